What follows belongs to an exercise in optimizing a design on an open flow for a short achievable clock period and few clock cycles; a production flow would make more cautious choices.
In this exercise RTL edits were held to simulation tests only and were not proved equivalent to the original.
The runs stand in the order in which they began. Some may have run side by side, so a run need not build on the results above it, and the first need not be the original design.
Not every run is shown, and edits may drop behaviour that the tests do not exercise.
Power figures rest on the tool's default switching activity, not on a simulated workload.

**config.mk**
```make
export PLATFORM = sky130hd
export DESIGN_NAME = cache_bank
export DESIGN_NICKNAME = cache_bank
export VERILOG_FILES = /design/flow/design.v
export SDC_FILE = /design/flow/constraint.sdc
export NUM_CORES = 4
export LEC_CHECK = 0
export CAP_MARGIN = 20
export CORE_MARGIN = 2
export CORE_UTILIZATION = 40
export SLEW_MARGIN = 20
```
**constraint.sdc**
```tcl
create_clock -name core_clock -period 5.2 [get_ports {clk}]
set_input_delay 1.0400 -clock core_clock [delete_from_list [all_inputs] [get_ports {clk}]]
set_output_delay 1.0400 -clock core_clock [all_outputs]
set_load 0.01 [all_outputs]
```
**design.v**
```verilog
package cache_geom_pkg;
    localparam int WORD_BYTES = 4;
    localparam int WORDS_PER_LINE = 4;
    localparam int LINE_ADDR_WIDTH = 12;
    typedef logic [WORD_BYTES*8-1:0] word_t;
    typedef logic [WORDS_PER_LINE*WORD_BYTES*8-1:0] line_t;
    typedef logic [LINE_ADDR_WIDTH-1:0] line_addr_t;
    typedef logic [$clog2(WORDS_PER_LINE)-1:0] word_sel_t;
    typedef logic [WORD_BYTES-1:0] word_byteen_t;
    typedef logic [WORDS_PER_LINE*WORD_BYTES-1:0] line_byteen_t;
endpackage
package cache_msg_pkg;
    localparam int REQ_TAG_WIDTH = 4;
    localparam int REQ_SEL_WIDTH = 2;
    typedef logic [REQ_TAG_WIDTH-1:0] req_tag_t;
    typedef logic [REQ_SEL_WIDTH-1:0] req_sel_t;
    typedef enum logic [0:0] {
        ctrl_run,
        ctrl_wait_fill
    } ctrl_state_e;
endpackage
module cache_tag_store #(
    parameter int NUM_LINES = 16
) (
    input  logic                       clk,
    input  logic                       rst_n,
    input  cache_geom_pkg::line_addr_t lookup_addr,
    input  logic                       fill_en,
    input  cache_geom_pkg::line_addr_t fill_addr,
    output logic                       hit
);
    localparam int INDEX_WIDTH = $clog2(NUM_LINES);
    typedef logic [INDEX_WIDTH-1:0] set_idx_t;
    logic [NUM_LINES-1:0] valid_q;
    cache_geom_pkg::line_addr_t           tag_q [0:NUM_LINES-1];
    set_idx_t lookup_idx;
    set_idx_t fill_idx;
    assign lookup_idx = lookup_addr[INDEX_WIDTH-1:0];
    assign fill_idx   = fill_addr[INDEX_WIDTH-1:0];
    assign hit = valid_q[lookup_idx] && (tag_q[lookup_idx] == lookup_addr);
    always_ff @(posedge clk or negedge rst_n) begin
        if (!rst_n) begin
            valid_q <= '0;
        end else if (fill_en) begin
            valid_q[fill_idx] <= 1'b1;
        end
    end
    always_ff @(posedge clk) begin
        if (fill_en) begin
            tag_q[fill_idx] <= fill_addr;
        end
    end
endmodule
module cache_data_store #(
    parameter int NUM_LINES = 16
) (
    input  logic                         clk,
    input  logic                         rst_n,
    input  cache_geom_pkg::line_addr_t   lookup_addr,
    input  logic                         write_en,
    input  cache_geom_pkg::word_sel_t    write_wsel,
    input  cache_geom_pkg::word_byteen_t write_byteen,
    input  cache_geom_pkg::word_t        write_word,
    input  logic                         fill_en,
    input  cache_geom_pkg::line_addr_t   fill_addr,
    input  cache_geom_pkg::line_t        fill_line,
    output cache_geom_pkg::line_t        read_line
);
    localparam int INDEX_WIDTH = $clog2(NUM_LINES);
    localparam int WORD_WIDTH  = cache_geom_pkg::WORD_BYTES * 8;
    typedef logic [INDEX_WIDTH-1:0] set_idx_t;
    cache_geom_pkg::line_t line_q [0:NUM_LINES-1];
    set_idx_t lookup_idx;
    set_idx_t fill_idx;
    assign lookup_idx = lookup_addr[INDEX_WIDTH-1:0];
    assign fill_idx   = fill_addr[INDEX_WIDTH-1:0];
    assign read_line = line_q[lookup_idx];
    always_ff @(posedge clk) begin
        if (fill_en) begin
            line_q[fill_idx] <= fill_line;
        end else if (write_en) begin
            for (int w = 0; w < cache_geom_pkg::WORDS_PER_LINE; w++) begin
                for (int b = 0; b < cache_geom_pkg::WORD_BYTES; b++) begin
                    if (write_wsel == w && write_byteen[b]) begin
                        line_q[lookup_idx][w*WORD_WIDTH + b*8 +: 8] <= write_word[b*8 +: 8];
                    end
                end
            end
        end
    end
endmodule
module cache_bank_ctrl #(
    parameter int NUM_LINES = 16
) (
    input  logic                        clk,
    input  logic                        rst_n,
    input  logic                        core_req_valid,
    output logic                        core_req_ready,
    input  logic                        core_req_rw,
    input  cache_geom_pkg::line_addr_t  core_req_addr,
    input  cache_geom_pkg::word_sel_t   core_req_wsel,
    input  cache_geom_pkg::word_byteen_t core_req_byteen,
    input  cache_geom_pkg::word_t       core_req_data,
    input  cache_msg_pkg::req_tag_t     core_req_tag,
    input  cache_msg_pkg::req_sel_t     core_req_idx,
    output logic                        core_rsp_valid,
    input  logic                        core_rsp_ready,
    output cache_geom_pkg::word_t       core_rsp_data,
    output cache_msg_pkg::req_tag_t     core_rsp_tag,
    output cache_msg_pkg::req_sel_t     core_rsp_idx,
    output logic                        mem_req_valid,
    input  logic                        mem_req_ready,
    output logic                        mem_req_rw,
    output cache_geom_pkg::line_addr_t  mem_req_addr,
    output cache_geom_pkg::line_byteen_t mem_req_byteen,
    output cache_geom_pkg::line_t       mem_req_data,
    input  logic                        mem_rsp_valid,
    output logic                        mem_rsp_ready,
    input  cache_geom_pkg::line_t       mem_rsp_data,
    output cache_geom_pkg::line_addr_t  acc_lookup_addr,
    output logic                        acc_write_en,
    output cache_geom_pkg::word_sel_t   acc_write_wsel,
    output cache_geom_pkg::word_byteen_t acc_write_byteen,
    output cache_geom_pkg::word_t       acc_write_word,
    output logic                        acc_fill_en,
    output cache_geom_pkg::line_addr_t  acc_fill_addr,
    output cache_geom_pkg::line_t       acc_fill_line,
    input  logic                        acc_hit,
    input  cache_geom_pkg::line_t       acc_read_line
);
    localparam int WORD_WIDTH  = cache_geom_pkg::WORD_BYTES * 8;
    localparam int LINE_WIDTH  = cache_geom_pkg::WORDS_PER_LINE * WORD_WIDTH;
    localparam int LINE_BYTES  = cache_geom_pkg::WORDS_PER_LINE * cache_geom_pkg::WORD_BYTES;
    localparam int WSEL_WIDTH  = $clog2(cache_geom_pkg::WORDS_PER_LINE);
    function automatic logic [WORD_WIDTH-1:0] pick_word(input logic [LINE_WIDTH-1:0] line_in,
                                                        input logic [WSEL_WIDTH-1:0] sel);
        pick_word = line_in[sel*WORD_WIDTH +: WORD_WIDTH];
    endfunction
    function automatic logic [LINE_BYTES-1:0] place_byteen(
        input logic [cache_geom_pkg::WORD_BYTES-1:0] be, input logic [WSEL_WIDTH-1:0] sel);
        logic [LINE_BYTES-1:0] res;
        res = '0;
        res[sel*cache_geom_pkg::WORD_BYTES +: cache_geom_pkg::WORD_BYTES] = be;
        place_byteen = res;
    endfunction
    cache_msg_pkg::ctrl_state_e state_q;
    logic         stg_valid_q;
    logic         stg_rw_q;
    cache_geom_pkg::line_addr_t   stg_addr_q;
    cache_geom_pkg::word_sel_t    stg_wsel_q;
    cache_geom_pkg::word_byteen_t stg_byteen_q;
    cache_geom_pkg::word_t        stg_data_q;
    cache_msg_pkg::req_tag_t     stg_tag_q;
    cache_msg_pkg::req_sel_t     stg_idx_q;
    cache_geom_pkg::line_addr_t   pend_addr_q;
    cache_geom_pkg::word_sel_t    pend_wsel_q;
    cache_msg_pkg::req_tag_t     pend_tag_q;
    cache_msg_pkg::req_sel_t     pend_idx_q;
    logic rsp_free, mreq_free;
    logic read_hit, stg_done, stg_load, miss_issue, fill_fire;
    assign rsp_free  = !core_rsp_valid || core_rsp_ready;
    assign mreq_free = !mem_req_valid || mem_req_ready;
    assign read_hit  = !stg_rw_q && acc_hit;
    assign stg_done = stg_valid_q && (state_q == cache_msg_pkg::ctrl_run) && (read_hit ? rsp_free : mreq_free);
    assign miss_issue = stg_done && !stg_rw_q && !acc_hit;
    assign core_req_ready = (state_q == cache_msg_pkg::ctrl_run) && (!stg_valid_q || stg_done);
    assign stg_load       = core_req_valid && core_req_ready;
    assign mem_rsp_ready = (state_q == cache_msg_pkg::ctrl_wait_fill) && rsp_free;
    assign fill_fire     = mem_rsp_valid && mem_rsp_ready;
    assign acc_lookup_addr  = stg_addr_q;
    assign acc_write_en     = stg_done && stg_rw_q && acc_hit;
    assign acc_write_wsel   = stg_wsel_q;
    assign acc_write_byteen = stg_byteen_q;
    assign acc_write_word   = stg_data_q;
    assign acc_fill_en      = fill_fire;
    assign acc_fill_addr    = pend_addr_q;
    assign acc_fill_line    = mem_rsp_data;
    always_ff @(posedge clk or negedge rst_n) begin
        if (!rst_n) begin
            state_q        <= cache_msg_pkg::ctrl_run;
            stg_valid_q    <= 1'b0;
            core_rsp_valid <= 1'b0;
            mem_req_valid  <= 1'b0;
        end else begin
            if (miss_issue) begin
                state_q <= cache_msg_pkg::ctrl_wait_fill;
            end else if (fill_fire) begin
                state_q <= cache_msg_pkg::ctrl_run;
            end
            if (stg_load) begin
                stg_valid_q <= 1'b1;
            end else if (stg_done) begin
                stg_valid_q <= 1'b0;
            end
            if ((stg_done && read_hit) || fill_fire) begin
                core_rsp_valid <= 1'b1;
            end else if (core_rsp_ready) begin
                core_rsp_valid <= 1'b0;
            end
            if (stg_done && !read_hit) begin
                mem_req_valid <= 1'b1;
            end else if (mem_req_ready) begin
                mem_req_valid <= 1'b0;
            end
        end
    end
    always_ff @(posedge clk) begin
        if (stg_load) begin
            stg_rw_q     <= core_req_rw;
            stg_addr_q   <= core_req_addr;
            stg_wsel_q   <= core_req_wsel;
            stg_byteen_q <= core_req_byteen;
            stg_data_q   <= core_req_data;
            stg_tag_q    <= core_req_tag;
            stg_idx_q    <= core_req_idx;
        end
        if (miss_issue) begin
            pend_addr_q <= stg_addr_q;
            pend_wsel_q <= stg_wsel_q;
            pend_tag_q  <= stg_tag_q;
            pend_idx_q  <= stg_idx_q;
        end
        if (fill_fire) begin
            core_rsp_data <= pick_word(mem_rsp_data, pend_wsel_q);
            core_rsp_tag  <= pend_tag_q;
            core_rsp_idx  <= pend_idx_q;
        end else if (stg_done && read_hit) begin
            core_rsp_data <= pick_word(acc_read_line, stg_wsel_q);
            core_rsp_tag  <= stg_tag_q;
            core_rsp_idx  <= stg_idx_q;
        end
        if (stg_done && !read_hit) begin
            mem_req_rw     <= stg_rw_q;
            mem_req_addr   <= stg_addr_q;
            mem_req_byteen <= stg_rw_q ? place_byteen(stg_byteen_q, stg_wsel_q) : '1;
            mem_req_data   <= {cache_geom_pkg::WORDS_PER_LINE{stg_data_q}};
        end
    end
endmodule
module cache_bank #(
    parameter int NUM_LINES = 16
) (
    input  logic                         clk,
    input  logic                         rst_n,
    input  logic                         core_req_valid,
    output logic                         core_req_ready,
    input  logic                         core_req_rw,
    input  cache_geom_pkg::line_addr_t   core_req_addr,
    input  cache_geom_pkg::word_sel_t    core_req_wsel,
    input  cache_geom_pkg::word_byteen_t core_req_byteen,
    input  cache_geom_pkg::word_t        core_req_data,
    input  cache_msg_pkg::req_tag_t      core_req_tag,
    input  cache_msg_pkg::req_sel_t      core_req_idx,
    output logic                         core_rsp_valid,
    input  logic                         core_rsp_ready,
    output cache_geom_pkg::word_t        core_rsp_data,
    output cache_msg_pkg::req_tag_t      core_rsp_tag,
    output cache_msg_pkg::req_sel_t      core_rsp_idx,
    output logic                         mem_req_valid,
    input  logic                         mem_req_ready,
    output logic                         mem_req_rw,
    output cache_geom_pkg::line_addr_t   mem_req_addr,
    output cache_geom_pkg::line_byteen_t mem_req_byteen,
    output cache_geom_pkg::line_t        mem_req_data,
    input  logic                         mem_rsp_valid,
    output logic                         mem_rsp_ready,
    input  cache_geom_pkg::line_t        mem_rsp_data
);
    cache_geom_pkg::line_addr_t   acc_lookup_addr;
    logic                         acc_write_en;
    cache_geom_pkg::word_sel_t    acc_write_wsel;
    cache_geom_pkg::word_byteen_t acc_write_byteen;
    cache_geom_pkg::word_t        acc_write_word;
    logic                         acc_fill_en;
    cache_geom_pkg::line_addr_t   acc_fill_addr;
    cache_geom_pkg::line_t        acc_fill_line;
    logic                         acc_hit;
    cache_geom_pkg::line_t        acc_read_line;
    cache_bank_ctrl #(
        .NUM_LINES (NUM_LINES)
    ) ctrl_i (
        .clk             (clk),
        .rst_n           (rst_n),
        .core_req_valid  (core_req_valid),
        .core_req_ready  (core_req_ready),
        .core_req_rw     (core_req_rw),
        .core_req_addr   (core_req_addr),
        .core_req_wsel   (core_req_wsel),
        .core_req_byteen (core_req_byteen),
        .core_req_data   (core_req_data),
        .core_req_tag    (core_req_tag),
        .core_req_idx    (core_req_idx),
        .core_rsp_valid  (core_rsp_valid),
        .core_rsp_ready  (core_rsp_ready),
        .core_rsp_data   (core_rsp_data),
        .core_rsp_tag    (core_rsp_tag),
        .core_rsp_idx    (core_rsp_idx),
        .mem_req_valid   (mem_req_valid),
        .mem_req_ready   (mem_req_ready),
        .mem_req_rw      (mem_req_rw),
        .mem_req_addr    (mem_req_addr),
        .mem_req_byteen  (mem_req_byteen),
        .mem_req_data    (mem_req_data),
        .mem_rsp_valid   (mem_rsp_valid),
        .mem_rsp_ready   (mem_rsp_ready),
        .mem_rsp_data    (mem_rsp_data),
        .acc_lookup_addr  (acc_lookup_addr),
        .acc_write_en     (acc_write_en),
        .acc_write_wsel   (acc_write_wsel),
        .acc_write_byteen (acc_write_byteen),
        .acc_write_word   (acc_write_word),
        .acc_fill_en      (acc_fill_en),
        .acc_fill_addr    (acc_fill_addr),
        .acc_fill_line    (acc_fill_line),
        .acc_hit          (acc_hit),
        .acc_read_line    (acc_read_line)
    );
    cache_tag_store #(
        .NUM_LINES (NUM_LINES)
    ) tag_store_i (
        .clk   (clk),
        .rst_n       (rst_n),
        .lookup_addr (acc_lookup_addr),
        .fill_en     (acc_fill_en),
        .fill_addr   (acc_fill_addr),
        .hit         (acc_hit)
    );
    cache_data_store #(
        .NUM_LINES (NUM_LINES)
    ) data_store_i (
        .clk   (clk),
        .rst_n        (rst_n),
        .lookup_addr  (acc_lookup_addr),
        .write_en     (acc_write_en),
        .write_wsel   (acc_write_wsel),
        .write_byteen (acc_write_byteen),
        .write_word   (acc_write_word),
        .fill_en      (acc_fill_en),
        .fill_addr    (acc_fill_addr),
        .fill_line    (acc_fill_line),
        .read_line    (acc_read_line)
    );
endmodule
```
**run.sh**
```bash
#!/bin/bash
# synth_recipe.tcl (not shown) runs the flow's synth.tcl, then flattens the netlist and writes it again
# the make line also repeats each setting of config.mk as NAME=value (left out here)
make -C /OpenROAD-flow-scripts/flow DESIGN_CONFIG=/design/flow/config.mk WORK_HOME=/design/flow/orfs CLKGATE_MAP_FILE= SYNTH_SCRIPT=/design/flow/synth_recipe.tcl finish
```
==> flow_summary_export.csv, run 1 <==
group,metric,value,unit
grt,grt_first_pass_wirelength,359000,um
layout,multiInputGateArea,0.0217,mm2
critical_path,setup.worst_path.class,"register to output port",
layout,share_of_layout_cells_above_drive_strength_1,30.9,%
clock_tree,tritoncts,"done",
clock_tree,htree_levels,5,
critical_path,critical_path.cell_chain,"clkbuf_4, buf_4, clkbuf_16, mux2i_2, a221oi_2, o2bb2ai_1, xor2_1, nor4_2, and2_1, buf_12, nand2_1, nor3b_2, dlygate4sd2_1",
floorplanning,initial_utilization,40.3,%
critical_path,startpoint_type,"register",
sta,max_clock_freq,196,MHz
clock_tree,cts.sink_count,2440,
sta,maxSlewHeadroom,22.1,%
sta,final_min_period_over_clock_period,98.0,%
layout,layout.cells.most_common_list,"edfxtp_1 (2416), mux4_2 (741), clkdlybuf4s50_1 (387), buf_4 (317), clkbuf_16 (283)",
power,report.power.total,53100,uW
drt,number_of_drc_markers_after_the_initial_detailed_route_iteration,5259,
sta,final.setup_skew,0.0609,ns
critical_path,rr_endpoint,"ctrl_i.core_rsp_data[14]",
layout,final_core_util,47.6,%
drt,drc,0,
drt,vias,47600,
grt,global_route.overflow_total,0,
drt,dr.pass1.iters,5,
critical_path,critical-path-max-stage-delay,0.42,ns
placed_design,buffer_ports.inserted,389,
critical_path,timing.critical_path.to_type,"output port",
synthesis,synth_cell_type_count,51,
clock_tree,clk_root_buffer_cell,"clkbuf_16",
layout,number_of_fill_cells_in_the_layout,19600,
sta,hold_viol,0,
synthesis,synth.ff_latch_count,2440,
drt,routed_via_density,5.60,
drt,wire_per_inst,30.1,um
grt,groute.usage.overall,20.6,%
synthesis,synthesis.yosys.warnings,3,
synthesis,number_of_synthesized_flops_with_an_enable_pin,2416,
synthesis,ys_seq_area_share,75.4,%
sta,timing.final.crit_period,5.10,ns
grt,grt_start_max_net_pins,146,
grt,first_global_vias,48000,
floorplanning,std_cell_rows,180,
placed_design,post-dp-hpwl,165000,um
sta,finalSetupViolCount,0,
critical_path,critical_path.slowest_cell,"dfxtp_4",
clock_tree,cts-buffers-inserted,276,
layout,seqCellArea,0.0731,mm2
power,ir_drop,275,uV
clock_tree,ctsLongestPathBuffers,4,
clock_tree,clk-insertion-delay-late,0.94,ns
floorplanning,floorplan.io_pins,390,
placed_design,place_ws,0.301,ns
worst_hold_path,timing.hold.worst.class,"input pin to async pin",
synthesis,post_synth.cell_area_avg,21.8,um2
clock_tree,cts_clk_pin_slew_worst_paths,0.06,ns
synthesis,mappedNetlistArea,0.0970,mm2
critical_path,timing.reg2reg.setup_slack,0.51,ns
floorplanning,die_area,0.246,mm2
floorplanning,die-width,496,um
critical_path,r2r_cells,9,
floorplanning,chip_height,496,um
run_status,outcome,"no timing/DRC/antenna violations",
sta,setup_slack,0.104,ns
grt,antenna_violations_before_repair,10,
floorplanning,core,0.241,mm2
synthesis,syn_inst,4440,
layout,layout.cells.most_common,"edfxtp_1",
drt,final_antenna_net_count,0,
sta,worst_hold_slack,0.100,ns
placed_design,gpl.final_weighted_congestion,0.794,
synthesis,async_flop_share,0.820,%
drt,sum_of_routed_wire_length_over_all_layers,256000,um
synthesis,ys_dominant_reg_cell,"edfxtp_1",
power,cellLeakagePower,0.0365,uW
critical_path,timing.critical_path.arrival,4.06,ns
sta,worstMarginPinSlew,1.16,ns
critical_path,worstPathMaxFanout,19,
critical_path,timing.critical_path.required,4.16,ns
run,cap_viol_max_count,0,
synthesis,synthesized_netlist_net_count,4640,
layout,flow.area_growth_from_synthesis,18.3,%
layout,fin_nets,5318,
power,power.density,463,mW/mm2
sta,report.final.slew_viol_count,0,
## power breakdown
part | leakage (uW) | internal, uW | switching (uW)
combinational | 0.0104 | 5470 | 5990
sequential | 0.0221 | 22800 | 541
clock | 0.00405 | 10700 | 7630
total | 0.0365 | 38900 | 14200
## cell usage after synthesis (12+ instances only)
cell / number / area [um2]
buf_1: 13 / 48.8
buf_2: 75 / 375
buf_4: 119 / 893
buf_6: 19 / 214
clkbuf_1: 117 / 439
dfrtp_1: 20 / 500
edfxtp_1: 2416 / 72500
inv_1: 137 / 514
mux2_2: 52 / 586
mux2i_1: 43 / 430
mux4_2: 741 / 16700
nand2_1: 70 / 263
nand2b_1: 12 / 75.1
nor2_1: 257 / 965
nor2_2: 60 / 375
o21ai_0: 140 / 701
xnor2_1: 12 / 105
## kinds of logic (layout without fill, tap and decap cells)
kind of cell             after synthesis  count (layout)  synth area share (%)
other                                  0               5                     0
AO/OA/AOI/OAI                        205             205                  1.31
multiplexers                         846             846                  18.4
XOR/XNOR                              19              19                 0.172
adder cells (fa/ha/maj)                9               9                 0.116
buffers and inverters                482            1353                  2.57
AND/OR/NAND/NOR                      439             439                  2.01
flip-flops                          2440            2440                  75.4
## sequential cells by signal (all words and copies together) (netlist names), 4 cells and up, named ones only
name                   count
data_store_i.line_q     2048
tag_store_i.tag_q        192
ctrl_i.core_rsp_data      32
ctrl_i.mem_req_data       32
ctrl_i.stg_data_q         32
ctrl_i.mem_req_byteen     16
tag_store_i.valid_q       16
ctrl_i.mem_req_addr       12
ctrl_i.pend_addr_q        12
ctrl_i.stg_addr_q         12
ctrl_i.core_rsp_tag        4
ctrl_i.pend_tag_q          4
ctrl_i.stg_byteen_q        4
ctrl_i.stg_tag_q           4
## final cells by class
cell class / instances / share of cell area, %
Antenna cell: 5 / 0.0109
Tap cell: 3185 / 3.48
Sequential cell: 2440 / 63.8
Multi-Input combinational cell: 1518 / 18.9
Clock buffer: 347 / 6.37
Timing Repair Buffer: 743 / 6.08
Clock inverter: 124 / 0.902
Inverter: 139 / 0.465
## routing by layer
metal	global-route usage, %	vias to the layer above	routed length [um]
met5	0	-	0
met4	5.88	0	7190
met2	34.7	1800	130000
met3	3.61	350	16500
met1	27.7	25800	102000
li1	-	19600	-
## timing repair
item,in CTS,in global routing
hold endpoints to repair,0,0
endpoints found under the setup margin,1,1
cloned,0,1
setup buffers,10,4
gates resized for setup,7,12
pin swaps,0,2
hold buffers,0,0
## worst max-delay path, delay by kind of cell, from the launching register on
kind	cells	cell delay (ns)
AOI/OAI and AO/OA	2	0.28
xor gates and xnor gates	1	0.21
buffers and inverters	5	1.05
DFF	1	0.42
muxes	1	0.29
and+or+nand+nor	4	0.89
## worst max-delay path by stage
stage	to	slack, ns	start	cells past startpoint
2_1_floorplan	ctrl_i.mem_req_addr[0]	0.19	ctrl_i.stg_addr_q[0]	7
5_1_grt	core_req_ready	-0.06	register	13
4_1_cts	core_req_ready	0.04	register	11
3_3_place_gp	core_req_ready	0.28	register	10
6_report	core_req_ready	0.10	register	13
3_5_place_dp	core_req_ready	0.30	register	10
## metrics by stage
stage	cell area, um2	std cells	setup TNS (ns)
final	115000	8501	0
after global routing	115000	8497	-0.0646
after CTS	115000	8491	0
after detailed placement	106000	8010	0
after global placement	106000	8008	0
after floorplan	97000	4440	0
Testbench counts, summed over its fixed seeds: cycles 62,619.
==> run 2, diff against run 1 <==
==> design.v (replaced) <==
package cache_geom_pkg;
    localparam int WORD_BYTES = 4;
    localparam int WORDS_PER_LINE = 4;
    localparam int LINE_ADDR_WIDTH = 12;
    typedef logic [WORD_BYTES*8-1:0] word_t;
    typedef logic [WORDS_PER_LINE*WORD_BYTES*8-1:0] line_t;
    typedef logic [LINE_ADDR_WIDTH-1:0] line_addr_t;
    typedef logic [$clog2(WORDS_PER_LINE)-1:0] word_sel_t;
    typedef logic [WORD_BYTES-1:0] word_byteen_t;
    typedef logic [WORDS_PER_LINE*WORD_BYTES-1:0] line_byteen_t;
endpackage
package cache_msg_pkg;
    localparam int REQ_TAG_WIDTH = 4;
    localparam int REQ_SEL_WIDTH = 2;
    typedef logic [REQ_TAG_WIDTH-1:0] req_tag_t;
    typedef logic [REQ_SEL_WIDTH-1:0] req_sel_t;
    typedef enum logic [0:0] {
        ctrl_run,
        ctrl_wait_fill
    } ctrl_state_e;
endpackage
module cache_tag_store #(
    parameter int NUM_LINES = 16
) (
    input  logic                       clk,
    input  logic                       rst_n,
    input  cache_geom_pkg::line_addr_t lookup_addr,
    output logic                       hit,
    input  logic                       alloc_en,
    input  cache_geom_pkg::line_addr_t alloc_addr
);
    localparam int INDEX_WIDTH = $clog2(NUM_LINES);
    localparam int TAG_WIDTH   = cache_geom_pkg::LINE_ADDR_WIDTH - INDEX_WIDTH;
    logic [NUM_LINES-1:0] valid_q;
    logic [TAG_WIDTH-1:0] tag_q [0:NUM_LINES-1];
    logic [NUM_LINES-1:0] match;
    always_comb begin
        for (int s = 0; s < NUM_LINES; s++) begin
            match[s] = valid_q[s] && (tag_q[s] == lookup_addr[cache_geom_pkg::LINE_ADDR_WIDTH-1:INDEX_WIDTH]);
        end
    end
    assign hit = match[lookup_addr[INDEX_WIDTH-1:0]];
    always_ff @(posedge clk or negedge rst_n) begin
        if (!rst_n) begin
            valid_q <= '0;
        end else if (alloc_en) begin
            valid_q[alloc_addr[INDEX_WIDTH-1:0]] <= 1'b1;
        end
    end
    always_ff @(posedge clk) begin
        for (int s = 0; s < NUM_LINES; s++) begin
            if (alloc_en && alloc_addr[INDEX_WIDTH-1:0] == s) begin
                tag_q[s] <= alloc_addr[cache_geom_pkg::LINE_ADDR_WIDTH-1:INDEX_WIDTH];
            end
        end
    end
endmodule
module cache_data_store #(
    parameter int NUM_LINES = 16
) (
    input  logic                         clk,
    input  logic [$clog2(NUM_LINES)-1:0] rd_set,
    input  cache_geom_pkg::word_sel_t    rd_wsel,
    output cache_geom_pkg::word_t        rd_word,
    input  logic [NUM_LINES-1:0]         wr_sethot,
    input  cache_geom_pkg::line_byteen_t wr_mask,
    input  cache_geom_pkg::line_t        wr_line
);
    localparam int WORD_WIDTH = cache_geom_pkg::WORD_BYTES * 8;
    localparam int WPL        = cache_geom_pkg::WORDS_PER_LINE;
    localparam int LINE_WIDTH = WPL * WORD_WIDTH;
    localparam int LINE_BYTES = WPL * cache_geom_pkg::WORD_BYTES;
    logic [NUM_LINES*LINE_WIDTH-1:0] store_q;
    always_comb begin
        rd_word = '0;
        for (int i = 0; i < NUM_LINES * WPL; i++) begin
            if ({rd_set, rd_wsel} == i) begin
                rd_word = rd_word | store_q[i*WORD_WIDTH +: WORD_WIDTH];
            end
        end
    end
    always_ff @(posedge clk) begin
        for (int s = 0; s < NUM_LINES; s++) begin
            for (int b = 0; b < LINE_BYTES; b++) begin
                if (wr_sethot[s] && wr_mask[b]) begin
                    store_q[s*LINE_WIDTH + b*8 +: 8] <= wr_line[b*8 +: 8];
                end
            end
        end
    end
endmodule
module cache_bank_ctrl #(
    parameter int NUM_LINES = 16
) (
    input  logic                        clk,
    input  logic                        rst_n,
    input  logic                        core_req_valid,
    output logic                        core_req_ready,
    input  logic                        core_req_rw,
    input  cache_geom_pkg::line_addr_t  core_req_addr,
    input  cache_geom_pkg::word_sel_t   core_req_wsel,
    input  cache_geom_pkg::word_byteen_t core_req_byteen,
    input  cache_geom_pkg::word_t       core_req_data,
    input  cache_msg_pkg::req_tag_t     core_req_tag,
    input  cache_msg_pkg::req_sel_t     core_req_idx,
    output logic                        core_rsp_valid,
    input  logic                        core_rsp_ready,
    output cache_geom_pkg::word_t       core_rsp_data,
    output cache_msg_pkg::req_tag_t     core_rsp_tag,
    output cache_msg_pkg::req_sel_t     core_rsp_idx,
    output logic                        mem_req_valid,
    input  logic                        mem_req_ready,
    output logic                        mem_req_rw,
    output cache_geom_pkg::line_addr_t  mem_req_addr,
    output cache_geom_pkg::line_byteen_t mem_req_byteen,
    output cache_geom_pkg::line_t       mem_req_data,
    input  logic                        mem_rsp_valid,
    output logic                        mem_rsp_ready,
    input  cache_geom_pkg::line_t       mem_rsp_data,
    output cache_geom_pkg::line_addr_t  tag_lookup_addr,
    input  logic                        tag_hit,
    output logic                        tag_alloc_en,
    output cache_geom_pkg::line_addr_t  tag_alloc_addr,
    output logic [$clog2(NUM_LINES)-1:0] dat_rd_set,
    output cache_geom_pkg::word_sel_t   dat_rd_wsel,
    input  cache_geom_pkg::word_t       dat_rd_word,
    output logic [NUM_LINES-1:0]        dat_wr_sethot,
    output cache_geom_pkg::line_byteen_t dat_wr_mask,
    output cache_geom_pkg::line_t       dat_wr_line
);
    localparam int IW  = $clog2(NUM_LINES);
    localparam int WPL = cache_geom_pkg::WORDS_PER_LINE;
    localparam int WB  = cache_geom_pkg::WORD_BYTES;
    localparam int QD = 16;   
    localparam int MD = 8;    
    localparam int FD = 4;    
    localparam int RD = 4;    
    localparam int QW = $clog2(QD);
    localparam int MW = $clog2(MD);
    localparam int FW = $clog2(FD);
    localparam int RW = $clog2(RD);
    typedef logic [IW-1:0] set_t;
    function automatic cache_geom_pkg::word_t pick_word(input cache_geom_pkg::line_t l,
                                                       input cache_geom_pkg::word_sel_t sel);
        pick_word = l[sel*32 +: 32];
    endfunction
    function automatic cache_geom_pkg::line_byteen_t place_byteen(input cache_geom_pkg::word_byteen_t be,
                                                                 input cache_geom_pkg::word_sel_t sel);
        cache_geom_pkg::line_byteen_t res;
        res = '0;
        res[sel*WB +: WB] = be;
        place_byteen = res;
    endfunction
    logic                         req_rdy_q;
    logic                         a_v;
    logic                         a_rw;
    cache_geom_pkg::line_addr_t   a_addr;
    cache_geom_pkg::word_sel_t    a_wsel;
    cache_geom_pkg::word_byteen_t a_be;
    cache_geom_pkg::word_t        a_data;
    cache_msg_pkg::req_tag_t      a_tag;
    cache_msg_pkg::req_sel_t      a_idx;
    assign core_req_ready = req_rdy_q;
    always_ff @(posedge clk or negedge rst_n) begin
        if (!rst_n) a_v <= 1'b0;
        else        a_v <= core_req_valid && req_rdy_q;
    end
    always_ff @(posedge clk) begin
        a_rw   <= core_req_rw;
        a_addr <= core_req_addr;
        a_wsel <= core_req_wsel;
        a_be   <= core_req_byteen;
        a_data <= core_req_data;
        a_tag  <= core_req_tag;
        a_idx  <= core_req_idx;
    end
    logic                         b_v;
    logic                         b_rw;
    cache_geom_pkg::line_addr_t   b_addr;
    cache_geom_pkg::word_sel_t    b_wsel;
    cache_geom_pkg::word_byteen_t b_be;
    cache_geom_pkg::word_t        b_data;
    cache_msg_pkg::req_tag_t      b_tag;
    cache_msg_pkg::req_sel_t      b_idx;
    logic                         b_rawhit, b_fset, b_faddr;
    logic                         c_alloc;    
    assign tag_lookup_addr = a_addr;
    always_ff @(posedge clk or negedge rst_n) begin
        if (!rst_n) begin
            b_v     <= 1'b0;
            c_alloc <= 1'b0;
        end else begin
            b_v     <= a_v;
            c_alloc <= tag_alloc_en;
        end
    end
    always_ff @(posedge clk) begin
        b_rw     <= a_rw;
        b_addr   <= a_addr;
        b_wsel   <= a_wsel;
        b_be     <= a_be;
        b_data   <= a_data;
        b_tag    <= a_tag;
        b_idx    <= a_idx;
        b_rawhit <= tag_hit;
        b_fset   <= (a_addr[IW-1:0] == b_addr[IW-1:0]);
        b_faddr  <= (a_addr == b_addr);
    end
    logic b_hit, b_pushq, b_pushm;
    assign b_hit   = (b_fset && c_alloc) ? b_faddr : b_rawhit;
    assign b_pushq = b_v && (!b_rw || b_hit);
    assign b_pushm = b_v && (b_rw || !b_hit);
    assign tag_alloc_en   = b_v && !b_rw && !b_hit;
    assign tag_alloc_addr = b_addr;
    logic                         mq_rw   [0:MD-1];
    cache_geom_pkg::line_addr_t   mq_addr [0:MD-1];
    cache_geom_pkg::line_byteen_t mq_be   [0:MD-1];
    cache_geom_pkg::word_t        mq_data [0:MD-1];
    logic [MW:0]                  mwp, mrp;
    logic [MW:0]                  mcount;
    logic                         mpop;
    assign mcount = mwp - mrp;
    assign mpop   = (!mem_req_valid || mem_req_ready) && (mcount != 0);
    always_ff @(posedge clk) begin
        if (b_v) begin
            mq_rw[mwp[MW-1:0]]   <= b_rw;
            mq_addr[mwp[MW-1:0]] <= b_addr;
            mq_be[mwp[MW-1:0]]   <= b_rw ? place_byteen(b_be, b_wsel) : '1;
            mq_data[mwp[MW-1:0]] <= b_data;
        end
        if (mpop) begin
            mem_req_rw     <= mq_rw[mrp[MW-1:0]];
            mem_req_addr   <= mq_addr[mrp[MW-1:0]];
            mem_req_byteen <= mq_be[mrp[MW-1:0]];
            mem_req_data   <= {WPL{mq_data[mrp[MW-1:0]]}};
        end
    end
    always_ff @(posedge clk or negedge rst_n) begin
        if (!rst_n) begin
            mwp           <= '0;
            mrp           <= '0;
            mem_req_valid <= 1'b0;
        end else begin
            if (b_pushm) mwp <= mwp + 1'b1;
            if (mpop) mrp <= mrp + 1'b1;
            if (mpop) mem_req_valid <= 1'b1;
            else if (mem_req_ready) mem_req_valid <= 1'b0;
        end
    end
    logic                         cq_rd   [0:QD-1];
    logic                         cq_miss [0:QD-1];
    set_t                         cq_set  [0:QD-1];
    cache_geom_pkg::word_sel_t    cq_wsel [0:QD-1];
    cache_geom_pkg::word_byteen_t cq_be   [0:QD-1];
    cache_geom_pkg::word_t        cq_data [0:QD-1];
    cache_msg_pkg::req_tag_t      cq_tag  [0:QD-1];
    cache_msg_pkg::req_sel_t      cq_idx  [0:QD-1];
    logic [QW:0]                  qwp, qrp;
    logic [QW:0]                  qcount;
    assign qcount = qwp - qrp;
    always_ff @(posedge clk) begin
        if (b_v) begin
            cq_rd[qwp[QW-1:0]]   <= !b_rw;
            cq_miss[qwp[QW-1:0]] <= !b_hit;
            cq_set[qwp[QW-1:0]]  <= b_addr[IW-1:0];
            cq_wsel[qwp[QW-1:0]] <= b_wsel;
            cq_be[qwp[QW-1:0]]   <= b_be;
            cq_data[qwp[QW-1:0]] <= b_data;
            cq_tag[qwp[QW-1:0]]  <= b_tag;
            cq_idx[qwp[QW-1:0]]  <= b_idx;
        end
    end
    logic                  rsp_rdy_q;
    logic                  st_v;
    cache_geom_pkg::line_t st_data;
    cache_geom_pkg::line_t fq_line [0:FD-1];
    logic [FW:0]           fwp, frp;
    logic [FW:0]           fcount;
    logic                  fpop;
    assign mem_rsp_ready = rsp_rdy_q;
    assign fcount = fwp - frp;
    always_ff @(posedge clk) begin
        st_data <= mem_rsp_data;
        if (st_v) fq_line[fwp[FW-1:0]] <= st_data;
    end
    cache_geom_pkg::word_t   rq_data [0:RD-1];
    cache_msg_pkg::req_tag_t rq_tag  [0:RD-1];
    cache_msg_pkg::req_sel_t rq_idx  [0:RD-1];
    logic [RW:0]             rwp, rrp;
    logic [RW:0]             rcount;
    logic                    rpop, rpush;
    cache_geom_pkg::word_t   k2_word;
    assign rcount = rwp - rrp;
    assign rpop   = (!core_rsp_valid || core_rsp_ready) && (rcount != 0);
    logic                         k1_v;
    logic                         k1_rd, k1_miss;
    set_t                         k1_set;
    cache_geom_pkg::word_sel_t    k1_wsel;
    cache_geom_pkg::word_byteen_t k1_be;
    cache_geom_pkg::word_t        k1_data;
    cache_msg_pkg::req_tag_t      k1_tag;
    cache_msg_pkg::req_sel_t      k1_idx;
    logic                         k2_v;
    logic                         k2_rd, k2_miss;
    set_t                         k2_set;
    cache_geom_pkg::word_sel_t    k2_wsel;
    cache_geom_pkg::word_byteen_t k2_be;
    cache_msg_pkg::req_tag_t      k2_tag;
    cache_msg_pkg::req_sel_t      k2_idx;
    cache_geom_pkg::word_t        k2_rdword;    
    cache_geom_pkg::line_t        k2_line;      
    logic [NUM_LINES-1:0]         k2_sethot;    
    cache_geom_pkg::line_byteen_t k2_mask;      
    cache_geom_pkg::word_t        k2_fwd_data;  
    cache_geom_pkg::word_byteen_t k2_fwd_be;
    logic adv1, ld1, rsp_ok, fill_ok;
    assign rsp_ok  = ({1'b0, rcount} + (k2_v && k2_rd)) < RD;
    assign fill_ok = (fcount != 0);
    assign adv1    = k1_v && (!k1_rd || (rsp_ok && (!k1_miss || fill_ok)));
    assign ld1     = (!k1_v || adv1) && (qcount != 0);
    assign fpop    = adv1 && k1_rd && k1_miss;
    assign dat_rd_set  = k1_set;
    assign dat_rd_wsel = k1_wsel;
    always_ff @(posedge clk) begin
        if (ld1) begin
            k1_rd   <= cq_rd[qrp[QW-1:0]];
            k1_miss <= cq_miss[qrp[QW-1:0]];
            k1_set  <= cq_set[qrp[QW-1:0]];
            k1_wsel <= cq_wsel[qrp[QW-1:0]];
            k1_be   <= cq_be[qrp[QW-1:0]];
            k1_data <= cq_data[qrp[QW-1:0]];
            k1_tag  <= cq_tag[qrp[QW-1:0]];
            k1_idx  <= cq_idx[qrp[QW-1:0]];
        end
    end
    logic k1_sameset, k1_sameword;
    assign k1_sameset  = k2_v && (k2_set == k1_set);
    assign k1_sameword = k1_sameset && (k2_wsel == k1_wsel);
    always_ff @(posedge clk) begin
        if (adv1) begin
            k2_rd     <= k1_rd;
            k2_miss   <= k1_miss;
            k2_set    <= k1_set;
            k2_wsel   <= k1_wsel;
            k2_be     <= k1_be;
            k2_tag    <= k1_tag;
            k2_idx    <= k1_idx;
            k2_rdword <= dat_rd_word;
            k2_line   <= k1_rd ? fq_line[frp[FW-1:0]] : {WPL{k1_data}};
            k2_mask   <= k1_rd ? '1 : place_byteen(k1_be, k1_wsel);
            if (k1_sameset && k2_rd && k2_miss) begin
                k2_fwd_data <= pick_word(k2_line, k1_wsel);
                k2_fwd_be   <= '1;
            end else if (k1_sameword && !k2_rd) begin
                k2_fwd_data <= pick_word(k2_line, k1_wsel);
                k2_fwd_be   <= k2_be;
            end else begin
                k2_fwd_data <= pick_word(k2_line, k1_wsel);
                k2_fwd_be   <= '0;
            end
        end
    end
    always_ff @(posedge clk or negedge rst_n) begin
        if (!rst_n) begin
            k1_v      <= 1'b0;
            k2_v      <= 1'b0;
            k2_sethot <= '0;
            qrp       <= '0;
        end else begin
            if (ld1) k1_v <= 1'b1;
            else if (adv1) k1_v <= 1'b0;
            if (ld1) qrp <= qrp + 1'b1;
            k2_v <= adv1;
            k2_sethot <= '0;
            if (adv1 && (!k1_rd || k1_miss)) k2_sethot[k1_set] <= 1'b1;
        end
    end
    assign dat_wr_sethot = k2_sethot;
    assign dat_wr_mask   = k2_mask;
    assign dat_wr_line   = k2_line;
    always_comb begin
        if (k2_miss) begin
            k2_word = pick_word(k2_line, k2_wsel);
        end else begin
            for (int b = 0; b < WB; b++) begin
                k2_word[b*8 +: 8] = k2_fwd_be[b] ? k2_fwd_data[b*8 +: 8] : k2_rdword[b*8 +: 8];
            end
        end
    end
    assign rpush = k2_v && k2_rd;
    always_ff @(posedge clk) begin
        if (rpush) begin
            rq_data[rwp[RW-1:0]] <= k2_word;
            rq_tag[rwp[RW-1:0]]  <= k2_tag;
            rq_idx[rwp[RW-1:0]]  <= k2_idx;
        end
        if (rpop) begin
            core_rsp_data <= rq_data[rrp[RW-1:0]];
            core_rsp_tag  <= rq_tag[rrp[RW-1:0]];
            core_rsp_idx  <= rq_idx[rrp[RW-1:0]];
        end
    end
    always_ff @(posedge clk or negedge rst_n) begin
        if (!rst_n) begin
            rwp            <= '0;
            rrp            <= '0;
            core_rsp_valid <= 1'b0;
        end else begin
            if (rpush) rwp <= rwp + 1'b1;
            if (rpop) rrp <= rrp + 1'b1;
            if (rpop) core_rsp_valid <= 1'b1;
            else if (core_rsp_ready) core_rsp_valid <= 1'b0;
        end
    end
    logic [QW+1:0] q_need;
    logic [MW+1:0] m_need;
    logic [FW+1:0] f_need;
    assign q_need = qcount + a_v + b_v + req_rdy_q;
    assign m_need = mcount + a_v + b_v + req_rdy_q;
    assign f_need = fcount + st_v + rsp_rdy_q;
    always_ff @(posedge clk or negedge rst_n) begin
        if (!rst_n) begin
            qwp       <= '0;
            fwp       <= '0;
            frp       <= '0;
            st_v      <= 1'b0;
            req_rdy_q <= 1'b0;
            rsp_rdy_q <= 1'b0;
        end else begin
            if (b_pushq) qwp <= qwp + 1'b1;
            st_v <= mem_rsp_valid && rsp_rdy_q;
            if (st_v) fwp <= fwp + 1'b1;
            if (fpop) frp <= frp + 1'b1;
            req_rdy_q <= (q_need < QD) && (m_need < MD);
            rsp_rdy_q <= (f_need < FD);
        end
    end
endmodule
module cache_bank #(
    parameter int NUM_LINES = 16
) (
    input  logic                         clk,
    input  logic                         rst_n,
    input  logic                         core_req_valid,
    output logic                         core_req_ready,
    input  logic                         core_req_rw,
    input  cache_geom_pkg::line_addr_t   core_req_addr,
    input  cache_geom_pkg::word_sel_t    core_req_wsel,
    input  cache_geom_pkg::word_byteen_t core_req_byteen,
    input  cache_geom_pkg::word_t        core_req_data,
    input  cache_msg_pkg::req_tag_t      core_req_tag,
    input  cache_msg_pkg::req_sel_t      core_req_idx,
    output logic                         core_rsp_valid,
    input  logic                         core_rsp_ready,
    output cache_geom_pkg::word_t        core_rsp_data,
    output cache_msg_pkg::req_tag_t      core_rsp_tag,
    output cache_msg_pkg::req_sel_t      core_rsp_idx,
    output logic                         mem_req_valid,
    input  logic                         mem_req_ready,
    output logic                         mem_req_rw,
    output cache_geom_pkg::line_addr_t   mem_req_addr,
    output cache_geom_pkg::line_byteen_t mem_req_byteen,
    output cache_geom_pkg::line_t        mem_req_data,
    input  logic                         mem_rsp_valid,
    output logic                         mem_rsp_ready,
    input  cache_geom_pkg::line_t        mem_rsp_data
);
    cache_geom_pkg::line_addr_t   tag_lookup_addr;
    logic                         tag_hit;
    logic                         tag_alloc_en;
    cache_geom_pkg::line_addr_t   tag_alloc_addr;
    logic [$clog2(NUM_LINES)-1:0] dat_rd_set;
    cache_geom_pkg::word_sel_t    dat_rd_wsel;
    cache_geom_pkg::word_t        dat_rd_word;
    logic [NUM_LINES-1:0]         dat_wr_sethot;
    cache_geom_pkg::line_byteen_t dat_wr_mask;
    cache_geom_pkg::line_t        dat_wr_line;
    cache_bank_ctrl #(
        .NUM_LINES (NUM_LINES)
    ) ctrl_i (
        .clk             (clk),
        .rst_n           (rst_n),
        .core_req_valid  (core_req_valid),
        .core_req_ready  (core_req_ready),
        .core_req_rw     (core_req_rw),
        .core_req_addr   (core_req_addr),
        .core_req_wsel   (core_req_wsel),
        .core_req_byteen (core_req_byteen),
        .core_req_data   (core_req_data),
        .core_req_tag    (core_req_tag),
        .core_req_idx    (core_req_idx),
        .core_rsp_valid  (core_rsp_valid),
        .core_rsp_ready  (core_rsp_ready),
        .core_rsp_data   (core_rsp_data),
        .core_rsp_tag    (core_rsp_tag),
        .core_rsp_idx    (core_rsp_idx),
        .mem_req_valid   (mem_req_valid),
        .mem_req_ready   (mem_req_ready),
        .mem_req_rw      (mem_req_rw),
        .mem_req_addr    (mem_req_addr),
        .mem_req_byteen  (mem_req_byteen),
        .mem_req_data    (mem_req_data),
        .mem_rsp_valid   (mem_rsp_valid),
        .mem_rsp_ready   (mem_rsp_ready),
        .mem_rsp_data    (mem_rsp_data),
        .tag_lookup_addr (tag_lookup_addr),
        .tag_hit         (tag_hit),
        .tag_alloc_en    (tag_alloc_en),
        .tag_alloc_addr  (tag_alloc_addr),
        .dat_rd_set      (dat_rd_set),
        .dat_rd_wsel     (dat_rd_wsel),
        .dat_rd_word     (dat_rd_word),
        .dat_wr_sethot   (dat_wr_sethot),
        .dat_wr_mask     (dat_wr_mask),
        .dat_wr_line     (dat_wr_line)
    );
    cache_tag_store #(
        .NUM_LINES (NUM_LINES)
    ) tag_store_i (
        .clk         (clk),
        .rst_n       (rst_n),
        .lookup_addr (tag_lookup_addr),
        .hit         (tag_hit),
        .alloc_en    (tag_alloc_en),
        .alloc_addr  (tag_alloc_addr)
    );
    cache_data_store #(
        .NUM_LINES (NUM_LINES)
    ) data_store_i (
        .clk       (clk),
        .rd_set    (dat_rd_set),
        .rd_wsel   (dat_rd_wsel),
        .rd_word   (dat_rd_word),
        .wr_sethot (dat_wr_sethot),
        .wr_mask   (dat_wr_mask),
        .wr_line   (dat_wr_line)
    );
endmodule
==> run 2 against run 1 <==
Via count rose by 110%; critical path type is now register to register; hold slack gained 0.23 ns; still clean on timing, DRC and antenna; fmax rose by 7.5%; critical endpoint is now ctrl_i.k2_rdword[24]; highest routed layer is now met5; largest power group unchanged; synthesized cell count up 100%.
==> flow_summary_export.csv, run 2 <==
group,metric,value,unit
run_status,outcome,"no timing/DRC/antenna violations",
critical_path,worstPathMaxFanout,17,
synthesis,synth_cell_type_count,74,
clock_tree,cts-buffers-inserted,484,
synthesis,async_flop_share,1.49,%
sta,hold_viol,0,
drt,vias,100000,
placed_design,gpl.final_weighted_congestion,1.01,
floorplanning,initial_utilization,40.1,%
layout,layout.cells.most_common,"edfxtp_1",
synthesis,synth.ff_latch_count,4824,
worst_hold_path,timing.hold.worst.class,"register to register",
floorplanning,chip_height,672,um
layout,layout.cells.non_filler,16100,
synthesis,synth_largest_area_cell,"edfxtp_1",
floorplanning,core,0.445,mm2
drt,number_of_drc_markers_after_the_initial_detailed_route_iteration,17000,
layout,max_flop_register,"data_store_i.store_q",
drt,routed_via_density,6.24,
critical_path,startpoint_type,"register",
grt,antenna_violations_before_repair,92,
sta,report.final.slew_viol_count,0,
grt,grt_start_max_net_pins,165,
sta,final.setup_skew,0.113,ns
critical_path,endpoint_of_the_worst_setup_timing_path,"ctrl_i.k2_rdword[24]",
synthesis,synthesized_netlist_net_count,9210,
sta,final_min_period_over_clock_period,91.2,%
placed_design,place_ws,0.835,ns
sta,worst_hold_slack,0.327,ns
clock_tree,clk-insertion-delay-late,1.09,ns
grt,grt_first_pass_wirelength,876000,um
synthesis,post_synth_main_area_contributors,"edfxtp_1 (76%), mux4_2 (7.6%), dfxtp_1 (2.7%), a22oi_1 (1.6%), nand2_1 (1.3%)",
clock_tree,cts_repair_resize_count,0,
placed_design,buffer_ports.inserted,389,
layout,fin_nets,9942,
layout,flow.area_growth_from_synthesis,16.4,%
drt,drc,0,
sta,maxSlewHeadroom,11.0,%
synthesis,number_of_synthesized_flops_with_an_enable_pin,4507,
drt,final_antenna_net_count,0,
floorplanning,std_cell_rows,245,
critical_path,timing.critical_path.to_type,"register",
floorplanning,die-width,672,um
synthesis,ys_dominant_reg_cell,"edfxtp_1",
sta,setup_slack,0.457,ns
placed_design,placed_cells_incl_taps,15100,
synthesis,synthesis.yosys.warnings,4,
synthesis,mappedNetlistArea,0.178,mm2
critical_path,r2r_cells,9,
drt,wire_per_inst,41.1,um
power,ir_drop,588,uV
sta,max_clock_freq,211,MHz
drt,dr.pass1.iters,8,
grt,groute.usage.overall,28.7,%
clock_tree,htree_levels,5,
synthesis,synth_top_area_share,75.8,%
sta,timing.final.crit_period,4.74,ns
drt,sum_of_routed_wire_length_over_all_layers,661000,um
layout,largest_reg_flops,2048,
clock_tree,ctsLongestPathBuffers,4,
synthesis,synth.top_cells.by_count,"edfxtp_1 (4507), mux4_2 (602), nand2_1 (596)",
clock_tree,clk_root_buffer_cell,"clkbuf_16",
power,cellLeakagePower,0.0680,uW
floorplanning,floorplan.io_pins,390,
grt,global_route.overflow_total,0,
run,cap_viol_max_count,0,
sta,unrepaired_setup_endpoints_after_global_routing,"no",
clock_tree,cts.sink_count,4824,
synthesis,ys_seq_area_share,79.6,%
critical_path,critical_path.slowest_cell,"edfxtp_1",
critical_path,setup.worst_path.class,"register to register",
critical_path,timing.rr.start,"ctrl_i.k1_wsel[1]",
synthesis,syn_inst,8969,
clock_tree,post-cts-setup-buffers,0,
grt,first_global_vias,96700,
clock_tree,cts_clk_pin_slew_worst_paths,0.06,ns
critical_path,timing.critical_path.from,"ctrl_i.k1_wsel[1]",
critical_path,timing.reg2reg.setup_slack,0.46,ns
critical_path,timing.critical_path.arrival,5.55,ns
synthesis,post_synth.cell_area_avg,19.9,um2
clock_tree,tritoncts,"done",
sta,worstMarginPinSlew,1.34,ns
critical_path,timing.critical_path.required,6.01,ns
critical_path,critical-path-max-stage-delay,0.87,ns
power,power.density,615,mW/mm2
critical_path,critical_path.cell_chain,"inv_1, ha_1, buf_4, and4b_2, buf_4, a22oi_1, nand4_1, nor4_1, nand2_1",
critical_path,rr_endpoint,"ctrl_i.k2_rdword[24]",
critical_path,worst_path_most_repeated_cell,"buf_4",
layout,share_of_layout_cells_above_drive_strength_1,19.3,%
placed_design,post-dp-hpwl,421000,um
layout,layout.cells.most_common_list,"edfxtp_1 (4507), mux4_2 (602), nand2_1 (596), clkbuf_16 (494), buf_4 (416)",
synthesis,synth.most_common_cell,"edfxtp_1",
sta,finalSetupViolCount,0,
floorplanning,die_area,0.451,mm2
-- run 2: cell types whose count changed in the layout (fill, tap and decap cells not counted), sizes merged, moves of 130 or more --
| cell | before | now |
|---|---|---|
| edfxtp | 2416 | 4507 |
| dfxtp | 4 | 245 |
| nand4 | 0 | 142 |
| clkbuf | 349 | 618 |
| nor2 | 317 | 72 |
| a221oi | 9 | 247 |
| clkinv | 90 | 220 |
| nand2 | 70 | 596 |
| mux4 | 741 | 602 |
| a22oi | 2 | 389 |
| a22o | 0 | 210 |
| and2 | 3 | 290 |
-- run 2: kinds of logic after synthesis --
kind of cell / after synthesis / synth area share (%)
AO/OA/AOI/OAI: 1093 / 4.89
XOR/XNOR: 178 / 0.890
adder cells (fa/ha/maj): 50 / 0.376
buffers and inverters: 639 / 1.60
flip-flops: 4824 / 79.6
multiplexers: 752 / 8.47
AND/OR/NAND/NOR: 1433 / 4.16
-- run 2: critical path, delay by kind of cell, from the launching register on --
family,cells,cell delay [ns]
and+or+nand+nor,4,1.63
AOI/OAI and AO/OA,1,0.54
buffers and inverters,3,0.92
adders and majority gates,1,0.46
DFF,1,0.87
-- run 2: repair_timing --
action                     in CTS  in global routing
setup endpoints to repair       0                  0
hold endpoints to repair       11                  0
hold buffers                    1                  0
-- run 2: area by class of cell --
cell class	instances	area (um2)
well taps	5928	7420
flip-flops and latches	4824	142000
diodes	28	70.1
clock buffers	618	13100
fillers	36600	237000
inverters	47	181
repair buffers	838	7670
clock inverters	301	3160
multi-input cells	3506	34100
-- run 2: where the power goes --
group          switching (uW)  internal, uW  total, uW
combinational           24700         11300      35900
clock                   15400         20200      35600
sequential               3820         52400      56200
total                   43900         83800     128000
-- run 2: worst min-delay path by stage --
| stage | end | cells past startpoint | slack [ns] | from |
|---|---|---|---|---|
| final | ctrl_i.b_data[27] | 0 | 0.33 | ctrl_i.a_data[27] |
| after global routing | ctrl_i.b_data[14] | 0 | 0.33 | ctrl_i.a_data[14] |
| after CTS | ctrl_i.b_data[9] | 0 | 0.33 | ctrl_i.a_data[9] |
| after detailed placement | ctrl_i.b_data[15] | 0 | 0.31 | ctrl_i.a_data[15] |
| after global placement | ctrl_i.b_data[15] | 0 | 0.31 | ctrl_i.a_data[15] |
| after floorplan | ctrl_i.b_be[0] | 0 | 0.31 | ctrl_i.a_be[0] |
-- run 2: layer usage --
layer	GRT usage, %	part of all wire (%)	routed length (um)
met4	16.0	7.0	46000
met1	37.4	36	241000
met3	8.33	12	80900
met5	0.0850	0.056	371
met2	43.4	44	293000
-- run 2: per-stage QoR --
stage | TNS, ns | power (uW) | instance area, um2 | utilization, %
floorplan | -163.81 | 72000 | 179000 | -
global placement | 0 | 91600 | 191000 | 43.0
detailed placement | 0 | 91900 | 191000 | 43.0
CTS | 0 | 127000 | 208000 | 46.7
global route | 0 | 130000 | 208000 | 46.7
finish | 0 | 128000 | 208000 | 46.7
Testbench counts for the RTL of run 2, summed over its fixed seeds: cycles 24,173.
==> run 3, diff against run 2 <==
--- a/design.v
+++ b/design.v
@@ -60,7 +60,6 @@
 ) (
     input  logic                         clk,
-    input  logic [$clog2(NUM_LINES)-1:0] rd_set,
-    input  cache_geom_pkg::word_sel_t    rd_wsel,
-    output cache_geom_pkg::word_t        rd_word,
+    input  logic [15:0]                  rd_sel,
+    output logic [NUM_LINES/4*32-1:0]    rd_part,
     input  logic [NUM_LINES-1:0]         wr_sethot,
     input  cache_geom_pkg::line_byteen_t wr_mask,
@@ -71,10 +70,14 @@
     localparam int LINE_WIDTH = WPL * WORD_WIDTH;
     localparam int LINE_BYTES = WPL * cache_geom_pkg::WORD_BYTES;
+    localparam int GROUPS     = NUM_LINES / 4;
     logic [NUM_LINES*LINE_WIDTH-1:0] store_q;
     always_comb begin
-        rd_word = '0;
-        for (int i = 0; i < NUM_LINES * WPL; i++) begin
-            if ({rd_set, rd_wsel} == i) begin
-                rd_word = rd_word | store_q[i*WORD_WIDTH +: WORD_WIDTH];
+        rd_part = '0;
+        for (int g = 0; g < GROUPS; g++) begin
+            for (int i = 0; i < 16; i++) begin
+                if (rd_sel[i]) begin
+                    rd_part[g*WORD_WIDTH +: WORD_WIDTH] = rd_part[g*WORD_WIDTH +: WORD_WIDTH]
+                        | store_q[(g*4 + i/WPL)*LINE_WIDTH + (i%WPL)*WORD_WIDTH +: WORD_WIDTH];
+                end
             end
         end
@@ -122,7 +125,6 @@
     output logic                        tag_alloc_en,
     output cache_geom_pkg::line_addr_t  tag_alloc_addr,
-    output logic [$clog2(NUM_LINES)-1:0] dat_rd_set,
-    output cache_geom_pkg::word_sel_t   dat_rd_wsel,
-    input  cache_geom_pkg::word_t       dat_rd_word,
+    output logic [15:0]                 dat_rd_sel,
+    input  logic [NUM_LINES/4*32-1:0]   dat_rd_part,
     output logic [NUM_LINES-1:0]        dat_wr_sethot,
     output cache_geom_pkg::line_byteen_t dat_wr_mask,
@@ -217,33 +219,67 @@
     cache_geom_pkg::line_byteen_t mq_be   [0:MD-1];
     cache_geom_pkg::word_t        mq_data [0:MD-1];
-    logic [MW:0]                  mwp, mrp;
+    logic [MD-1:0]                mwp;         
+    logic [MD-1:0]                mh;          
     logic [MW:0]                  mcount;
-    logic                         mpop;
-    assign mcount = mwp - mrp;
-    assign mpop   = (!mem_req_valid || mem_req_ready) && (mcount != 0);
+    logic                         mtake;
+    assign mtake = mem_req_valid && mem_req_ready;
+    logic                         mc_rw,   mn_rw;
+    cache_geom_pkg::line_addr_t   mc_addr, mn_addr;
+    cache_geom_pkg::line_byteen_t mc_be,   mn_be;
+    cache_geom_pkg::line_t        mc_data, mn_data;
+    cache_geom_pkg::word_t        mc_word, mn_word;
+    always_comb begin
+        mc_rw   = 1'b0;
+        mc_addr = '0;
+        mc_be   = '0;
+        mc_word = '0;
+        mn_rw   = 1'b0;
+        mn_addr = '0;
+        mn_be   = '0;
+        mn_word = '0;
+        for (int i = 0; i < MD; i++) begin
+            if (mh[i]) begin
+                mc_rw   = mc_rw   | mq_rw[i];
+                mc_addr = mc_addr | mq_addr[i];
+                mc_be   = mc_be   | mq_be[i];
+                mc_word = mc_word | mq_data[i];
+            end
+            if (mh[(i+MD-1)%MD]) begin
+                mn_rw   = mn_rw   | mq_rw[i];
+                mn_addr = mn_addr | mq_addr[i];
+                mn_be   = mn_be   | mq_be[i];
+                mn_word = mn_word | mq_data[i];
+            end
+        end
+        for (int b = 0; b < WPL*WB; b++) begin
+            mc_data[b*8 +: 8] = mc_be[b] ? mc_word[(b%WB)*8 +: 8] : 8'h00;
+            mn_data[b*8 +: 8] = mn_be[b] ? mn_word[(b%WB)*8 +: 8] : 8'h00;
+        end
+    end
     always_ff @(posedge clk) begin
-        if (b_v) begin
-            mq_rw[mwp[MW-1:0]]   <= b_rw;
-            mq_addr[mwp[MW-1:0]] <= b_addr;
-            mq_be[mwp[MW-1:0]]   <= b_rw ? place_byteen(b_be, b_wsel) : '1;
-            mq_data[mwp[MW-1:0]] <= b_data;
-        end
-        if (mpop) begin
-            mem_req_rw     <= mq_rw[mrp[MW-1:0]];
-            mem_req_addr   <= mq_addr[mrp[MW-1:0]];
-            mem_req_byteen <= mq_be[mrp[MW-1:0]];
-            mem_req_data   <= {WPL{mq_data[mrp[MW-1:0]]}};
+        for (int i = 0; i < MD; i++) begin
+            if (b_v && mwp[i]) begin
+                mq_rw[i]   <= b_rw;
+                mq_addr[i] <= b_addr;
+                mq_be[i]   <= b_rw ? place_byteen(b_be, b_wsel) : '1;
+                mq_data[i] <= b_data;
+            end
         end
+        mem_req_rw     <= mtake ? mn_rw   : mc_rw;
+        mem_req_addr   <= mtake ? mn_addr : mc_addr;
+        mem_req_byteen <= mtake ? mn_be   : mc_be;
+        mem_req_data   <= mtake ? mn_data : mc_data;
     end
     always_ff @(posedge clk or negedge rst_n) begin
         if (!rst_n) begin
-            mwp           <= '0;
-            mrp           <= '0;
+            mwp           <= MD'(1);
+            mh            <= MD'(1);
+            mcount        <= '0;
             mem_req_valid <= 1'b0;
         end else begin
-            if (b_pushm) mwp <= mwp + 1'b1;
-            if (mpop) mrp <= mrp + 1'b1;
-            if (mpop) mem_req_valid <= 1'b1;
-            else if (mem_req_ready) mem_req_valid <= 1'b0;
+            if (b_pushm) mwp <= {mwp[MD-2:0], mwp[MD-1]};
+            if (mtake) mh <= {mh[MD-2:0], mh[MD-1]};
+            mcount        <= mcount + b_pushm - mtake;
+            mem_req_valid <= mtake ? (mcount > 1) : (mcount != 0);
         end
     end
@@ -256,41 +292,43 @@
     cache_msg_pkg::req_tag_t      cq_tag  [0:QD-1];
     cache_msg_pkg::req_sel_t      cq_idx  [0:QD-1];
-    logic [QW:0]                  qwp, qrp;
+    logic [QD-1:0]                qwp;         
+    logic [QW:0]                  qrp;
     logic [QW:0]                  qcount;
-    assign qcount = qwp - qrp;
     always_ff @(posedge clk) begin
-        if (b_v) begin
-            cq_rd[qwp[QW-1:0]]   <= !b_rw;
-            cq_miss[qwp[QW-1:0]] <= !b_hit;
-            cq_set[qwp[QW-1:0]]  <= b_addr[IW-1:0];
-            cq_wsel[qwp[QW-1:0]] <= b_wsel;
-            cq_be[qwp[QW-1:0]]   <= b_be;
-            cq_data[qwp[QW-1:0]] <= b_data;
-            cq_tag[qwp[QW-1:0]]  <= b_tag;
-            cq_idx[qwp[QW-1:0]]  <= b_idx;
+        for (int i = 0; i < QD; i++) begin
+            if (b_v && qwp[i]) begin
+                cq_rd[i]   <= !b_rw;
+                cq_miss[i] <= !b_hit;
+                cq_set[i]  <= b_addr[IW-1:0];
+                cq_wsel[i] <= b_wsel;
+                cq_be[i]   <= b_be;
+                cq_data[i] <= b_data;
+                cq_tag[i]  <= b_tag;
+                cq_idx[i]  <= b_idx;
+            end
         end
     end
     logic                  rsp_rdy_q;
-    logic                  st_v;
-    cache_geom_pkg::line_t st_data;
     cache_geom_pkg::line_t fq_line [0:FD-1];
-    logic [FW:0]           fwp, frp;
+    logic [FD-1:0]         fwp;         
+    logic [FW:0]           frp;
     logic [FW:0]           fcount;
-    logic                  fpop;
+    logic                  fpush, fpop;
     assign mem_rsp_ready = rsp_rdy_q;
-    assign fcount = fwp - frp;
+    assign fpush  = mem_rsp_valid && rsp_rdy_q;
     always_ff @(posedge clk) begin
-        st_data <= mem_rsp_data;
-        if (st_v) fq_line[fwp[FW-1:0]] <= st_data;
+        for (int i = 0; i < FD; i++) begin
+            if (fpush && fwp[i]) fq_line[i] <= mem_rsp_data;
+        end
     end
     cache_geom_pkg::word_t   rq_data [0:RD-1];
     cache_msg_pkg::req_tag_t rq_tag  [0:RD-1];
     cache_msg_pkg::req_sel_t rq_idx  [0:RD-1];
-    logic [RW:0]             rwp, rrp;
+    logic [RD-1:0]           rwp;         
+    logic [RW-1:0]           rh, rh1;     
     logic [RW:0]             rcount;
-    logic                    rpop, rpush;
+    logic                    rtake, rpush;
     cache_geom_pkg::word_t   k2_word;
-    assign rcount = rwp - rrp;
-    assign rpop   = (!core_rsp_valid || core_rsp_ready) && (rcount != 0);
+    assign rtake   = core_rsp_valid && core_rsp_ready;
     logic                         k1_v;
     logic                         k1_rd, k1_miss;
@@ -301,4 +339,5 @@
     cache_msg_pkg::req_tag_t      k1_tag;
     cache_msg_pkg::req_sel_t      k1_idx;
+    logic [15:0]                  k1_sel;       
     logic                         k2_v;
     logic                         k2_rd, k2_miss;
@@ -308,5 +347,6 @@
     cache_msg_pkg::req_tag_t      k2_tag;
     cache_msg_pkg::req_sel_t      k2_idx;
-    cache_geom_pkg::word_t        k2_rdword;    
+    logic [NUM_LINES/4*32-1:0]    k2_part;      
+    logic [NUM_LINES/4-1:0]       k2_grp;       
     cache_geom_pkg::line_t        k2_line;      
     logic [NUM_LINES-1:0]         k2_sethot;    
@@ -315,11 +355,14 @@
     cache_geom_pkg::word_byteen_t k2_fwd_be;
     logic adv1, ld1, rsp_ok, fill_ok;
-    assign rsp_ok  = ({1'b0, rcount} + (k2_v && k2_rd)) < RD;
-    assign fill_ok = (fcount != 0);
+    logic r_lt_m1, r_lt, f_ne, q_ne;
+    logic [RW:0] rcount_next;
+    logic [FW:0] fcount_next;
+    logic [QW:0] qcount_next;
+    assign rsp_ok  = (k2_v && k2_rd) ? r_lt_m1 : r_lt;
+    assign fill_ok = f_ne;
     assign adv1    = k1_v && (!k1_rd || (rsp_ok && (!k1_miss || fill_ok)));
-    assign ld1     = (!k1_v || adv1) && (qcount != 0);
+    assign ld1     = (!k1_v || adv1) && q_ne;
     assign fpop    = adv1 && k1_rd && k1_miss;
-    assign dat_rd_set  = k1_set;
-    assign dat_rd_wsel = k1_wsel;
+    assign dat_rd_sel = k1_sel;
     always_ff @(posedge clk) begin
         if (ld1) begin
@@ -332,4 +375,5 @@
             k1_tag  <= cq_tag[qrp[QW-1:0]];
             k1_idx  <= cq_idx[qrp[QW-1:0]];
+            k1_sel  <= 16'b1 << {cq_set[qrp[QW-1:0]][1:0], cq_wsel[qrp[QW-1:0]]};
         end
     end
@@ -338,25 +382,22 @@
     assign k1_sameword = k1_sameset && (k2_wsel == k1_wsel);
     always_ff @(posedge clk) begin
-        if (adv1) begin
-            k2_rd     <= k1_rd;
-            k2_miss   <= k1_miss;
-            k2_set    <= k1_set;
-            k2_wsel   <= k1_wsel;
-            k2_be     <= k1_be;
-            k2_tag    <= k1_tag;
-            k2_idx    <= k1_idx;
-            k2_rdword <= dat_rd_word;
-            k2_line   <= k1_rd ? fq_line[frp[FW-1:0]] : {WPL{k1_data}};
-            k2_mask   <= k1_rd ? '1 : place_byteen(k1_be, k1_wsel);
-            if (k1_sameset && k2_rd && k2_miss) begin
-                k2_fwd_data <= pick_word(k2_line, k1_wsel);
-                k2_fwd_be   <= '1;
-            end else if (k1_sameword && !k2_rd) begin
-                k2_fwd_data <= pick_word(k2_line, k1_wsel);
-                k2_fwd_be   <= k2_be;
-            end else begin
-                k2_fwd_data <= pick_word(k2_line, k1_wsel);
-                k2_fwd_be   <= '0;
-            end
+        k2_rd   <= k1_rd;
+        k2_miss <= k1_miss;
+        k2_set  <= k1_set;
+        k2_wsel <= k1_wsel;
+        k2_be   <= k1_be;
+        k2_tag  <= k1_tag;
+        k2_idx  <= k1_idx;
+        k2_part <= dat_rd_part;
+        k2_grp  <= 4'b1 << k1_set[IW-1:IW-2];
+        k2_line <= k1_rd ? fq_line[frp[FW-1:0]] : {WPL{k1_data}};
+        k2_mask <= k1_rd ? '1 : place_byteen(k1_be, k1_wsel);
+        k2_fwd_data <= pick_word(k2_line, k1_wsel);
+        if (k1_sameset && k2_rd && k2_miss) begin
+            k2_fwd_be <= '1;
+        end else if (k1_sameword && !k2_rd) begin
+            k2_fwd_be <= k2_be;
+        end else begin
+            k2_fwd_be <= '0;
         end
     end
@@ -379,5 +420,10 @@
     assign dat_wr_mask   = k2_mask;
     assign dat_wr_line   = k2_line;
+    cache_geom_pkg::word_t k2_rdword;
     always_comb begin
+        k2_rdword = '0;
+        for (int g = 0; g < NUM_LINES/4; g++) begin
+            if (k2_grp[g]) k2_rdword = k2_rdword | k2_part[g*32 +: 32];
+        end
         if (k2_miss) begin
             k2_word = pick_word(k2_line, k2_wsel);
@@ -389,26 +435,38 @@
     end
     assign rpush = k2_v && k2_rd;
+    assign rcount_next = rcount + rpush - rtake;
+    assign fcount_next = fcount + fpush - fpop;
+    assign qcount_next = qcount + b_pushq - ld1;
     always_ff @(posedge clk) begin
-        if (rpush) begin
-            rq_data[rwp[RW-1:0]] <= k2_word;
-            rq_tag[rwp[RW-1:0]]  <= k2_tag;
-            rq_idx[rwp[RW-1:0]]  <= k2_idx;
-        end
-        if (rpop) begin
-            core_rsp_data <= rq_data[rrp[RW-1:0]];
-            core_rsp_tag  <= rq_tag[rrp[RW-1:0]];
-            core_rsp_idx  <= rq_idx[rrp[RW-1:0]];
+        for (int i = 0; i < RD; i++) begin
+            if (rpush && rwp[i]) begin
+                rq_data[i] <= k2_word;
+                rq_tag[i]  <= k2_tag;
+                rq_idx[i]  <= k2_idx;
+            end
         end
+        core_rsp_data <= rtake ? rq_data[rh1] : rq_data[rh];
+        core_rsp_tag  <= rtake ? rq_tag[rh1]  : rq_tag[rh];
+        core_rsp_idx  <= rtake ? rq_idx[rh1]  : rq_idx[rh];
     end
     always_ff @(posedge clk or negedge rst_n) begin
         if (!rst_n) begin
-            rwp            <= '0;
-            rrp            <= '0;
+            rwp            <= RD'(1);
+            rh             <= '0;
+            rh1            <= RW'(1);
+            rcount         <= '0;
+            r_lt_m1        <= 1'b1;
+            r_lt           <= 1'b1;
             core_rsp_valid <= 1'b0;
         end else begin
-            if (rpush) rwp <= rwp + 1'b1;
-            if (rpop) rrp <= rrp + 1'b1;
-            if (rpop) core_rsp_valid <= 1'b1;
-            else if (core_rsp_ready) core_rsp_valid <= 1'b0;
+            if (rpush) rwp <= {rwp[RD-2:0], rwp[RD-1]};
+            if (rtake) begin
+                rh  <= rh1;
+                rh1 <= rh1 + 1'b1;
+            end
+            rcount         <= rcount_next;
+            r_lt_m1        <= rcount_next < RD - 1;
+            r_lt           <= rcount_next < RD;
+            core_rsp_valid <= rtake ? (rcount > 1) : (rcount != 0);
         end
     end
@@ -418,18 +476,24 @@
     assign q_need = qcount + a_v + b_v + req_rdy_q;
     assign m_need = mcount + a_v + b_v + req_rdy_q;
-    assign f_need = fcount + st_v + rsp_rdy_q;
+    assign f_need = fcount + rsp_rdy_q;
     always_ff @(posedge clk or negedge rst_n) begin
         if (!rst_n) begin
-            qwp       <= '0;
-            fwp       <= '0;
+            qwp       <= QD'(1);
+            qcount    <= '0;
+            q_ne      <= 1'b0;
+            fwp       <= FD'(1);
             frp       <= '0;
-            st_v      <= 1'b0;
+            fcount    <= '0;
+            f_ne      <= 1'b0;
             req_rdy_q <= 1'b0;
             rsp_rdy_q <= 1'b0;
         end else begin
-            if (b_pushq) qwp <= qwp + 1'b1;
-            st_v <= mem_rsp_valid && rsp_rdy_q;
-            if (st_v) fwp <= fwp + 1'b1;
+            if (b_pushq) qwp <= {qwp[QD-2:0], qwp[QD-1]};
+            if (fpush) fwp <= {fwp[FD-2:0], fwp[FD-1]};
             if (fpop) frp <= frp + 1'b1;
+            qcount <= qcount_next;
+            q_ne   <= b_pushq || (qcount > 1) || (q_ne && !ld1);
+            fcount <= fcount_next;
+            f_ne   <= fpush || (fcount > 1) || (f_ne && !fpop);
             req_rdy_q <= (q_need < QD) && (m_need < MD);
             rsp_rdy_q <= (f_need < FD);
@@ -470,7 +534,6 @@
     logic                         tag_alloc_en;
     cache_geom_pkg::line_addr_t   tag_alloc_addr;
-    logic [$clog2(NUM_LINES)-1:0] dat_rd_set;
-    cache_geom_pkg::word_sel_t    dat_rd_wsel;
-    cache_geom_pkg::word_t        dat_rd_word;
+    logic [15:0]                  dat_rd_sel;
+    logic [NUM_LINES/4*32-1:0]    dat_rd_part;
     logic [NUM_LINES-1:0]         dat_wr_sethot;
     cache_geom_pkg::line_byteen_t dat_wr_mask;
@@ -508,7 +571,6 @@
         .tag_alloc_en    (tag_alloc_en),
         .tag_alloc_addr  (tag_alloc_addr),
-        .dat_rd_set      (dat_rd_set),
-        .dat_rd_wsel     (dat_rd_wsel),
-        .dat_rd_word     (dat_rd_word),
+        .dat_rd_sel      (dat_rd_sel),
+        .dat_rd_part     (dat_rd_part),
         .dat_wr_sethot   (dat_wr_sethot),
         .dat_wr_mask     (dat_wr_mask),
@@ -529,7 +591,6 @@
     ) data_store_i (
         .clk       (clk),
-        .rd_set    (dat_rd_set),
-        .rd_wsel   (dat_rd_wsel),
-        .rd_word   (dat_rd_word),
+        .rd_sel    (dat_rd_sel),
+        .rd_part   (dat_rd_part),
         .wr_sethot (dat_wr_sethot),
         .wr_mask   (dat_wr_mask),
--- a/config.mk
+++ b/config.mk
@@ -6,6 +6,10 @@
 export NUM_CORES = 4
 export LEC_CHECK = 0
+export ABC_CLOCK_PERIOD_IN_PS = 2000
 export CAP_MARGIN = 20
 export CORE_MARGIN = 2
-export CORE_UTILIZATION = 40
+export CORE_UTILIZATION = 50
+export CTS_CLUSTER_DIAMETER = 150
+export CTS_CLUSTER_SIZE = 24
+export SETUP_SLACK_MARGIN = 2.6
 export SLEW_MARGIN = 20
==> run 3 against run 2 <==
Setup slack better by 2.1 ns; fmax is 79% higher; first-iteration DRC count is 3.1% lower; clock-buffer cell count is 199 lower; synthesized cell count is 15% higher; flip-flop and latch count is 122 higher; wire length is 10% lower; largest power group unchanged; sequential share of layout area is 3.4 points higher; highest routed layer unchanged; utilization is 8.7 points higher; non-clock buffer count is 48 lower.
==> flow_summary_export.csv, run 3 <==
group,metric,value,unit
run_status,outcome,"no timing/DRC/antenna violations",
critical_path,setup.worst_path.class,"register to output port",
clock_tree,tritoncts,"done",
synthesis,synthesized_netlist_net_count,10600,
sta,hold_viol,0,
power,ir_drop,742,uV
critical_path,critical_path.slowest_cell,"dfrtp_2",
clock_tree,ctsLongestPathBuffers,4,
critical_path,critical-path-max-stage-delay,0.48,ns
power,sequential_share_of_power,51.0,%
power,power.density,543,mW/mm2
layout,layout.cells.most_common,"edfxtp_1",
sta,timing.final.crit_period,2.65,ns
synthesis,synth_top_area_share,70.2,%
clock_tree,clk_root_buffer_cell,"clkbuf_16",
synthesis,syn_inst,10300,
grt,groute.usage.overall,31.9,%
layout,number_of_fill_cells_in_the_layout,27500,
critical_path,startpoint_type,"register",
synthesis,synthesis.yosys.warnings,20,
synthesis,number_of_synthesized_flops_with_an_enable_pin,4194,
layout,share_of_layout_cells_above_drive_strength_1,11.9,%
placed_design,post-dp-hpwl,350000,um
sta,report.final.slew_viol_count,0,
clock_tree,cts.sink_count,4946,
layout,layout.cells.most_common_list,"edfxtp_1 (4194), a22oi_1 (621), a221oi_1 (588), a22o_1 (578), dfxtp_1 (539)",
layout,fin_nets,10900,
sta,final_total_negative_setup_slack,0,ns
floorplanning,die-width,603,um
drt,wire_per_inst,38.0,um
synthesis,post_synth.cell_area_avg,17.4,um2
sta,unrepaired_setup_endpoints_after_global_routing,"yes",
synthesis,synth.most_common_cell,"edfxtp_1",
placed_design,gpl.final_weighted_congestion,0.859,
critical_path,critical_path.cell_chain,"buf_6",
sta,finalSetupViolCount,0,
grt,grt_first_pass_wirelength,815000,um
synthesis,mappedNetlistArea,0.179,mm2
critical_path,timing.critical_path.to_type,"output port",
drt,routed_via_density,6.81,
run,cap_viol_max_count,0,
floorplanning,core,0.356,mm2
power,cellInternalPower,68200,uW
grt,first_global_vias,103000,
synthesis,synth.top_cells.by_count,"edfxtp_1 (4194), dfxtp_1 (642), a22oi_1 (624)",
critical_path,worstPathMaxFanout,2,
clock_tree,htree_levels,4,
layout,flow.area_growth_from_synthesis,10.1,%
power,sw_frac_of_total,36.4,%
sta,maxSlewHeadroom,17.8,%
power,report.power.total,107000,uW
drt,vias,107000,
sta,final_min_period_over_clock_period,50.9,%
sta,final.setup_skew,0.0779,ns
power,p_clk_share,19.4,%
clock_tree,cts_clk_pin_slew_worst_paths,0.09,ns
grt,grt_start_max_net_pins,129,
synthesis,ys_seq_area_share,78.9,%
floorplanning,die_area,0.364,mm2
floorplanning,std_cell_rows,219,
drt,final_antenna_net_count,0,
synthesis,synth.ff_latch_count,4946,
floorplanning,chip_height,603,um
synthesis,synth_cell_type_count,78,
layout,max_flop_register,"data_store_i.store_q",
critical_path,combined_buffer_and_inverter_count_along_the_critical_path,1,
synthesis,async_flop_share,2.22,%
placed_design,buffer_ports.inserted,389,
power,cellLeakagePower,0.0636,uW
sta,max_clock_freq,378,MHz
power,switching_power,39000,uW
layout,largest_reg_flops,2048,
critical_path,critical-path-top-delay-family,"flip-flops",
floorplanning,initial_utilization,50.3,%
power,share_comb_of_total_power,29.7,%
synthesis,post_synth_main_area_contributors,"edfxtp_1 (70%), dfxtp_1 (7.2%), a221oi_1 (2.9%), a22o_1 (2.8%), a22oi_1 (2.6%)",
worst_hold_path,timing.hold.worst.class,"input pin to async pin",
synthesis,synth_largest_area_cell,"edfxtp_1",
clock_tree,postCtsHoldBufs,0,
drt,drc,0,
layout,final_cell_area,0.197,mm2
clock_tree,cts-buffers-inserted,229,
drt,sum_of_routed_wire_length_over_all_layers,595000,um
layout,layout.cells.non_filler,15700,
grt,antenna_violations_before_repair,93,
synthesis,ys_dominant_reg_cell,"edfxtp_1",
sta,worstMarginPinSlew,1.23,ns
drt,dr.pass1.iters,8,
placed_design,placed_area,0.189,mm2
critical_path,timing.critical_path.arrival,1.61,ns
placed_design,placed_cells_incl_taps,15100,
floorplanning,floorplan.io_pins,390,
critical_path,timing.critical_path.required,4.16,ns
drt,number_of_drc_markers_after_the_initial_detailed_route_iteration,16400,
grt,global_route.overflow_total,0,
clock_tree,clk-insertion-delay-late,0.99,ns
## run 3: changes by cell type in the layout (fill, tap and decap cells not counted), sizes merged, moves of 125 or more
cell / before / now
a22oi: 389 / 624
a22o: 210 / 578
a222oi: 18 / 209
buf: 449 / 588
mux4: 602 / 103
o22ai: 12 / 137
o21ai: 72 / 300
clkinv: 220 / 6
nand2: 596 / 400
edfxtp: 4507 / 4194
dfxtp: 245 / 642
clkdlybuf4s50: 388 / 189
clkbuf: 618 / 426
a221oi: 247 / 590
## run 3: worst reg2reg max path, stage by stage, from the launching register on
cell and delay [ns]:
dfrtp_1 0.46, inv_1 0.19, ha_4 0.39, buf_4 0.45, a222oi_1 0.18, o21ai_0 0.44
a21o_1 0.38
## run 3: worst paths after layout
| path | start | cells past startpoint | slack (ns) | to |
|---|---|---|---|---|
| max in group asynchronous | rst_n | 2 | 4.07 | ctrl_i.qrp[2] |
| max reg2reg | ctrl_i.frp[1] | 6 | 2.59 | ctrl_i.k2_line[117] |
| min reg2reg | ctrl_i.a_data[14] | 0 | 0.33 | ctrl_i.b_data[14] |
| min | rst_n | 1 | 0.06 | tag_store_i.valid_q[15] |
| min in group core_clock | ctrl_i.a_data[14] | 0 | 0.33 | ctrl_i.b_data[14] |
| max | ctrl_i.core_rsp_valid | 1 | 2.55 | core_rsp_valid |
## run 3: power by group through the flow
stage	Combinational (uW)	Sequential [uW]	Clock, uW
after floorplan	15000	52700	0
after global placement	28900	55300	0
after detailed placement	29200	55400	0
after CTS	30400	54500	20900
after global routing	32600	54800	22200
final	31800	54700	20800
## run 3: logic make-up (layout without fill, tap and decap cells)
family                   after synthesis  count (layout)  share of synthesized area (%)
other                                  0              84                              0
adder cells (fa/ha/maj)               56              56                          0.416
XOR/XNOR                             159             159                          0.776
multiplexers                         193             193                           1.83
AO/OA/AOI/OAI                       2826            2826                           12.4
flip-flops                          4946            4946                           78.9
buffers and inverters                774            1294                           1.70
AND/OR/NAND/NOR                     1358            1362                           4.00
## run 3: routing by layer
layer,global-route usage (%),routed length [um],vias up,share of wire (%)
met4,16.0,34400,18,5.8
met1,42.1,219000,55500,37
li1,-,-,42800,-
met5,0,158,-,0.027
met3,6.31,62200,1268,10
met2,50.8,280000,7079,47
## run 3: cell type report
cell class / count / area [um2] / share of cell area [%]
Tap cell: 4751 / 5940 / 3.01
Clock buffer: 419 / 6460 / 3.27
Antenna cell: 84 / 210 / 0.106
Timing Repair Buffer: 790 / 7070 / 3.58
Sequential cell: 4946 / 142000 / 71.8
Inverter: 74 / 285 / 0.144
Multi-Input combinational cell: 4596 / 35500 / 18.0
Clock inverter: 11 / 151 / 0.0767
## run 3: metrics by stage
step	setup WS, ns	utilization [%]	hold slack [ns]
2_1_floorplan	2.26	-	0.310
3_5_place_dp	1.39	53.1	0.312
3_3_place_gp	1.52	53.1	0.310
6_report	2.55	55.4	0.0556
4_1_cts	2.47	55.1	0.0402
5_1_grt	2.35	55.4	0.0728
## run 3: repair_timing
action	CTS	global route
cloned	4	4
pin swaps	12	24
setup buffers	58	29
endpoints found under the setup margin	1333	277
resized for setup	1061	98
Testbench counts for the RTL of run 3, summed over its fixed seeds: cycles 24,129.
==> run 4, diff against run 3 <==
--- a/design.v
+++ b/design.v
@@ -26,6 +26,7 @@
     input  logic                       rst_n,
     input  cache_geom_pkg::line_addr_t lookup_addr,
+    input  logic [NUM_LINES-1:0]       lookup_sethot,   
     output logic                       hit,
-    input  logic                       alloc_en,
+    input  logic [NUM_LINES-1:0]       alloc_sethot,    
     input  cache_geom_pkg::line_addr_t alloc_addr
 );
@@ -40,15 +41,15 @@
         end
     end
-    assign hit = match[lookup_addr[INDEX_WIDTH-1:0]];
+    assign hit = |(match & lookup_sethot);
     always_ff @(posedge clk or negedge rst_n) begin
         if (!rst_n) begin
             valid_q <= '0;
-        end else if (alloc_en) begin
-            valid_q[alloc_addr[INDEX_WIDTH-1:0]] <= 1'b1;
+        end else begin
+            valid_q <= valid_q | alloc_sethot;
         end
     end
     always_ff @(posedge clk) begin
         for (int s = 0; s < NUM_LINES; s++) begin
-            if (alloc_en && alloc_addr[INDEX_WIDTH-1:0] == s) begin
+            if (alloc_sethot[s]) begin
                 tag_q[s] <= alloc_addr[cache_geom_pkg::LINE_ADDR_WIDTH-1:INDEX_WIDTH];
             end
@@ -122,6 +123,7 @@
     input  cache_geom_pkg::line_t       mem_rsp_data,
     output cache_geom_pkg::line_addr_t  tag_lookup_addr,
+    output logic [NUM_LINES-1:0]        tag_lookup_sethot,
     input  logic                        tag_hit,
-    output logic                        tag_alloc_en,
+    output logic [NUM_LINES-1:0]        tag_alloc_sethot,
     output cache_geom_pkg::line_addr_t  tag_alloc_addr,
     output logic [15:0]                 dat_rd_sel,
@@ -154,6 +156,9 @@
         place_byteen = res;
     endfunction
-    logic                         req_rdy_q;
+    logic                         req_rdy_q;   
+    logic                         req_rdy_n;   
     logic                         a_v;
+    logic [NUM_LINES-1:0]         a_sethot;
+    cache_geom_pkg::line_byteen_t a_be16;
     logic                         a_rw;
     cache_geom_pkg::line_addr_t   a_addr;
@@ -166,5 +171,5 @@
     always_ff @(posedge clk or negedge rst_n) begin
         if (!rst_n) a_v <= 1'b0;
-        else        a_v <= core_req_valid && req_rdy_q;
+        else        a_v <= core_req_valid && !req_rdy_n;
     end
     always_ff @(posedge clk) begin
@@ -176,4 +181,6 @@
         a_tag  <= core_req_tag;
         a_idx  <= core_req_idx;
+        a_sethot <= NUM_LINES'(1) << core_req_addr[IW-1:0];
+        a_be16   <= place_byteen(core_req_byteen, core_req_wsel);
     end
     logic                         b_v;
@@ -185,7 +192,13 @@
     cache_msg_pkg::req_tag_t      b_tag;
     cache_msg_pkg::req_sel_t      b_idx;
-    logic                         b_rawhit, b_fset, b_faddr;
+    logic                         b_fset;
+    logic [NUM_LINES-1:0]         b_sethot;
+    cache_geom_pkg::line_byteen_t b_be16;     
+    logic                         b_h0, b_h1, b_q0, b_q1, b_m0, b_m1, b_al0, b_al1;
     logic                         c_alloc;    
-    assign tag_lookup_addr = a_addr;
+    assign tag_lookup_addr   = a_addr;
+    assign tag_lookup_sethot = a_sethot;
+    logic a_faddr;
+    assign a_faddr = (a_addr == b_addr);
     always_ff @(posedge clk or negedge rst_n) begin
         if (!rst_n) begin
@@ -194,5 +207,5 @@
         end else begin
             b_v     <= a_v;
-            c_alloc <= tag_alloc_en;
+            c_alloc <= b_alloc;
         end
     end
@@ -205,14 +218,24 @@
         b_tag    <= a_tag;
         b_idx    <= a_idx;
-        b_rawhit <= tag_hit;
         b_fset   <= (a_addr[IW-1:0] == b_addr[IW-1:0]);
-        b_faddr  <= (a_addr == b_addr);
-    end
-    logic b_hit, b_pushq, b_pushm;
-    assign b_hit   = (b_fset && c_alloc) ? b_faddr : b_rawhit;
-    assign b_pushq = b_v && (!b_rw || b_hit);
-    assign b_pushm = b_v && (b_rw || !b_hit);
-    assign tag_alloc_en   = b_v && !b_rw && !b_hit;
-    assign tag_alloc_addr = b_addr;
+        b_sethot <= a_sethot;
+        b_be16   <= a_rw ? a_be16 : '1;
+        b_h0     <= tag_hit;
+        b_h1     <= a_faddr;
+        b_q0     <= a_v && (!a_rw || tag_hit);
+        b_q1     <= a_v && (!a_rw || a_faddr);
+        b_m0     <= a_v && (a_rw || !tag_hit);
+        b_m1     <= a_v && (a_rw || !a_faddr);
+        b_al0    <= a_v && !a_rw && !tag_hit;
+        b_al1    <= a_v && !a_rw && !a_faddr;
+    end
+    logic b_fwd, b_hit, b_pushq, b_pushm, b_alloc;
+    assign b_fwd   = b_fset && c_alloc;
+    assign b_hit   = b_fwd ? b_h1  : b_h0;
+    assign b_pushq = b_fwd ? b_q1  : b_q0;
+    assign b_pushm = b_fwd ? b_m1  : b_m0;
+    assign b_alloc = b_fwd ? b_al1 : b_al0;
+    assign tag_alloc_sethot = b_alloc ? b_sethot : '0;
+    assign tag_alloc_addr   = b_addr;
     logic                         mq_rw   [0:MD-1];
     cache_geom_pkg::line_addr_t   mq_addr [0:MD-1];
@@ -223,5 +246,6 @@
     logic [MW:0]                  mcount;
     logic                         mtake;
-    assign mtake = mem_req_valid && mem_req_ready;
+    logic mreq_v_n;   
+    assign mtake = !mreq_v_n && mem_req_ready;
     logic                         mc_rw,   mn_rw;
     cache_geom_pkg::line_addr_t   mc_addr, mn_addr;
@@ -259,8 +283,8 @@
     always_ff @(posedge clk) begin
         for (int i = 0; i < MD; i++) begin
-            if (b_v && mwp[i]) begin
+            if (mwp[i]) begin
                 mq_rw[i]   <= b_rw;
                 mq_addr[i] <= b_addr;
-                mq_be[i]   <= b_rw ? place_byteen(b_be, b_wsel) : '1;
+                mq_be[i]   <= b_be16;
                 mq_data[i] <= b_data;
             end
@@ -277,4 +301,5 @@
             mcount        <= '0;
             mem_req_valid <= 1'b0;
+            mreq_v_n      <= 1'b1;
         end else begin
             if (b_pushm) mwp <= {mwp[MD-2:0], mwp[MD-1]};
@@ -282,4 +307,5 @@
             mcount        <= mcount + b_pushm - mtake;
             mem_req_valid <= mtake ? (mcount > 1) : (mcount != 0);
+            mreq_v_n      <= mtake ? (mcount < 2) : (mcount == 0);
         end
     end
@@ -297,5 +323,5 @@
     always_ff @(posedge clk) begin
         for (int i = 0; i < QD; i++) begin
-            if (b_v && qwp[i]) begin
+            if (qwp[i]) begin
                 cq_rd[i]   <= !b_rw;
                 cq_miss[i] <= !b_hit;
@@ -309,5 +335,6 @@
         end
     end
-    logic                  rsp_rdy_q;
+    logic                  rsp_rdy_q;   
+    logic                  rsp_rdy_n;   
     cache_geom_pkg::line_t fq_line [0:FD-1];
     logic [FD-1:0]         fwp;         
@@ -316,8 +343,8 @@
     logic                  fpush, fpop;
     assign mem_rsp_ready = rsp_rdy_q;
-    assign fpush  = mem_rsp_valid && rsp_rdy_q;
+    assign fpush  = mem_rsp_valid && !rsp_rdy_n;
     always_ff @(posedge clk) begin
         for (int i = 0; i < FD; i++) begin
-            if (fpush && fwp[i]) fq_line[i] <= mem_rsp_data;
+            if (fwp[i]) fq_line[i] <= mem_rsp_data;
         end
     end
@@ -330,5 +357,6 @@
     logic                    rtake, rpush;
     cache_geom_pkg::word_t   k2_word;
-    assign rtake   = core_rsp_valid && core_rsp_ready;
+    logic crsp_v_n;   
+    assign rtake   = !crsp_v_n && core_rsp_ready;
     logic                         k1_v;
     logic                         k1_rd, k1_miss;
@@ -459,4 +487,5 @@
             r_lt           <= 1'b1;
             core_rsp_valid <= 1'b0;
+            crsp_v_n       <= 1'b1;
         end else begin
             if (rpush) rwp <= {rwp[RD-2:0], rwp[RD-1]};
@@ -469,4 +498,5 @@
             r_lt           <= rcount_next < RD;
             core_rsp_valid <= rtake ? (rcount > 1) : (rcount != 0);
+            crsp_v_n       <= rtake ? (rcount < 2) : (rcount == 0);
         end
     end
@@ -474,7 +504,7 @@
     logic [MW+1:0] m_need;
     logic [FW+1:0] f_need;
-    assign q_need = qcount + a_v + b_v + req_rdy_q;
-    assign m_need = mcount + a_v + b_v + req_rdy_q;
-    assign f_need = fcount + rsp_rdy_q;
+    assign q_need = qcount + a_v + b_v + !req_rdy_n;
+    assign m_need = mcount + a_v + b_v + !req_rdy_n;
+    assign f_need = fcount + !rsp_rdy_n;
     always_ff @(posedge clk or negedge rst_n) begin
         if (!rst_n) begin
@@ -487,5 +517,7 @@
             f_ne      <= 1'b0;
             req_rdy_q <= 1'b0;
+            req_rdy_n <= 1'b1;
             rsp_rdy_q <= 1'b0;
+            rsp_rdy_n <= 1'b1;
         end else begin
             if (b_pushq) qwp <= {qwp[QD-2:0], qwp[QD-1]};
@@ -496,6 +528,8 @@
             fcount <= fcount_next;
             f_ne   <= fpush || (fcount > 1) || (f_ne && !fpop);
-            req_rdy_q <= (q_need < QD) && (m_need < MD);
-            rsp_rdy_q <= (f_need < FD);
+            req_rdy_q <= (q_need < QD - 1) && (m_need < MD - 1);
+            req_rdy_n <= !((q_need < QD - 1) && (m_need < MD - 1));
+            rsp_rdy_q <= (f_need < FD - 1);
+            rsp_rdy_n <= !(f_need < FD - 1);
         end
     end
@@ -531,6 +565,7 @@
 );
     cache_geom_pkg::line_addr_t   tag_lookup_addr;
+    logic [NUM_LINES-1:0]         tag_lookup_sethot;
     logic                         tag_hit;
-    logic                         tag_alloc_en;
+    logic [NUM_LINES-1:0]         tag_alloc_sethot;
     cache_geom_pkg::line_addr_t   tag_alloc_addr;
     logic [15:0]                  dat_rd_sel;
@@ -568,6 +603,7 @@
         .mem_rsp_data    (mem_rsp_data),
         .tag_lookup_addr (tag_lookup_addr),
+        .tag_lookup_sethot (tag_lookup_sethot),
         .tag_hit         (tag_hit),
-        .tag_alloc_en    (tag_alloc_en),
+        .tag_alloc_sethot (tag_alloc_sethot),
         .tag_alloc_addr  (tag_alloc_addr),
         .dat_rd_sel      (dat_rd_sel),
@@ -583,6 +619,7 @@
         .rst_n       (rst_n),
         .lookup_addr (tag_lookup_addr),
+        .lookup_sethot (tag_lookup_sethot),
         .hit         (tag_hit),
-        .alloc_en    (tag_alloc_en),
+        .alloc_sethot (tag_alloc_sethot),
         .alloc_addr  (tag_alloc_addr)
     );
==> run 4 against run 3 <==
Fmax fell by 0.30%; flip-flop and latch count rose by 74; final cell count rose by 0.61%; sequential share of layout area rose by 0.19 points; power rose by 1.0%; highest routed layer unchanged.
==> flow_summary_export.csv, run 4 <==
group,metric,value,unit
power,power.density,544,mW/mm2
sta,final_min_period_over_clock_period,51.1,%
sta,worstMarginPinSlew,1.23,ns
synthesis,synth.top_cells.by_count,"edfxtp_1 (4194), dfxtp_1 (712), a22o_1 (602)",
placed_design,post-dp-hpwl,354000,um
critical_path,worstPathMaxFanout,2,
critical_path,critical_path.cell_chain,"buf_6, fa_1, inv_1, ha_2, inv_2, fa_2, inv_1, a31oi_1, o21ai_1, or3_4, inv_1",
floorplanning,std_cell_rows,220,
sta,timing.final.crit_period,2.66,ns
synthesis,number_of_synthesized_flops_with_an_enable_pin,4194,
layout,layout.cells.most_common_list,"edfxtp_1 (4194), a22o_1 (602), dfxtp_1 (589), a221oi_1 (587), a22oi_1 (581)",
drt,dr.pass1.iters,7,
floorplanning,initial_utilization,50.3,%
critical_path,timing.critical_path.to_type,"register",
critical_path,timing.critical_path.required,6.13,ns
sta,report.final.slew_viol_count,0,
synthesis,async_flop_share,2.27,%
power,cellLeakagePower,0.0643,uW
drt,final_antenna_net_count,0,
drt,drc,0,
critical_path,startpoint_type,"register",
drt,routed_via_density,6.76,
sta,worst_hold_slack,0.331,ns
critical_path,critical-path-max-stage-delay,0.57,ns
synthesis,synthesized_netlist_net_count,10600,
layout,largest_reg_flops,2048,
placed_design,placed_area,0.191,mm2
layout,fin_nets,11000,
drt,vias,107000,
synthesis,synthesis.yosys.warnings,20,
grt,groute.usage.overall,32.1,%
layout,flow.area_growth_from_synthesis,10.0,%
critical_path,critical_path.slowest_cell,"dfstp_2",
run_status,outcome,"no timing/DRC/antenna violations",
drt,sum_of_routed_wire_length_over_all_layers,601000,um
worst_hold_path,timing.hold.worst.class,"register to register",
sta,finalSetupViolCount,0,
synthesis,synth.ff_latch_count,5020,
floorplanning,floorplan.io_pins,390,
synthesis,synth_cell_type_count,61,
grt,global_route.overflow_total,0,
layout,number_of_fill_cells_in_the_layout,27700,
grt,grt_first_pass_wirelength,820000,um
placed_design,placed_cells_incl_taps,15200,
drt,wire_per_inst,38.1,um
critical_path,combined_buffer_and_inverter_count_along_the_critical_path,5,
sta,max_clock_freq,377,MHz
sta,final.setup_skew,0.0623,ns
floorplanning,core,0.360,mm2
layout,max_flop_register,"data_store_i.store_q",
clock_tree,htree_levels,4,
sta,final_total_negative_setup_slack,0,ns
sta,unrepaired_setup_endpoints_after_global_routing,"yes",
clock_tree,clk-insertion-delay-late,1.01,ns
run,cap_viol_max_count,0,
clock_tree,ctsLongestPathBuffers,4,
layout,final_cell_area,0.199,mm2
synthesis,synth-compound-area-share,12.1,%
drt,number_of_drc_markers_after_the_initial_detailed_route_iteration,16600,
synthesis,synth_largest_area_cell,"edfxtp_1",
synthesis,yosys.area_share.xor_xnor,0.779,%
critical_path,worst_path_most_repeated_cell,"inv_1",
clock_tree,cts_clk_pin_slew_worst_paths,0.10,ns
critical_path,setup.worst_path.class,"register to register",
synthesis,synth_comb_area_leader,"compound AO/OA/AOI/OAI gates",
synthesis,synth.area.mux_share,1.96,%
clock_tree,cts-buffers-inserted,232,
layout,seqCellArea,0.143,mm2
synthesis,synth.most_common_cell,"edfxtp_1",
critical_path,critical-path-top-delay-family,"adder cells",
sta,maxSlewHeadroom,17.6,%
layout,share_of_layout_cells_above_drive_strength_1,12.1,%
synthesis,post_synth.cell_area_avg,17.4,um2
clock_tree,clk_root_buffer_cell,"clkbuf_16",
power,ir_drop,575,uV
floorplanning,chip_height,606,um
synthesis,ys_seq_area_share,79.0,%
synthesis,syn_inst,10400,
clock_tree,tritoncts,"done",
grt,antenna_violations_before_repair,93,
grt,first_global_vias,102000,
grt,grt_start_max_net_pins,129,
layout,multiInputGateArea,0.0354,mm2
synthesis,post_synth_main_area_contributors,"edfxtp_1 (70%), dfxtp_1 (7.9%), a22o_1 (2.9%), a221oi_1 (2.9%), a22oi_1 (2.4%)",
sta,hold_viol,0,
placed_design,gpl.final_weighted_congestion,0.880,
layout,layout.cells.non_filler,15800,
synthesis,synth_fa_ha_area_share,0.448,%
floorplanning,die-width,606,um
critical_path,timing.critical_path.arrival,3.59,ns
synthesis,mappedNetlistArea,0.181,mm2
synthesis,synth_simple_gate_area_share,3.97,%
floorplanning,die_area,0.367,mm2
layout,layout.cells.most_common,"edfxtp_1",
placed_design,buffer_ports.inserted,389,
clock_tree,cts.sink_count,5020,
synthesis,ys_dominant_reg_cell,"edfxtp_1",
synthesis,synth_top_area_share,69.6,%
==> run 4: cell count changes after synthesis, sizes merged, moves of 11 or more <==
cell	previous run	this run
nand2	400	377
nor3	36	19
or2	3	18
nor2	163	174
xor2	61	79
a31oi	49	34
a21oi	90	120
xnor2	98	82
nand2b	18	31
a22oi	624	581
dfxtp	642	712
a21o	156	140
mux2	51	65
a22o	578	602
==> run 4: path summary, 6_finish.rpt <==
path	to	depth (start not counted)	slack (ns)	startpoint
max	ctrl_i.req_rdy_q	11	2.54	ctrl_i.req_rdy_n
min	ctrl_i.b_data[22]	0	0.33	ctrl_i.a_data[22]
max reg2reg	ctrl_i.req_rdy_q	11	2.54	ctrl_i.req_rdy_n
min reg2reg	ctrl_i.b_data[22]	0	0.33	ctrl_i.a_data[22]
max in group asynchronous	ctrl_i.fwp[3]	3	3.37	rst_n
min in group asynchronous	ctrl_i.mem_req_valid	2	0.59	rst_n
==> run 4: area by class of cell <==
type	count	area share, %
clock buffer	428	3.35
multi-input combinational	4597	17.8
antenna	77	0.0968
clock inverter	8	0.0647
timing repair buffer	788	3.55
tap	4773	3.00
sequential	5020	72.0
inverter	76	0.147
==> run 4: kinds of logic after synthesis <==
| logic type | count (synthesis) |
|---|---|
| flip-flops | 5020 |
| AO/OA/AOI/OAI | 2804 |
| AND/OR/NAND/NOR | 1358 |
| buffers and inverters | 778 |
| multiplexers | 213 |
| XOR/XNOR | 161 |
| adder cells (fa/ha/maj) | 60 |
==> run 4: per-layer routing <==
metal	up-vias	GRT usage, %	part of all wire (%)
met3	1237	6.27	10
met4	42	17.1	6.0
met2	7114	51.1	47
met5	-	0	0.045
li1	43100	-	-
met1	55100	41.9	36
==> run 4: worst reg2reg max path, delay by kind of cell (launching register included) <==
family | cells | cell delay [ns]
buffers and inverters | 5 | 0.32
AND/OR/NAND/NOR | 1 | 0.39
flip-flops | 1 | 0.57
adder cells (fa/ha/maj) | 3 | 1.09
AO/OA/AOI/OAI | 2 | 0.24
==> run 4: what timing repair did <==
item	4_1_cts	5_1_grt
endpoints found under the setup margin	586	156
setup buffers	48	28
pin swaps	19	21
hold buffers	1	0
gates cloned	3	0
hold endpoints to repair	26	0
gates resized for setup	1131	60
==> run 4: metrics by stage <==
step	util [%]	setup slack [ns]	total power, uW
detailed placement	53.1	1.58	85700
floorplan	-	2.37	68400
finish	55.4	2.54	108000
global route	55.3	2.45	111000
CTS	55.2	2.52	107000
global placement	53.1	1.64	85400
==> run 4: power by group <==
group          switching, uW  internal, uW
registers               4460         50300
clock network          12400          8750
logic                  22500          9920
total                  39400         68900
Testbench counts for the RTL of run 4, summed over its fixed seeds: cycles 24,178.
==> run 5, diff against run 4 <==
--- a/design.v
+++ b/design.v
@@ -26,6 +26,5 @@
     input  logic                       rst_n,
     input  cache_geom_pkg::line_addr_t lookup_addr,
-    input  logic [NUM_LINES-1:0]       lookup_sethot,   
-    output logic                       hit,
+    output logic [NUM_LINES-1:0]       match,           
     input  logic [NUM_LINES-1:0]       alloc_sethot,    
     input  cache_geom_pkg::line_addr_t alloc_addr
@@ -35,5 +34,4 @@
     logic [NUM_LINES-1:0] valid_q;
     logic [TAG_WIDTH-1:0] tag_q [0:NUM_LINES-1];
-    logic [NUM_LINES-1:0] match;
     always_comb begin
         for (int s = 0; s < NUM_LINES; s++) begin
@@ -41,5 +39,4 @@
         end
     end
-    assign hit = |(match & lookup_sethot);
     always_ff @(posedge clk or negedge rst_n) begin
         if (!rst_n) begin
@@ -123,6 +120,5 @@
     input  cache_geom_pkg::line_t       mem_rsp_data,
     output cache_geom_pkg::line_addr_t  tag_lookup_addr,
-    output logic [NUM_LINES-1:0]        tag_lookup_sethot,
-    input  logic                        tag_hit,
+    input  logic [NUM_LINES-1:0]        tag_match,
     output logic [NUM_LINES-1:0]        tag_alloc_sethot,
     output cache_geom_pkg::line_addr_t  tag_alloc_addr,
@@ -195,8 +191,8 @@
     logic [NUM_LINES-1:0]         b_sethot;
     cache_geom_pkg::line_byteen_t b_be16;     
-    logic                         b_h0, b_h1, b_q0, b_q1, b_m0, b_m1, b_al0, b_al1;
+    logic [NUM_LINES-1:0]         b_match;    
+    logic                         b_faddr;    
     logic                         c_alloc;    
     assign tag_lookup_addr   = a_addr;
-    assign tag_lookup_sethot = a_sethot;
     logic a_faddr;
     assign a_faddr = (a_addr == b_addr);
@@ -221,19 +217,13 @@
         b_sethot <= a_sethot;
         b_be16   <= a_rw ? a_be16 : '1;
-        b_h0     <= tag_hit;
-        b_h1     <= a_faddr;
-        b_q0     <= a_v && (!a_rw || tag_hit);
-        b_q1     <= a_v && (!a_rw || a_faddr);
-        b_m0     <= a_v && (a_rw || !tag_hit);
-        b_m1     <= a_v && (a_rw || !a_faddr);
-        b_al0    <= a_v && !a_rw && !tag_hit;
-        b_al1    <= a_v && !a_rw && !a_faddr;
+        b_match  <= tag_match;
+        b_faddr  <= a_faddr;
     end
     logic b_fwd, b_hit, b_pushq, b_pushm, b_alloc;
     assign b_fwd   = b_fset && c_alloc;
-    assign b_hit   = b_fwd ? b_h1  : b_h0;
-    assign b_pushq = b_fwd ? b_q1  : b_q0;
-    assign b_pushm = b_fwd ? b_m1  : b_m0;
-    assign b_alloc = b_fwd ? b_al1 : b_al0;
+    assign b_hit   = b_fwd ? b_faddr : |(b_match & b_sethot);
+    assign b_pushq = b_v && (!b_rw || b_hit);
+    assign b_pushm = b_v && (b_rw || !b_hit);
+    assign b_alloc = b_v && !b_rw && !b_hit;
     assign tag_alloc_sethot = b_alloc ? b_sethot : '0;
     assign tag_alloc_addr   = b_addr;
@@ -516,8 +506,4 @@
             fcount    <= '0;
             f_ne      <= 1'b0;
-            req_rdy_q <= 1'b0;
-            req_rdy_n <= 1'b1;
-            rsp_rdy_q <= 1'b0;
-            rsp_rdy_n <= 1'b1;
         end else begin
             if (b_pushq) qwp <= {qwp[QD-2:0], qwp[QD-1]};
@@ -528,10 +514,12 @@
             fcount <= fcount_next;
             f_ne   <= fpush || (fcount > 1) || (f_ne && !fpop);
-            req_rdy_q <= (q_need < QD - 1) && (m_need < MD - 1);
-            req_rdy_n <= !((q_need < QD - 1) && (m_need < MD - 1));
-            rsp_rdy_q <= (f_need < FD - 1);
-            rsp_rdy_n <= !(f_need < FD - 1);
         end
     end
+    always_ff @(posedge clk) begin
+        req_rdy_q <= (q_need < QD - 1) && (m_need < MD - 1);
+        req_rdy_n <= !((q_need < QD - 1) && (m_need < MD - 1));
+        rsp_rdy_q <= (f_need < FD - 1);
+        rsp_rdy_n <= !(f_need < FD - 1);
+    end
 endmodule
 module cache_bank #(
@@ -565,6 +553,5 @@
 );
     cache_geom_pkg::line_addr_t   tag_lookup_addr;
-    logic [NUM_LINES-1:0]         tag_lookup_sethot;
-    logic                         tag_hit;
+    logic [NUM_LINES-1:0]         tag_match;
     logic [NUM_LINES-1:0]         tag_alloc_sethot;
     cache_geom_pkg::line_addr_t   tag_alloc_addr;
@@ -603,6 +590,5 @@
         .mem_rsp_data    (mem_rsp_data),
         .tag_lookup_addr (tag_lookup_addr),
-        .tag_lookup_sethot (tag_lookup_sethot),
-        .tag_hit         (tag_hit),
+        .tag_match       (tag_match),
         .tag_alloc_sethot (tag_alloc_sethot),
         .tag_alloc_addr  (tag_alloc_addr),
@@ -619,6 +605,5 @@
         .rst_n       (rst_n),
         .lookup_addr (tag_lookup_addr),
-        .lookup_sethot (tag_lookup_sethot),
-        .hit         (tag_hit),
+        .match       (tag_match),
         .alloc_sethot (tag_alloc_sethot),
         .alloc_addr  (tag_alloc_addr)
==> run 5 against run 4 <==
Still clean; combinational power increased by 4%; wire length down 1.3%; sequential share of layout area decreased by 0.071 points; cell area increased by 0.21%; die area grew 0.13%; final cell count up 0.15%; clock-buffer cell count fell by 2; hold slack worse by 0.27 ns; non-clock buffer count increased by 36; critical path depth grew 5; utilization down 0.18 points; via count increased by 0.65%; critical endpoint is now ctrl_i.qcount[4].
==> flow_summary_export.csv, run 5 <==
group,metric,value,unit
synthesis,synth.top_cells.by_count,"edfxtp_1 (4194), dfxtp_1 (725), a22o_1 (613)",
layout,final_cell_area,0.200,mm2
clock_tree,postCtsHoldBufs,0,
critical_path,rr_endpoint,"ctrl_i.qcount[4]",
critical_path,endpoint_of_the_worst_setup_timing_path,"ctrl_i.qcount[4]",
layout,number_of_fill_cells_in_the_layout,28000,
placed_design,post-dp-hpwl,344000,um
grt,grt_start_max_net_pins,129,
critical_path,timing.critical_path.from,"ctrl_i.b_match[9]",
grt,first_global_vias,104000,
floorplanning,std_cell_rows,221,
critical_path,critical-path-max-stage-delay,0.34,ns
critical_path,r2r_cells,16,
clock_tree,cts-buffers-inserted,231,
grt,groute.usage.overall,31.5,%
placed_design,placed_cells_incl_taps,15200,
critical_path,timing.critical_path.required,6.07,ns
sta,report.final.slew_viol_count,0,
synthesis,synth.most_common_cell,"edfxtp_1",
floorplanning,core,0.362,mm2
synthesis,synth_cell_type_count,75,
clock_tree,cts.sink_count,5029,
power,ir_drop,634,uV
power,cellLeakagePower,0.0646,uW
sta,final_min_period_over_clock_period,58.4,%
grt,global_route.overflow_total,0,
placed_design,buffer_ports.inserted,389,
floorplanning,initial_utilization,50.1,%
clock_tree,clk-insertion-delay-late,1.01,ns
critical_path,timing.critical_path.arrival,3.91,ns
critical_path,critical_path.cell_chain,"a222oi_1, and3_1, nand4_1, o22ai_4, buf_12, a21bo_4, ha_4, inv_4, ha_4, inv_2, fa_2, nor2_1, nor2_1, nor2_1, nor2_1, xor2_1",
critical_path,timing.reg2reg.setup_slack,2.16,ns
layout,final_core_util,55.2,%
clock_tree,cts_clk_pin_slew_worst_paths,0.10,ns
grt,antenna_violations_before_repair,71,
synthesis,number_of_synthesized_flops_with_an_enable_pin,4194,
synthesis,ys_dominant_reg_cell,"edfxtp_1",
sta,worst_hold_slack,0.0569,ns
synthesis,post_synth.cell_area_avg,17.5,um2
sta,final.setup_skew,0.0599,ns
sta,timing.final.crit_period,3.04,ns
sta,maxSlewHeadroom,13.6,%
sta,worstMarginPinSlew,1.30,ns
run_status,outcome,"no timing/DRC/antenna violations",
layout,layout.cells.non_filler,15800,
layout,largest_reg_flops,2048,
floorplanning,die_area,0.367,mm2
critical_path,startpoint_type,"register",
floorplanning,floorplan.io_pins,390,
floorplanning,die-width,606,um
critical_path,timing.critical_path.to_type,"register",
layout,share_of_layout_cells_above_drive_strength_1,12.4,%
synthesis,synth_top_area_share,69.5,%
synthesis,synth.ff_latch_count,5029,
synthesis,synthesized_netlist_net_count,10600,
layout,flow.area_growth_from_synthesis,10.1,%
synthesis,async_flop_share,2.19,%
sta,final_total_negative_setup_slack,0,ns
drt,dr.pass1.iters,9,
placed_design,placed_area,0.192,mm2
placed_design,gpl.final_weighted_congestion,0.858,
layout,max_flop_register,"data_store_i.store_q",
critical_path,worst_path_most_repeated_cell,"nor2_1",
layout,layout.cells.most_common,"edfxtp_1",
sta,finalSetupViolCount,0,
drt,vias,107000,
run,cap_viol_max_count,0,
drt,routed_via_density,6.79,
worst_hold_path,timing.hold.worst.class,"input pin to async pin",
critical_path,worstPathMaxFanout,4,
power,power.density,544,mW/mm2
synthesis,ys_seq_area_share,79.0,%
critical_path,critical_path.slowest_cell,"fa_2",
synthesis,syn_inst,10400,
layout,layout.cells.most_common_list,"edfxtp_1 (4194), a22o_1 (613), a22oi_1 (591), dfxtp_1 (590), a221oi_1 (587)",
synthesis,post_synth_main_area_contributors,"edfxtp_1 (69%), dfxtp_1 (8.0%), a22o_1 (3.0%), a221oi_1 (2.8%), a22oi_1 (2.4%)",
critical_path,timing.rr.start,"ctrl_i.b_match[9]",
critical_path,setup.worst_path.class,"register to register",
drt,drc,0,
drt,sum_of_routed_wire_length_over_all_layers,593000,um
sta,unrepaired_setup_endpoints_after_global_routing,"yes",
clock_tree,tritoncts,"done",
sta,max_clock_freq,329,MHz
clock_tree,ctsLongestPathBuffers,4,
clock_tree,clk_root_buffer_cell,"clkbuf_16",
layout,fin_nets,11000,
synthesis,synthesis.yosys.warnings,20,
clock_tree,htree_levels,4,
sta,hold_viol,0,
floorplanning,chip_height,606,um
synthesis,mappedNetlistArea,0.181,mm2
drt,wire_per_inst,37.6,um
drt,number_of_drc_markers_after_the_initial_detailed_route_iteration,16800,
grt,grt_first_pass_wirelength,814000,um
drt,final_antenna_net_count,0,
synthesis,synth_largest_area_cell,"edfxtp_1",
## run 5: repair_timing
action | CTS | global route
cloned | 5 | 3
setup endpoints to repair | 617 | 274
resized for setup | 1057 | 43
setup buffers | 50 | 34
pin swaps | 25 | 23
## run 5: logic make-up (layout without fill, tap and decap cells)
kind of cell | count (synthesis) | count (layout) | synth area share [%]
compound gates | 2810 | 2810 | 12.2
fa+ha+maj | 60 | 60 | 0.447
mux | 216 | 216 | 1.97
simple gates | 1322 | 1323 | 3.88
flops | 5029 | 5029 | 79.0
other cells | 0 | 67 | 0
xor+xnor | 165 | 165 | 0.797
buf+inv | 773 | 1327 | 1.67
## run 5: layout make-up
type	count	area, um2	share of cell area (%)
diodes	67	168	0.0840
well taps	4794	6000	3.01
flip-flops and latches	5029	144000	71.9
multi-input cells	4574	35500	17.8
clock buffers	426	6640	3.33
clock inverters	8	123	0.0614
inverters	69	269	0.135
repair buffers	824	7320	3.67
## run 5: per-stage QoR
step | total power, uW | setup WS, ns
6_report | 109000 | 2.16
5_1_grt | 111000 | 2.05
4_1_cts | 107000 | 2.20
3_5_place_dp | 85900 | 1.61
3_3_place_gp | 85400 | 1.52
2_1_floorplan | 69100 | 2.30
## run 5: metal layers
layer,vias to the layer above,GRT usage [%],part of all wire [%]
li1,43100,-,-
met1,55700,43.1,38
met2,7421,49.3,46
met3,1049,5.88,11
met4,10,14.5,5.2
met5,-,0.0784,0.011
## run 5: worst min-delay path by stage
stage,startpoint,to,cells after the start,slack (ns)
floorplan,ctrl_i.a_be[0],ctrl_i.b_be[0],0,0.31
global placement,ctrl_i.a_data[10],ctrl_i.b_data[10],0,0.31
CTS,rst_n,tag_store_i.valid_q[10],1,0.01
finish,rst_n,tag_store_i.valid_q[10],1,0.06
detailed placement,ctrl_i.a_data[31],ctrl_i.b_data[31],0,0.31
global route,rst_n,tag_store_i.valid_q[5],1,0.08
## run 5: power by group
part,switching [uW],internal [uW],leakage (uW)
Clock,12400,8710,0.00320
Sequential,3280,50500,0.0453
Combinational,23400,10400,0.0161
Total,39000,69600,0.0646
## run 5: worst max-delay path: cells and delay by family, from the launching register on
kind / cells / cell delay, ns
and+or+nand+nor: 6 / 0.87
AOI/OAI and AO/OA: 3 / 0.67
adders and majority gates: 3 / 0.67
DFF: 1 / 0.33
buffers and inverters: 3 / 0.24
xor gates and xnor gates: 1 / 0.13
Testbench counts for the RTL of run 5, summed over its fixed seeds: cycles 24,178.
==> run 6, diff against run 5 <==
--- a/design.v
+++ b/design.v
@@ -26,5 +26,6 @@
     input  logic                       rst_n,
     input  cache_geom_pkg::line_addr_t lookup_addr,
-    output logic [NUM_LINES-1:0]       match,           
+    input  logic [NUM_LINES-1:0]       lookup_sethot,   
+    output logic                       hit,
     input  logic [NUM_LINES-1:0]       alloc_sethot,    
     input  cache_geom_pkg::line_addr_t alloc_addr
@@ -34,4 +35,5 @@
     logic [NUM_LINES-1:0] valid_q;
     logic [TAG_WIDTH-1:0] tag_q [0:NUM_LINES-1];
+    logic [NUM_LINES-1:0] match;
     always_comb begin
         for (int s = 0; s < NUM_LINES; s++) begin
@@ -39,4 +41,5 @@
         end
     end
+    assign hit = |(match & lookup_sethot);
     always_ff @(posedge clk or negedge rst_n) begin
         if (!rst_n) begin
@@ -120,5 +123,6 @@
     input  cache_geom_pkg::line_t       mem_rsp_data,
     output cache_geom_pkg::line_addr_t  tag_lookup_addr,
-    input  logic [NUM_LINES-1:0]        tag_match,
+    output logic [NUM_LINES-1:0]        tag_lookup_sethot,
+    input  logic                        tag_hit,
     output logic [NUM_LINES-1:0]        tag_alloc_sethot,
     output cache_geom_pkg::line_addr_t  tag_alloc_addr,
@@ -191,8 +195,8 @@
     logic [NUM_LINES-1:0]         b_sethot;
     cache_geom_pkg::line_byteen_t b_be16;     
-    logic [NUM_LINES-1:0]         b_match;    
-    logic                         b_faddr;    
+    logic                         b_h0, b_h1, b_q0, b_q1, b_m0, b_m1, b_al0, b_al1;
     logic                         c_alloc;    
     assign tag_lookup_addr   = a_addr;
+    assign tag_lookup_sethot = a_sethot;
     logic a_faddr;
     assign a_faddr = (a_addr == b_addr);
@@ -217,13 +221,19 @@
         b_sethot <= a_sethot;
         b_be16   <= a_rw ? a_be16 : '1;
-        b_match  <= tag_match;
-        b_faddr  <= a_faddr;
+        b_h0     <= tag_hit;
+        b_h1     <= a_faddr;
+        b_q0     <= a_v && (!a_rw || tag_hit);
+        b_q1     <= a_v && (!a_rw || a_faddr);
+        b_m0     <= a_v && (a_rw || !tag_hit);
+        b_m1     <= a_v && (a_rw || !a_faddr);
+        b_al0    <= a_v && !a_rw && !tag_hit;
+        b_al1    <= a_v && !a_rw && !a_faddr;
     end
     logic b_fwd, b_hit, b_pushq, b_pushm, b_alloc;
     assign b_fwd   = b_fset && c_alloc;
-    assign b_hit   = b_fwd ? b_faddr : |(b_match & b_sethot);
-    assign b_pushq = b_v && (!b_rw || b_hit);
-    assign b_pushm = b_v && (b_rw || !b_hit);
-    assign b_alloc = b_v && !b_rw && !b_hit;
+    assign b_hit   = b_fwd ? b_h1  : b_h0;
+    assign b_pushq = b_fwd ? b_q1  : b_q0;
+    assign b_pushm = b_fwd ? b_m1  : b_m0;
+    assign b_alloc = b_fwd ? b_al1 : b_al0;
     assign tag_alloc_sethot = b_alloc ? b_sethot : '0;
     assign tag_alloc_addr   = b_addr;
@@ -295,5 +305,5 @@
             if (b_pushm) mwp <= {mwp[MD-2:0], mwp[MD-1]};
             if (mtake) mh <= {mh[MD-2:0], mh[MD-1]};
-            mcount        <= mcount + b_pushm - mtake;
+            mcount        <= (b_pushm == mtake) ? mcount : b_pushm ? mcount + 1'b1 : mcount - 1'b1;
             mem_req_valid <= mtake ? (mcount > 1) : (mcount != 0);
             mreq_v_n      <= mtake ? (mcount < 2) : (mcount == 0);
@@ -309,5 +319,5 @@
     cache_msg_pkg::req_sel_t      cq_idx  [0:QD-1];
     logic [QD-1:0]                qwp;         
-    logic [QW:0]                  qrp;
+    logic [QD-1:0]                qrp;         
     logic [QW:0]                  qcount;
     always_ff @(posedge clk) begin
@@ -329,5 +339,12 @@
     cache_geom_pkg::line_t fq_line [0:FD-1];
     logic [FD-1:0]         fwp;         
-    logic [FW:0]           frp;
+    logic [FD-1:0]         frp;         
+    cache_geom_pkg::line_t f_head;
+    always_comb begin
+        f_head = '0;
+        for (int i = 0; i < FD; i++) begin
+            if (frp[i]) f_head = f_head | fq_line[i];
+        end
+    end
     logic [FW:0]           fcount;
     logic                  fpush, fpop;
@@ -383,15 +400,44 @@
     assign fpop    = adv1 && k1_rd && k1_miss;
     assign dat_rd_sel = k1_sel;
+    logic                         h_rd, h_miss;
+    set_t                         h_set;
+    cache_geom_pkg::word_sel_t    h_wsel;
+    cache_geom_pkg::word_byteen_t h_be;
+    cache_geom_pkg::word_t        h_data;
+    cache_msg_pkg::req_tag_t      h_tag;
+    cache_msg_pkg::req_sel_t      h_idx;
+    always_comb begin
+        h_rd   = 1'b0;
+        h_miss = 1'b0;
+        h_set  = '0;
+        h_wsel = '0;
+        h_be   = '0;
+        h_data = '0;
+        h_tag  = '0;
+        h_idx  = '0;
+        for (int i = 0; i < QD; i++) begin
+            if (qrp[i]) begin
+                h_rd   = h_rd   | cq_rd[i];
+                h_miss = h_miss | cq_miss[i];
+                h_set  = h_set  | cq_set[i];
+                h_wsel = h_wsel | cq_wsel[i];
+                h_be   = h_be   | cq_be[i];
+                h_data = h_data | cq_data[i];
+                h_tag  = h_tag  | cq_tag[i];
+                h_idx  = h_idx  | cq_idx[i];
+            end
+        end
+    end
     always_ff @(posedge clk) begin
         if (ld1) begin
-            k1_rd   <= cq_rd[qrp[QW-1:0]];
-            k1_miss <= cq_miss[qrp[QW-1:0]];
-            k1_set  <= cq_set[qrp[QW-1:0]];
-            k1_wsel <= cq_wsel[qrp[QW-1:0]];
-            k1_be   <= cq_be[qrp[QW-1:0]];
-            k1_data <= cq_data[qrp[QW-1:0]];
-            k1_tag  <= cq_tag[qrp[QW-1:0]];
-            k1_idx  <= cq_idx[qrp[QW-1:0]];
-            k1_sel  <= 16'b1 << {cq_set[qrp[QW-1:0]][1:0], cq_wsel[qrp[QW-1:0]]};
+            k1_rd   <= h_rd;
+            k1_miss <= h_miss;
+            k1_set  <= h_set;
+            k1_wsel <= h_wsel;
+            k1_be   <= h_be;
+            k1_data <= h_data;
+            k1_tag  <= h_tag;
+            k1_idx  <= h_idx;
+            k1_sel  <= 16'b1 << {h_set[1:0], h_wsel};
         end
     end
@@ -409,5 +455,5 @@
         k2_part <= dat_rd_part;
         k2_grp  <= 4'b1 << k1_set[IW-1:IW-2];
-        k2_line <= k1_rd ? fq_line[frp[FW-1:0]] : {WPL{k1_data}};
+        k2_line <= k1_rd ? f_head : {WPL{k1_data}};
         k2_mask <= k1_rd ? '1 : place_byteen(k1_be, k1_wsel);
         k2_fwd_data <= pick_word(k2_line, k1_wsel);
@@ -425,9 +471,9 @@
             k2_v      <= 1'b0;
             k2_sethot <= '0;
-            qrp       <= '0;
+            qrp       <= QD'(1);
         end else begin
             if (ld1) k1_v <= 1'b1;
             else if (adv1) k1_v <= 1'b0;
-            if (ld1) qrp <= qrp + 1'b1;
+            if (ld1) qrp <= {qrp[QD-2:0], qrp[QD-1]};
             k2_v <= adv1;
             k2_sethot <= '0;
@@ -453,7 +499,7 @@
     end
     assign rpush = k2_v && k2_rd;
-    assign rcount_next = rcount + rpush - rtake;
-    assign fcount_next = fcount + fpush - fpop;
-    assign qcount_next = qcount + b_pushq - ld1;
+    assign rcount_next = (rpush == rtake) ? rcount : rpush ? rcount + 1'b1 : rcount - 1'b1;
+    assign fcount_next = (fpush == fpop)  ? fcount : fpush ? fcount + 1'b1 : fcount - 1'b1;
+    assign qcount_next = (b_pushq == ld1) ? qcount : b_pushq ? qcount + 1'b1 : qcount - 1'b1;
     always_ff @(posedge clk) begin
         for (int i = 0; i < RD; i++) begin
@@ -491,10 +537,26 @@
         end
     end
-    logic [QW+1:0] q_need;
-    logic [MW+1:0] m_need;
     logic [FW+1:0] f_need;
-    assign q_need = qcount + a_v + b_v + !req_rdy_n;
-    assign m_need = mcount + a_v + b_v + !req_rdy_n;
     assign f_need = fcount + !rsp_rdy_n;
+    logic [3:0] qroom, mroom, qroom_next, mroom_next;
+    logic [1:0] k_land;
+    assign k_land = a_v + b_v + !req_rdy_n;
+    always_comb begin
+        for (int k = 0; k < 4; k++) begin
+            qroom_next[k] = (b_pushq == ld1) ? (qcount < QD - 1 - k) :
+                            b_pushq ? (qcount < QD - 2 - k) : (qcount < QD - k);
+            mroom_next[k] = (b_pushm == mtake) ? (mcount < MD - 1 - k) :
+                            b_pushm ? (mcount < MD - 2 - k) : (mcount < MD - k);
+        end
+    end
+    always_ff @(posedge clk or negedge rst_n) begin
+        if (!rst_n) begin
+            qroom <= '1;
+            mroom <= '1;
+        end else begin
+            qroom <= qroom_next;
+            mroom <= mroom_next;
+        end
+    end
     always_ff @(posedge clk or negedge rst_n) begin
         if (!rst_n) begin
@@ -503,5 +565,5 @@
             q_ne      <= 1'b0;
             fwp       <= FD'(1);
-            frp       <= '0;
+            frp       <= FD'(1);
             fcount    <= '0;
             f_ne      <= 1'b0;
@@ -509,5 +571,5 @@
             if (b_pushq) qwp <= {qwp[QD-2:0], qwp[QD-1]};
             if (fpush) fwp <= {fwp[FD-2:0], fwp[FD-1]};
-            if (fpop) frp <= frp + 1'b1;
+            if (fpop) frp <= {frp[FD-2:0], frp[FD-1]};
             qcount <= qcount_next;
             q_ne   <= b_pushq || (qcount > 1) || (q_ne && !ld1);
@@ -516,9 +578,16 @@
         end
     end
-    always_ff @(posedge clk) begin
-        req_rdy_q <= (q_need < QD - 1) && (m_need < MD - 1);
-        req_rdy_n <= !((q_need < QD - 1) && (m_need < MD - 1));
-        rsp_rdy_q <= (f_need < FD - 1);
-        rsp_rdy_n <= !(f_need < FD - 1);
+    always_ff @(posedge clk or negedge rst_n) begin
+        if (!rst_n) begin
+            req_rdy_q <= 1'b0;
+            req_rdy_n <= 1'b1;
+            rsp_rdy_q <= 1'b0;
+            rsp_rdy_n <= 1'b1;
+        end else begin
+            req_rdy_q <= qroom[k_land] && mroom[k_land];
+            req_rdy_n <= !(qroom[k_land] && mroom[k_land]);
+            rsp_rdy_q <= (f_need < FD - 1);
+            rsp_rdy_n <= !(f_need < FD - 1);
+        end
     end
 endmodule
@@ -553,5 +622,6 @@
 );
     cache_geom_pkg::line_addr_t   tag_lookup_addr;
-    logic [NUM_LINES-1:0]         tag_match;
+    logic [NUM_LINES-1:0]         tag_lookup_sethot;
+    logic                         tag_hit;
     logic [NUM_LINES-1:0]         tag_alloc_sethot;
     cache_geom_pkg::line_addr_t   tag_alloc_addr;
@@ -590,5 +660,6 @@
         .mem_rsp_data    (mem_rsp_data),
         .tag_lookup_addr (tag_lookup_addr),
-        .tag_match       (tag_match),
+        .tag_lookup_sethot (tag_lookup_sethot),
+        .tag_hit         (tag_hit),
         .tag_alloc_sethot (tag_alloc_sethot),
         .tag_alloc_addr  (tag_alloc_addr),
@@ -605,5 +676,6 @@
         .rst_n       (rst_n),
         .lookup_addr (tag_lookup_addr),
-        .match       (tag_match),
+        .lookup_sethot (tag_lookup_sethot),
+        .hit         (tag_hit),
         .alloc_sethot (tag_alloc_sethot),
         .alloc_addr  (tag_alloc_addr)
==> run 6 against run 5 <==
Die area decreased by 1.2%; sequential power shrank 7.8%; largest power group unchanged; critical path depth shrank 15; clock skew grew 0.0075 ns; cell area is 1.8% lower; still clean; utilization shrank 0.14 points; via count down 2.6%.
==> flow_summary_export.csv, run 6 <==
group,metric,value,unit
critical_path,critical_path.cell_chain,"buf_4",
synthesis,synth.ff_latch_count,5042,
sta,maxSlewHeadroom,21.6,%
sta,max_clock_freq,378,MHz
layout,final_core_util,55.0,%
worst_hold_path,hold_depth,0,
synthesis,post_synth.cell_area_avg,17.9,um2
floorplanning,chip_height,603,um
run_status,outcome,"no timing/DRC/antenna violations",
placed_design,placed_area,0.189,mm2
synthesis,synth_cell_type_count,59,
placed_design,place_ws,2.07,ns
clock_tree,ctsLongestPathBuffers,4,
sta,final.setup_skew,0.0674,ns
clock_tree,tritoncts,"done",
power,ir_drop,307,uV
clock_tree,clk-insertion-delay-late,1.01,ns
placed_design,gpl.final_weighted_congestion,0.908,
sta,hold_viol,0,
critical_path,critical-path-top-delay-family,"flip-flops",
grt,global_route.overflow_total,0,
critical_path,critical_path_depth_in_cells,1,
sta,final_total_negative_setup_slack,0,ns
critical_path,worstPathMaxFanout,1,
synthesis,synthesis.yosys.warnings,20,
layout,layout.cells.most_common,"edfxtp_1",
drt,final_antenna_net_count,0,
sta,report.final.slew_viol_count,0,
synthesis,ys_seq_area_share,80.2,%
power,cellLeakagePower,0.0623,uW
grt,use_met2,50.0,%
placed_design,buffer_ports.inserted,389,
sta,setup_slack,2.56,ns
critical_path,critical-path-max-stage-delay,0.41,ns
grt,grt_start_max_net_pins,101,
sta,unrepaired_setup_endpoints_after_global_routing,"yes",
synthesis,synth.top_cells.by_count,"edfxtp_1 (4194), a221oi_1 (730), a22o_1 (730)",
sta,timing.final.crit_period,2.64,ns
floorplanning,std_cell_rows,219,
drt,wire_per_inst,37.9,um
grt,grt_use_met1,42.7,%
placed_design,post-dp-hpwl,344000,um
clock_tree,htree_levels,4,
sta,worstMarginPinSlew,1.18,ns
critical_path,setup.worst_path.class,"register to output port",
synthesis,number_of_synthesized_flops_with_an_enable_pin,4194,
floorplanning,initial_utilization,50.3,%
synthesis,synth_top_area_share,70.3,%
grt,groute.usage.overall,31.2,%
drt,number_of_drc_markers_after_the_initial_detailed_route_iteration,15800,
synthesis,synth_largest_area_cell,"edfxtp_1",
critical_path,timing.critical_path.required,4.16,ns
worst_hold_path,whs_endpoint,"ctrl_i.b_tag[1]",
grt,globalRoute.busiestLayer,"met2",
floorplanning,floorplan.io_pins,390,
run,cap_viol_max_count,0,
sta,finalSetupViolCount,0,
drt,sum_of_routed_wire_length_over_all_layers,580000,um
grt,first_global_vias,101000,
synthesis,async_flop_share,2.70,%
layout,final_cell_area,0.196,mm2
layout,max_flop_register,"data_store_i.store_q",
synthesis,ys_dominant_reg_cell,"edfxtp_1",
critical_path,startpoint_type,"register",
synthesis,post_synth_main_area_contributors,"edfxtp_1 (70%), dfxtp_1 (8.0%), a221oi_1 (3.6%), a22o_1 (3.6%), a22oi_1 (2.2%)",
synthesis,synth.most_common_cell,"edfxtp_1",
worst_hold_path,timing.hold.worst.class,"register to register",
critical_path,critical_path.slowest_cell,"dfxtp_2",
layout,fin_nets,10500,
layout,flow.area_growth_from_synthesis,9.45,%
worst_hold_path,worst_hold_startpoint,"ctrl_i.a_tag[1]",
critical_path,timing.critical_path.to_type,"output port",
drt,vias,104000,
critical_path,combined_buffer_and_inverter_count_along_the_critical_path,1,
critical_path,timing.rr.start,"ctrl_i.k1_sel[12]",
synthesis,synthesized_netlist_net_count,10300,
grt,antenna_violations_before_repair,68,
critical_path,rr_endpoint,"ctrl_i.k2_part[60]",
synthesis,mappedNetlistArea,0.179,mm2
power,power.density,431,mW/mm2
clock_tree,clk_root_buffer_cell,"clkbuf_16",
floorplanning,die_area,0.363,mm2
grt,grt_first_pass_wirelength,800000,um
grt,groute.layer.met3.usage,6.97,%
drt,drc,0,
critical_path,r2r_cells,5,
drt,dr.pass1.iters,10,
floorplanning,core,0.356,mm2
drt,routed_via_density,6.83,
floorplanning,die-width,603,um
sta,final_min_period_over_clock_period,50.8,%
critical_path,timing.reg2reg.setup_slack,2.63,ns
clock_tree,cts.sink_count,5042,
clock_tree,cts_clk_pin_slew_worst_paths,0.09,ns
synthesis,syn_inst,10000,
critical_path,timing.critical_path.arrival,1.60,ns
layout,layout.cells.most_common_list,"edfxtp_1 (4194), a22o_1 (730), a221oi_1 (730), dfxtp_1 (563), a22oi_1 (519)",
layout,largest_reg_flops,2048,
layout,share_of_layout_cells_above_drive_strength_1,11.3,%
clock_tree,cts-buffers-inserted,232,
-- run 6: cell types whose count changed in the layout (fill, tap and decap cells not counted), moves of 50 or more --
cell,delta
a21o_1,-129
a221oi_1,+143
a22o_1,+117
a22oi_1,-72
a31oi_1,+101
diode_2,-50
mux2_2,-60
o21ai_0,-154
-- run 6: layout make-up --
cell class              count  area (um2)
well taps                4751        5940
clock inverters             8         153
flip-flops and latches   5042      144000
repair buffers            744        6310
clock buffers             428        6670
diodes                     17        42.5
inverters                  41         180
fillers                 27400      160000
multi-input cells        4254       32700
-- run 6: report_power, final --
group | internal [uW] | switching, uW
Combinational | 3910 | 9810
Sequential | 47300 | 2290
Clock | 8760 | 12400
-- run 6: cells by family (layout without fill, tap and decap cells) --
family / count (synthesis) / in the layout / synth area share [%]
buffers and inverters: 735 / 1221 / 1.62
DFF: 5042 / 5042 / 80.2
AOI/OAI and AO/OA: 2675 / 2675 / 12.1
and+or+nand+nor: 1276 / 1276 / 3.77
xor gates and xnor gates: 155 / 155 / 0.758
other: 0 / 17 / 0
muxes: 119 / 119 / 1.39
adders and majority gates: 29 / 29 / 0.207
-- run 6: worst max path at each step --
| stage | startpoint | to |
|---|---|---|
| 5_1_grt | ctrl_i.mem_req_valid | mem_req_valid |
| 6_report | ctrl_i.mem_req_data[48] | mem_req_data[48] |
| 2_1_floorplan | ctrl_i.r_lt_m1 | ctrl_i.k1_be[0] |
| 3_3_place_gp | mem_req_ready | ctrl_i.mroom[1] |
| 4_1_cts | ctrl_i.mem_req_data[48] | mem_req_data[48] |
| 3_5_place_dp | mem_req_ready | ctrl_i.mem_req_data[98] |
-- run 6: repair_timing --
action / in CTS / in global routing
setup buffers: 9 / 4
endpoints found under the hold margin: 6 / 0
resized for setup: 1086 / 11
setup endpoints to repair: 472 / 65
pin swaps: 1 / 0
hold buffers: 1 / 0
-- run 6: per-stage QoR --
| stage | std cells | hold WS (ns) | total power, uW |
|---|---|---|---|
| 2_1_floorplan | 10000 | 0.310 | 55300 |
| 3_3_place_gp | 14800 | 0.311 | 63600 |
| 3_5_place_dp | 14800 | 0.312 | 63800 |
| 4_1_cts | 15300 | 0.333 | 84300 |
| 5_1_grt | 15300 | 0.339 | 86500 |
| 6_report | 15300 | 0.329 | 84400 |
-- run 6: per-layer routing --
| metal | wire length (um) | part of all wire [%] |
|---|---|---|
| met1 | 217000 | 37 |
| met2 | 273000 | 47 |
| met3 | 66800 | 12 |
| met4 | 22400 | 3.9 |
| met5 | 318 | 0.055 |
-- run 6: worst reg2reg max path: stages, from the launching register on --
cell and delay (ns):
edfxtp_1 0.76, buf_12 0.37, buf_4 0.41, a22o_1 0.27, a221oi_1 0.36, nand4_1 0.22
Testbench counts for the RTL of run 6, summed over its fixed seeds: cycles 24,178.
==> run 7, diff against run 6 <==
--- a/config.mk
+++ b/config.mk
@@ -12,4 +12,4 @@
 export CTS_CLUSTER_DIAMETER = 150
 export CTS_CLUSTER_SIZE = 24
-export SETUP_SLACK_MARGIN = 2.6
+export SETUP_SLACK_MARGIN = 2.75
 export SLEW_MARGIN = 20
==> run 7 against run 6 <==
Sequential power is essentially flat; synthesized cell count is the same; critical endpoint is now mem_rsp_ready; highest routed layer unchanged; global-route usage is essentially flat; wire length grew 0.36%; non-clock buffer count shrank 23; area after synthesis is the same; critical path depth is the same; sequential share of layout area shrank 0.35 points.
==> flow_summary_export.csv, run 7 <==
group,metric,value,unit
run_status,outcome,"no timing/DRC/antenna violations",
synthesis,ys_dominant_reg_cell,"edfxtp_1",
synthesis,synthesis.yosys.warnings,20,
sta,max_clock_freq,375,MHz
layout,layout.cells.most_common,"edfxtp_1",
critical_path,critical-path-top-delay-family,"flip-flops",
synthesis,ys_seq_area_share,80.2,%
synthesis,synth_simple_gate_area_share,3.77,%
sta,finalSetupViolCount,0,
synthesis,number_of_synthesized_flops_with_an_enable_pin,4194,
drt,dr.pass1.iters,11,
drt,wire_per_inst,38.1,um
placed_design,post-dp-hpwl,339000,um
critical_path,combined_buffer_and_inverter_count_along_the_critical_path,1,
grt,antenna_violations_before_repair,79,
clock_tree,cts-buffers-inserted,232,
power,cellLeakagePower,0.0624,uW
critical_path,timing.critical_path.required,4.16,ns
sta,maxSlewHeadroom,13.3,%
clock_tree,ctsLongestPathBuffers,4,
power,report.power.total,84400,uW
layout,fin_nets,10500,
synthesis,post_synth.cell_area_avg,17.9,um2
placed_design,buffer_ports.inserted,389,
clock_tree,htree_levels,4,
floorplanning,std_cell_rows,219,
sta,report.final.slew_viol_count,0,
critical_path,startpoint_type,"register",
sta,final.setup_skew,0.0877,ns
grt,first_global_vias,101000,
placed_design,gpl.final_weighted_congestion,0.883,
critical_path,worstPathMaxFanout,1,
synthesis,synth.most_common_cell,"edfxtp_1",
power,power.density,428,mW/mm2
grt,groute.usage.overall,31.3,%
grt,grt_start_max_net_pins,114,
drt,routed_via_density,6.85,
synthesis,synth_cell_type_count,59,
drt,vias,105000,
drt,number_of_drc_markers_after_the_initial_detailed_route_iteration,16100,
sta,worst_hold_slack,0.326,ns
sta,worstMarginPinSlew,1.30,ns
drt,sum_of_routed_wire_length_over_all_layers,582000,um
layout,largest_reg_flops,2048,
clock_tree,cts.sink_count,5042,
synthesis,mappedNetlistArea,0.179,mm2
clock_tree,tritoncts,"done",
layout,final_cell_area,0.197,mm2
synthesis,post_synth_main_area_contributors,"edfxtp_1 (70%), dfxtp_1 (8.0%), a221oi_1 (3.6%), a22o_1 (3.6%), a22oi_1 (2.2%)",
layout,share_of_layout_cells_above_drive_strength_1,11.8,%
synthesis,synth_comb_area_leader,"compound AO/OA/AOI/OAI gates",
critical_path,critical-path-max-stage-delay,0.49,ns
clock_tree,clk_root_buffer_cell,"clkbuf_16",
synthesis,synth-compound-area-share,12.1,%
worst_hold_path,timing.hold.worst.class,"register to register",
floorplanning,die-width,603,um
clock_tree,clk-insertion-delay-late,1.01,ns
floorplanning,core,0.356,mm2
synthesis,syn_inst,10000,
synthesis,synth_top_area_share,70.3,%
sta,hold_viol,0,
sta,final_total_negative_setup_slack,0,ns
floorplanning,chip_height,603,um
layout,number_of_fill_cells_in_the_layout,27300,
synthesis,synth.area.mux_share,1.39,%
placed_design,placed_area,0.189,mm2
critical_path,timing.critical_path.to_type,"output port",
power,ir_drop,349,uV
drt,final_antenna_net_count,0,
critical_path,critical_path.slowest_cell,"dfrtp_2",
grt,global_route.overflow_total,0,
synthesis,synth.top_cells.by_count,"edfxtp_1 (4194), a221oi_1 (730), a22o_1 (730)",
synthesis,async_flop_share,2.70,%
synthesis,yosys.area_share.xor_xnor,0.758,%
layout,layout.cells.most_common_list,"edfxtp_1 (4194), a22o_1 (730), a221oi_1 (730), a22oi_1 (519), dfxtp_1 (494)",
synthesis,synth.ff_latch_count,5042,
floorplanning,die_area,0.363,mm2
floorplanning,floorplan.io_pins,390,
critical_path,timing.critical_path.arrival,1.63,ns
sta,final_min_period_over_clock_period,51.3,%
floorplanning,initial_utilization,50.3,%
drt,drc,0,
layout,max_flop_register,"data_store_i.store_q",
critical_path,setup.worst_path.class,"register to output port",
clock_tree,cts_clk_pin_slew_worst_paths,0.10,ns
sta,unrepaired_setup_endpoints_after_global_routing,"yes",
synthesis,synth_largest_area_cell,"edfxtp_1",
grt,grt_first_pass_wirelength,800000,um
layout,flow.area_growth_from_synthesis,10.1,%
synthesis,synth_fa_ha_area_share,0.207,%
run,cap_viol_max_count,0,
critical_path,critical_path.cell_chain,"buf_6",
synthesis,synthesized_netlist_net_count,10300,
sta,timing.final.crit_period,2.67,ns
-- run 7: cell counts after synthesis --
No cell type changed its count.
-- run 7: per-layer routing --
| layer | vias up | track usage (%) | wire length, um |
|---|---|---|---|
| li1 | 41800 | - | - |
| met1 | 54700 | 42.3 | 216000 |
| met2 | 6968 | 49.4 | 271000 |
| met3 | 1065 | 6.96 | 67600 |
| met4 | 52 | 12.6 | 27000 |
| met5 | - | 0 | 379 |
-- run 7: cell families (layout without fill, tap and decap cells) --
| logic type | count (synthesis) | after routing |
|---|---|---|
| AO/OA/AOI/OAI | 2675 | 2675 |
| XOR/XNOR | 155 | 155 |
| adder cells (fa/ha/maj) | 29 | 29 |
| buffers and inverters | 735 | 1196 |
| flip-flops | 5042 | 5042 |
| multiplexers | 119 | 120 |
| other | 0 | 25 |
| AND/OR/NAND/NOR | 1276 | 1276 |
-- run 7: area by class of cell --
class / instances / area (um2) / share of cell area [%]
Sequential cell: 5042 / 144000 / 73.1
Multi-Input combinational cell: 4255 / 32800 / 16.6
Timing Repair Buffer: 721 / 7270 / 3.69
Clock buffer: 424 / 6610 / 3.35
Tap cell: 4751 / 5940 / 3.01
Inverter: 41 / 180 / 0.0913
Clock inverter: 9 / 148 / 0.0748
Antenna cell: 25 / 62.6 / 0.0317
Timing Repair inverter: 1 / 8.76 / 0.00444
-- run 7: where the power goes --
| part | internal [uW] | leakage, uW | switching (uW) |
|---|---|---|---|
| registers | 47300 | 0.0459 | 2440 |
| logic | 3980 | 0.0133 | 9650 |
| clock network | 8690 | 0.00320 | 12400 |
-- run 7: worst paths after layout --
kind | depth (start not counted) | slack (ns) | start | end
max in group asynchronous | 4 | 3.48 | rst_n | ctrl_i.fwp[0]
hold / removal | 0 | 0.33 | ctrl_i.a_data[17] | ctrl_i.b_data[17]
hold reg to reg | 0 | 0.33 | ctrl_i.a_data[17] | ctrl_i.b_data[17]
setup / recovery | 1 | 2.53 | ctrl_i.rsp_rdy_q | mem_rsp_ready
min in group asynchronous | 2 | 0.48 | rst_n | tag_store_i.valid_q[3]
setup reg to reg | 6 | 2.69 | ctrl_i.c_alloc | ctrl_i.mroom[1]
-- run 7: metrics by stage --
stage / utilization [%] / setup slack [ns] / instances
6_report: 55.4 / 2.53 / 15300
5_1_grt: 55.4 / 2.52 / 15300
4_1_cts: 55.2 / 2.48 / 15200
3_5_place_dp: 53.1 / 1.98 / 14800
3_3_place_gp: 53.1 / 2.00 / 14800
2_1_floorplan: - / 2.81 / 10000
-- run 7: repair_timing --
| item | 4_1_cts | 5_1_grt |
|---|---|---|
| pin swaps | 1 | 1 |
| setup buffers | 11 | 14 |
| setup endpoints to repair | 570 | 373 |
| gates cloned | 1 | 1 |
| hold buffers | 0 | 1 |
| hold endpoints to repair | 0 | 14 |
| gates resized for setup | 1353 | 43 |
==> run 8, diff against run 7 <==
--- a/config.mk
+++ b/config.mk
@@ -12,4 +12,4 @@
 export CTS_CLUSTER_DIAMETER = 150
 export CTS_CLUSTER_SIZE = 24
-export SETUP_SLACK_MARGIN = 2.75
+export SETUP_SLACK_MARGIN = 2.9
 export SLEW_MARGIN = 20
==> run 8 against run 7 <==
Still clean; hold slack improved by 0.0045 ns; via count is 0.71% higher; register-to-register slack improved by 0.09 ns; critical path depth stayed put; cell area grew 0.43%; global-route usage rose by 0.37 points; die area is the same; power rose by 0.58%; synthesized cell count unchanged; combinational power is 4% higher; clock-buffer cell count grew 5; non-clock buffer count is 58 higher; critical path type unchanged; critical endpoint unchanged; highest routed layer unchanged.
==> flow_summary_export.csv, run 8 <==
group,metric,value,unit
clock_tree,ctsLongestPathBuffers,4,
critical_path,timing.critical_path.required,4.16,ns
critical_path,setup.worst_path.class,"register to output port",
drt,wire_per_inst,38.3,um
synthesis,async_flop_share,2.70,%
critical_path,timing.reg2reg.setup_slack,2.78,ns
synthesis,mappedNetlistArea,0.179,mm2
placed_design,post-dp-hpwl,340000,um
drt,vias,105000,
grt,grt_first_pass_wirelength,809000,um
floorplanning,die_area,0.363,mm2
synthesis,ys_seq_area_share,80.2,%
synthesis,post_synth_main_area_contributors,"edfxtp_1 (70%), dfxtp_1 (8.0%), a221oi_1 (3.6%), a22o_1 (3.6%), a22oi_1 (2.2%)",
grt,grt_start_max_net_pins,131,
layout,largest_reg_flops,2048,
grt,first_global_vias,101000,
synthesis,synth_cell_type_count,59,
drt,drc,0,
sta,report.final.slew_viol_count,0,
floorplanning,std_cell_rows,219,
sta,unrepaired_setup_endpoints_after_global_routing,"yes",
layout,layout.cells.most_common,"edfxtp_1",
synthesis,ys_dominant_reg_cell,"edfxtp_1",
sta,final_total_negative_setup_slack,0,ns
critical_path,critical-path-max-stage-delay,0.50,ns
sta,worstMarginPinSlew,1.27,ns
placed_design,buffer_ports.inserted,389,
placed_design,place_ws,2.16,ns
critical_path,worstPathMaxFanout,1,
layout,fin_nets,10600,
floorplanning,floorplan.io_pins,390,
critical_path,combined_buffer_and_inverter_count_along_the_critical_path,1,
sta,worst_hold_slack,0.331,ns
sta,max_clock_freq,368,MHz
critical_path,timing.critical_path.to_type,"output port",
clock_tree,cts.sink_count,5042,
grt,groute.usage.overall,31.6,%
grt,antenna_violations_before_repair,90,
critical_path,startpoint_type,"register",
layout,share_of_layout_cells_above_drive_strength_1,12.5,%
sta,final.setup_skew,0.114,ns
layout,flow.area_growth_from_synthesis,10.6,%
synthesis,synth_largest_area_cell,"edfxtp_1",
floorplanning,die-width,603,um
sta,maxSlewHeadroom,15.1,%
drt,routed_via_density,6.87,
synthesis,syn_inst,10000,
worst_hold_path,timing.hold.worst.class,"register to register",
power,ir_drop,322,uV
clock_tree,htree_levels,4,
critical_path,critical_path.slowest_cell,"dfrtp_2",
critical_path,timing.critical_path.arrival,1.68,ns
sta,setup_slack,2.48,ns
layout,max_flop_register,"data_store_i.store_q",
drt,sum_of_routed_wire_length_over_all_layers,588000,um
synthesis,synthesized_netlist_net_count,10300,
power,power.density,429,mW/mm2
synthesis,synth_top_area_share,70.3,%
clock_tree,clk_root_buffer_cell,"clkbuf_16",
power,cellLeakagePower,0.0628,uW
synthesis,synth.most_common_cell,"edfxtp_1",
layout,layout.cells.most_common_list,"edfxtp_1 (4194), a22o_1 (730), a221oi_1 (722), a22oi_1 (519), dfxtp_1 (490)",
drt,dr.pass1.iters,8,
drt,number_of_drc_markers_after_the_initial_detailed_route_iteration,17200,
critical_path,critical_path.cell_chain,"buf_6",
placed_design,gpl.final_weighted_congestion,0.903,
floorplanning,chip_height,603,um
synthesis,synth.ff_latch_count,5042,
sta,hold_viol,0,
floorplanning,core,0.356,mm2
clock_tree,cts-buffers-inserted,232,
clock_tree,cts_clk_pin_slew_worst_paths,0.09,ns
critical_path,critical-path-top-delay-family,"flip-flops",
synthesis,number_of_synthesized_flops_with_an_enable_pin,4194,
synthesis,post_synth.cell_area_avg,17.9,um2
synthesis,synthesis.yosys.warnings,20,
clock_tree,clk-insertion-delay-late,1.03,ns
sta,finalSetupViolCount,0,
sta,timing.final.crit_period,2.72,ns
clock_tree,tritoncts,"done",
sta,final_min_period_over_clock_period,52.3,%
grt,global_route.overflow_total,0,
run_status,outcome,"no timing/DRC/antenna violations",
synthesis,synth.top_cells.by_count,"edfxtp_1 (4194), a221oi_1 (730), a22o_1 (730)",
floorplanning,initial_utilization,50.3,%
drt,final_antenna_net_count,0,
run,cap_viol_max_count,0,
run 8: cell counts after synthesis:
No cell type changed its count.
run 8: worst paths after layout:
path	startpoint	endpoint	cells after the start
max	ctrl_i.rsp_rdy_q	mem_rsp_ready	1
max reg2reg	ctrl_i.k1_sel[12]	ctrl_i.k2_part[94]	4
min in group asynchronous	rst_n	tag_store_i.valid_q[2]	2
min reg2reg	ctrl_i.a_data[9]	ctrl_i.b_data[9]	0
min	ctrl_i.a_data[9]	ctrl_i.b_data[9]	0
max in group asynchronous	rst_n	ctrl_i.frp[2]	3
run 8: cell families after synthesis:
kind of cell             after synthesis  synth area share, %
AO/OA/AOI/OAI                       2675                 12.1
buffers and inverters                735                 1.62
adder cells (fa/ha/maj)               29                0.207
flip-flops                          5042                 80.2
multiplexers                         119                 1.39
XOR/XNOR                             155                0.758
AND/OR/NAND/NOR                     1276                 3.77
run 8: where the power goes:
group / switching, uW / internal [uW] / total, uW
Sequential: 2320 / 47300 / 49600
Combinational: 10000 / 4170 / 14200
Clock: 12400 / 8700 / 21100
run 8: metal layers:
layer	share of wire [%]	GRT usage (%)	vias to the layer above
li1	-	-	42000
met1	37	43.2	54900
met2	46	49.3	7207
met3	12	7.08	1205
met4	4.8	13.2	52
met5	0.056	0	-
run 8: cell type report:
cell class,count,area (um2)
sequential,5042,144000
fill,27300,158000
clock buffer,429,6630
inverter,41,180
antenna,44,110
tap,4751,5940
clock inverter,8,141
timing repair buffer,779,7920
multi-input combinational,4254,32900
run 8: repair_timing:
item                                     CTS  global route
pin swaps                                  2            10
hold buffers                               1             0
endpoints found under the setup margin   693           432
endpoints found under the hold margin      1             0
setup buffers                             46            20
gates resized for setup                 1374            74
gates cloned                               1             0
run 8: per-stage QoR:
| stage | cell area, um2 | util (%) | power, uW | instances |
|---|---|---|---|---|
| finish | 198000 | 55.6 | 84900 | 15300 |
| global route | 198000 | 55.6 | 86900 | 15300 |
| floorplan | 179000 | - | 55300 | 10000 |
| detailed placement | 189000 | 53.1 | 63800 | 14800 |
| CTS | 198000 | 55.4 | 84500 | 15300 |
| global placement | 189000 | 53.1 | 63700 | 14800 |
==> run 9, diff against run 8 <==
==> config.mk (replaced) <==
export PLATFORM = sky130hd
export DESIGN_NAME = cache_bank
export DESIGN_NICKNAME = cache_bank
export VERILOG_FILES = /design/flow/design.v
export SDC_FILE = /design/flow/constraint.sdc
export NUM_CORES = 4
export LEC_CHECK = 0
export ABC_CLOCK_PERIOD_IN_PS = 1800
export CAP_MARGIN = 20
export CORE_MARGIN = 2
export CORE_UTILIZATION = 55
export CTS_CLUSTER_DIAMETER = 120
export CTS_CLUSTER_SIZE = 20
export SETUP_SLACK_MARGIN = 2.75
export SLEW_MARGIN = 20
==> run 9 against run 8 <==
Still clean on timing, DRC and antenna; power rose by 2.4%; hold slack got worse by 0.014 ns; die area down 9.0%; synthesized cell count is the same; clock-buffer cell count increased by 85; sequential power hardly changed; cell area is 0.16% higher; wire length decreased by 1.7%; flip-flop and latch count is the same; critical path depth unchanged; register-to-register slack worse by 0.12 ns; utilization grew 5.6 points; critical endpoint unchanged; largest cell class unchanged.
==> flow_summary_export.csv, run 9 <==
group,metric,value,unit
clock_tree,cts.sink_count,5042,
critical_path,timing.critical_path.required,4.16,ns
floorplanning,chip_height,575,um
layout,max_flop_register,"data_store_i.store_q",
run,cap_viol_max_count,0,
layout,multiInputGateArea,0.0328,mm2
layout,largest_reg_flops,2048,
drt,dr.pass1.iters,10,
sta,worstMarginPinSlew,1.25,ns
drt,vias,105000,
power,share_comb_of_total_power,15.6,%
synthesis,ys_seq_area_share,80.2,%
clock_tree,tritoncts,"done",
critical_path,worstPathMaxFanout,1,
sta,hold_viol,0,
worst_hold_path,hold_depth,0,
worst_hold_path,whs_endpoint,"ctrl_i.b_data[25]",
floorplanning,die-width,575,um
power,sw_frac_of_total,28.3,%
sta,final.setup_skew,0.0482,ns
sta,report.final.slew_viol_count,0,
power,p_clk_share,27.4,%
sta,unrepaired_setup_endpoints_after_global_routing,"yes",
layout,seqCellArea,0.144,mm2
clock_tree,clk-insertion-delay-late,0.94,ns
floorplanning,std_cell_rows,209,
synthesis,post_synth.cell_area_avg,17.9,um2
critical_path,r2r_cells,3,
layout,layout.cells.most_common,"edfxtp_1",
synthesis,mappedNetlistArea,0.179,mm2
layout,final_cell_area,0.198,mm2
clock_tree,htree_levels,5,
drt,drc,0,
synthesis,synthesized_netlist_net_count,10300,
clock_tree,clk_root_buffer_cell,"clkbuf_16",
synthesis,synth_top_area_share,70.3,%
placed_design,post-dp-hpwl,342000,um
critical_path,timing.critical_path.arrival,1.54,ns
floorplanning,initial_utilization,55.3,%
critical_path,combined_buffer_and_inverter_count_along_the_critical_path,1,
critical_path,startpoint_type,"register",
grt,grt_start_max_net_pins,126,
critical_path,critical-path-top-delay-family,"flip-flops",
clock_tree,ctsLongestPathBuffers,4,
placed_design,placed_area,0.189,mm2
drt,wire_per_inst,38.6,um
power,switching_power,24600,uW
synthesis,synth.most_common_cell,"edfxtp_1",
critical_path,rr_endpoint,"ctrl_i.rq_data[0][2]",
run_status,outcome,"no timing/DRC/antenna violations",
critical_path,timing.rr.start,"ctrl_i.k2_miss",
sta,finalSetupViolCount,0,
synthesis,synth_largest_area_cell,"edfxtp_1",
drt,routed_via_density,6.98,
synthesis,post_synth_main_area_contributors,"edfxtp_1 (70%), dfxtp_1 (8.0%), a221oi_1 (3.6%), a22o_1 (3.6%), a22oi_1 (2.2%)",
power,cellInternalPower,62300,uW
grt,global_route.overflow_total,0,
floorplanning,floorplan.io_pins,390,
placed_design,buffer_ports.inserted,389,
grt,grt_first_pass_wirelength,798000,um
critical_path,critical-path-max-stage-delay,0.47,ns
worst_hold_path,worst_hold_startpoint,"ctrl_i.a_data[25]",
grt,groute.usage.overall,34.4,%
critical_path,setup.worst_path.class,"register to output port",
synthesis,number_of_synthesized_flops_with_an_enable_pin,4194,
layout,share_of_layout_cells_above_drive_strength_1,12.2,%
critical_path,critical_path_depth_in_cells,1,
worst_hold_path,timing.hold.worst.class,"register to register",
critical_path,critical_path.cell_chain,"buf_6",
layout,fin_nets,10600,
synthesis,synth_cell_type_count,59,
clock_tree,cts-buffers-inserted,290,
drt,sum_of_routed_wire_length_over_all_layers,578000,um
sta,maxSlewHeadroom,16.4,%
grt,first_global_vias,101000,
floorplanning,die_area,0.330,mm2
layout,layout.cells.most_common_list,"edfxtp_1 (4194), a22o_1 (730), a221oi_1 (728), dfxtp_1 (522), a22oi_1 (519)",
synthesis,synth.top_cells.by_count,"edfxtp_1 (4194), a221oi_1 (730), a22o_1 (730)",
power,power.density,438,mW/mm2
synthesis,syn_inst,10000,
layout,flow.area_growth_from_synthesis,10.8,%
drt,final_antenna_net_count,0,
grt,antenna_violations_before_repair,82,
clock_tree,cts_clk_pin_slew_worst_paths,0.08,ns
sta,max_clock_freq,387,MHz
synthesis,ys_dominant_reg_cell,"edfxtp_1",
drt,number_of_drc_markers_after_the_initial_detailed_route_iteration,15700,
power,sequential_share_of_power,56.9,%
synthesis,synthesis.yosys.warnings,20,
critical_path,timing.reg2reg.setup_slack,2.66,ns
synthesis,synth.ff_latch_count,5042,
layout,number_of_fill_cells_in_the_layout,23200,
sta,final_min_period_over_clock_period,49.7,%
critical_path,timing.critical_path.to_type,"output port",
power,cellLeakagePower,0.0633,uW
sta,timing.final.crit_period,2.58,ns
placed_design,gpl.final_weighted_congestion,0.890,
floorplanning,core,0.324,mm2
critical_path,critical_path.slowest_cell,"dfrtp_2",
power,ir_drop,292,uV
synthesis,async_flop_share,2.70,%
sta,final_total_negative_setup_slack,0,ns
-- run 9: cell count changes in the layout (fill, tap and decap cells not counted), moves of 17 or more --
cell,change
buf_6,-17
clkbuf_1,+20
clkbuf_16,+65
dfxtp_1,+32
dfxtp_2,+27
dfxtp_4,-59
-- run 9: metrics by stage --
step / instances / total power, uW / hold WS (ns) / utilization (%) / setup slack [ns]
finish: 15000 / 87000 / 0.316 / 61.3 / 2.62
global route: 15000 / 89100 / 0.322 / 61.2 / 2.59
CTS: 14900 / 86800 / 0.317 / 61.1 / 2.54
detailed placement: 14400 / 63500 / 0.312 / 58.3 / 1.67
global placement: 14400 / 63200 / 0.310 / 58.3 / 1.77
floorplan: 10000 / 55300 / 0.310 / - / 2.81
-- run 9: how the worst max path moves through the flow --
stage                           from                       to  slack, ns
floorplan              ctrl_i.fwp[0]     ctrl_i.fq_line[0][0]       2.81
global placement       mem_req_ready  ctrl_i.mem_req_data[55]       1.77
detailed placement     mem_req_ready  ctrl_i.mem_req_data[16]       1.67
CTS                 ctrl_i.rsp_rdy_q            mem_rsp_ready       2.54
global route        ctrl_i.rsp_rdy_q            mem_rsp_ready       2.59
finish              ctrl_i.rsp_rdy_q            mem_rsp_ready       2.62
-- run 9: metal layers --
metal	global-route usage, %	up-vias	wire length (um)
li1	-	42100	-
met1	47.3	54400	217000
met2	53.5	6923	269000
met3	7.02	1103	63800
met4	15.3	50	29000
met5	0	-	300
-- run 9: cell type report --
type / instances / share of cell area, %
Antenna cell: 51 / 0.0643
Clock buffer: 514 / 4.20
Clock inverter: 12 / 0.0706
Inverter: 41 / 0.0876
Multi-Input combinational cell: 4254 / 16.5
Sequential cell: 5042 / 72.6
Tap cell: 4325 / 2.73
Timing Repair Buffer: 742 / 3.71
Timing Repair inverter: 1 / 0.00441
-- run 9: cell families after synthesis --
kind of cell	synth area share, %
XOR/XNOR	0.758
flip-flops	80.2
multiplexers	1.39
AO/OA/AOI/OAI	12.1
adder cells (fa/ha/maj)	0.207
AND/OR/NAND/NOR	3.77
buffers and inverters	1.62
-- run 9: repair_timing --
item,CTS,global route
cloned,1,0
pin swaps,2,3
endpoints found under the hold margin,9,0
hold buffers,1,0
endpoints found under the setup margin,551,172
resized for setup,1274,20
setup buffers,14,12
-- run 9: power by group through the flow --
stage / Clock, uW / Sequential [uW] / Combinational, uW
after floorplan: 0 / 49400 / 5840
after global placement: 0 / 50300 / 12900
after detailed placement: 0 / 50400 / 13100
after CTS: 24000 / 49500 / 13300
after global routing: 25400 / 49600 / 14000
final: 23900 / 49500 / 13600

## static timing again, ports no longer ideal
No port has a modelled driver above. Below, the same layouts with a new extraction and two added sets of constraints.
Step 1 sets driving cells, clkbuf_16 on the clock port and buf_2 on the other inputs (assumed; they add their load-dependent delay and slew).
Step 2 moves the port delays by t, midway between the first and last clock arrival at a register: inputs arrive t later, outputs are due t later. That takes back most of the time a late clock gives input paths.
a / b / c = no drivers / after step 1 / after step 2; a / b = the first two.
run	t, ns	slack for setup (ns)	hold WS [ns]	slew at the worst register clock pin (ns)
run 1	1.003	0.104 / 0.010 / 0.476	0.100 / 0.036 / 0.449	0.07 / 0.07
run 2	1.140	0.457 / 0.457 / 0.457	0.327 / 0.326 / 0.327	0.07 / 0.07
run 3	1.062	2.552 / 2.443 / 1.870	0.056 / -0.008 / 0.328	0.10 / 0.10
run 4	1.091	2.544 / 2.477 / 1.833	0.331 / 0.331 / 0.331	0.10 / 0.10
run 5	1.108	2.162 / 2.162 / 1.888	0.057 / -0.023 / 0.328	0.11 / 0.11
run 6	1.091	2.557 / 2.444 / 2.005	0.329 / 0.329 / 0.329	0.10 / 0.10
run 7	1.075	2.534 / 2.423 / 2.182	0.326 / 0.326 / 0.326	0.11 / 0.11
run 8	1.090	2.480 / 2.359 / 2.226	0.331 / 0.331 / 0.331	0.11 / 0.11
run 9	1.034	2.618 / 2.503 / 1.962	0.316 / 0.316 / 0.316	0.09 / 0.09
After both steps every run listed still meets setup and hold. For run 4, which loses most, drivers alone change the setup slack by -0.067 ns; drivers and shift together by -0.711 ns.
